What follows belongs to an exercise in optimizing a design on an open flow for small area and a short achievable clock period; a production flow would make more cautious choices.
Only simulation tests tie the RTL to the original design; equivalence was not proved.
Order is by start time. A run may have started before the one above it ended, and the first run may already hold edits.
Not every run is shown, and edits may drop behaviour that the tests do not exercise.
The clock port is modelled as an ideal driver, which makes a skipped or thinned clock tree look cheaper than it is; a real chip needs a root buffer or a tree.

### flow/design.v
module mul_pipe (
    input  logic        clk,
    input  logic        reset_n,
    input  logic        valid_i,
    input  logic [2:0]  funct3_i,
    input  logic [31:0] op1_data_i,
    input  logic [31:0] op2_data_i,
    input  logic [4:0]  rd_i,
    input  logic        ctrl_reg_write_i,
    input  logic        flush_i,
    output logic        valid_result_o,
    output logic [31:0] result_o,
    output logic [4:0]  rd_o,
    output logic        ctrl_reg_write_o,
    output logic        op_ending_o,
    output logic        busy_o,
    output logic        unsupported_o
);
    localparam int WIDTH  = 32;
    localparam int STAGES = 5;
    localparam int RD_W   = 5;
    localparam int LAST = STAGES - 1;
    logic [STAGES-1:0] vld_q, vld_d;
    logic [STAGES-1:0] wr_q, wr_d;
    logic [RD_W-1:0]   rd_q [STAGES];
    logic [RD_W-1:0]   rd_d [STAGES];
    logic [WIDTH-1:0]  res_q [1:LAST];
    logic [WIDTH-1:0]  res_d [1:LAST];
    logic [WIDTH:0]    a_q, a_d;
    logic [WIDTH:0]    b_q, b_d;
    logic              hi_q, hi_d;
    logic              unsup_q, unsup_d;
    logic              accept;
    logic              a_signed;
    logic              b_signed;
    logic [2*WIDTH-1:0] prod;
    always_comb begin
        accept   = valid_i & ~funct3_i[2] & ~flush_i;
        unsup_d  = valid_i &  funct3_i[2] & ~flush_i;
        a_signed = (funct3_i[1:0] != 2'b11);
        b_signed = ~funct3_i[1];
        a_d      = {a_signed & op1_data_i[WIDTH-1], op1_data_i};
        b_d      = {b_signed & op2_data_i[WIDTH-1], op2_data_i};
        hi_d     = (funct3_i[1:0] != 2'b00);
        vld_d    = {vld_q[STAGES-2:0], accept};
        if (flush_i) begin
            vld_d = '0;
        end
        wr_d     = {wr_q[STAGES-2:0], ctrl_reg_write_i};
        rd_d[0]  = rd_i;
        for (int k = 1; k < STAGES; k++) begin
            rd_d[k] = rd_q[k-1];
        end
        prod     = {{(WIDTH-1){a_q[WIDTH]}}, a_q} * {{(WIDTH-1){b_q[WIDTH]}}, b_q};
        res_d[1] = hi_q ? prod[2*WIDTH-1:WIDTH] : prod[WIDTH-1:0];
        for (int k = 2; k < STAGES; k++) begin
            res_d[k] = res_q[k-1];
        end
    end
    always_ff @(posedge clk or negedge reset_n) begin
        if (!reset_n) begin
            vld_q   <= '0;
            wr_q    <= '0;
            a_q     <= '0;
            b_q     <= '0;
            hi_q    <= 1'b0;
            unsup_q <= 1'b0;
            for (int k = 0; k < STAGES; k++) begin
                rd_q[k] <= '0;
            end
            for (int k = 1; k < STAGES; k++) begin
                res_q[k] <= '0;
            end
        end else begin
            vld_q   <= vld_d;
            wr_q    <= wr_d;
            a_q     <= a_d;
            b_q     <= b_d;
            hi_q    <= hi_d;
            unsup_q <= unsup_d;
            for (int k = 0; k < STAGES; k++) begin
                rd_q[k] <= rd_d[k];
            end
            for (int k = 1; k < STAGES; k++) begin
                res_q[k] <= res_d[k];
            end
        end
    end
    assign valid_result_o   = vld_q[LAST];
    assign result_o         = res_q[LAST];
    assign rd_o             = rd_q[LAST];
    assign ctrl_reg_write_o = vld_q[LAST] & wr_q[LAST];
    assign op_ending_o      = vld_q[STAGES-2] & ~flush_i;
    assign busy_o           = |vld_q;
    assign unsupported_o    = unsup_q;
endmodule
### flow/run.sh
#!/bin/bash
# synth_recipe.tcl (not shown) runs the flow's synth.tcl, then flattens the netlist and writes it again
# the make line also repeats each setting of config.mk as NAME=value (left out here)
make -C /OpenROAD-flow-scripts/flow DESIGN_CONFIG=/design/flow/config.mk WORK_HOME=/design/flow/orfs CLKGATE_MAP_FILE= SYNTH_SCRIPT=/design/flow/synth_recipe.tcl finish
### flow/config.mk
export PLATFORM = sky130hd
export DESIGN_NAME = mul_pipe
export DESIGN_NICKNAME = mul_pipe
export VERILOG_FILES = /design/flow/design.v
export SDC_FILE = /design/flow/constraint.sdc
export NUM_CORES = 4
export LEC_CHECK = 0
export CAP_MARGIN = 20
export CORE_MARGIN = 2
export CORE_UTILIZATION = 40
export SLEW_MARGIN = 20
### flow/constraint.sdc
create_clock -name core_clock -period 10.0 [get_ports {clk}]
set_input_delay 2.0000 -clock core_clock [delete_from_list [all_inputs] [get_ports {clk}]]
set_output_delay 2.0000 -clock core_clock [all_outputs]
set_load 0.01 [all_outputs]
==> impl_results.md, run 1 <==
- Share of cells above drive strength 1: 3.585%
- Clock Sinks: 231
- Clk root buf: clkbuf_16
- Clock skew: 0.03845 ns
- FF/Latch Area: 5794 um2
- Post-CTS Setup Bufs: 0
- Worst setup SP type: flip-flop
- CTS tree: built
- Mapped Area: 44,780 um2
- Largest net degree at the start of global routing: 76
- Hold Crit Class: flip-flop to flip-flop
- Yosys Warn Count: 5
- 1st-iter DRT viols: 1,717
- CP peak stage delay: 1.09 ns
- Syn-to-layout area delta: 8.384%
- Period Utilization, post-route: 87.98%
- Fmax: 0.1137 GHz
- EDFF count, synth: 0
- First-pass GRT wire length: 191.3 mm
- Post-synthesis sequential area ratio: 12.91%
- Slew HR: 23.66%
- CP most frequent cell: fa_1
- First-pass detailed-route iteration total: 5
- Vias in the first global route: 33,100
- DRC errors left: 0
- Worst Max-Slew Pin Slew: 1.145 ns
- Syn_nets: 5,904
- Die X: 338.6 um
- Synth Area per Inst: 9.974 um2
- Via count: 29,820
- Post-Route WL: 117.9 mm
- Routed WL per cell: 19.63 um
- Clock Path Buffers: 3
- Crit. End Element: flip-flop
- Data arrival, critical path: 9.32 ns
- Die ar.: 114,700 um2
- Slowest cell on crit path: dfrtp_1
- Crit Path Category: flip-flop to flip-flop
- Initial antenna violation count: 0
- CTS resizes: 0
- Sum Neg Setup Slack: 0 ns
- Most common cell in the netlist: fa_1
- Main synth FF type: dfrtp_1
- Die H: 338.6 um
- Core area: 110,800 um2
- Commonest cells post-synth: fa_1, inv_1, nand2_1
- Slew Limit Fails: 0
- Placer Congestion: 0.8823
- Post-Syn Instances: 4,490
- Post-synth top area cell: fa_1
- CTS Hold Bufs: 0
- Reg clk slew, reported paths: 0.06 ns
- Num CTS Buffers: 30
- IO Count: 119
- Crit path max-delay family: adder cells
- Final Hold Fails: 0
- # port buffers: 118
- H-tree Lvls: 1
- Setup Viol. Count Final: 0
- Critical Path RT: 10.53 ns
- Antenna-violating nets left: 0
- Starting Density: 40.41%
- MaxCap Viol Count: 0
- Routed vias/inst: 4.964
- Synth unique cells: 74
- RSZ-0062 raised after global routing: false
- Layout fillers: 10,760
- Post-layout min period: 8.798 ns
- Worst Path Max Fanout: 26
- GR Util All Layers: 21.37%
- Multi-input logic area: 34,000 um2
- Share of the synthesized area in the top cell type: 50.29%
- #FFs+latches synth: 231
- Layout Nets: 5,911
- Dominant cells by area after synthesis: fa_1, dfrtp_1, inv_1
- Global route total overflow: 0
- Rows: 122
- Final HPWL DP: 99.73 mm
- Status: finished clean
- WP buf/inv: 7
- Clock latency on the worst-skew pair: 0.63 ns
- Share of synthesized registers carrying an async set or reset: 100.0%
sequential cells by signal (all words and copies together), names as in the netlist:
name     count
a_q         33
b_q         33
hi_q         1
rd_q        25
res_q      128
unsup_q      1
vld_q        5
wr_q         5
cells in the final DEF, fill, tap and decap left out, drive strengths merged, types with 4 or more instances in the layout:
master,n
nor2,51
nor3,11
nor4,4
o211ai,8
a211o,7
nand3,19
clkbuf,40
xnor2,33
a31oi,7
o21ai,40
clkinv,6
or3,6
a211oi,7
inv,1112
a21o,24
mux2,5
o22ai,6
a21boi,5
buf,77
o31ai,4
mux2i,4
ha,212
fa,1125
and2,539
nor2b,33
a21oi,63
o221ai,7
clkdlybuf4s50,117
o21bai,13
nand4,13
dfrtp,231
and3,9
xor2,30
o21a,11
nand2b,19
nand2,579
through the flow:
stage	util, %	hold WS, ns	cell area, um2	std cells	setup WS, ns
finish	43.80	0.3453	48540	6008	1.202
global route	43.80	0.3493	48540	6007	0.8056
CTS	43.80	0.3463	48540	6007	1.244
detailed placement	42.92	0.3347	47560	5953	1.294
global placement	42.92	0.3313	47560	5953	1.433
floorplan	-	0.3312	44780	4490	2.331
metal layers:
metal  vias up  share of wire (%)  GRT usage (%)
met1     16100                 40          27.76
li1      12880                  -              -
met5         -                  0              0
met2       677                 53          38.44
met3       161                3.8          1.856
met4         0                2.7          5.324
area by class of cell:
class | count | area share [%]
multi-input combinational | 2933 | 70.04
sequential | 231 | 11.94
inverter | 1107 | 8.561
tap | 1488 | 3.836
timing repair buffer | 194 | 3.619
clock buffer | 40 | 1.706
clock inverter | 14 | 0.2990
antenna | 1 | 0.005155
path summary, 6_finish.rpt:
| kind | cells after the start | end | slack (ns) | from |
|---|---|---|---|---|
| hold reg to reg | 0 | res_q[3][12] | 0.35 | res_q[2][12] |
| setup reg to reg | 25 | res_q[1][31] | 1.20 | b_q[7] |
| hold / removal | 0 | res_q[3][12] | 0.35 | res_q[2][12] |
| setup / recovery | 25 | res_q[1][31] | 1.20 | b_q[7] |
| max in group asynchronous | 2 | res_q[3][6] | 7.22 | reset_n |
| min in group asynchronous | 1 | b_q[17] | 1.33 | reset_n |
cells by family after synthesis:
| kind of cell | share of synthesized area [%] |
|---|---|
| adder cells (fa/ha/maj) | 56.21 |
| buffers and inverters | 11.18 |
| AND/OR/NAND/NOR | 14.58 |
| AO/OA/AOI/OAI | 3.671 |
| flip-flops | 12.91 |
| XOR/XNOR | 1.232 |
| multiplexers | 0.2151 |
Power of run 1 is left out: the tool's default activity adds up to more than one toggle a clock period on the data nets, which glitch-free logic cannot reach.
==> run 2: too many edits to list; what changed since run 1 <==
flow/design.v: 96 -> 2977 lines; modules unchanged: 0
  mul_pipe: edited, 96 -> 2977 lines, shown in part
==> module mul_pipe, changes in run 2, first 48 of 3031 lines <==
@@ -16,81 +16,2962 @@
     output logic        busy_o,
     output logic        unsupported_o
 );
-    localparam int WIDTH  = 32;
-    localparam int STAGES = 5;
-    localparam int RD_W   = 5;
-    localparam int LAST = STAGES - 1;
-    logic [STAGES-1:0] vld_q, vld_d;
-    logic [STAGES-1:0] wr_q, wr_d;
-    logic [RD_W-1:0]   rd_q [STAGES];
-    logic [RD_W-1:0]   rd_d [STAGES];
-    logic [WIDTH-1:0]  res_q [1:LAST];
-    logic [WIDTH-1:0]  res_d [1:LAST];
-    logic [WIDTH:0]    a_q, a_d;
-    logic [WIDTH:0]    b_q, b_d;
-    logic              hi_q, hi_d;
-    logic              unsup_q, unsup_d;
-    logic              accept;
-    logic              a_signed;
-    logic              b_signed;
-    logic [2*WIDTH-1:0] prod;
-    always_comb begin
-        accept   = valid_i & ~funct3_i[2] & ~flush_i;
-        unsup_d  = valid_i &  funct3_i[2] & ~flush_i;
-        a_signed = (funct3_i[1:0] != 2'b11);
-        b_signed = ~funct3_i[1];
-        a_d      = {a_signed & op1_data_i[WIDTH-1], op1_data_i};
-        b_d      = {b_signed & op2_data_i[WIDTH-1], op2_data_i};
-        hi_d     = (funct3_i[1:0] != 2'b00);
-        vld_d    = {vld_q[STAGES-2:0], accept};
-        if (flush_i) begin
-            vld_d = '0;
-        end
-        wr_d     = {wr_q[STAGES-2:0], ctrl_reg_write_i};
-        rd_d[0]  = rd_i;
-        for (int k = 1; k < STAGES; k++) begin
-            rd_d[k] = rd_q[k-1];
-        end
-        prod     = {{(WIDTH-1){a_q[WIDTH]}}, a_q} * {{(WIDTH-1){b_q[WIDTH]}}, b_q};
-        res_d[1] = hi_q ? prod[2*WIDTH-1:WIDTH] : prod[WIDTH-1:0];
-        for (int k = 2; k < STAGES; k++) begin
-            res_d[k] = res_q[k-1];
-        end
-    end
+    logic [4:0]  vld_q;
+    logic        unsup_q;
+    logic [4:0]  wr_q;
==> run 2 against run 1 <==
  * Sequential share of layout area decreased by 0.62 points
  * Critical path depth shrank 2
  * Global-route usage is 12 points higher
  * First-iteration DRC count rose to 3.7 times the previous value
  * Area after synthesis decreased by 12%
  * Hold slack got worse by 0.024 ns
  * Fmax up 9.3%
  * Routed wire length increased by 46%
  * Core utilization shrank 0.69 points
  * Final cell count grew 3.8%
  * Critical path type unchanged
  * Critical endpoint is now res1_q[29]
==> impl_results.md, run 2 <==
- Status: finished clean
- Layout fillers: 9,834 (-8.6%)
- Die ar.: 100,700 um2 (-12%)
- Rows: 114 (-6.6%)
- Dominant cells by area after synthesis: fa_1, dfxtp_1, a21oi_1
- Leading cell type in the layout, fill and taps excluded: a21oi_1
- Worst r2r dst: res1_q[29]
- Clock Sinks: 231 (unchanged)
- IO Count: 119 (unchanged)
- #FFs+latches synth: 231 (unchanged)
- CTS tree: built
- CTS resizes: 0 (unchanged)
- First-pass detailed-route iteration total: 9 (+4)
- CP peak stage delay: 0.73 ns (-0.36 ns)
- Post-Syn Instances: 5,317 (+18%)
- Hold worst-path end: res2_q[5]
- Period Utilization, post-route: 80.47% (-7.5 points)
- Clock Path Buffers: 3 (unchanged)
- Commonest cells after routing, fill and taps aside: a21oi_1, inv_1, nor2_1
- Most common cell in the netlist: clkbuf_1
- Die H: 317.3 um (-6.3%)
- Routed vias/inst: 6.448 (+30%)
- Clk root buf: clkbuf_16
- Final HPWL DP: 122.7 mm (+23%)
- Clock skew: 0.03378 ns (-0.004662 ns)
- Placed cells: 6,181 (+3.8%)
- Antenna-violating nets left: 0 (unchanged)
- Reg2reg start: b_q[5]
- Syn_nets: 5,978 (+1.3%)
- GR Util All Layers: 33.31% (+12 points)
- Reg clk slew, reported paths: 0.07 ns (about the same)
- Hold path depth: 0 (unchanged)
- Layout Nets: 5,597 (-5.3%)
- Syn-to-layout area delta: 6.518%
- Worst R2R Path Depth: 23 (-8.0%)
- Slew Limit Fails: 0 (unchanged)
- Largest regs: a_q (33), b_q (33)
- Num CTS Buffers: 29 (-3.3%)
- Post-CTS Setup Bufs: 0 (unchanged)
- Critical Path RT: 10.50 ns (-0.03 ns)
- Main synth FF type: dfxtp_1
- Crit. End Element: flip-flop
- DRC errors left: 0 (unchanged)
- Post-synthesis sequential area ratio: 11.86% (-1.1 points)
- Data arrival, critical path: 8.55 ns (-0.77 ns)
- Non-filler cells, final: 6,236 (+3.8%)
- MaxCap Viol Count: 0 (unchanged)
- Slew HR: 24.55% (+0.89 points)
- EDFF count, synth: 0 (unchanged)
- Area after DPL: 40,730 um2 (-14%)
- RSZ-0062 raised after global routing: false
- Share of synthesized registers carrying an async set or reset: 2.597% (-97 points)
- Initial antenna violation count: 7 (+7)
- First-pass GRT wire length: 250.3 mm (+31%)
- Via count: 40,210 (+35%)
- Post-layout min period: 8.047 ns (-0.7511 ns)
- Vias in the first global route: 36,790 (+11%)
- Slowest cell on crit path: buf_4
- Routed WL per cell: 27.52 um (+40%)
- Starting Density: 40.47% (+0.060 points)
- Hold path startpoint: res1_q[5]
- Die X: 317.3 um (-6.3%)
- Worst setup SP type: flip-flop
- Crit Path Category: flip-flop to flip-flop
- Worst reg-to-reg setup slack: 1.95 ns (+0.75 ns)
- CTS Hold Bufs: 0 (unchanged)
- Synth Area per Inst: 7.383 um2 (-26%)
- 1st-iter DRT viols: 6,383 (+270%)
- Fmax: 0.1243 GHz (+9.3%)
- Share of cells above drive strength 1: 5.707% (+2.1 points)
- Largest net degree at the start of global routing: 84 (+11%)
- Yosys Warn Count: 1 (-4)
- Worst Path Max Fanout: 83 (+220%)
- Global route total overflow: 0 (unchanged)
- Final Hold Fails: 0 (unchanged)
- Clock latency on the worst-skew pair: 0.64 ns (about the same)
- Crit path cell chain: buf_4, nand2_1, a211oi_1, nor2_1, a221oi_1, ha_1, inv_1, fa_1, inv_1, fa_1, inv_1, fa_1, inv_1, fa_1, fa_1, ha_1, nand4_1, or3_1, o41ai_2, a31o_1, a211oi_2, xnor2_1, mux2_2
- # port buffers: 118 (unchanged)
- Mapped Area: 39,250 um2 (-12%)
- Share of the synthesized area in the top cell type: 23.92% (-26 points)
- Hold Crit Class: flip-flop to flip-flop
- Core area: 96,990 um2 (-12%)
- Placer Congestion: 0.9849 (+12%)
- Post-Route WL: 171.6 mm (+46%)
- CP most frequent cell: fa_1
- Post-synth top area cell: fa_1
- Post-Layout Inst Area: 41,810 um2 (-14%)
- Worst Max-Slew Pin Slew: 1.132 ns (-0.01336 ns)
- Synth unique cells: 64 (-14%)
- Setup Viol. Count Final: 0 (unchanged)
- H-tree Lvls: 1 (unchanged)
- Commonest cells post-synth: clkbuf_1, a21oi_1, inv_1
- Sum Neg Setup Slack: 0 ns (unchanged)
## run 2: logic make-up (layout without fill, tap and decap cells)
group | Yosys count | in the layout | share of synthesized area [%]
compound gates | 1984 | 1984 | 32.39
buf+inv | 1217 | 859 | 11.65
simple gates | 1085 | 1085 | 11.40
fa+ha+maj | 657 | 657 | 29.45
flops | 231 | 231 | 11.86
xor+xnor | 125 | 125 | 2.789
mux | 18 | 18 | 0.4654
other cells | 0 | 1 | 0
## run 2: how the worst max path moves through the flow
stage | start | endpoint | slack (ns)
floorplan | b_q[15] | res1_q[26] | 3.26
global placement | b_q[17] | res1_q[10] | 2.07
detailed placement | b_q[17] | res1_q[10] | 2.08
CTS | b_q[17] | res1_q[10] | 2.07
global route | b_q[8] | res1_q[28] | 1.50
finish | b_q[5] | res1_q[29] | 1.95
## run 2: final cells by class
class / count / area, um2 / share of cell area, %
Multi-Input combinational cell: 3869 / 30090 / 71.96
Sequential cell: 231 / 4733 / 11.32
Timing Repair Buffer: 263 / 2282 / 5.458
Inverter: 542 / 2034 / 4.866
Tap cell: 1276 / 1597 / 3.818
Clock buffer: 33 / 770.7 / 1.843
Clock inverter: 21 / 306.5 / 0.7331
Antenna cell: 1 / 2.502 / 0.005985
## run 2: layer usage
metal,routed length (um),global-route usage [%]
met1,66430,44.41
met2,70480,48.11
met3,23530,10.02
met4,11130,18.10
met5,57,0.2367
## run 2: critical path: cells and delay by family (launching register included)
| kind | cells | cell delay [ns] |
|---|---|---|
| xor gates and xnor gates | 1 | 0.14 |
| muxes | 1 | 0.26 |
| AOI/OAI and AO/OA | 5 | 1.78 |
| and+or+nand+nor | 4 | 1.08 |
| adders and majority gates | 7 | 3.01 |
| DFF | 1 | 0.56 |
| buffers and inverters | 5 | 0.99 |
## run 2: through the flow
stage	util [%]	setup slack (ns)	hold WS, ns
2_1_floorplan	-	3.256	0.3096
3_3_place_gp	41.99	2.067	0.3103
3_5_place_dp	41.99	2.080	0.3121
4_1_cts	43.10	2.073	0.3230
5_1_grt	43.11	1.499	0.3282
6_report	43.11	1.953	0.3214
Power of run 2 is left out for the same reason.
==> run 3: too many edits to list; what changed since run 2 <==
flow/design.v: 2977 -> 2943 lines; modules unchanged: 0
  mul_pipe: edited, 2977 -> 2943 lines, shown in part
==> module mul_pipe, changes in run 3, first 47 of 1433 lines <==
@@ -20,14 +20,23 @@
     logic        unsup_q;
     logic [4:0]  wr_q;
     logic [4:0]  rd0_q, rd1_q, rd2_q, rd3_q, rd4_q;
-    logic [31:0] res1_q, res2_q, res3_q, res4_q;
-    logic [32:0] a_q, b_q;
+    logic [31:0] res2_q, res3_q, res4_q;
+    logic [32:0] a_q;
+    logic [16:0] bo_q, bt_q, bn_q;
+    logic [16:0] bo_d, bt_d, bn_d;
+    logic [34:0] b_in;
+    assign b_in = {{2{~funct3_i[1] & op2_data_i[31]}}, op2_data_i, 1'b0};
+    always_comb begin
+        for (int k = 0; k < 17; k++) begin
+            bo_d[k] = b_in[2*k+1] ^ b_in[2*k];
+            bt_d[k] = (b_in[2*k+2] & ~b_in[2*k+1] & ~b_in[2*k]) |
+                      (~b_in[2*k+2] & b_in[2*k+1] & b_in[2*k]);
+            bn_d[k] = b_in[2*k+2];
+        end
+    end
     logic        hi_q;
     logic        accept;
-    logic [63:0] prod;
-    logic [31:0] res1_d;
     assign accept = valid_i & ~funct3_i[2] & ~flush_i;
-    logic [16:0] bo, bt, bn;
     logic pp0_0;
     logic pp0_1;
     logic pp0_2;
@@ -1132,647 +1141,596 @@
     logic s1051, c1052;
     logic s1053, c1054;
     logic [63:0] r0, r1;
-    assign bo[0] = b_q[0] ^ 1'b0;
-    assign bt[0] = (b_q[1] & ~b_q[0] & ~1'b0) | (~b_q[1] & b_q[0] & 1'b0);
-    assign bn[0] = b_q[1];
-    assign bo[1] = b_q[2] ^ b_q[1];
-    assign bt[1] = (b_q[3] & ~b_q[2] & ~b_q[1]) | (~b_q[3] & b_q[2] & b_q[1]);
-    assign bn[1] = b_q[3];
-    assign bo[2] = b_q[4] ^ b_q[3];
-    assign bt[2] = (b_q[5] & ~b_q[4] & ~b_q[3]) | (~b_q[5] & b_q[4] & b_q[3]);
-    assign bn[2] = b_q[5];
-    assign bo[3] = b_q[6] ^ b_q[5];
-    assign bt[3] = (b_q[7] & ~b_q[6] & ~b_q[5]) | (~b_q[7] & b_q[6] & b_q[5]);
-    assign bn[3] = b_q[7];
-    assign bo[4] = b_q[8] ^ b_q[7];
-    assign bt[4] = (b_q[9] & ~b_q[8] & ~b_q[7]) | (~b_q[9] & b_q[8] & b_q[7]);
--- a/flow/config.mk
+++ b/flow/config.mk
@@ -5,7 +5,9 @@
 export SDC_FILE = /design/flow/constraint.sdc
 export NUM_CORES = 4
 export LEC_CHECK = 0
+export ABC_AREA = 1
 export CAP_MARGIN = 20
 export CORE_MARGIN = 2
 export CORE_UTILIZATION = 40
+export SETUP_SLACK_MARGIN = 5
 export SLEW_MARGIN = 20
==> run 3 against run 2 <==
  * Register-to-register slack better by 3.0 ns
  * Sequential share of layout area up 4.3 points
  * Setup slack better by 3.0 ns
  * Highest routed layer unchanged
  * Clock-buffer cell count up 13
  * Critical path depth down 2
  * Routed wire length down 35%
  * Area after synthesis down 20%
  * First-iteration DRC count down 59%
  * Largest cell class unchanged
==> impl_results.md, run 3 <==
- Met2 Usage GRT: 42.62% (-5.5 points)
- Commonest cells post-synth: inv_1, xor2_1, o22ai_1
- First-pass detailed-route iteration total: 6 (-3)
- Routed vias/inst: 5.534 (-14%)
- Share of cells above drive strength 1: 9.557% (+3.8 points)
- Share of the synthesized area in the top cell type: 30.00% (+6.1 points)
- Critical Path RT: 10.53 ns (+0.03 ns)
- Clock latency on the worst-skew pair: 0.60 ns (-0.04 ns)
- Crit path cell chain: clkinvlp_4, buf_6, o22ai_4, xor2_2, fa_1, inv_1, fa_2, fa_1, fa_2, inv_2, fa_1, fa_1, inv_2, ha_4, nand2_2, nor2_2, nor3b_2, inv_1, nor2_1, nand2_1, a21oi_1
- Dominant cells by area after synthesis: fa_1, dfxtp_1, xor2_1
- Yosys Warn Count: 1 (unchanged)
- Post-synthesis sequential area ratio: 18.03% (+6.2 points)
- Core area: 77,590 um2 (-20%)
- Hold Crit Class: flip-flop to flip-flop
- Final HPWL DP: 77.78 mm (-37%)
- WP buf/inv: 6 (+1)
- RSZ-0062 raised after global routing: true
- Clock Sinks: 281 (+22%)
- Setup Viol. Count Final: 0 (unchanged)
- Post-synth top area cell: fa_1
- Max reg flops: 33
- Gr busiest metal: met2
- Commonest cells after routing, fill and taps aside: inv_1, xor2_1, o22ai_1
- Slew HR: 49.08% (+25 points)
- Slew Limit Fails: 0 (unchanged)
- Adder-cell share of the synthesized area: 34.55% (+5.1 points)
- Main synth FF type: dfxtp_1
- Period Utilization, post-route: 50.65% (-30 points)
- Biggest register: a_q
- Die ar.: 80,660 um2 (-20%)
- Post-Route WL: 110.8 mm (-35%)
- Share of synthesized registers carrying an async set or reset: 2.135% (-0.46 points)
- Initial antenna violation count: 2 (-5)
- Slowest cell on crit path: fa_1
- IO Count: 119 (unchanged)
- Antenna-violating nets left: 0 (unchanged)
- Synth Area per Inst: 8.803 um2 (+19%)
- Multiplexer share of the synthesized area: 0.5027% (+0.037 points)
- Synth unique cells: 35 (-45%)
- Main combinational cell family by area after synthesis: adder cells
- Worst Max-Slew Pin Slew: 0.7638 ns (-0.3679 ns)
- Largest net degree at the start of global routing: 49 (-42%)
- Crit Path Category: flip-flop to flip-flop
- Data arrival, critical path: 5.59 ns (-2.96 ns)
- Clk root buf: clkbuf_16
- Vias in the first global route: 26,710 (-27%)
- Die H: 284.0 um (-10%)
- Layout fillers: 7,496 (-24%)
- Simple-Gate Fraction of Synth Area: 6.347% (-5.1 points)
- Syn-to-layout area delta: 16.38%
- Via count: 25,860 (-36%)
- XOR/XNOR Fraction of Synth Area: 16.59% (+14 points)
- CP most frequent cell: fa_1
- Mapped Area: 31,360 um2 (-20%)
- MaxCap Viol Count: 0 (unchanged)
- Crit path max-delay family: adder cells
- #FFs+latches synth: 281 (+22%)
- Clock Path Buffers: 3 (unchanged)
- Worst setup margin: 4.935 ns (+2.982 ns)
- Num CTS Buffers: 36 (+24%)
- Worst setup SP type: flip-flop
- Fmax: 0.1974 GHz (+59%)
- DRC errors left: 0 (unchanged)
- Most common cell in the netlist: inv_1
- Layout Nets: 4,266 (-24%)
- Post-synthesis compound-gate area fraction: 12.44% (-20 points)
- Placer Congestion: 0.9559 (-2.9%)
- Routed WL per cell: 23.72 um (-14%)
- # port buffers: 118 (unchanged)
- CP peak stage delay: 0.54 ns (-0.19 ns)
- 1st-iter DRT viols: 2,647 (-59%)
- Starting Density: 40.42% (-0.051 points)
- H-tree Lvls: 2 (+1)
- Global route total overflow: 0 (unchanged)
- Status: finished clean
- Post-layout min period: 5.065 ns (-2.982 ns)
- CTS tree: built
- Clock skew: 0.05068 ns (+0.01690 ns)
- Met1 Usage GRT: 33.92% (-10 points)
- First-pass GRT wire length: 167.2 mm (-33%)
- Syn_nets: 4,224 (-29%)
- Reg clk slew, reported paths: 0.06 ns (about the same)
- GR Util All Layers: 27.47% (-5.8 points)
- Die X: 284.0 um (-10%)
- Leading cell type in the layout, fill and taps excluded: inv_1
- Worst slack, placed: 4.178 ns (+2.098 ns)
- Crit. End Element: flip-flop
- Post-Syn Instances: 3,563 (-33%)
- EDFF count, synth: 0 (unchanged)
- Worst Path Max Fanout: 5 (-94%)
- Sum Neg Setup Slack: 0 ns (unchanged)
- Rows: 102 (-11%)
- Final Hold Fails: 0 (unchanged)
- Met3 Use GR: 9.059% (-0.96 points)
-- run 3: cell types whose count changed in the layout (fill, tap and decap cells not counted), sizes merged, moves of 53 or more --
| cell | previous run | this run |
|---|---|---|
| xnor2 | 68 | 5 |
| o22ai | 182 | 511 |
| nor2b | 53 | 0 |
| maj3 | 73 | 0 |
| a21oi | 539 | 59 |
| xor2 | 57 | 589 |
| o221ai | 62 | 0 |
| inv | 544 | 661 |
| a22oi | 280 | 0 |
| a211oi | 210 | 0 |
| nor2 | 497 | 94 |
| a221oi | 137 | 0 |
| o21ai | 398 | 67 |
| nand2 | 412 | 345 |
-- run 3: what timing repair did --
action                     4_1_cts  5_1_grt
setup buffers                   36       15
setup endpoints to repair       42       14
resized for setup              153       88
pin swaps                       14       36
gates cloned                    15        1
hold buffers                     0        0
-- run 3: per-stage QoR --
step	hold slack, ns	utilization [%]	instances	cell area [um2]
final	0.3248	47.04	4672	36500
after global routing	0.3273	47.04	4671	36500
after CTS	0.3254	46.42	4655	36020
after detailed placement	0.3121	43.11	4540	33450
after global placement	0.3107	43.11	4540	33450
after floorplan	0.3096	-	3563	31430
-- run 3: area by class of cell --
class | instances | area, um2 | share of cell area (%)
multi-input cells | 2336 | 22340 | 61.20
clock inverters | 18 | 262.8 | 0.7199
well taps | 1040 | 1301 | 3.565
inverters | 675 | 2636 | 7.223
diodes | 1 | 2.502 | 0.006856
flip-flops and latches | 281 | 5699 | 15.61
clock buffers | 46 | 1028 | 2.818
repair buffers | 275 | 3231 | 8.851
-- run 3: logic make-up (layout without fill, tap and decap cells) --
| family | after synthesis | after routing |
|---|---|---|
| xor+xnor | 594 | 594 |
| buf+inv | 946 | 1014 |
| flops | 281 | 281 |
| mux | 14 | 14 |
| simple gates | 497 | 497 |
| fa+ha+maj | 584 | 584 |
| other cells | 0 | 1 |
| compound gates | 647 | 647 |
-- run 3: worst register-to-register path, stage by stage, from the launching register on --
cell,delay [ns]
dfxtp_4,0.36
clkinvlp_4,0.22
buf_6,0.20
o22ai_4,0.13
xor2_2,0.21
fa_1,0.45
inv_1,0.08
fa_2,0.45
fa_1,0.52
fa_2,0.36
inv_2,0.06
fa_1,0.44
fa_1,0.54
inv_2,0.06
ha_4,0.26
nand2_2,0.04
nor2_2,0.09
nor3b_2,0.16
inv_1,0.08
nor2_1,0.10
nand2_1,0.06
a21oi_1,0.14
-- run 3: routing by layer --
layer / vias to the layer above / wire [um] / share of wire, %
li1: 11300 / - / -
met1: 12540 / 41560 / 38
met2: 1588 / 48480 / 44
met3: 427 / 14090 / 13
met4: 2 / 6655 / 6.0
met5: - / 13 / 0.012
-- run 3: final timing paths --
kind,from,end,cells past startpoint,slack [ns]
setup / recovery,bo_q[0],ci1_q,21,4.94
hold / removal,res2_q[9],res3_q[9],0,0.32
setup reg to reg,bo_q[0],ci1_q,21,4.94
hold reg to reg,res2_q[9],res3_q[9],0,0.32
max in group asynchronous,reset_n,vld_q[3],1,8.09
min in group asynchronous,reset_n,unsup_q,1,1.69
Power of run 3 is not shown: the default activity estimate is doubtful for this run.
--- run 4: outline of the changes from run 3 ---
flow/design.v: 2943 -> 2982 lines; modules unchanged: 0
  mul_pipe: edited, 2943 -> 2982 lines, shown in part
==> module mul_pipe as of run 4, first 78 of 2982 lines <==
module mul_pipe (
    input  logic        clk,
    input  logic        reset_n,
    input  logic        valid_i,
    input  logic [2:0]  funct3_i,
    input  logic [31:0] op1_data_i,
    input  logic [31:0] op2_data_i,
    input  logic [4:0]  rd_i,
    input  logic        ctrl_reg_write_i,
    input  logic        flush_i,
    output logic        valid_result_o,
    output logic [31:0] result_o,
    output logic [4:0]  rd_o,
    output logic        ctrl_reg_write_o,
    output logic        op_ending_o,
    output logic        busy_o,
    output logic        unsupported_o
);
    logic [4:0]  vld_q;
    logic        unsup_q;
    logic [4:0]  wr_q;
    logic [4:0]  rd0_q, rd1_q, rd2_q, rd3_q, rd4_q;
    logic [31:0] res2_q, res3_q, res4_q;
    logic [32:0] a_q;
    logic [32:0] b_q;
    logic        hi_q;
    logic        accept;
    assign accept = valid_i & ~funct3_i[2] & ~flush_i;
    logic [16:0] bo, bt, bn;
    logic pp0_0;
    logic pp0_1;
    logic pp0_2;
    logic pp0_3;
    logic pp0_4;
    logic pp0_5;
    logic pp0_6;
    logic pp0_7;
    logic pp0_8;
    logic pp0_9;
    logic pp0_10;
    logic pp0_11;
    logic pp0_12;
    logic pp0_13;
    logic pp0_14;
    logic pp0_15;
    logic pp0_16;
    logic pp0_17;
    logic pp0_18;
    logic pp0_19;
    logic pp0_20;
    logic pp0_21;
    logic pp0_22;
    logic pp0_23;
    logic pp0_24;
    logic pp0_25;
    logic pp0_26;
    logic pp0_27;
    logic pp0_28;
    logic pp0_29;
    logic pp0_30;
    logic pp0_31;
    logic pp0_32;
    logic pp0_33;
    logic pp1_0;
    logic pp1_1;
    logic pp1_2;
    logic pp1_3;
    logic pp1_4;
    logic pp1_5;
    logic pp1_6;
    logic pp1_7;
    logic pp1_8;
    logic pp1_9;
    logic pp1_10;
    logic pp1_11;
    logic pp1_12;
    logic pp1_13;
    logic pp1_14;
==> run 4 against run 3 <==
  * Still clean
  * Register-to-register slack got worse by 0.41 ns
  * Sequential share of layout area fell by 0.83 points
  * First-iteration DRC count rose by 14%
  * Hold slack lost 0.0081 ns
  * Critical path depth grew 3
==> impl_results.md, run 4 <==
- Clock Path Buffers: 3 (unchanged)
- Data arrival, critical path: 5.88 ns (+0.29 ns)
- Mapped Area: 30,960 um2 (-1.3%)
- Reg clk slew, reported paths: 0.06 ns (about the same)
- Final Hold Fails: 0 (unchanged)
- Multiplexer share of the synthesized area: 0% (-0.50 points)
- Crit Path Category: flip-flop to flip-flop
- Commonest cells after routing, fill and taps aside: inv_1, xor2_1, o22ai_1
- Rows: 102 (unchanged)
- Post-layout min period: 5.472 ns (+0.4076 ns)
- Setup Viol. Count Final: 0 (unchanged)
- Clk root buf: clkbuf_16
- Routed vias/inst: 5.571 (+0.66%)
- Commonest cells post-synth: inv_1, xor2_1, o22ai_1
- Reg2reg start: b_q[1]
- Antenna-violating nets left: 0 (unchanged)
- Placer Congestion: 0.9462 (-1.0%)
- Post-Route WL: 108.0 mm (-2.5%)
- EDFF count, synth: 0 (unchanged)
- Main combinational cell family by area after synthesis: adder cells
- Num CTS Buffers: 35 (-2.8%)
- Hold path startpoint: res3_q[30]
- Layout Nets: 4,214 (-1.2%)
- Largest regs: a_q (33), b_q (33)
- Sum Neg Setup Slack: 0 ns (unchanged)
- Worst Path Max Fanout: 5 (unchanged)
- #FFs+latches synth: 264 (-6.0%)
- Global route total overflow: 0 (unchanged)
- Post-synthesis sequential area ratio: 17.17% (-0.86 points)
- FF/Latch Area: 5339 um2 (-6.3%)
- RSZ-0062 raised after global routing: true
- Slew Limit Fails: 0 (unchanged)
- Clock skew: 0.06001 ns (+0.009328 ns)
- Slew HR: 44.99% (-4.1 points)
- Starting Density: 40.16% (-0.26 points)
- GR Util All Layers: 27.04% (-0.44 points)
- Layout fillers: 7,459 (-0.49%)
- Synth unique cells: 45 (+29%)
- Adder-cell share of the synthesized area: 35.00% (+0.45 points)
- Syn_nets: 4,148 (-1.8%)
- Syn-to-layout area delta: 16.67%
- First-pass detailed-route iteration total: 6 (unchanged)
- Post-synth top area cell: fa_1
- Synth Area per Inst: 8.878 um2 (+0.85%)
- H-tree Lvls: 2 (unchanged)
- Die ar.: 79,630 um2 (-1.3%)
- Main synth FF type: dfxtp_1
- Hold Crit Class: flip-flop to flip-flop
- Leading cell type in the layout, fill and taps excluded: inv_1
- Dominant cells by area after synthesis: fa_1, dfxtp_1, xor2_1
- Core area: 77,080 um2 (-0.66%)
- Largest net degree at the start of global routing: 82 (+67%)
- Status: finished clean
- Worst setup SP type: flip-flop
- Simple-Gate Fraction of Synth Area: 6.495% (+0.15 points)
- First-pass GRT wire length: 161.1 mm (-3.7%)
- Diodes inserted: 0 (-1)
- CTS tree: built
- Most common cell in the netlist: inv_1
- MaxCap Viol Count: 0 (unchanged)
- Share of synthesized registers carrying an async set or reset: 2.273% (+0.14 points)
- Clock latency on the worst-skew pair: 0.60 ns (about the same)
- Initial antenna violation count: 3 (+1)
- Share of the synthesized area in the top cell type: 30.39% (+0.39 points)
- Share of cells above drive strength 1: 10.90% (+1.3 points)
- Final HPWL DP: 75.43 mm (-3.0%)
- 1st-iter DRT viols: 3,005 (+14%)
- Fmax: 0.1827 GHz (-7.4%)
- DRC errors left: 0 (unchanged)
- Multi-input logic area: 22,570 um2 (+1.0%)
- Routed WL per cell: 23.39 um (-1.4%)
- XOR/XNOR Fraction of Synth Area: 15.56% (-1.0 points)
- Post-Syn Instances: 3,487 (-2.1%)
- Die X: 282.2 um (-0.64%)
- Clock Sinks: 264 (-6.0%)
- Die H: 282.2 um (-0.64%)
- Vias in the first global route: 26,000 (-2.7%)
- Worst Max-Slew Pin Slew: 0.8252 ns (+0.06138 ns)
- Post-synthesis compound-gate area fraction: 14.29% (+1.8 points)
- Crit. End Element: flip-flop
- IO Count: 119 (unchanged)
- Critical Path RT: 10.41 ns (-0.12 ns)
- Critical Path Start: b_q[1]
- Period Utilization, post-route: 54.72% (+4.1 points)
- Yosys Warn Count: 1 (unchanged)
- Via count: 25,730 (-0.50%)
- # port buffers: 118 (unchanged)
==> run 4: cell type report <==
type / instances / area share (%)
clock buffers: 40 / 2.560
well taps: 1040 / 3.603
multi-input cells: 2340 / 62.50
repair inverters: 1 / 0.02425
flip-flops and latches: 264 / 14.78
inverters: 611 / 6.807
repair buffers: 300 / 8.976
clock inverters: 22 / 0.7483
==> run 4: final timing paths <==
kind / slack [ns] / depth (start not counted) / endpoint
setup / recovery: 4.53 / 24 / ci1_q
hold / removal: 0.32 / 0 / res4_q[30]
setup reg to reg: 4.53 / 24 / ci1_q
hold reg to reg: 0.32 / 0 / res4_q[30]
max in group asynchronous: 8.11 / 1 / vld_q[3]
min in group asynchronous: 1.68 / 1 / vld_q[2]
==> run 4: cell families (layout without fill, tap and decap cells) <==
kind of cell / after synthesis / in the layout
AND/OR/NAND/NOR: 499 / 503
adder cells (fa/ha/maj): 584 / 584
flip-flops: 264 / 264
buffers and inverters: 887 / 974
XOR/XNOR: 549 / 549
AO/OA/AOI/OAI: 704 / 704
==> run 4: what timing repair did <==
action                                  in CTS  in global routing
hold buffers                                 0                  0
gates cloned                                10                  5
pin swaps                                   24                 17
resized for setup                          180                 71
endpoints found under the setup margin      65                 25
setup buffers                               37                 51
==> run 4: through the flow <==
| step | worst slack [ns] | std cells | hold WS, ns | cell area [um2] | utilization, % |
|---|---|---|---|---|---|
| finish | 4.528 | 4618 | 0.3166 | 36120 | 46.85 |
| global placement | 3.558 | 4453 | 0.3100 | 32910 | 42.70 |
| global route | 4.361 | 4618 | 0.3251 | 36120 | 46.85 |
| detailed placement | 3.484 | 4453 | 0.3121 | 32910 | 42.70 |
| floorplan | 4.941 | 3487 | 0.3096 | 31100 | - |
| CTS | 4.540 | 4562 | 0.3190 | 35350 | 45.86 |
==> run 4: critical path: stages, from the launching register on <==
cell and delay [ns]:
dfxtp_4 0.36, buf_12 0.14, nor2_4 0.16, clkinvlp_4 0.18, nand2_8 0.11, buf_4 0.12, o22ai_1 0.08, xor2_1 0.18
fa_1 0.51, inv_1 0.05, fa_1 0.50, fa_1 0.52, inv_1 0.05, fa_2 0.33, fa_1 0.48, fa_1 0.57
inv_1 0.06, ha_1 0.27, nand2_1 0.08, inv_1 0.05, nand3_2 0.07, a21oi_1 0.05, or2_4 0.23, a21oi_2 0.10
a21oi_1 0.06
==> run 4: metal layers <==
layer	up-vias	routed length, um	GRT usage [%]
met5	-	35	0
met4	6	6439	14.07
met3	402	12980	8.425
met2	1574	46700	41.01
met1	12490	41870	34.58
li1	11250	-	-
Power of run 4 is not shown: the default activity estimate is doubtful for this run.
==> run 5, diff against run 4 <==
==> flow/design.v: back to that of run 3 <==
==> flow/flow/run.sh (new file) <==
#!/bin/bash
# Own layout flow: the standard flow with two changes.
#  1. Synthesis: ORFS's synth.tcl, but Yosys's generic ABC pass before adder
#     extraction is skipped and only full adders are extracted, so the
#     design's explicit full adders map to full-adder cells without inverters.
#     The registers are exactly those of the standard synthesis.
#  2. After CTS (POST_CTS_TCL hook), the clock of the internal E1 pipeline
#     registers is delayed (useful skew between internal registers only) and
#     setup and hold are repaired there, since CTS's own repair is skipped.
#  3. Timing repair aims at a shorter period than the constraint (setup margin).
# Each tool's output goes to a log file in the work folder.
set -euo pipefail
W=$PWD
# the modified synthesis script
sed -e 's|synth -top $::env(DESIGN_NAME) -run fine: {\*}$synth_full_args|synth -top $::env(DESIGN_NAME) -run fine: -noabc {*}$synth_full_args|' \
    -e 's|extract_fa {\*}\[dont_use_extract_fa_args\]|extract_fa -fa|' \
    "$FLOW_HOME/scripts/synth.tcl" > "$W/own_synth.tcl"
grep -q -- '-run fine: -noabc' "$W/own_synth.tcl"
grep -q -- 'extract_fa -fa' "$W/own_synth.tcl"
sed -e "s|source \$::env(SCRIPTS_DIR)/synth.tcl|source $W/own_synth.tcl|" synth_recipe.tcl > "$W/own_synth_recipe.tcl"
grep -q "own_synth.tcl" "$W/own_synth_recipe.tcl"
sed -e "s|SYNTH_SCRIPT=[^ ]*|SYNTH_SCRIPT=$W/own_synth_recipe.tcl|" standard.sh > "$W/own_standard.sh"
grep -q "own_synth_recipe.tcl" "$W/own_standard.sh"
# repair aims at a period well below the 10 ns constraint (setup margin)
EXTRA=("SETUP_SLACK_MARGIN=5.5")
if [[ -f "$W/flow/skew.tcl" ]]; then
  EXTRA+=("POST_CTS_TCL=$W/flow/skew.tcl" "SKIP_CTS_REPAIR_TIMING=1")
fi
bash "$W/own_standard.sh" "${EXTRA[@]}" finish > "$W/make_flow.log" 2>&1
test -s "$W/out/final.def"
==> flow/flow/skew.tcl (new file) <==
# POST_CTS hook: delay the clock of the internal E1 registers (useful skew
# between internal register stages: E0 -> E1 gets more time, E1 -> E2 less).
# E1 registers are neither fed by inputs nor drive outputs.
set skew_pattern {^(s1_q|c1_q|ci1_q)(\\?\[|\$)}
set n_dly 2
set dly_master_name sky130_fd_sc_hd__clkdlybuf4s50_1
set buf_master_name sky130_fd_sc_hd__clkbuf_4

set db [ord::get_db]
set block [ord::get_db_block]
set dly_master [$db findMaster $dly_master_name]
set buf_master [$db findMaster $buf_master_name]

array set groups {}
foreach inst [$block getInsts] {
  if { [regexp $skew_pattern [$inst getName]] } {
    set it [$inst findITerm CLK]
    set net [$it getNet]
    lappend groups([$net getName]) $inst
  }
}
set gi 0
foreach netname [lsort [array names groups]] {
  set net [$block findNet $netname]
  set insts $groups($netname)
  # centroid of the group
  set sx 0; set sy 0
  foreach inst $insts {
    set loc [$inst getLocation]
    set sx [expr {$sx + [lindex $loc 0]}]
    set sy [expr {$sy + [lindex $loc 1]}]
  }
  set cx [expr {int($sx / [llength $insts])}]
  set cy [expr {int($sy / [llength $insts])}]
  set prev $net
  for {set i 0} {$i <= $n_dly} {incr i} {
    if { $i < $n_dly } { set m $dly_master } else { set m $buf_master }
    set inst [odb::dbInst_create $block $m "skew_${gi}_$i"]
    $inst setLocation $cx $cy
    $inst setPlacementStatus PLACED
    set out [odb::dbNet_create $block "skewnet_${gi}_$i"]
    $out setSigType CLOCK
    [$inst findITerm A] connect $prev
    [$inst findITerm X] connect $out
    set prev $out
  }
  foreach inst $insts {
    set it [$inst findITerm CLK]
    $it disconnect
    $it connect $prev
  }
  puts "skew: group $gi on $netname: [llength $insts] registers"
  incr gi
}
detailed_placement
estimate_parasitics -placement
report_clock_skew
report_worst_slack -max
report_worst_slack -min
repair_timing -setup -setup_margin 5.5 -verbose
repair_timing -hold -hold_margin 0.05 -verbose
detailed_placement
check_placement -verbose
estimate_parasitics -placement
report_worst_slack -max
report_worst_slack -min
report_checks -path_delay max -group_path_count 3 -format end
==> flow/standard.sh (new file) <==
#!/bin/bash
# synth_recipe.tcl (not shown) runs the flow's synth.tcl, then flattens the netlist and writes it again
# the make line also repeats each setting of config.mk as NAME=value (left out here)
make -C /OpenROAD-flow-scripts/flow DESIGN_CONFIG=/design/flow/config.mk WORK_HOME=/design/flow/orfs CLKGATE_MAP_FILE= SYNTH_SCRIPT=/design/flow/synth_recipe.tcl "${@:-finish}"
removed: flow/run.sh
==> run 5 against run 4 <==
  * Synthesized cell count decreased by 6.4%
  * Setup slack gained 1.1 ns
  * Flip-flop and latch count up 17
==> impl_results.md, run 5 <==
- Global route total overflow: 0 (unchanged)
- First-pass GRT wire length: 157.7 mm (-2.1%)
- #FFs+latches synth: 281 (+6.4%)
- Vias in the first global route: 25,710 (-1.1%)
- Status: finished clean
- Met3 Use GR: 7.576% (-0.85 points)
- EDFF count, synth: 0 (unchanged)
- Yosys Warn Count: 1 (unchanged)
- Layout fillers: 7,191 (-3.6%)
- Worst hold margin: 0.07435 ns (-0.2423 ns)
- Sum Neg Setup Slack: 0 ns (unchanged)
- Setup Viol. Count Final: 0 (unchanged)
- Worst Max-Slew Pin Slew: 1.002 ns (+0.1771 ns)
- Crit Path Category: flip-flop to flip-flop
- Diodes inserted: 0 (unchanged)
- Main synth FF type: dfxtp_1
- Crit. End Element: flip-flop
- Placer Congestion: 0.9675 (+2.3%)
- Final HPWL DP: 72.96 mm (-3.3%)
- Biggest register: a_q
- Final Hold Fails: 0 (unchanged)
- Routed vias/inst: 5.780 (+3.8%)
- Syn-to-layout area delta: 13.15%
- Via count: 24,850 (-3.4%)
- Met2 Usage GRT: 41.42% (+0.41 points)
- Commonest cells after routing, fill and taps aside: xor2_1, o22ai_1, fa_1
- Placed cells: 4,167 (-6.4%)
- Commonest cells post-synth: xor2_1, o22ai_1, fa_1
- Largest net degree at the start of global routing: 63 (-23%)
- Data arrival, critical path: 5.99 ns (+0.11 ns)
- Max reg flops: 33
- Fmax: 0.2275 GHz (+25%)
- Met1 Usage GRT: 34.55% (-0.038 points)
- Clock latency on the worst-skew pair: 1.71 ns (+1.11 ns)
- Worst setup SP type: flip-flop
- Layout Nets: 3,853 (-8.6%)
- Synth unique cells: 50 (+11%)
- DRC errors left: 0 (unchanged)
- Post-layout min period: 4.395 ns (-1.077 ns)
- Clock Sinks: 281 (+6.4%)
- Period Utilization, post-route: 43.95% (-11 points)
- Die H: 277.0 um (-1.9%)
- Critical Path RT: 11.60 ns (+1.19 ns)
- Share of synthesized registers carrying an async set or reset: 2.135% (-0.14 points)
- Rows: 100 (-2.0%)
- Non-filler cells, final: 4,300 (-6.9%)
- CTS tree: built
- Die X: 277.0 um (-1.9%)
- Clock skew: 1.152 ns (+1.092 ns)
- Routed WL per cell: 24.48 um (+4.7%)
- GR Util All Layers: 27.14% (+0.11 points)
- Most common cell in the netlist: xor2_1
- IO Count: 119 (unchanged)
- 1st-iter DRT viols: 3,022 (+0.57%)
- Post-Route WL: 105.3 mm (-2.5%)
- Syn_nets: 3,812 (-8.1%)
- Leading cell type in the layout, fill and taps excluded: xor2_1
- Antenna-violating nets left: 0 (unchanged)
- RSZ-0062 raised after global routing: false
- Hold Crit Class: flip-flop to flip-flop
- # port buffers: 118 (unchanged)
- Starting Density: 40.24% (+0.078 points)
- Post-Syn Instances: 3,264 (-6.4%)
- Initial antenna violation count: 2 (-1)
- Post-synthesis sequential area ratio: 18.97% (+1.8 points)
- Worst Path Max Fanout: 18 (+13)
- Core area: 74,070 um2 (-3.9%)
- Slew Limit Fails: 0 (unchanged)
- Mapped Area: 29,800 um2 (-3.7%)
- Post-synth top area cell: fa_1
- Slew HR: 33.11% (-12 points)
- Dominant cells by area after synthesis: fa_1, xor2_1, dfxtp_1
- MaxCap Viol Count: 0 (unchanged)
- Share of the synthesized area in the top cell type: 31.64% (+1.2 points)
- Die ar.: 76,710 um2 (-3.7%)
- Synth Area per Inst: 9.131 um2 (+2.9%)
- Gr busiest metal: met2
- Reg clk slew, reported paths: 0.12 ns (+0.06 ns)
- Share of cells above drive strength 1: 8.496% (-2.4 points)
- First-pass detailed-route iteration total: 5 (-1)
[run 5: cell type report, clock buffers not listed]
type	count	area (um2)	share of cell area, %
Buffer	39	357.8	1.061
Clock inverter	15	236.5	0.7012
Inverter	254	957.2	2.838
Multi-Input combinational cell	2463	22160	65.72
Sequential cell	281	5665	16.80
Tap cell	969	1212	3.595
Timing Repair Buffer	229	2085	6.181
[run 5: kinds of logic after synthesis]
kind of cell	Yosys count	synth area share [%]
and+or+nand+nor	672	9.550
xor gates and xnor gates	637	18.83
DFF	281	18.97
buffers and inverters	520	6.851
AOI/OAI and AO/OA	669	13.63
muxes	14	0.5289
adders and majority gates	471	31.64
[run 5: final timing paths]
kind | from | to | slack, ns | cells past startpoint
max in group asynchronous | reset_n | unsup_q | 8.12 | 1
worst max-delay path | a_q[32] | c1_q[2] | 5.60 | 13
min in group asynchronous | reset_n | vld_q[3] | 1.67 | 1
worst max register to register | a_q[32] | c1_q[2] | 5.60 | 13
worst min register to register | a_q[29] | c1_q[30] | 0.07 | 6
worst min-delay path | a_q[29] | c1_q[30] | 0.07 | 6
[run 5: routing by layer]
| layer | part of all wire, % | vias up |
|---|---|---|
| met3 | 11 | 430 |
| met4 | 6.1 | 2 |
| met1 | 39 | 12120 |
| li1 | - | 10730 |
| met5 | 0.013 | - |
| met2 | 44 | 1573 |
[run 5: worst max-delay path, stage by stage (launching register included)]
cell and delay (ns):
dfxtp_1 0.30, buf_4 0.33, inv_1 0.46, o22ai_1 0.33
xor2_1 0.22, fa_1 0.47, fa_1 0.50, fa_1 0.41
fa_1 0.47, fa_1 0.49, fa_1 0.49, nor2_1 0.05
a31oi_1 0.24, dlygate4sd3_1 0.62
[run 5: per-stage QoR]
stage,worst slack (ns),cell area (um2),utilization [%]
after floorplan,5.385,30030,-
after global routing,5.505,33720,45.53
after global placement,4.661,31790,42.92
final,5.605,33720,45.53
after detailed placement,4.604,31790,42.92
Power of run 5 is not shown: the default activity estimate is doubtful for this run.
==> run 6, diff against run 5 <==
--- a/flow/flow/run.sh
+++ b/flow/flow/run.sh
@@ -1,5 +1,5 @@
 #!/bin/bash
-# Own layout flow: the standard flow with two changes.
+# Own layout flow: the standard flow with these changes.
 #  1. Synthesis: ORFS's synth.tcl, but Yosys's generic ABC pass before adder
 #     extraction is skipped and only full adders are extracted, so the
 #     design's explicit full adders map to full-adder cells without inverters.
@@ -7,7 +7,9 @@
 #  2. After CTS (POST_CTS_TCL hook), the clock of the internal E1 pipeline
 #     registers is delayed (useful skew between internal registers only) and
 #     setup and hold are repaired there, since CTS's own repair is skipped.
-#  3. Timing repair aims at a shorter period than the constraint (setup margin).
+#  3. Port buffers are the smallest buffer; the clock tree uses clkbuf_8 and
+#     no dummy loads.
+#  4. Timing repair aims at a shorter period than the constraint (setup margin).
 # Each tool's output goes to a log file in the work folder.
 set -euo pipefail
 W=$PWD
@@ -23,6 +25,10 @@
 grep -q "own_synth_recipe.tcl" "$W/own_standard.sh"
 # repair aims at a period well below the 10 ns constraint (setup margin)
 EXTRA=("SETUP_SLACK_MARGIN=5.5")
+# smallest buffers on the ports (timing repair upsizes where needed), and a
+# clock tree of smaller buffers without dummy loads
+EXTRA+=("BUFFER_PORTS_ARGS=-buffer_cell sky130_fd_sc_hd__buf_1")
+EXTRA+=("CTS_ARGS=-sink_clustering_enable -repair_clock_nets -dont_use_dummy_load -buf_list sky130_fd_sc_hd__clkbuf_8")
 if [[ -f "$W/flow/skew.tcl" ]]; then
   EXTRA+=("POST_CTS_TCL=$W/flow/skew.tcl" "SKIP_CTS_REPAIR_TIMING=1")
 fi
==> run 6 against run 5 <==
  * Area after synthesis did not move
  * Die area unchanged
  * Still clean
  * Sequential share of layout area grew 0.66 points
  * Fmax down 1.3%
  * Synthesized cell count unchanged
  * Final area down 3.7%
  * Core utilization decreased by 1.7 points
==> impl_results.md, run 6 <==
- Share of the synthesized area in the top cell type: 31.64% (unchanged)
- Hold path startpoint: a_q[25]
- Multiplexer share of the synthesized area: 0.5289% (unchanged)
- Commonest cells post-synth: xor2_1, o22ai_1, fa_1
- Data arrival, critical path: 2.45 ns (-3.54 ns)
- Adder-cell share of the synthesized area: 31.64% (unchanged)
- Layout fillers: 7,259 (+0.95%)
- Die X: 277.0 um (unchanged)
- Max reg flops: 33 (unchanged)
- CP peak stage delay: 0.24 ns (-0.38 ns)
- Post-layout min period: 4.452 ns (+0.05641 ns)
- Clock Sinks: 281 (unchanged)
- Largest net degree at the start of global routing: 78 (+24%)
- Simple-Gate Fraction of Synth Area: 9.550% (unchanged)
- Worst Max-Slew Pin Slew: 1.032 ns (+0.02947 ns)
- Reg2reg start: bn_q[0]
- Worst R2R Path Depth: 18 (+5)
- Commonest cells after routing, fill and taps aside: xor2_1, o22ai_1, fa_1
- Core area: 74,070 um2 (unchanged)
- CTS tree: built
- Die H: 277.0 um (unchanged)
- Worst r2r dst: ci1_q
- Main synth FF type: dfxtp_1
- Post-synth top area cell: fa_1
- Biggest register: a_q
- Layout Nets: 3,870 (+0.44%)
- Vias in the first global route: 25,530 (-0.67%)
- Post-synthesis sequential area ratio: 18.97% (unchanged)
- First-pass GRT wire length: 156.3 mm (-0.88%)
- XOR/XNOR Fraction of Synth Area: 18.83% (unchanged)
- Worst setup margin: 5.548 ns (-0.05641 ns)
- Crit Path Category: input pin to output pin
- First-pass detailed-route iteration total: 8 (+3)
- #FFs+latches synth: 281 (unchanged)
- Die ar.: 76,710 um2 (unchanged)
- Dominant cells by area after synthesis: fa_1, xor2_1, dfxtp_1
- Worst reg-to-reg setup slack: 5.63 ns (+0.03 ns)
- Slew HR: 31.22% (-1.9 points)
- Synth Area per Inst: 9.131 um2 (unchanged)
- Slew Limit Fails: 0 (unchanged)
- Crit. End Element: output pin
- CP most frequent cell: buf_1
- Crit path cell chain: buf_1, nor2_1, buf_1
- Period Utilization, post-route: 44.52% (+0.56 points)
- Routed vias/inst: 5.775 (about the same)
- Critical Path RT: 8.00 ns (-3.60 ns)
- Initial antenna violation count: 4 (+2)
- Rows: 100 (unchanged)
- Worst setup SP type: input pin
- Leading cell type in the layout, fill and taps excluded: xor2_1
- MaxCap Viol Count: 0 (unchanged)
- Synth unique cells: 50 (unchanged)
- Syn_nets: 3,812 (unchanged)
- Slowest cell on crit path: buf_1
- Post-synthesis compound-gate area fraction: 13.63% (unchanged)
- Most common cell in the netlist: xor2_1
- Clock latency on the worst-skew pair: 1.76 ns (+0.05 ns)
- Hold Crit Class: flip-flop to flip-flop
- Share of synthesized registers carrying an async set or reset: 2.135% (unchanged)
- EDFF count, synth: 0 (unchanged)
- Placed cells: 4,165 (-0.048%)
- GR Util All Layers: 27.02% (-0.13 points)
- RSZ-0062 raised after global routing: false
- Non-filler cells, final: 4,289 (-0.26%)
- Post-Syn Instances: 3,264 (unchanged)
- Worst Path Max Fanout: 7 (-11)
- # port buffers: 118 (unchanged)
- Syn-to-layout area delta: 8.921%
- Clock skew: 1.155 ns (+0.002660 ns)
- Routed WL per cell: 24.45 um (-0.11%)
- Yosys Warn Count: 1 (unchanged)
- Final Hold Fails: 0 (unchanged)
- Placer Congestion: 0.9869 (+2.0%)
- Hold worst-path end: c1_q[26]
- Sum Neg Setup Slack: 0 ns (unchanged)
- Status: finished clean
- Antenna-violating nets left: 0 (unchanged)
- WP buf/inv: 2 (-1)
- Hold path depth: 6 (unchanged)
- Starting Density: 40.24% (unchanged)
- DRC errors left: 0 (unchanged)
- Crit path max-delay family: buffers and inverters
- Main combinational cell family by area after synthesis: adder cells
- 1st-iter DRT viols: 2,806 (-7.1%)
- Worst slack, placed: 4.588 ns (-0.01596 ns)
- Diodes inserted: 0 (unchanged)
- Setup Viol. Count Final: 0 (unchanged)
- Share of cells above drive strength 1: 8.434% (-0.062 points)
- Via count: 24,770 (-0.34%)
- Final HPWL DP: 73.22 mm (+0.35%)
- Mapped Area: 29,800 um2 (unchanged)
- Global route total overflow: 0 (unchanged)
- Post-Route WL: 104.9 mm (-0.37%)
- IO Count: 119 (unchanged)
- Fmax: 0.2246 GHz (-1.3%)
- Reg clk slew, reported paths: 0.06 ns (-0.06 ns)
## run 6: worst max-delay path by stage
stage | startpoint | endpoint | cells after the start
after floorplan | a_q[29] | ci1_q | 20
after global placement | bt_q[2] | ci1_q | 18
after detailed placement | bt_q[2] | ci1_q | 18
after global routing | bn_q[0] | ci1_q | 18
final | flush_i | op_ending_o | 3
## run 6: stage by stage
step,area (um2),utilization (%),hold slack [ns]
3_5_place_dp,31040,41.90,0.3121
5_1_grt,32460,43.83,0.1231
3_3_place_gp,31040,41.90,0.3095
6_report,32460,43.83,0.06474
2_1_floorplan,30030,-,0.3096
## run 6: kinds of logic after synthesis
| family | Yosys count |
|---|---|
| mux | 14 |
| xor+xnor | 637 |
| buf+inv | 520 |
| compound gates | 669 |
| simple gates | 672 |
| fa+ha+maj | 471 |
| flops | 281 |
## run 6: layout make-up, clock buffers not listed
type	instances	area, um2	area share [%]
sequential	281	5667	17.46
inverter	254	967.2	2.979
timing repair buffer	227	1340	4.128
tap	969	1212	3.735
multi-input combinational	2463	22160	68.27
buffer	42	385.4	1.187
## run 6: tightest hold or removal path: cells and delay by family (launching register included)
kind / cells / cell delay, ns
fa+ha+maj: 2 / 0.40
flops: 1 / 0.32
simple gates: 3 / 0.21
xor+xnor: 1 / 0.18
## run 6: routing by layer
| layer | GRT usage (%) | up-vias | share of wire (%) |
|---|---|---|---|
| li1 | - | 10760 | - |
| met1 | 34.07 | 11940 | 38 |
| met2 | 40.41 | 1665 | 43 |
| met3 | 8.378 | 405 | 12 |
| met4 | 16.76 | 4 | 6.6 |
| met5 | 0 | - | 0.028 |
Power of run 6 is not shown: the default activity estimate is doubtful for this run.
==> run 7, diff against run 6 <==
--- a/flow/design.v
+++ b/flow/design.v
@@ -2901,10 +2901,579 @@
     assign r1[63] = s1053;
     logic [31:0] s1_q, c1_q;
     logic        ci1_q;
-    logic [32:0] lo_sum;
+    logic        lo_c;
     logic [31:0] res2_d;
-    assign lo_sum = {1'b0, r0[31:0]} + {1'b0, r1[31:0]};
-    assign res2_d = s1_q + c1_q + {31'b0, ci1_q};
+    logic lc_g0_0, lc_p0_0;
+    logic lc_g0_1, lc_p0_1;
+    logic lc_g0_2, lc_p0_2;
+    logic lc_g0_3, lc_p0_3;
+    logic lc_g0_4, lc_p0_4;
+    logic lc_g0_5, lc_p0_5;
+    logic lc_g0_6, lc_p0_6;
+    logic lc_g0_7, lc_p0_7;
+    logic lc_g0_8, lc_p0_8;
+    logic lc_g0_9, lc_p0_9;
+    logic lc_g0_10, lc_p0_10;
+    logic lc_g0_11, lc_p0_11;
+    logic lc_g0_12, lc_p0_12;
+    logic lc_g0_13, lc_p0_13;
+    logic lc_g0_14, lc_p0_14;
+    logic lc_g0_15, lc_p0_15;
+    logic lc_g0_16, lc_p0_16;
+    logic lc_g0_17, lc_p0_17;
+    logic lc_g0_18, lc_p0_18;
+    logic lc_g0_19, lc_p0_19;
+    logic lc_g0_20, lc_p0_20;
+    logic lc_g0_21, lc_p0_21;
+    logic lc_g0_22, lc_p0_22;
+    logic lc_g0_23, lc_p0_23;
+    logic lc_g0_24, lc_p0_24;
+    logic lc_g0_25, lc_p0_25;
+    logic lc_g0_26, lc_p0_26;
+    logic lc_g0_27, lc_p0_27;
+    logic lc_g0_28, lc_p0_28;
+    logic lc_g0_29, lc_p0_29;
+    logic lc_g0_30, lc_p0_30;
+    logic lc_g0_31, lc_p0_31;
+    logic lc_gi0;
+    logic lc_G1, lc_P1;
+    logic lc_G2, lc_P2;
+    logic lc_G3, lc_P3;
+    logic lc_G4, lc_P4;
+    logic lc_G5, lc_P5;
+    logic lc_G6, lc_P6;
+    logic lc_G7, lc_P7;
+    logic lc_G8, lc_P8;
+    logic lc_G9, lc_P9;
+    logic lc_G10, lc_P10;
+    logic lc_G11, lc_P11;
+    logic lc_G12, lc_P12;
+    logic lc_G13, lc_P13;
+    logic lc_G14, lc_P14;
+    logic lc_G15, lc_P15;
+    logic lc_G16, lc_P16;
+    logic lc_G17, lc_P17;
+    logic lc_G18, lc_P18;
+    logic lc_G19, lc_P19;
+    logic lc_G20, lc_P20;
+    logic lc_G21, lc_P21;
+    logic lc_G22, lc_P22;
+    logic lc_G23, lc_P23;
+    logic lc_G24, lc_P24;
+    logic lc_G25, lc_P25;
+    logic lc_G26, lc_P26;
+    logic lc_G27, lc_P27;
+    logic lc_G28, lc_P28;
+    logic lc_G29, lc_P29;
+    logic lc_G30, lc_P30;
+    logic lc_G31, lc_P31;
+    logic lc_G32, lc_P32;
+    logic lc_G33, lc_P33;
+    logic lc_G34, lc_P34;
+    logic lc_G35, lc_P35;
+    logic lc_G36, lc_P36;
+    logic lc_G37, lc_P37;
+    logic lc_G38, lc_P38;
+    logic lc_G39, lc_P39;
+    logic lc_G40, lc_P40;
+    logic lc_G41, lc_P41;
+    logic lc_G42, lc_P42;
+    logic lc_G43, lc_P43;
+    logic lc_G44, lc_P44;
+    logic lc_G45, lc_P45;
+    logic lc_G46, lc_P46;
+    logic lc_G47, lc_P47;
+    logic lc_G48, lc_P48;
+    logic lc_G49, lc_P49;
+    logic lc_G50, lc_P50;
+    logic lc_G51, lc_P51;
+    logic lc_G52, lc_P52;
+    logic lc_G53, lc_P53;
+    logic lc_G54, lc_P54;
+    logic lc_G55, lc_P55;
+    logic lc_G56, lc_P56;
+    logic lc_G57, lc_P57;
+    logic fa2_g0_0, fa2_p0_0;
+    logic fa2_g0_1, fa2_p0_1;
+    logic fa2_g0_2, fa2_p0_2;
+    logic fa2_g0_3, fa2_p0_3;
+    logic fa2_g0_4, fa2_p0_4;
+    logic fa2_g0_5, fa2_p0_5;
+    logic fa2_g0_6, fa2_p0_6;
+    logic fa2_g0_7, fa2_p0_7;
+    logic fa2_g0_8, fa2_p0_8;
+    logic fa2_g0_9, fa2_p0_9;
+    logic fa2_g0_10, fa2_p0_10;
+    logic fa2_g0_11, fa2_p0_11;
+    logic fa2_g0_12, fa2_p0_12;
+    logic fa2_g0_13, fa2_p0_13;
+    logic fa2_g0_14, fa2_p0_14;
+    logic fa2_g0_15, fa2_p0_15;
+    logic fa2_g0_16, fa2_p0_16;
+    logic fa2_g0_17, fa2_p0_17;
+    logic fa2_g0_18, fa2_p0_18;
+    logic fa2_g0_19, fa2_p0_19;
+    logic fa2_g0_20, fa2_p0_20;
+    logic fa2_g0_21, fa2_p0_21;
+    logic fa2_g0_22, fa2_p0_22;
+    logic fa2_g0_23, fa2_p0_23;
+    logic fa2_g0_24, fa2_p0_24;
+    logic fa2_g0_25, fa2_p0_25;
+    logic fa2_g0_26, fa2_p0_26;
+    logic fa2_g0_27, fa2_p0_27;
+    logic fa2_g0_28, fa2_p0_28;
+    logic fa2_g0_29, fa2_p0_29;
+    logic fa2_g0_30, fa2_p0_30;
+    logic fa2_g0_31, fa2_p0_31;
+    logic fa2_gi0;
+    logic fa2_G1, fa2_P1;
+    logic fa2_G2, fa2_P2;
+    logic fa2_G3, fa2_P3;
+    logic fa2_G4, fa2_P4;
+    logic fa2_G5, fa2_P5;
+    logic fa2_G6, fa2_P6;
+    logic fa2_G7, fa2_P7;
+    logic fa2_G8, fa2_P8;
+    logic fa2_G9, fa2_P9;
+    logic fa2_G10, fa2_P10;
+    logic fa2_G11, fa2_P11;
+    logic fa2_G12, fa2_P12;
+    logic fa2_G13, fa2_P13;
+    logic fa2_G14, fa2_P14;
+    logic fa2_G15, fa2_P15;
+    logic fa2_G16, fa2_P16;
+    logic fa2_G17, fa2_P17;
+    logic fa2_G18, fa2_P18;
+    logic fa2_G19, fa2_P19;
+    logic fa2_G20, fa2_P20;
+    logic fa2_G21, fa2_P21;
+    logic fa2_G22, fa2_P22;
+    logic fa2_G23, fa2_P23;
+    logic fa2_G24, fa2_P24;
+    logic fa2_G25, fa2_P25;
+    logic fa2_G26, fa2_P26;
+    logic fa2_G27, fa2_P27;
+    logic fa2_G28, fa2_P28;
+    logic fa2_G29, fa2_P29;
+    logic fa2_G30, fa2_P30;
+    logic fa2_G31, fa2_P31;
+    logic fa2_G32, fa2_P32;
+    logic fa2_G33, fa2_P33;
+    logic fa2_G34, fa2_P34;
+    logic fa2_G35, fa2_P35;
+    logic fa2_G36, fa2_P36;
+    logic fa2_G37, fa2_P37;
+    logic fa2_G38, fa2_P38;
+    logic fa2_G39, fa2_P39;
+    logic fa2_G40, fa2_P40;
+    logic fa2_G41, fa2_P41;
+    logic fa2_G42, fa2_P42;
+    logic fa2_G43, fa2_P43;
+    logic fa2_G44, fa2_P44;
+    logic fa2_G45, fa2_P45;
+    logic fa2_G46, fa2_P46;
+    logic fa2_G47, fa2_P47;
+    logic fa2_G48, fa2_P48;
+    logic fa2_G49, fa2_P49;
+    logic fa2_G50, fa2_P50;
+    logic fa2_G51, fa2_P51;
+    logic fa2_G52, fa2_P52;
+    logic fa2_G53, fa2_P53;
+    logic fa2_G54, fa2_P54;
+    logic fa2_G55, fa2_P55;
+    logic fa2_G56, fa2_P56;
+    logic fa2_G57, fa2_P57;
+    assign lc_g0_0 = r0[0] & r1[0];
+    assign lc_p0_0 = r0[0] | r1[0];
+    assign lc_g0_1 = r0[1] & r1[1];
+    assign lc_p0_1 = r0[1] | r1[1];
+    assign lc_g0_2 = r0[2] & r1[2];
+    assign lc_p0_2 = r0[2] | r1[2];
+    assign lc_g0_3 = r0[3] & r1[3];
+    assign lc_p0_3 = r0[3] | r1[3];
+    assign lc_g0_4 = r0[4] & r1[4];
+    assign lc_p0_4 = r0[4] | r1[4];
+    assign lc_g0_5 = r0[5] & r1[5];
+    assign lc_p0_5 = r0[5] | r1[5];
+    assign lc_g0_6 = r0[6] & r1[6];
+    assign lc_p0_6 = r0[6] | r1[6];
+    assign lc_g0_7 = r0[7] & r1[7];
+    assign lc_p0_7 = r0[7] | r1[7];
+    assign lc_g0_8 = r0[8] & r1[8];
+    assign lc_p0_8 = r0[8] | r1[8];
+    assign lc_g0_9 = r0[9] & r1[9];
+    assign lc_p0_9 = r0[9] | r1[9];
+    assign lc_g0_10 = r0[10] & r1[10];
+    assign lc_p0_10 = r0[10] | r1[10];
+    assign lc_g0_11 = r0[11] & r1[11];
+    assign lc_p0_11 = r0[11] | r1[11];
+    assign lc_g0_12 = r0[12] & r1[12];
+    assign lc_p0_12 = r0[12] | r1[12];
+    assign lc_g0_13 = r0[13] & r1[13];
+    assign lc_p0_13 = r0[13] | r1[13];
+    assign lc_g0_14 = r0[14] & r1[14];
+    assign lc_p0_14 = r0[14] | r1[14];
+    assign lc_g0_15 = r0[15] & r1[15];
+    assign lc_p0_15 = r0[15] | r1[15];
+    assign lc_g0_16 = r0[16] & r1[16];
+    assign lc_p0_16 = r0[16] | r1[16];
+    assign lc_g0_17 = r0[17] & r1[17];
+    assign lc_p0_17 = r0[17] | r1[17];
+    assign lc_g0_18 = r0[18] & r1[18];
+    assign lc_p0_18 = r0[18] | r1[18];
+    assign lc_g0_19 = r0[19] & r1[19];
+    assign lc_p0_19 = r0[19] | r1[19];
+    assign lc_g0_20 = r0[20] & r1[20];
+    assign lc_p0_20 = r0[20] | r1[20];
+    assign lc_g0_21 = r0[21] & r1[21];
+    assign lc_p0_21 = r0[21] | r1[21];
+    assign lc_g0_22 = r0[22] & r1[22];
+    assign lc_p0_22 = r0[22] | r1[22];
+    assign lc_g0_23 = r0[23] & r1[23];
+    assign lc_p0_23 = r0[23] | r1[23];
+    assign lc_g0_24 = r0[24] & r1[24];
+    assign lc_p0_24 = r0[24] | r1[24];
+    assign lc_g0_25 = r0[25] & r1[25];
+    assign lc_p0_25 = r0[25] | r1[25];
+    assign lc_g0_26 = r0[26] & r1[26];
+    assign lc_p0_26 = r0[26] | r1[26];
+    assign lc_g0_27 = r0[27] & r1[27];
+    assign lc_p0_27 = r0[27] | r1[27];
+    assign lc_g0_28 = r0[28] & r1[28];
+    assign lc_p0_28 = r0[28] | r1[28];
+    assign lc_g0_29 = r0[29] & r1[29];
+    assign lc_p0_29 = r0[29] | r1[29];
+    assign lc_g0_30 = r0[30] & r1[30];
+    assign lc_p0_30 = r0[30] | r1[30];
+    assign lc_g0_31 = r0[31] & r1[31];
+    assign lc_p0_31 = r0[31] | r1[31];
+    assign lc_gi0 = lc_g0_0 | (lc_p0_0 & 1'b0);
+    assign lc_G1 = lc_g0_1 | (lc_p0_1 & lc_gi0);
+    assign lc_P1 = lc_p0_1 & lc_p0_0;
+    assign lc_G2 = lc_g0_3 | (lc_p0_3 & lc_g0_2);
+    assign lc_P2 = lc_p0_3 & lc_p0_2;
+    assign lc_G3 = lc_g0_5 | (lc_p0_5 & lc_g0_4);
+    assign lc_P3 = lc_p0_5 & lc_p0_4;
+    assign lc_G4 = lc_g0_7 | (lc_p0_7 & lc_g0_6);
+    assign lc_P4 = lc_p0_7 & lc_p0_6;
+    assign lc_G5 = lc_g0_9 | (lc_p0_9 & lc_g0_8);
+    assign lc_P5 = lc_p0_9 & lc_p0_8;
+    assign lc_G6 = lc_g0_11 | (lc_p0_11 & lc_g0_10);
+    assign lc_P6 = lc_p0_11 & lc_p0_10;
+    assign lc_G7 = lc_g0_13 | (lc_p0_13 & lc_g0_12);
+    assign lc_P7 = lc_p0_13 & lc_p0_12;
+    assign lc_G8 = lc_g0_15 | (lc_p0_15 & lc_g0_14);
+    assign lc_P8 = lc_p0_15 & lc_p0_14;
+    assign lc_G9 = lc_g0_17 | (lc_p0_17 & lc_g0_16);
+    assign lc_P9 = lc_p0_17 & lc_p0_16;
+    assign lc_G10 = lc_g0_19 | (lc_p0_19 & lc_g0_18);
+    assign lc_P10 = lc_p0_19 & lc_p0_18;
+    assign lc_G11 = lc_g0_21 | (lc_p0_21 & lc_g0_20);
+    assign lc_P11 = lc_p0_21 & lc_p0_20;
+    assign lc_G12 = lc_g0_23 | (lc_p0_23 & lc_g0_22);
+    assign lc_P12 = lc_p0_23 & lc_p0_22;
+    assign lc_G13 = lc_g0_25 | (lc_p0_25 & lc_g0_24);
+    assign lc_P13 = lc_p0_25 & lc_p0_24;
+    assign lc_G14 = lc_g0_27 | (lc_p0_27 & lc_g0_26);
+    assign lc_P14 = lc_p0_27 & lc_p0_26;
+    assign lc_G15 = lc_g0_29 | (lc_p0_29 & lc_g0_28);
+    assign lc_P15 = lc_p0_29 & lc_p0_28;
+    assign lc_G16 = lc_g0_31 | (lc_p0_31 & lc_g0_30);
+    assign lc_P16 = lc_p0_31 & lc_p0_30;
+    assign lc_G17 = lc_G2 | (lc_P2 & lc_G1);
+    assign lc_P17 = lc_P2 & lc_P1;
+    assign lc_G18 = lc_G4 | (lc_P4 & lc_G3);
+    assign lc_P18 = lc_P4 & lc_P3;
+    assign lc_G19 = lc_G6 | (lc_P6 & lc_G5);
+    assign lc_P19 = lc_P6 & lc_P5;
+    assign lc_G20 = lc_G8 | (lc_P8 & lc_G7);
+    assign lc_P20 = lc_P8 & lc_P7;
+    assign lc_G21 = lc_G10 | (lc_P10 & lc_G9);
+    assign lc_P21 = lc_P10 & lc_P9;
+    assign lc_G22 = lc_G12 | (lc_P12 & lc_G11);
+    assign lc_P22 = lc_P12 & lc_P11;
+    assign lc_G23 = lc_G14 | (lc_P14 & lc_G13);
+    assign lc_P23 = lc_P14 & lc_P13;
+    assign lc_G24 = lc_G16 | (lc_P16 & lc_G15);
+    assign lc_P24 = lc_P16 & lc_P15;
+    assign lc_G25 = lc_G18 | (lc_P18 & lc_G17);
+    assign lc_P25 = lc_P18 & lc_P17;
+    assign lc_G26 = lc_G20 | (lc_P20 & lc_G19);
+    assign lc_P26 = lc_P20 & lc_P19;
+    assign lc_G27 = lc_G22 | (lc_P22 & lc_G21);
+    assign lc_P27 = lc_P22 & lc_P21;
+    assign lc_G28 = lc_G24 | (lc_P24 & lc_G23);
+    assign lc_P28 = lc_P24 & lc_P23;
+    assign lc_G29 = lc_G26 | (lc_P26 & lc_G25);
+    assign lc_P29 = lc_P26 & lc_P25;
+    assign lc_G30 = lc_G28 | (lc_P28 & lc_G27);
+    assign lc_P30 = lc_P28 & lc_P27;
+    assign lc_G31 = lc_G30 | (lc_P30 & lc_G29);
+    assign lc_P31 = lc_P30 & lc_P29;
+    assign lc_G32 = lc_G27 | (lc_P27 & lc_G29);
+    assign lc_P32 = lc_P27 & lc_P29;
+    assign lc_G33 = lc_G19 | (lc_P19 & lc_G25);
+    assign lc_P33 = lc_P19 & lc_P25;
+    assign lc_G34 = lc_G21 | (lc_P21 & lc_G29);
+    assign lc_P34 = lc_P21 & lc_P29;
+    assign lc_G35 = lc_G23 | (lc_P23 & lc_G32);
+    assign lc_P35 = lc_P23 & lc_P32;
+    assign lc_G36 = lc_G3 | (lc_P3 & lc_G17);
+    assign lc_P36 = lc_P3 & lc_P17;
+    assign lc_G37 = lc_G5 | (lc_P5 & lc_G25);
+    assign lc_P37 = lc_P5 & lc_P25;
+    assign lc_G38 = lc_G7 | (lc_P7 & lc_G33);
+    assign lc_P38 = lc_P7 & lc_P33;
+    assign lc_G39 = lc_G9 | (lc_P9 & lc_G29);
+    assign lc_P39 = lc_P9 & lc_P29;
+    assign lc_G40 = lc_G11 | (lc_P11 & lc_G34);
+    assign lc_P40 = lc_P11 & lc_P34;
+    assign lc_G41 = lc_G13 | (lc_P13 & lc_G32);
+    assign lc_P41 = lc_P13 & lc_P32;
+    assign lc_G42 = lc_G15 | (lc_P15 & lc_G35);
+    assign lc_P42 = lc_P15 & lc_P35;
+    assign lc_G43 = lc_g0_2 | (lc_p0_2 & lc_G1);
+    assign lc_P43 = lc_p0_2 & lc_P1;
+    assign lc_G44 = lc_g0_4 | (lc_p0_4 & lc_G17);
+    assign lc_P44 = lc_p0_4 & lc_P17;
+    assign lc_G45 = lc_g0_6 | (lc_p0_6 & lc_G36);
+    assign lc_P45 = lc_p0_6 & lc_P36;
+    assign lc_G46 = lc_g0_8 | (lc_p0_8 & lc_G25);
+    assign lc_P46 = lc_p0_8 & lc_P25;
+    assign lc_G47 = lc_g0_10 | (lc_p0_10 & lc_G37);
+    assign lc_P47 = lc_p0_10 & lc_P37;
+    assign lc_G48 = lc_g0_12 | (lc_p0_12 & lc_G33);
+    assign lc_P48 = lc_p0_12 & lc_P33;
+    assign lc_G49 = lc_g0_14 | (lc_p0_14 & lc_G38);
+    assign lc_P49 = lc_p0_14 & lc_P38;
+    assign lc_G50 = lc_g0_16 | (lc_p0_16 & lc_G29);
+    assign lc_P50 = lc_p0_16 & lc_P29;
+    assign lc_G51 = lc_g0_18 | (lc_p0_18 & lc_G39);
+    assign lc_P51 = lc_p0_18 & lc_P39;
+    assign lc_G52 = lc_g0_20 | (lc_p0_20 & lc_G34);
+    assign lc_P52 = lc_p0_20 & lc_P34;
+    assign lc_G53 = lc_g0_22 | (lc_p0_22 & lc_G40);
+    assign lc_P53 = lc_p0_22 & lc_P40;
+    assign lc_G54 = lc_g0_24 | (lc_p0_24 & lc_G32);
+    assign lc_P54 = lc_p0_24 & lc_P32;
+    assign lc_G55 = lc_g0_26 | (lc_p0_26 & lc_G41);
+    assign lc_P55 = lc_p0_26 & lc_P41;
+    assign lc_G56 = lc_g0_28 | (lc_p0_28 & lc_G35);
+    assign lc_P56 = lc_p0_28 & lc_P35;
+    assign lc_G57 = lc_g0_30 | (lc_p0_30 & lc_G42);
+    assign lc_P57 = lc_p0_30 & lc_P42;
+    assign lo_c = lc_G31;
+    assign fa2_g0_0 = s1_q[0] & c1_q[0];
+    assign fa2_p0_0 = s1_q[0] ^ c1_q[0];
+    assign fa2_g0_1 = s1_q[1] & c1_q[1];
+    assign fa2_p0_1 = s1_q[1] ^ c1_q[1];
+    assign fa2_g0_2 = s1_q[2] & c1_q[2];
+    assign fa2_p0_2 = s1_q[2] ^ c1_q[2];
+    assign fa2_g0_3 = s1_q[3] & c1_q[3];
+    assign fa2_p0_3 = s1_q[3] ^ c1_q[3];
+    assign fa2_g0_4 = s1_q[4] & c1_q[4];
+    assign fa2_p0_4 = s1_q[4] ^ c1_q[4];
+    assign fa2_g0_5 = s1_q[5] & c1_q[5];
+    assign fa2_p0_5 = s1_q[5] ^ c1_q[5];
+    assign fa2_g0_6 = s1_q[6] & c1_q[6];
+    assign fa2_p0_6 = s1_q[6] ^ c1_q[6];
+    assign fa2_g0_7 = s1_q[7] & c1_q[7];
+    assign fa2_p0_7 = s1_q[7] ^ c1_q[7];
+    assign fa2_g0_8 = s1_q[8] & c1_q[8];
+    assign fa2_p0_8 = s1_q[8] ^ c1_q[8];
+    assign fa2_g0_9 = s1_q[9] & c1_q[9];
+    assign fa2_p0_9 = s1_q[9] ^ c1_q[9];
+    assign fa2_g0_10 = s1_q[10] & c1_q[10];
+    assign fa2_p0_10 = s1_q[10] ^ c1_q[10];
+    assign fa2_g0_11 = s1_q[11] & c1_q[11];
+    assign fa2_p0_11 = s1_q[11] ^ c1_q[11];
+    assign fa2_g0_12 = s1_q[12] & c1_q[12];
+    assign fa2_p0_12 = s1_q[12] ^ c1_q[12];
+    assign fa2_g0_13 = s1_q[13] & c1_q[13];
+    assign fa2_p0_13 = s1_q[13] ^ c1_q[13];
+    assign fa2_g0_14 = s1_q[14] & c1_q[14];
+    assign fa2_p0_14 = s1_q[14] ^ c1_q[14];
+    assign fa2_g0_15 = s1_q[15] & c1_q[15];
+    assign fa2_p0_15 = s1_q[15] ^ c1_q[15];
+    assign fa2_g0_16 = s1_q[16] & c1_q[16];
+    assign fa2_p0_16 = s1_q[16] ^ c1_q[16];
+    assign fa2_g0_17 = s1_q[17] & c1_q[17];
+    assign fa2_p0_17 = s1_q[17] ^ c1_q[17];
+    assign fa2_g0_18 = s1_q[18] & c1_q[18];
+    assign fa2_p0_18 = s1_q[18] ^ c1_q[18];
+    assign fa2_g0_19 = s1_q[19] & c1_q[19];
+    assign fa2_p0_19 = s1_q[19] ^ c1_q[19];
+    assign fa2_g0_20 = s1_q[20] & c1_q[20];
+    assign fa2_p0_20 = s1_q[20] ^ c1_q[20];
+    assign fa2_g0_21 = s1_q[21] & c1_q[21];
+    assign fa2_p0_21 = s1_q[21] ^ c1_q[21];
+    assign fa2_g0_22 = s1_q[22] & c1_q[22];
+    assign fa2_p0_22 = s1_q[22] ^ c1_q[22];
+    assign fa2_g0_23 = s1_q[23] & c1_q[23];
+    assign fa2_p0_23 = s1_q[23] ^ c1_q[23];
+    assign fa2_g0_24 = s1_q[24] & c1_q[24];
+    assign fa2_p0_24 = s1_q[24] ^ c1_q[24];
+    assign fa2_g0_25 = s1_q[25] & c1_q[25];
+    assign fa2_p0_25 = s1_q[25] ^ c1_q[25];
+    assign fa2_g0_26 = s1_q[26] & c1_q[26];
+    assign fa2_p0_26 = s1_q[26] ^ c1_q[26];
+    assign fa2_g0_27 = s1_q[27] & c1_q[27];
+    assign fa2_p0_27 = s1_q[27] ^ c1_q[27];
+    assign fa2_g0_28 = s1_q[28] & c1_q[28];
+    assign fa2_p0_28 = s1_q[28] ^ c1_q[28];
+    assign fa2_g0_29 = s1_q[29] & c1_q[29];
+    assign fa2_p0_29 = s1_q[29] ^ c1_q[29];
+    assign fa2_g0_30 = s1_q[30] & c1_q[30];
+    assign fa2_p0_30 = s1_q[30] ^ c1_q[30];
+    assign fa2_g0_31 = s1_q[31] & c1_q[31];
+    assign fa2_p0_31 = s1_q[31] ^ c1_q[31];
+    assign fa2_gi0 = fa2_g0_0 | (fa2_p0_0 & ci1_q);
+    assign fa2_G1 = fa2_g0_1 | (fa2_p0_1 & fa2_gi0);
+    assign fa2_P1 = fa2_p0_1 & fa2_p0_0;
+    assign fa2_G2 = fa2_g0_3 | (fa2_p0_3 & fa2_g0_2);
+    assign fa2_P2 = fa2_p0_3 & fa2_p0_2;
+    assign fa2_G3 = fa2_g0_5 | (fa2_p0_5 & fa2_g0_4);
+    assign fa2_P3 = fa2_p0_5 & fa2_p0_4;
+    assign fa2_G4 = fa2_g0_7 | (fa2_p0_7 & fa2_g0_6);
+    assign fa2_P4 = fa2_p0_7 & fa2_p0_6;
+    assign fa2_G5 = fa2_g0_9 | (fa2_p0_9 & fa2_g0_8);
+    assign fa2_P5 = fa2_p0_9 & fa2_p0_8;
+    assign fa2_G6 = fa2_g0_11 | (fa2_p0_11 & fa2_g0_10);
+    assign fa2_P6 = fa2_p0_11 & fa2_p0_10;
+    assign fa2_G7 = fa2_g0_13 | (fa2_p0_13 & fa2_g0_12);
+    assign fa2_P7 = fa2_p0_13 & fa2_p0_12;
+    assign fa2_G8 = fa2_g0_15 | (fa2_p0_15 & fa2_g0_14);
+    assign fa2_P8 = fa2_p0_15 & fa2_p0_14;
+    assign fa2_G9 = fa2_g0_17 | (fa2_p0_17 & fa2_g0_16);
+    assign fa2_P9 = fa2_p0_17 & fa2_p0_16;
+    assign fa2_G10 = fa2_g0_19 | (fa2_p0_19 & fa2_g0_18);
+    assign fa2_P10 = fa2_p0_19 & fa2_p0_18;
+    assign fa2_G11 = fa2_g0_21 | (fa2_p0_21 & fa2_g0_20);
+    assign fa2_P11 = fa2_p0_21 & fa2_p0_20;
+    assign fa2_G12 = fa2_g0_23 | (fa2_p0_23 & fa2_g0_22);
+    assign fa2_P12 = fa2_p0_23 & fa2_p0_22;
+    assign fa2_G13 = fa2_g0_25 | (fa2_p0_25 & fa2_g0_24);
+    assign fa2_P13 = fa2_p0_25 & fa2_p0_24;
+    assign fa2_G14 = fa2_g0_27 | (fa2_p0_27 & fa2_g0_26);
+    assign fa2_P14 = fa2_p0_27 & fa2_p0_26;
+    assign fa2_G15 = fa2_g0_29 | (fa2_p0_29 & fa2_g0_28);
+    assign fa2_P15 = fa2_p0_29 & fa2_p0_28;
+    assign fa2_G16 = fa2_g0_31 | (fa2_p0_31 & fa2_g0_30);
+    assign fa2_P16 = fa2_p0_31 & fa2_p0_30;
+    assign fa2_G17 = fa2_G2 | (fa2_P2 & fa2_G1);
+    assign fa2_P17 = fa2_P2 & fa2_P1;
+    assign fa2_G18 = fa2_G4 | (fa2_P4 & fa2_G3);
+    assign fa2_P18 = fa2_P4 & fa2_P3;
+    assign fa2_G19 = fa2_G6 | (fa2_P6 & fa2_G5);
+    assign fa2_P19 = fa2_P6 & fa2_P5;
+    assign fa2_G20 = fa2_G8 | (fa2_P8 & fa2_G7);
+    assign fa2_P20 = fa2_P8 & fa2_P7;
+    assign fa2_G21 = fa2_G10 | (fa2_P10 & fa2_G9);
+    assign fa2_P21 = fa2_P10 & fa2_P9;
+    assign fa2_G22 = fa2_G12 | (fa2_P12 & fa2_G11);
+    assign fa2_P22 = fa2_P12 & fa2_P11;
+    assign fa2_G23 = fa2_G14 | (fa2_P14 & fa2_G13);
+    assign fa2_P23 = fa2_P14 & fa2_P13;
+    assign fa2_G24 = fa2_G16 | (fa2_P16 & fa2_G15);
+    assign fa2_P24 = fa2_P16 & fa2_P15;
+    assign fa2_G25 = fa2_G18 | (fa2_P18 & fa2_G17);
+    assign fa2_P25 = fa2_P18 & fa2_P17;
+    assign fa2_G26 = fa2_G20 | (fa2_P20 & fa2_G19);
+    assign fa2_P26 = fa2_P20 & fa2_P19;
+    assign fa2_G27 = fa2_G22 | (fa2_P22 & fa2_G21);
+    assign fa2_P27 = fa2_P22 & fa2_P21;
+    assign fa2_G28 = fa2_G24 | (fa2_P24 & fa2_G23);
+    assign fa2_P28 = fa2_P24 & fa2_P23;
+    assign fa2_G29 = fa2_G26 | (fa2_P26 & fa2_G25);
+    assign fa2_P29 = fa2_P26 & fa2_P25;
+    assign fa2_G30 = fa2_G28 | (fa2_P28 & fa2_G27);
+    assign fa2_P30 = fa2_P28 & fa2_P27;
+    assign fa2_G31 = fa2_G30 | (fa2_P30 & fa2_G29);
+    assign fa2_P31 = fa2_P30 & fa2_P29;
+    assign fa2_G32 = fa2_G27 | (fa2_P27 & fa2_G29);
+    assign fa2_P32 = fa2_P27 & fa2_P29;
+    assign fa2_G33 = fa2_G19 | (fa2_P19 & fa2_G25);
+    assign fa2_P33 = fa2_P19 & fa2_P25;
+    assign fa2_G34 = fa2_G21 | (fa2_P21 & fa2_G29);
+    assign fa2_P34 = fa2_P21 & fa2_P29;
+    assign fa2_G35 = fa2_G23 | (fa2_P23 & fa2_G32);
+    assign fa2_P35 = fa2_P23 & fa2_P32;
+    assign fa2_G36 = fa2_G3 | (fa2_P3 & fa2_G17);
+    assign fa2_P36 = fa2_P3 & fa2_P17;
+    assign fa2_G37 = fa2_G5 | (fa2_P5 & fa2_G25);
+    assign fa2_P37 = fa2_P5 & fa2_P25;
+    assign fa2_G38 = fa2_G7 | (fa2_P7 & fa2_G33);
+    assign fa2_P38 = fa2_P7 & fa2_P33;
+    assign fa2_G39 = fa2_G9 | (fa2_P9 & fa2_G29);
+    assign fa2_P39 = fa2_P9 & fa2_P29;
+    assign fa2_G40 = fa2_G11 | (fa2_P11 & fa2_G34);
+    assign fa2_P40 = fa2_P11 & fa2_P34;
+    assign fa2_G41 = fa2_G13 | (fa2_P13 & fa2_G32);
+    assign fa2_P41 = fa2_P13 & fa2_P32;
+    assign fa2_G42 = fa2_G15 | (fa2_P15 & fa2_G35);
+    assign fa2_P42 = fa2_P15 & fa2_P35;
+    assign fa2_G43 = fa2_g0_2 | (fa2_p0_2 & fa2_G1);
+    assign fa2_P43 = fa2_p0_2 & fa2_P1;
+    assign fa2_G44 = fa2_g0_4 | (fa2_p0_4 & fa2_G17);
+    assign fa2_P44 = fa2_p0_4 & fa2_P17;
+    assign fa2_G45 = fa2_g0_6 | (fa2_p0_6 & fa2_G36);
+    assign fa2_P45 = fa2_p0_6 & fa2_P36;
+    assign fa2_G46 = fa2_g0_8 | (fa2_p0_8 & fa2_G25);
+    assign fa2_P46 = fa2_p0_8 & fa2_P25;
+    assign fa2_G47 = fa2_g0_10 | (fa2_p0_10 & fa2_G37);
+    assign fa2_P47 = fa2_p0_10 & fa2_P37;
+    assign fa2_G48 = fa2_g0_12 | (fa2_p0_12 & fa2_G33);
+    assign fa2_P48 = fa2_p0_12 & fa2_P33;
+    assign fa2_G49 = fa2_g0_14 | (fa2_p0_14 & fa2_G38);
+    assign fa2_P49 = fa2_p0_14 & fa2_P38;
+    assign fa2_G50 = fa2_g0_16 | (fa2_p0_16 & fa2_G29);
+    assign fa2_P50 = fa2_p0_16 & fa2_P29;
+    assign fa2_G51 = fa2_g0_18 | (fa2_p0_18 & fa2_G39);
+    assign fa2_P51 = fa2_p0_18 & fa2_P39;
+    assign fa2_G52 = fa2_g0_20 | (fa2_p0_20 & fa2_G34);
+    assign fa2_P52 = fa2_p0_20 & fa2_P34;
+    assign fa2_G53 = fa2_g0_22 | (fa2_p0_22 & fa2_G40);
+    assign fa2_P53 = fa2_p0_22 & fa2_P40;
+    assign fa2_G54 = fa2_g0_24 | (fa2_p0_24 & fa2_G32);
+    assign fa2_P54 = fa2_p0_24 & fa2_P32;
+    assign fa2_G55 = fa2_g0_26 | (fa2_p0_26 & fa2_G41);
+    assign fa2_P55 = fa2_p0_26 & fa2_P41;
+    assign fa2_G56 = fa2_g0_28 | (fa2_p0_28 & fa2_G35);
+    assign fa2_P56 = fa2_p0_28 & fa2_P35;
+    assign fa2_G57 = fa2_g0_30 | (fa2_p0_30 & fa2_G42);
+    assign fa2_P57 = fa2_p0_30 & fa2_P42;
+    assign res2_d[0] = fa2_p0_0 ^ ci1_q;
+    assign res2_d[1] = fa2_p0_1 ^ fa2_gi0;
+    assign res2_d[2] = fa2_p0_2 ^ fa2_G1;
+    assign res2_d[3] = fa2_p0_3 ^ fa2_G43;
+    assign res2_d[4] = fa2_p0_4 ^ fa2_G17;
+    assign res2_d[5] = fa2_p0_5 ^ fa2_G44;
+    assign res2_d[6] = fa2_p0_6 ^ fa2_G36;
+    assign res2_d[7] = fa2_p0_7 ^ fa2_G45;
+    assign res2_d[8] = fa2_p0_8 ^ fa2_G25;
+    assign res2_d[9] = fa2_p0_9 ^ fa2_G46;
+    assign res2_d[10] = fa2_p0_10 ^ fa2_G37;
+    assign res2_d[11] = fa2_p0_11 ^ fa2_G47;
+    assign res2_d[12] = fa2_p0_12 ^ fa2_G33;
+    assign res2_d[13] = fa2_p0_13 ^ fa2_G48;
+    assign res2_d[14] = fa2_p0_14 ^ fa2_G38;
+    assign res2_d[15] = fa2_p0_15 ^ fa2_G49;
+    assign res2_d[16] = fa2_p0_16 ^ fa2_G29;
+    assign res2_d[17] = fa2_p0_17 ^ fa2_G50;
+    assign res2_d[18] = fa2_p0_18 ^ fa2_G39;
+    assign res2_d[19] = fa2_p0_19 ^ fa2_G51;
+    assign res2_d[20] = fa2_p0_20 ^ fa2_G34;
+    assign res2_d[21] = fa2_p0_21 ^ fa2_G52;
+    assign res2_d[22] = fa2_p0_22 ^ fa2_G40;
+    assign res2_d[23] = fa2_p0_23 ^ fa2_G53;
+    assign res2_d[24] = fa2_p0_24 ^ fa2_G32;
+    assign res2_d[25] = fa2_p0_25 ^ fa2_G54;
+    assign res2_d[26] = fa2_p0_26 ^ fa2_G41;
+    assign res2_d[27] = fa2_p0_27 ^ fa2_G55;
+    assign res2_d[28] = fa2_p0_28 ^ fa2_G35;
+    assign res2_d[29] = fa2_p0_29 ^ fa2_G56;
+    assign res2_d[30] = fa2_p0_30 ^ fa2_G42;
+    assign res2_d[31] = fa2_p0_31 ^ fa2_G57;
     always_ff @(posedge clk or negedge reset_n) begin
         if (!reset_n) begin
             vld_q   <= '0;
@@ -2928,7 +3497,7 @@
         rd4_q  <= rd3_q;
         s1_q   <= hi_q ? r0[63:32] : r0[31:0];
         c1_q   <= hi_q ? r1[63:32] : r1[31:0];
-        ci1_q  <= hi_q & lo_sum[32];
+        ci1_q  <= hi_q & lo_c;
         res2_q <= res2_d;
         res3_q <= res2_q;
         res4_q <= res3_q;
--- a/flow/flow/skew.tcl
+++ b/flow/flow/skew.tcl
@@ -4,7 +4,7 @@
 set skew_pattern {^(s1_q|c1_q|ci1_q)(\\?\[|\$)}
 set n_dly 2
 set dly_master_name sky130_fd_sc_hd__clkdlybuf4s50_1
-set buf_master_name sky130_fd_sc_hd__clkbuf_4
+set buf_master_name sky130_fd_sc_hd__clkbuf_8
 
 set db [ord::get_db]
 set block [ord::get_db_block]
==> run 7 against run 6 <==
  * Routed wire length fell by 4.1%
  * Global-route usage increased by 0.12 points
  * Final area fell by 2.3%
  * First-iteration DRC count decreased by 6.4%
  * Clock skew is 0.016 ns lower
  * Setup slack better by 0.014 ns
  * Core utilization grew 0.52 points
  * Die area fell by 3.1%
  * Synthesized cell count decreased by 7.6%
  * Via count decreased by 5.4%
  * Critical path depth unchanged
  * Critical path type unchanged
  * Largest cell class unchanged
==> impl_results.md, run 7 <==
- Period Utilization, post-route: 44.38% (-0.14 points)
- 1st-iter DRT viols: 2,626 (-6.4%)
- Biggest register: a_q
- Main synth FF type: dfxtp_1
- Leading cell type in the layout, fill and taps excluded: xor2_1
- Syn_nets: 3,580 (-6.1%)
- First-pass detailed-route iteration total: 6 (-2)
- Area after DPL: 30,060 um2 (-3.1%)
- Multiplexer share of the synthesized area: 0.5460% (+0.017 points)
- Crit Path Category: input pin to output pin
- Post-synth top area cell: fa_1
- Worst Max-Slew Pin Slew: 0.8995 ns (-0.1323 ns)
- Clock skew: 1.139 ns (-0.01550 ns)
- Mapped Area: 28,870 um2 (-3.1%)
- Worst slack, placed: 4.830 ns (+0.2419 ns)
- Post-synthesis sequential area ratio: 19.59% (+0.61 points)
- Met3 Use GR: 8.488% (+0.11 points)
- Met2 Usage GRT: 41.29% (+0.88 points)
- Share of synthesized registers carrying an async set or reset: 2.135% (unchanged)
- Post-layout min period: 4.438 ns (-0.01413 ns)
- Crit. End Element: output pin
- Simple-Gate Fraction of Synth Area: 7.250% (-2.3 points)
- Post-Route WL: 100.6 mm (-4.1%)
- Clock latency on the worst-skew pair: 1.75 ns (about the same)
- Routed WL per cell: 24.93 um (+1.9%)
- Syn-to-layout area delta: 9.816%
- Reg clk slew, reported paths: 0.06 ns (about the same)
- Largest net degree at the start of global routing: 56 (-28%)
- Data arrival, critical path: 2.44 ns (about the same)
- IO Count: 119 (unchanged)
- Status: finished clean
- Worst Path Max Fanout: 7 (unchanged)
- CP peak stage delay: 0.23 ns (about the same)
- CTS tree: built
- Core area: 71,490 um2 (-3.5%)
- DRC errors left: 0 (unchanged)
- Slowest cell on crit path: buf_1
- Setup Viol. Count Final: 0 (unchanged)
- Hold Crit Class: flip-flop to flip-flop
- Most common cell in the netlist: xor2_1
- Synth unique cells: 45 (-10%)
- Worst setup margin: 5.562 ns (+0.01413 ns)
- Initial antenna violation count: 2 (-2)
- Main combinational cell family by area after synthesis: adder cells
- Placer Congestion: 0.9368 (-5.1%)
- Share of the synthesized area in the top cell type: 33.70% (+2.1 points)
- MaxCap Viol Count: 0 (unchanged)
- Vias in the first global route: 24,670 (-3.4%)
- Post-Layout Inst Area: 31,710 um2 (-2.3%)
- Share of cells above drive strength 1: 8.268% (-0.17 points)
- Crit path cell chain: buf_1, nor2_1, buf_1
- Global route total overflow: 0 (unchanged)
- Rows: 98 (-2.0%)
- Post-Syn Instances: 3,017 (-7.6%)
- #FFs+latches synth: 281 (unchanged)
- Layout Nets: 3,649 (-5.7%)
- Die X: 272.7 um (-1.6%)
- RSZ-0062 raised after global routing: false
- EDFF count, synth: 0 (unchanged)
- CP most frequent cell: buf_1
- Dominant cells by area after synthesis: fa_1, dfxtp_1, xor2_1
- Routed vias/inst: 5.806 (+0.53%)
- Critical Path RT: 8.00 ns (about the same)
- Starting Density: 40.39% (+0.15 points)
- Clock Sinks: 281 (unchanged)
- XOR/XNOR Fraction of Synth Area: 19.11% (+0.28 points)
- Sum Neg Setup Slack: 0 ns (unchanged)
- Final Hold Fails: 0 (unchanged)
- Commonest cells after routing, fill and taps aside: xor2_1, o22ai_1, fa_1
- GR Util All Layers: 27.13% (+0.12 points)
- Met1 Usage GRT: 34.31% (+0.24 points)
- Worst setup SP type: input pin
- Adder-cell share of the synthesized area: 33.70% (+2.1 points)
- Die H: 272.7 um (-1.6%)
- First-pass GRT wire length: 150.6 mm (-3.6%)
- Die ar.: 74,340 um2 (-3.1%)
- Slew HR: 39.97% (+8.8 points)
- Gr busiest metal: met2
- Synth Area per Inst: 9.570 um2 (+4.8%)
- Max reg flops: 33 (unchanged)
- Post-synthesis compound-gate area fraction: 13.23% (-0.40 points)
- Antenna-violating nets left: 0 (unchanged)
- Slew Limit Fails: 0 (unchanged)
- Commonest cells post-synth: xor2_1, o22ai_1, fa_1
- Yosys Warn Count: 1 (unchanged)
- # port buffers: 118 (unchanged)
- Via count: 23,430 (-5.4%)
- Fmax: 0.2253 GHz (+0.32%)
- Final HPWL DP: 67.40 mm (-8.0%)
[run 7: logic make-up (layout without fill, tap and decap cells)]
| kind of cell | Yosys count | after routing |
|---|---|---|
| xor+xnor | 630 | 630 |
| compound gates | 623 | 623 |
| simple gates | 508 | 508 |
| fa+ha+maj | 486 | 486 |
| buf+inv | 475 | 542 |
| flops | 281 | 281 |
| mux | 14 | 14 |
| other cells | 0 | 1 |
[run 7: path summary, 6_finish.rpt]
path                         start          end  slack [ns]  cells past startpoint
setup reg to reg           bn_q[0]        ci1_q        5.68                     15
hold / removal             bo_q[3]      c1_q[6]        0.12                      6
min in group asynchronous  reset_n     vld_q[4]        1.20                      1
hold reg to reg            bo_q[3]      c1_q[6]        0.12                      6
max in group asynchronous  reset_n     vld_q[0]        8.56                      1
setup / recovery           flush_i  op_ending_o        5.56                      3
[run 7: layout make-up, clock buffers not listed]
type	count	area, um2
fillers	6909	39780
well taps	950	1189
repair buffers	230	1370
multi-input cells	2261	21380
diodes	1	2.502
inverters	208	780.7
flip-flops and latches	281	5678
plain buffers	51	574.3
[run 7: layer usage]
metal  wire, um  part of all wire [%]
met1      37910                    38
met2      44030                    44
met3      12970                    13
met4       5670                   5.6
met5          0                     0
[run 7: per-stage QoR]
step | hold WS (ns) | instances | util (%)
after global placement | 0.3103 | 3897 | 42.06
after floorplan | 0.3096 | 3017 | -
after detailed placement | 0.3121 | 3897 | 42.06
after global routing | 0.1156 | 4035 | 44.35
final | 0.1207 | 4035 | 44.35
[run 7: critical path, delay by kind of cell]
family	cells	cell delay, ns
simple gates	1	0.08
buf+inv	2	0.36
Power of run 7 is not shown: the default activity estimate is doubtful for this run.
==> run 8, diff against run 7 <==
--- a/flow/flow/run.sh
+++ b/flow/flow/run.sh
@@ -24,7 +24,7 @@
 sed -e "s|SYNTH_SCRIPT=[^ ]*|SYNTH_SCRIPT=$W/own_synth_recipe.tcl|" standard.sh > "$W/own_standard.sh"
 grep -q "own_synth_recipe.tcl" "$W/own_standard.sh"
 # repair aims at a period well below the 10 ns constraint (setup margin)
-EXTRA=("SETUP_SLACK_MARGIN=5.5")
+EXTRA=("SETUP_SLACK_MARGIN=5.7")
 # smallest buffers on the ports (timing repair upsizes where needed), and a
 # clock tree of smaller buffers without dummy loads
 EXTRA+=("BUFFER_PORTS_ARGS=-buffer_cell sky130_fd_sc_hd__buf_1")
==> flow/flow/skew.tcl (replaced) <==
# POST_CTS hook: delay the clock of the internal E1 pipeline registers
# (useful skew between internal registers only: E0 -> E1 gets more time,
# E1 -> E2 less). E1 registers are neither fed by inputs nor drive outputs.
# The E1 registers get a clock subtree of their own: from the root clock net
# a chain of delay cells drives a trunk buffer, which drives one clock buffer
# per cluster of E1 registers. Then setup and hold are repaired.
set skew_pattern {^(s1_q|c1_q|ci1_q)(\\?\[|\$)}
set n_dly 2
set per_cluster 13
set dly_master_name sky130_fd_sc_hd__clkdlybuf4s50_1
set buf_master_name sky130_fd_sc_hd__clkbuf_8

set db [ord::get_db]
set block [ord::get_db_block]
set dly_master [$db findMaster $dly_master_name]
set buf_master [$db findMaster $buf_master_name]

# the root clock net: output of the buffer the clock port drives
set port_net [$block findNet clk]
set root_net ""
foreach it [$port_net getITerms] {
  if { [$it isInputSignal] } {
    set rinst [$it getInst]
    foreach ot [$rinst getITerms] {
      if { [$ot isOutputSignal] } { set root_net [$ot getNet] }
    }
  }
}
if { $root_net == "" } { error "skew: root clock net not found" }
puts "skew: root clock net [$root_net getName]"

set regs {}
foreach inst [$block getInsts] {
  if { [regexp $skew_pattern [$inst getName]] } { lappend regs $inst }
}
set n [llength $regs]
set k [expr {($n + $per_cluster - 1) / $per_cluster}]
puts "skew: $n registers in $k clusters"

# k-means on register locations
set pts {}
foreach inst $regs { lappend pts [$inst getLocation] }
set sorted [lsort -integer -index 0 $pts]
set cent {}
for {set c 0} {$c < $k} {incr c} {
  lappend cent [lindex $sorted [expr {int(($c + 0.5) * $n / $k)}]]
}
for {set iter 0} {$iter < 20} {incr iter} {
  set assign {}
  foreach p $pts {
    set best 0; set bd 1e30
    for {set c 0} {$c < $k} {incr c} {
      set q [lindex $cent $c]
      set d [expr {abs([lindex $p 0] - [lindex $q 0]) + abs([lindex $p 1] - [lindex $q 1])}]
      if { $d < $bd } { set bd $d; set best $c }
    }
    lappend assign $best
  }
  set newc {}
  for {set c 0} {$c < $k} {incr c} {
    set sx 0; set sy 0; set m 0
    foreach p $pts a $assign {
      if { $a == $c } { incr m; set sx [expr {$sx + [lindex $p 0]}]; set sy [expr {$sy + [lindex $p 1]}] }
    }
    if { $m == 0 } { lappend newc [lindex $cent $c] } else { lappend newc [list [expr {$sx / $m}] [expr {$sy / $m}]] }
  }
  set cent $newc
}
# overall centroid for the chain and trunk
set sx 0; set sy 0
foreach p $pts { set sx [expr {$sx + [lindex $p 0]}]; set sy [expr {$sy + [lindex $p 1]}] }
set gx [expr {$sx / $n}]; set gy [expr {$sy / $n}]

proc mkcell { block master name x y innet } {
  set inst [odb::dbInst_create $block $master $name]
  $inst setLocation $x $y
  $inst setPlacementStatus PLACED
  set out [odb::dbNet_create $block "${name}_net"]
  $out setSigType CLOCK
  [$inst findITerm A] connect $innet
  [$inst findITerm X] connect $out
  return $out
}
set prev $root_net
for {set i 0} {$i < $n_dly} {incr i} {
  set prev [mkcell $block $dly_master "skew_dly_$i" $gx $gy $prev]
}
set trunk [mkcell $block $buf_master "skew_trunk" $gx $gy $prev]
set old_nets {}
for {set c 0} {$c < $k} {incr c} {
  set q [lindex $cent $c]
  set cnet [mkcell $block $buf_master "skew_leaf_$c" [lindex $q 0] [lindex $q 1] $trunk]
  foreach inst $regs a $assign {
    if { $a == $c } {
      set it [$inst findITerm CLK]
      lappend old_nets [$it getNet]
      $it disconnect
      $it connect $cnet
    }
  }
}
# remove clock buffers left without loads
foreach net [lsort -unique $old_nets] {
  if { [llength [$net getITerms]] == 1 } {
    set drv [lindex [$net getITerms] 0]
    set binst [$drv getInst]
    puts "skew: removing unloaded clock buffer [$binst getName]"
    odb::dbInst_destroy $binst
    odb::dbNet_destroy $net
  }
}
detailed_placement
estimate_parasitics -placement
report_clock_skew
report_worst_slack -max
report_worst_slack -min
repair_timing -setup -setup_margin $::env(SETUP_SLACK_MARGIN) -verbose
repair_timing -hold -hold_margin 0.05 -verbose
detailed_placement
check_placement -verbose
estimate_parasitics -placement
report_worst_slack -max
report_worst_slack -min
report_checks -path_delay max -group_path_count 3 -format end
report_check_types -max_slew -max_capacitance -violators
==> run 8 against run 7 <==
  * First-iteration DRC count decreased by 2.7%
  * Sequential share of layout area increased by 0.28 points
  * Global-route usage decreased by 0.12 points
  * Area after synthesis unchanged
  * Core utilization is 0.66 points lower
  * Synthesized cell count unchanged
  * Final cell count shrank 1.2%
  * Routed wire length is 0.46% lower
  * Flip-flop and latch count is the same
  * Fmax grew 3.6%
  * Via count fell by 0.92%
  * Critical endpoint unchanged
  * Largest cell class unchanged
==> impl_results.md, run 8 <==
- Setup Viol. Count Final: 0 (unchanged)
- Share of cells above drive strength 1: 8.199% (-0.070 points)
- Share of the synthesized area in the top cell type: 33.70% (unchanged)
- Routed vias/inst: 5.820 (+0.25%)
- Clock latency on the worst-skew pair: 1.66 ns (-0.09 ns)
- Routed WL per cell: 25.10 um (+0.71%)
- CP peak stage delay: 0.13 ns (-0.10 ns)
- Die H: 272.7 um (unchanged)
- Crit Path Category: input pin to output pin
- Via count: 23,210 (-0.92%)
- Largest net degree at the start of global routing: 56 (unchanged)
- Commonest cells after routing, fill and taps aside: xor2_1, o22ai_1, fa_1
- Hold path startpoint: bn_q[0]
- GR Util All Layers: 27.01% (-0.12 points)
- Crit. End Element: output pin
- Yosys Warn Count: 1 (unchanged)
- Clock skew: 1.074 ns (-0.06556 ns)
- Core area: 71,490 um2 (unchanged)
- Leading cell type in the layout, fill and taps excluded: xor2_1
- Layout Nets: 3,602 (-1.3%)
- Critical Path RT: 8.00 ns (about the same)
- First-pass GRT wire length: 149.6 mm (-0.70%)
- Status: finished clean
- WP buf/inv: 2 (unchanged)
- Share of synthesized registers carrying an async set or reset: 2.135% (unchanged)
- Vias in the first global route: 24,140 (-2.1%)
- Period Utilization, post-route: 42.85% (-1.5 points)
- Placer Congestion: 0.9368 (unchanged)
- Hold Crit Class: flip-flop to flip-flop
- Data arrival, critical path: 2.29 ns (-0.15 ns)
- Crit path cell chain: buf_8, nor2_1, buf_2
- Post-Route WL: 100.1 mm (-0.46%)
- DRC errors left: 0 (unchanged)
- Worst Max-Slew Pin Slew: 0.8968 ns (-0.002725 ns)
- Sum Neg Setup Slack: 0 ns (unchanged)
- Syn-to-layout area delta: 8.191%
- Fin util: 43.70% (-0.66 points)
- Worst Path Max Fanout: 2 (-5)
- Antenna-violating nets left: 0 (unchanged)
- Final Hold Fails: 0 (unchanged)
- Post-synthesis sequential area ratio: 19.59% (unchanged)
- Post-Syn Instances: 3,017 (unchanged)
- Max reg flops: 33 (unchanged)
- Syn_nets: 3,580 (unchanged)
- First-pass detailed-route iteration total: 6 (unchanged)
- Reg clk slew, reported paths: 0.10 ns (+0.04 ns)
- Clock Sinks: 281 (unchanged)
- RSZ-0062 raised after global routing: true
- MaxCap Viol Count: 0 (unchanged)
- Slowest cell on crit path: buf_2
- Most common cell in the netlist: xor2_1
- Crit path max-delay family: buffers and inverters
- #FFs+latches synth: 281 (unchanged)
- Biggest register: a_q
- Post-synth top area cell: fa_1
- Rows: 98 (unchanged)
- Dominant cells by area after synthesis: fa_1, dfxtp_1, xor2_1
- Starting Density: 40.39% (unchanged)
- 1st-iter DRT viols: 2,556 (-2.7%)
- Die X: 272.7 um (unchanged)
- Post-Layout Inst Area: 31,240 um2 (-1.5%)
- Post-layout min period: 4.285 ns (-0.1524 ns)
- Synth Area per Inst: 9.570 um2 (unchanged)
- Slew Limit Fails: 0 (unchanged)
- EDFF count, synth: 0 (unchanged)
- Area after DPL: 30,060 um2 (unchanged)
- Initial antenna violation count: 4 (+2)
- Synth unique cells: 45 (unchanged)
- Mapped Area: 28,870 um2 (unchanged)
- Critical Path Start: flush_i
- Main synth FF type: dfxtp_1
- Die ar.: 74,340 um2 (unchanged)
- Fmax: 0.2334 GHz (+3.6%)
- Commonest cells post-synth: xor2_1, o22ai_1, fa_1
- Final HPWL DP: 67.40 mm (unchanged)
- IO Count: 119 (unchanged)
- Global route total overflow: 0 (unchanged)
- Reg2reg start: bo_q[7]
- # port buffers: 118 (unchanged)
- Slew HR: 40.15% (+0.18 points)
- Worst setup SP type: input pin
run 8: worst paths after layout:
path                          endpoint  slack, ns  cells past startpoint
max reg2reg                    s1_q[1]       5.79                     13
min reg2reg                    s1_q[0]        0.1                      4
min                            s1_q[0]        0.1                      4
max                        op_ending_o       5.71                      3
min in group asynchronous     vld_q[4]       1.21                      1
max in group asynchronous     vld_q[0]       8.55                      1
run 8: cells by family (layout without fill, tap and decap cells):
family	count (synthesis)	after routing	synth area share, %
other	0	1	0
adders and majority gates	486	486	33.70
DFF	281	281	19.59
buffers and inverters	475	495	6.579
muxes	14	14	0.5460
AOI/OAI and AO/OA	623	623	13.23
and+or+nand+nor	508	508	7.250
xor gates and xnor gates	630	630	19.11
run 8: layout make-up, clock buffers not listed:
| cell class | count | area (um2) |
|---|---|---|
| well taps | 950 | 1189 |
| diodes | 1 | 2.502 |
| flip-flops and latches | 281 | 5682 |
| inverters | 208 | 790.8 |
| plain buffers | 8 | 102.6 |
| multi-input cells | 2261 | 21390 |
| repair buffers | 232 | 1434 |
| fillers | 6926 | 40250 |
run 8: through the flow:
step	worst slack, ns	hold WS [ns]	std cells
finish	5.715	0.09551	3988
global route	5.699	0.1516	3988
detailed placement	4.830	0.3121	3897
global placement	4.888	0.3103	3897
floorplan	5.487	0.3096	3017
run 8: routing by layer:
layer / track usage [%] / up-vias / share of wire, %
li1: - / 9903 / -
met1: 33.81 / 11300 / 37
met2: 41.17 / 1592 / 43
met3: 9.085 / 414 / 13
met4: 14.55 / 2 / 6.1
met5: 0 / - / 0.011
run 8: tightest hold or removal path, cell delays in order (launching register included):
cell and delay [ns]:
dfxtp_1 0.30, dlymetal6s4s_1 0.34, clkbuf_16 0.25, nor2_1 0.08, nor2_1 0.13
Power of run 8 is not shown: the default activity estimate is doubtful for this run.
## Run 9: large edit since run 8, in outline
flow/design.v: 3512 -> 3511 lines; modules unchanged: 0
  mul_pipe: edited, 3512 -> 3511 lines, shown in part
==> module mul_pipe, changes in run 9, first 70 of 3551 lines <==
@@ -21,22 +21,55 @@
     logic [4:0]  wr_q;
     logic [4:0]  rd0_q, rd1_q, rd2_q, rd3_q, rd4_q;
     logic [31:0] res2_q, res3_q, res4_q;
-    logic [32:0] a_q;
-    logic [16:0] bo_q, bt_q, bn_q;
-    logic [16:0] bo_d, bt_d, bn_d;
+    logic [32:0] na_q;   
+    logic [15:0] nbo_q, nbt_q, bn_q;   
+    logic [15:0] bo_d, bt_d, bn_d;
     logic [34:0] b_in;
     assign b_in = {{2{~funct3_i[1] & op2_data_i[31]}}, op2_data_i, 1'b0};
     always_comb begin
-        for (int k = 0; k < 17; k++) begin
+        for (int k = 0; k < 16; k++) begin
             bo_d[k] = b_in[2*k+1] ^ b_in[2*k];
             bt_d[k] = (b_in[2*k+2] & ~b_in[2*k+1] & ~b_in[2*k]) |
                       (~b_in[2*k+2] & b_in[2*k+1] & b_in[2*k]);
             bn_d[k] = b_in[2*k+2];
         end
     end
+    logic        u_q;    
     logic        hi_q;
     logic        accept;
     assign accept = valid_i & ~funct3_i[2] & ~flush_i;
+    logic pp16_0;
+    logic pp16_1;
+    logic pp16_2;
+    logic pp16_3;
+    logic pp16_4;
+    logic pp16_5;
+    logic pp16_6;
+    logic pp16_7;
+    logic pp16_8;
+    logic pp16_9;
+    logic pp16_10;
+    logic pp16_11;
+    logic pp16_12;
+    logic pp16_13;
+    logic pp16_14;
+    logic pp16_15;
+    logic pp16_16;
+    logic pp16_17;
+    logic pp16_18;
+    logic pp16_19;
+    logic pp16_20;
+    logic pp16_21;
+    logic pp16_22;
+    logic pp16_23;
+    logic pp16_24;
+    logic pp16_25;
+    logic pp16_26;
+    logic pp16_27;
+    logic pp16_28;
+    logic pp16_29;
+    logic pp16_30;
+    logic pp16_31;
     logic pp0_0;
     logic pp0_1;
     logic pp0_2;
@@ -581,38 +614,6 @@
     logic pp15_31;
     logic pp15_32;
     logic pp15_33;
-    logic pp16_0;
-    logic pp16_1;
-    logic pp16_2;
-    logic pp16_3;
-    logic pp16_4;
-    logic pp16_5;
--- a/flow/flow/run.sh
+++ b/flow/flow/run.sh
@@ -28,7 +28,7 @@
 # smallest buffers on the ports (timing repair upsizes where needed), and a
 # clock tree of smaller buffers without dummy loads
 EXTRA+=("BUFFER_PORTS_ARGS=-buffer_cell sky130_fd_sc_hd__buf_1")
-EXTRA+=("CTS_ARGS=-sink_clustering_enable -repair_clock_nets -dont_use_dummy_load -buf_list sky130_fd_sc_hd__clkbuf_8")
+EXTRA+=("CTS_ARGS=-sink_clustering_enable -repair_clock_nets -dont_use_dummy_load -buf_list sky130_fd_sc_hd__clkbuf_8 -sink_clustering_size 16 -sink_clustering_max_diameter 80")
 if [[ -f "$W/flow/skew.tcl" ]]; then
   EXTRA+=("POST_CTS_TCL=$W/flow/skew.tcl" "SKIP_CTS_REPAIR_TIMING=1")
 fi
--- a/flow/flow/skew.tcl
+++ b/flow/flow/skew.tcl
@@ -5,14 +5,12 @@
 # a chain of delay cells drives a trunk buffer, which drives one clock buffer
 # per cluster of E1 registers. Then setup and hold are repaired.
 set skew_pattern {^(s1_q|c1_q|ci1_q)(\\?\[|\$)}
-set n_dly 2
-set per_cluster 13
-set dly_master_name sky130_fd_sc_hd__clkdlybuf4s50_1
+set dly_chain {sky130_fd_sc_hd__clkdlybuf4s50_1 sky130_fd_sc_hd__clkdlybuf4s50_1 sky130_fd_sc_hd__clkdlybuf4s25_1}
+set per_cluster 9
 set buf_master_name sky130_fd_sc_hd__clkbuf_8
 
 set db [ord::get_db]
 set block [ord::get_db_block]
-set dly_master [$db findMaster $dly_master_name]
 set buf_master [$db findMaster $buf_master_name]
 
 # the root clock net: output of the buffer the clock port drives
@@ -37,35 +35,38 @@
 set k [expr {($n + $per_cluster - 1) / $per_cluster}]
 puts "skew: $n registers in $k clusters"
 
-# k-means on register locations
+# balanced clusters of at most per_cluster registers: strips by x, then
+# groups by y within each strip
 set pts {}
 foreach inst $regs { lappend pts [$inst getLocation] }
-set sorted [lsort -integer -index 0 $pts]
+set idx {}
+for {set i 0} {$i < $n} {incr i} { lappend idx [list $i [lindex $pts $i 0] [lindex $pts $i 1]] }
+set nstrip [expr {int(ceil(sqrt($k)))}]
+set byx [lsort -integer -index 1 $idx]
+set assign [lrepeat $n 0]
 set cent {}
-for {set c 0} {$c < $k} {incr c} {
-  lappend cent [lindex $sorted [expr {int(($c + 0.5) * $n / $k)}]]
+set c 0
+for {set s 0} {$s < $nstrip} {incr s} {
+  set lo [expr {int($s * $n / $nstrip)}]
+  set hi [expr {int(($s + 1) * $n / $nstrip)}]
+  set strip [lsort -integer -index 2 [lrange $byx $lo [expr {$hi - 1}]]]
+  set m [llength $strip]
+  set ng [expr {($m + $per_cluster - 1) / $per_cluster}]
+  for {set g 0} {$g < $ng} {incr g} {
+    set glo [expr {int($g * $m / $ng)}]
+    set ghi [expr {int(($g + 1) * $m / $ng)}]
+    set sx 0; set sy 0
+    foreach e [lrange $strip $glo [expr {$ghi - 1}]] {
+      lset assign [lindex $e 0] $c
+      set sx [expr {$sx + [lindex $e 1]}]; set sy [expr {$sy + [lindex $e 2]}]
+    }
+    set cnt [expr {$ghi - $glo}]
+    lappend cent [list [expr {$sx / $cnt}] [expr {$sy / $cnt}]]
+    incr c
+  }
 }
-for {set iter 0} {$iter < 20} {incr iter} {
-  set assign {}
-  foreach p $pts {
-    set best 0; set bd 1e30
-    for {set c 0} {$c < $k} {incr c} {
-      set q [lindex $cent $c]
-      set d [expr {abs([lindex $p 0] - [lindex $q 0]) + abs([lindex $p 1] - [lindex $q 1])}]
-      if { $d < $bd } { set bd $d; set best $c }
-    }
-    lappend assign $best
-  }
-  set newc {}
-  for {set c 0} {$c < $k} {incr c} {
-    set sx 0; set sy 0; set m 0
-    foreach p $pts a $assign {
-      if { $a == $c } { incr m; set sx [expr {$sx + [lindex $p 0]}]; set sy [expr {$sy + [lindex $p 1]}] }
-    }
-    if { $m == 0 } { lappend newc [lindex $cent $c] } else { lappend newc [list [expr {$sx / $m}] [expr {$sy / $m}]] }
-  }
-  set cent $newc
-}
+set k $c
+puts "skew: $k balanced clusters"
 # overall centroid for the chain and trunk
 set sx 0; set sy 0
 foreach p $pts { set sx [expr {$sx + [lindex $p 0]}]; set sy [expr {$sy + [lindex $p 1]}] }
@@ -82,8 +83,10 @@
   return $out
 }
 set prev $root_net
-for {set i 0} {$i < $n_dly} {incr i} {
-  set prev [mkcell $block $dly_master "skew_dly_$i" $gx $gy $prev]
+set i 0
+foreach m $dly_chain {
+  set prev [mkcell $block [$db findMaster $m] "skew_dly_$i" $gx $gy $prev]
+  incr i
 }
 set trunk [mkcell $block $buf_master "skew_trunk" $gx $gy $prev]
 set old_nets {}
@@ -116,6 +119,7 @@
 report_worst_slack -min
 repair_timing -setup -setup_margin $::env(SETUP_SLACK_MARGIN) -verbose
 repair_timing -hold -hold_margin 0.05 -verbose
+repair_timing -setup -setup_margin $::env(SETUP_SLACK_MARGIN) -verbose
 detailed_placement
 check_placement -verbose
 estimate_parasitics -placement
==> run 9 against run 8 <==
  * Now fails the layout checks on negative hold slack
  * Final area shrank 1.7%
  * Largest cell class unchanged
  * Die area shrank 1.4%
  * Fmax grew 0.20%
  * Flip-flop and latch count shrank 1
  * Highest routed layer unchanged
==> impl_results.md, run 9 <==
- Status: failed layout checks
- Layout check faults: negative hold slack
- Post-synth top area cell: fa_1
- Layout Nets: 3,487 (-3.2%)
- Worst Path Max Fanout: 2 (unchanged)
- Commonest cells after routing, fill and taps aside: xor2_1, o22ai_1, fa_1
- Commonest cells post-synth: xor2_1, o22ai_1, fa_1
- Syn-to-layout area delta: 7.956%
- Hold Crit Class: flip-flop to flip-flop
- Share of the synthesized area in the top cell type: 34.13% (+0.43 points)
- Post-layout min period: 4.277 ns (-0.008400 ns)
- Initial antenna violation count: 4 (unchanged)
- Crit. End Element: output pin
- RSZ-0062 raised after global routing: false
- Synth Area per Inst: 9.657 um2 (+0.91%)
- IO Count: 119 (unchanged)
- Post-Route WL: 95.21 mm (-4.9%)
- Clock latency on the worst-skew pair: 1.88 ns (+0.22 ns)
- Routed vias/inst: 5.805 (-0.26%)
- EDFF count, synth: 0 (unchanged)
- Final Hold Fails: 2 (+2)
- Final HPWL DP: 64.51 mm (-4.3%)
- Crit Path Category: input pin to output pin
- Period Utilization, post-route: 42.77% (-0.084 points)
- Worst setup SP type: input pin
- Die ar.: 73,270 um2 (-1.4%)
- Die X: 270.7 um (-0.72%)
- Share of cells above drive strength 1: 8.142% (-0.057 points)
- Main synth FF type: dfxtp_1
- MaxCap Viol Count: 0 (unchanged)
- Via count: 22,440 (-3.3%)
- # port buffers: 118 (unchanged)
- Antenna-violating nets left: 0 (unchanged)
- Vias in the first global route: 22,730 (-5.8%)
- Placer Congestion: 0.9140 (-2.4%)
- Synth unique cells: 48 (+6.7%)
- 1st-iter DRT viols: 2,601 (+1.8%)
- Largest net degree at the start of global routing: 52 (-7.1%)
- First-pass GRT wire length: 142.1 mm (-5.0%)
- Die H: 270.7 um (-0.72%)
- DRC errors left: 0 (unchanged)
- Biggest register: na_q
- #FFs+latches synth: 280 (-0.36%)
- Layout fillers: 6,742 (-2.7%)
- Worst hold margin: -0.06187 ns (-0.1574 ns)
- Syn_nets: 3,508 (-2.0%)
- Post-synthesis sequential area ratio: 19.81% (+0.22 points)
- Mapped Area: 28,450 um2 (-1.5%)
- Leading cell type in the layout, fill and taps excluded: xor2_1
- Sum Neg Setup Slack: 0 ns (unchanged)
- First-pass detailed-route iteration total: 6 (unchanged)
- Setup Viol. Count Final: 0 (unchanged)
- Data arrival, critical path: 2.28 ns (about the same)
- Max reg flops: 33 (unchanged)
- Routed WL per cell: 24.63 um (-1.9%)
- Core area: 70,270 um2 (-1.7%)
- Clock skew: 1.273 ns (+0.1997 ns)
- Clock Sinks: 280 (-0.36%)
- Fmax: 0.2338 GHz (+0.20%)
- Worst Max-Slew Pin Slew: 0.9154 ns (+0.01867 ns)
- Post-Syn Instances: 2,946 (-2.4%)
- Share of synthesized registers carrying an async set or reset: 2.143% (+0.0076 points)
- Most common cell in the netlist: xor2_1
- Dominant cells by area after synthesis: fa_1, dfxtp_1, xor2_1
- Starting Density: 40.49% (+0.098 points)
- Critical Path RT: 8.00 ns (about the same)
- GR Util All Layers: 25.56% (-1.5 points)
- Reg clk slew, reported paths: 0.11 ns (about the same)
- Rows: 97 (-1.0%)
- Yosys Warn Count: 1 (unchanged)
- Global route total overflow: 0 (unchanged)
- Slew Limit Fails: 0 (unchanged)
- Slew HR: 38.97% (-1.2 points)
run 9: logic make-up (layout without fill, tap and decap cells):
logic type / after synthesis / count (layout) / share of synthesized area [%]
AOI/OAI and AO/OA: 641 / 641 / 13.75
xor gates and xnor gates: 614 / 614 / 18.90
adders and majority gates: 485 / 485 / 34.13
buffers and inverters: 469 / 446 / 6.395
DFF: 280 / 280 / 19.81
muxes: 7 / 7 / 0.2771
other: 0 / 3 / 0
and+or+nand+nor: 450 / 450 / 6.742
run 9: layout make-up, clock buffers not listed:
class                           count  area [um2]  area share, %
Buffer                             13       167.7         0.5459
Antenna cell                        3       7.507        0.02444
Multi-Input combinational cell   2197       21110          68.72
Tap cell                          940        1176          3.829
Timing Repair Buffer              229        1565          5.096
Inverter                          178       676.9          2.204
Sequential cell                   280        5657          18.42
run 9: worst paths after layout:
check	start	to	slack, ns	cells after the start
worst max-delay path	flush_i	op_ending_o	5.72	3
worst min-delay path	bn_q[0]	s1_q[0]	-0.06	4
worst max register to register	bn_q[12]	c1_q[3]	5.85	12
worst min register to register	bn_q[0]	s1_q[0]	-0.06	4
max in group asynchronous	reset_n	unsup_q	8.59	1
min in group asynchronous	reset_n	vld_q[4]	1.17	1
run 9: per-layer routing:
metal,vias up,share of wire [%],GRT usage [%]
met5,-,0.024,0
met4,4,5.7,12.59
met3,336,12,6.577
met2,1455,45,39.67
met1,11020,38,33.14
li1,9626,-,-
run 9: through the flow:
| step | setup WS [ns] | utilization (%) | instances | hold WS, ns | instance area (um2) |
|---|---|---|---|---|---|
| 6_report | 5.723 | 43.71 | 3866 | -0.06187 | 30710 |
| 3_5_place_dp | 4.830 | 42.10 | 3797 | 0.3121 | 29580 |
| 2_1_floorplan | 5.294 | - | 2946 | 0.3096 | 28630 |
| 3_3_place_gp | 4.871 | 42.10 | 3797 | 0.3097 | 29580 |
| 5_1_grt | 5.692 | 43.70 | 3865 | -0.01270 | 30710 |
run 9: worst max-delay path, cell delays in order:
cell,delay [ns]
buf_8,0.10
nor2_2,0.06
buf_2,0.12
Power of run 9 is not shown: the default activity estimate is doubtful for this run.
==> run 10, diff against run 9 <==
--- a/flow/flow/skew.tcl
+++ b/flow/flow/skew.tcl
@@ -118,7 +118,7 @@
 report_worst_slack -max
 report_worst_slack -min
 repair_timing -setup -setup_margin $::env(SETUP_SLACK_MARGIN) -verbose
-repair_timing -hold -hold_margin 0.05 -verbose
+repair_timing -hold -hold_margin 0.2 -verbose
 repair_timing -setup -setup_margin $::env(SETUP_SLACK_MARGIN) -verbose
 detailed_placement
 check_placement -verbose
--- a/flow/config.mk
+++ b/flow/config.mk
@@ -9,5 +9,6 @@
 export CAP_MARGIN = 20
 export CORE_MARGIN = 2
 export CORE_UTILIZATION = 40
+export HOLD_SLACK_MARGIN = 0.15
 export SETUP_SLACK_MARGIN = 5
 export SLEW_MARGIN = 20
==> run 10 against run 9 <==
  * The run now finishes clean
  * Routed wire length increased by 0.94%
  * Clock skew increased by 0.044 ns
  * Global-route usage increased by 0.079 points
  * First-iteration DRC count increased by 2.1%
  * Setup slack unchanged
  * Die area unchanged
  * Fmax unchanged
  * Final cell count increased by 0.41%
  * Via count increased by 0.73%
  * Critical path depth unchanged
  * Core utilization increased by 0.35 points
  * Hold slack improved by 0.19 ns
  * Critical endpoint unchanged
  * Largest cell class unchanged
  * Highest routed layer unchanged
==> impl_results.md, run 10 <==
- RSZ-0062 raised after global routing: false
- First-pass GRT wire length: 142.6 mm (+0.33%)
- Core area: 70,270 um2 (unchanged)
- Crit path cell chain: buf_8, nor2_2, buf_2
- Share of synthesized registers carrying an async set or reset: 2.143% (unchanged)
- Data arrival, critical path: 2.28 ns (about the same)
- Leading cell type in the layout, fill and taps excluded: xor2_1
- Crit. path cell count: 3 (unchanged)
- Placed cells: 3,797 (unchanged)
- Slew HR: 39.58% (+0.61 points)
- Post-synthesis sequential area ratio: 19.81% (unchanged)
- Syn-to-layout area delta: 8.818%
- CP peak stage delay: 0.12 ns (about the same)
- Max reg flops: 33 (unchanged)
- Commonest cells post-synth: xor2_1, o22ai_1, fa_1
- Worst Path Max Fanout: 2 (unchanged)
- Clock latency on the worst-skew pair: 1.89 ns (about the same)
- Main synth FF type: dfxtp_1
- # port buffers: 118 (unchanged)
- Biggest register: na_q
- Synth Area per Inst: 9.657 um2 (unchanged)
- Fmax: 0.2338 GHz (unchanged)
- Clock skew: 1.317 ns (+0.04367 ns)
- Syn_nets: 3,508 (unchanged)
- Sum Neg Setup Slack: 0 ns (unchanged)
- Clock Sinks: 280 (unchanged)
- Via count: 22,610 (+0.73%)
- Mapped Area: 28,450 um2 (unchanged)
- Yosys Warn Count: 1 (unchanged)
- Die X: 270.7 um (unchanged)
- Placer Congestion: 0.9140 (unchanged)
- Largest net degree at the start of global routing: 52 (unchanged)
- Final Hold Fails: 0 (-2)
- Worst R2R Path Depth: 17 (+5)
- Antenna-violating nets left: 0 (unchanged)
- Crit Path Category: input pin to output pin
- DRC errors left: 0 (unchanged)
- Non-filler cells, final: 3,882 (+0.41%)
- Critical Path RT: 8.00 ns (about the same)
- Most common cell in the netlist: xor2_1
- Crit path max-delay family: buffers and inverters
- Hold Crit Class: flip-flop to flip-flop
- Starting Density: 40.49% (unchanged)
- Period Utilization, post-route: 42.77% (unchanged)
- Vias in the first global route: 22,810 (+0.34%)
- Layout Nets: 3,503 (+0.46%)
- #FFs+latches synth: 280 (unchanged)
- Die ar.: 73,270 um2 (unchanged)
- GR Util All Layers: 25.64% (+0.079 points)
- Dominant cells by area after synthesis: fa_1, dfxtp_1, xor2_1
- 1st-iter DRT viols: 2,655 (+2.1%)
- Post-Syn Instances: 2,946 (unchanged)
- Post-synth top area cell: fa_1
- Initial antenna violation count: 4 (unchanged)
- Slowest cell on crit path: buf_2
- Commonest cells after routing, fill and taps aside: xor2_1, o22ai_1, fa_1
- Crit. End Element: output pin
- Routed vias/inst: 5.824 (+0.32%)
- Share of the synthesized area in the top cell type: 34.13% (unchanged)
- Slew Limit Fails: 0 (unchanged)
- Final HPWL DP: 64.51 mm (unchanged)
- Hold path depth: 6 (+2)
- Post-layout min period: 4.277 ns (unchanged)
- Worst setup SP type: input pin
- Die H: 270.7 um (unchanged)
- Fin util: 44.06% (+0.35 points)
- Global route total overflow: 0 (unchanged)
- IO Count: 119 (unchanged)
- Synth unique cells: 48 (unchanged)
- MaxCap Viol Count: 0 (unchanged)
- Share of cells above drive strength 1: 8.234% (+0.092 points)
- Reg clk slew, reported paths: 0.11 ns (about the same)
- Rows: 97 (unchanged)
- EDFF count, synth: 0 (unchanged)
- Setup Viol. Count Final: 0 (unchanged)
- Post-Route WL: 96.11 mm (+0.94%)
- Status: finished clean
- First-pass detailed-route iteration total: 6 (unchanged)
- Layout fillers: 6,728 (-0.21%)
- Worst Max-Slew Pin Slew: 0.9063 ns (-0.009152 ns)
- WP buf/inv: 2 (unchanged)
- Routed WL per cell: 24.76 um (+0.52%)
-- run 10: kinds of logic after synthesis --
group                      after synthesis  share of synthesized area [%]
xor gates and xnor gates               614                          18.90
buffers and inverters                  469                          6.395
and+or+nand+nor                        450                          6.742
AOI/OAI and AO/OA                      641                          13.75
muxes                                    7                         0.2771
adders and majority gates              485                          34.13
DFF                                    280                          19.81
-- run 10: area by class of cell, clock buffers not listed --
cell class              instances  area (um2)  share of cell area [%]
multi-input cells            2197       21110                   68.20
repair buffers                245        1803                   5.824
inverters                     178       676.9                   2.186
flip-flops and latches        280        5657                   18.27
plain buffers                  13       167.7                  0.5416
well taps                     940        1176                   3.799
diodes                          3       7.507                 0.02425
-- run 10: layer usage --
metal	global-route usage, %	share of wire, %	vias up
met1	33.18	37	11090
met3	6.692	12	357
met5	0	0.026	-
met2	39.79	45	1481
met4	12.63	5.9	4
li1	-	-	9671
-- run 10: path summary, 6_finish.rpt --
check	startpoint	endpoint	slack [ns]
max	flush_i	op_ending_o	5.72
min	na_q[28]	c1_q[29]	0.12
max reg2reg	ci1_q	res2_q[31]	5.84
min reg2reg	na_q[28]	c1_q[29]	0.12
max in group asynchronous	reset_n	unsup_q	8.60
min in group asynchronous	reset_n	vld_q[4]	1.17
-- run 10: metrics by stage --
stage               worst slack, ns  cell area (um2)  hold WS (ns)
floorplan                     5.294            28630        0.3096
global placement              4.871            29580        0.3097
detailed placement            4.830            29580        0.3121
global route                  5.684            30950        0.2142
finish                        5.723            30960        0.1247
-- run 10: worst reg2reg max path: cells and delay by family (launching register included) --
kind | cells | cell delay, ns
AO/OA/AOI/OAI | 1 | 0.15
flip-flops | 1 | 0.37
AND/OR/NAND/NOR | 12 | 1.03
XOR/XNOR | 1 | 0.14
adder cells (fa/ha/maj) | 3 | 1.13
Power of run 10 is not shown: the default activity estimate is doubtful for this run.
==> run 11, diff against run 10 <==
--- a/flow/flow/run.sh
+++ b/flow/flow/run.sh
@@ -28,7 +28,7 @@
 # smallest buffers on the ports (timing repair upsizes where needed), and a
 # clock tree of smaller buffers without dummy loads
 EXTRA+=("BUFFER_PORTS_ARGS=-buffer_cell sky130_fd_sc_hd__buf_1")
-EXTRA+=("CTS_ARGS=-sink_clustering_enable -repair_clock_nets -dont_use_dummy_load -buf_list sky130_fd_sc_hd__clkbuf_8 -sink_clustering_size 16 -sink_clustering_max_diameter 80")
+EXTRA+=("CTS_ARGS=-sink_clustering_enable -repair_clock_nets -dont_use_dummy_load -buf_list sky130_fd_sc_hd__clkbuf_8")
 if [[ -f "$W/flow/skew.tcl" ]]; then
   EXTRA+=("POST_CTS_TCL=$W/flow/skew.tcl" "SKIP_CTS_REPAIR_TIMING=1")
 fi
==> run 11 against run 10 <==
  * Still clean on timing, DRC and antenna
  * Final cell count is 1.3% higher
  * Register-to-register slack hardly changed
  * Flip-flop and latch count unchanged
  * Global-route usage grew 0.31 points
  * Hold slack improved by 0.027 ns
==> impl_results.md, run 11 <==
- IO Count: 119 (unchanged)
- Period Utilization, post-route: 42.77% (unchanged)
- # port buffers: 118 (unchanged)
- Antenna-violating nets left: 0 (unchanged)
- Biggest register: na_q
- Slew Limit Fails: 0 (unchanged)
- Clock skew: 1.369 ns (+0.05214 ns)
- Area after DPL: 29,580 um2 (unchanged)
- Share of the synthesized area in the top cell type: 34.13% (unchanged)
- Crit. End Element: output pin
- Global route total overflow: 0 (unchanged)
- Post-synth top area cell: fa_1
- MaxCap Viol Count: 0 (unchanged)
- GR Util All Layers: 25.94% (+0.31 points)
- Post-Layout Inst Area: 31,380 um2 (+1.4%)
- Share of synthesized registers carrying an async set or reset: 2.143% (unchanged)
- Post-synthesis sequential area ratio: 19.81% (unchanged)
- Die ar.: 73,270 um2 (unchanged)
- Worst setup margin: 5.723 ns (unchanged)
- First-pass detailed-route iteration total: 5 (-1)
- #FFs+latches synth: 280 (unchanged)
- Clock Sinks: 280 (unchanged)
- DRC errors left: 0 (unchanged)
- Largest net degree at the start of global routing: 52 (unchanged)
- Leading cell type in the layout, fill and taps excluded: xor2_1
- Starting Density: 40.49% (unchanged)
- Main synth FF type: dfxtp_1
- Hold Crit Class: flip-flop to flip-flop
- Clock latency on the worst-skew pair: 1.96 ns (+0.07 ns)
- Vias in the first global route: 23,200 (+1.7%)
- Syn-to-layout area delta: 10.29%
- Worst Path Max Fanout: 2 (unchanged)
- Worst slack, placed: 4.830 ns (unchanged)
- EDFF count, synth: 0 (unchanged)
- Worst Max-Slew Pin Slew: 0.9302 ns (+0.02392 ns)
- Final Hold Fails: 0 (unchanged)
- Share of cells above drive strength 1: 9.006% (+0.77 points)
- Layout Nets: 3,551 (+1.4%)
- Initial antenna violation count: 4 (unchanged)
- Layout fillers: 6,725 (-0.045%)
- Syn_nets: 3,508 (unchanged)
- Die X: 270.7 um (unchanged)
- Post-Syn Instances: 2,946 (unchanged)
- Placer Congestion: 0.9140 (unchanged)
- Worst setup SP type: input pin
- Synth Area per Inst: 9.657 um2 (unchanged)
- Core area: 70,270 um2 (unchanged)
- Final HPWL DP: 64.51 mm (unchanged)
- Most common cell in the netlist: xor2_1
- Dominant cells by area after synthesis: fa_1, dfxtp_1, xor2_1
- Data arrival, critical path: 2.28 ns (about the same)
- Max reg flops: 33 (unchanged)
- Via count: 22,730 (+0.52%)
- Critical Path RT: 8.00 ns (about the same)
- Sum Neg Setup Slack: 0 ns (unchanged)
- Post-Route WL: 95.94 mm (-0.17%)
- 1st-iter DRT viols: 2,680 (+0.94%)
- Die H: 270.7 um (unchanged)
- Synth unique cells: 48 (unchanged)
- Post-layout min period: 4.277 ns (unchanged)
- Commonest cells post-synth: xor2_1, o22ai_1, fa_1
- Fmax: 0.2338 GHz (unchanged)
- Rows: 97 (unchanged)
- Slew HR: 37.99% (-1.6 points)
- Routed WL per cell: 24.41 um (-1.4%)
- Commonest cells after routing, fill and taps aside: xor2_1, o22ai_1, fa_1
- Mapped Area: 28,450 um2 (unchanged)
- RSZ-0062 raised after global routing: true
- Status: finished clean
- Crit Path Category: input pin to output pin
- Routed vias/inst: 5.781 (-0.73%)
- First-pass GRT wire length: 144.0 mm (+0.99%)
- Setup Viol. Count Final: 0 (unchanged)
- Yosys Warn Count: 1 (unchanged)
- Reg clk slew, reported paths: 0.06 ns (-0.05 ns)
-- run 11: cell type report, clock buffers not listed --
cell class,count,area (um2),area share [%]
sequential,280,5660,18.04
timing repair buffer,274,1948,6.209
multi-input combinational,2197,21120,67.30
tap,940,1176,3.748
antenna,4,10.01,0.03190
buffer,13,167.7,0.5343
inverter,178,678.2,2.161
-- run 11: worst paths after layout --
kind	start	to	slack, ns	cells past startpoint
worst max register to register	ci1_q	res2_q[21]	5.85	13
worst max-delay path	flush_i	op_ending_o	5.72	3
min in group asynchronous	reset_n	vld_q[4]	1.24	1
worst min-delay path	na_q[28]	s1_q[30]	0.15	6
max in group asynchronous	reset_n	vld_q[3]	8.51	1
worst min register to register	na_q[28]	s1_q[30]	0.15	6
-- run 11: logic make-up after synthesis --
group / synth area share (%)
AND/OR/NAND/NOR: 6.742
flip-flops: 19.81
adder cells (fa/ha/maj): 34.13
AO/OA/AOI/OAI: 13.75
multiplexers: 0.2771
XOR/XNOR: 18.90
buffers and inverters: 6.395
-- run 11: metal layers --
metal  GRT usage (%)  up-vias  part of all wire, %
li1                -     9765                    -
met1           33.09    11120                   38
met2           40.47     1501                   45
met3           7.331      335                   12
met4           12.65        6                  5.5
met5               0        -                0.043
-- run 11: worst max-delay path: stages --
cell and delay [ns]:
buf_8 0.10, nor2_2 0.06, buf_2 0.12
-- run 11: stage by stage --
stage	utilization, %	cells	hold WS, ns
finish	44.65	3931	0.1518
global route	44.65	3931	0.2011
detailed placement	42.10	3797	0.3121
global placement	42.10	3797	0.3097
floorplan	-	2946	0.3096
Power of run 11 is not shown: the default activity estimate is doubtful for this run.
==> run 12, diff against run 11 <==
--- a/flow/flow/run.sh
+++ b/flow/flow/run.sh
@@ -24,11 +24,11 @@
 sed -e "s|SYNTH_SCRIPT=[^ ]*|SYNTH_SCRIPT=$W/own_synth_recipe.tcl|" standard.sh > "$W/own_standard.sh"
 grep -q "own_synth_recipe.tcl" "$W/own_standard.sh"
 # repair aims at a period well below the 10 ns constraint (setup margin)
-EXTRA=("SETUP_SLACK_MARGIN=5.7")
+EXTRA=("SETUP_SLACK_MARGIN=5.85")
 # smallest buffers on the ports (timing repair upsizes where needed), and a
 # clock tree of smaller buffers without dummy loads
 EXTRA+=("BUFFER_PORTS_ARGS=-buffer_cell sky130_fd_sc_hd__buf_1")
-EXTRA+=("CTS_ARGS=-sink_clustering_enable -repair_clock_nets -dont_use_dummy_load -buf_list sky130_fd_sc_hd__clkbuf_8")
+EXTRA+=("CTS_ARGS=-sink_clustering_enable -repair_clock_nets -dont_use_dummy_load -buf_list sky130_fd_sc_hd__clkbuf_8 -sink_clustering_size 16 -sink_clustering_max_diameter 80")
 if [[ -f "$W/flow/skew.tcl" ]]; then
   EXTRA+=("POST_CTS_TCL=$W/flow/skew.tcl" "SKIP_CTS_REPAIR_TIMING=1")
 fi
--- a/flow/flow/skew.tcl
+++ b/flow/flow/skew.tcl
@@ -5,7 +5,7 @@
 # a chain of delay cells drives a trunk buffer, which drives one clock buffer
 # per cluster of E1 registers. Then setup and hold are repaired.
 set skew_pattern {^(s1_q|c1_q|ci1_q)(\\?\[|\$)}
-set dly_chain {sky130_fd_sc_hd__clkdlybuf4s50_1 sky130_fd_sc_hd__clkdlybuf4s50_1 sky130_fd_sc_hd__clkdlybuf4s25_1}
+set dly_chain {sky130_fd_sc_hd__clkdlybuf4s50_1 sky130_fd_sc_hd__clkdlybuf4s50_1 sky130_fd_sc_hd__clkdlybuf4s50_1}
 set per_cluster 9
 set buf_master_name sky130_fd_sc_hd__clkbuf_8
 
==> run 12 against run 11 <==
  * Fmax fell by 0.34%
  * Final area fell by 0.24%
  * Critical path depth rose by 14
  * Core utilization fell by 0.11 points
  * Register-to-register slack got worse by 0.14 ns
  * Routed wire length fell by 0.50%
  * Critical path type is now flip-flop to flip-flop
  * Global-route usage fell by 0.23 points
  * Via count fell by 0.18%
  * Largest cell class unchanged
==> impl_results.md, run 12 <==
- Fin util: 44.54% (-0.11 points)
- Starting Density: 40.49% (unchanged)
- Mapped Area: 28,450 um2 (unchanged)
- Synth Area per Inst: 9.657 um2 (unchanged)
- Synth unique cells: 48 (unchanged)
- Met1 Usage GRT: 32.11% (-0.99 points)
- Share of cells above drive strength 1: 8.716% (-0.29 points)
- Setup Viol. Count Final: 0 (unchanged)
- Main combinational cell family by area after synthesis: adder cells
- Global route total overflow: 0 (unchanged)
- # port buffers: 118 (unchanged)
- Max reg flops: 33 (unchanged)
- Period Utilization, post-route: 42.91% (+0.15 points)
- Core area: 70,270 um2 (unchanged)
- Post-synthesis sequential area ratio: 19.81% (unchanged)
- Via count: 22,690 (-0.18%)
- Worst hold margin: 0.1672 ns (+0.01540 ns)
- Met3 Use GR: 6.914% (-0.42 points)
- Fmax: 0.2330 GHz (-0.34%)
- Biggest register: na_q
- Main synth FF type: dfxtp_1
- Commonest cells post-synth: xor2_1, o22ai_1, fa_1
- XOR/XNOR Fraction of Synth Area: 18.90% (unchanged)
- Data arrival, critical path: 4.82 ns (+2.54 ns)
- Post-Syn Instances: 2,946 (unchanged)
- Initial antenna violation count: 2 (-2)
- Crit. End Element: flip-flop
- Layout Nets: 3,547 (-0.11%)
- Clock Sinks: 280 (unchanged)
- Syn_nets: 3,508 (unchanged)
- #FFs+latches synth: 280 (unchanged)
- EDFF count, synth: 0 (unchanged)
- 1st-iter DRT viols: 2,358 (-12%)
- Share of the synthesized area in the top cell type: 34.13% (unchanged)
- Rows: 97 (unchanged)
- First-pass GRT wire length: 143.5 mm (-0.35%)
- Critical Path RT: 10.53 ns (+2.53 ns)
- Clock skew: 1.525 ns (+0.1557 ns)
- Die ar.: 73,270 um2 (unchanged)
- Vias in the first global route: 23,450 (+1.1%)
- Final HPWL DP: 64.07 mm (-0.68%)
- DRC errors left: 0 (unchanged)
- Post-synthesis compound-gate area fraction: 13.75% (unchanged)
- Routed vias/inst: 5.781 (about the same)
- Non-filler cells, final: 3,924 (-0.18%)
- Post-layout min period: 4.291 ns (+0.01456 ns)
- Clock latency on the worst-skew pair: 2.14 ns (+0.18 ns)
- Largest net degree at the start of global routing: 59 (+13%)
- Sum Neg Setup Slack: 0 ns (unchanged)
- Post-synth top area cell: fa_1
- Worst Path Max Fanout: 3 (+1)
- Yosys Warn Count: 1 (unchanged)
- Placed cells: 3,798 (+0.026%)
- Crit Path Category: flip-flop to flip-flop
- Commonest cells after routing, fill and taps aside: xor2_1, o22ai_1, fa_1
- Die H: 270.7 um (unchanged)
- Adder-cell share of the synthesized area: 34.13% (unchanged)
- Worst Max-Slew Pin Slew: 0.7671 ns (-0.1631 ns)
- Status: finished clean
- Routed WL per cell: 24.33 um (-0.32%)
- Multiplexer share of the synthesized area: 0.2771% (unchanged)
- RSZ-0062 raised after global routing: true
- Gr busiest metal: met2
- Met2 Usage GRT: 40.18% (-0.30 points)
- GR Util All Layers: 25.71% (-0.23 points)
- Hold Crit Class: flip-flop to flip-flop
- Share of synthesized registers carrying an async set or reset: 2.143% (unchanged)
- Slew Limit Fails: 0 (unchanged)
- Antenna-violating nets left: 0 (unchanged)
- Most common cell in the netlist: xor2_1
- Post-Route WL: 95.46 mm (-0.50%)
- Simple-Gate Fraction of Synth Area: 6.742% (unchanged)
- IO Count: 119 (unchanged)
- Leading cell type in the layout, fill and taps excluded: xor2_1
- Worst setup SP type: flip-flop
- Dominant cells by area after synthesis: fa_1, dfxtp_1, xor2_1
- MaxCap Viol Count: 0 (unchanged)
- Reg clk slew, reported paths: 0.09 ns (+0.03 ns)
- Final Hold Fails: 0 (unchanged)
- Placer Congestion: 0.8959 (-2.0%)
- Die X: 270.7 um (unchanged)
- Slew HR: 48.86% (+11 points)
- Syn-to-layout area delta: 10.02%
- First-pass detailed-route iteration total: 7 (+2)
run 12: cell types whose count changed in the layout (fill, tap and decap cells not counted), moves of 6 or more:
cell	change
fa_1	-6
dlygate4sd3_1	+17
fa_2	+6
clkbuf_8	-19
run 12: stage by stage:
stage	setup WS (ns)	cell area (um2)
after floorplan	5.294	28660
after global placement	4.848	29600
after detailed placement	4.803	29600
after global routing	5.596	31300
final	5.709	31300
run 12: layout make-up, clock buffers not listed:
| class | count | area [um2] |
|---|---|---|
| inverter | 178 | 681.9 |
| timing repair buffer | 289 | 2116 |
| antenna | 1 | 2.502 |
| buffer | 13 | 167.7 |
| fill | 6803 | 38970 |
| tap | 940 | 1176 |
| multi-input combinational | 2197 | 21140 |
| sequential | 280 | 5662 |
run 12: kinds of logic after synthesis:
logic type | Yosys count
AOI/OAI and AO/OA | 641
xor gates and xnor gates | 614
adders and majority gates | 485
buffers and inverters | 469
and+or+nand+nor | 450
DFF | 280
muxes | 7
run 12: critical path: stages, from the launching register on:
cell     delay (ns)
dfxtp_4        0.39
fa_2           0.35
fa_2           0.39
a21oi_2        0.14
or2_1          0.11
nand2_2        0.07
nand2_2        0.08
nand2_4        0.07
nand2_4        0.11
nand2_4        0.08
nand2_4        0.09
nand2_4        0.06
nand2_2        0.07
nand2_2        0.06
nand2_1        0.06
nand2_1        0.06
fa_2           0.35
xnor2_2        0.14
run 12: worst paths after layout:
path / slack [ns] / cells after the start / start / to
setup / recovery: 5.71 / 17 / ci1_q / res2_q[31]
hold / removal: 0.17 / 8 / na_q[28] / s1_q[30]
setup reg to reg: 5.71 / 17 / ci1_q / res2_q[31]
hold reg to reg: 0.17 / 8 / na_q[28] / s1_q[30]
max in group asynchronous: 8.54 / 1 / reset_n / vld_q[3]
min in group asynchronous: 1.17 / 1 / reset_n / vld_q[4]
run 12: per-layer routing:
layer  up-vias  wire (um)
met5         -         13
met2      1472      43030
met1     11070      35510
li1       9771          -
met3       367      10780
met4         2       6129
Power of run 12 is not shown: the default activity estimate is doubtful for this run.
==> run 13, diff against run 12 <==
--- a/flow/flow/run.sh
+++ b/flow/flow/run.sh
@@ -24,7 +24,7 @@
 sed -e "s|SYNTH_SCRIPT=[^ ]*|SYNTH_SCRIPT=$W/own_synth_recipe.tcl|" standard.sh > "$W/own_standard.sh"
 grep -q "own_synth_recipe.tcl" "$W/own_standard.sh"
 # repair aims at a period well below the 10 ns constraint (setup margin)
-EXTRA=("SETUP_SLACK_MARGIN=5.85")
+EXTRA=("SETUP_SLACK_MARGIN=5.8")
 # smallest buffers on the ports (timing repair upsizes where needed), and a
 # clock tree of smaller buffers without dummy loads
 EXTRA+=("BUFFER_PORTS_ARGS=-buffer_cell sky130_fd_sc_hd__buf_1")
--- a/flow/flow/skew.tcl
+++ b/flow/flow/skew.tcl
@@ -5,7 +5,7 @@
 # a chain of delay cells drives a trunk buffer, which drives one clock buffer
 # per cluster of E1 registers. Then setup and hold are repaired.
 set skew_pattern {^(s1_q|c1_q|ci1_q)(\\?\[|\$)}
-set dly_chain {sky130_fd_sc_hd__clkdlybuf4s50_1 sky130_fd_sc_hd__clkdlybuf4s50_1 sky130_fd_sc_hd__clkdlybuf4s50_1}
+set dly_chain {sky130_fd_sc_hd__clkdlybuf4s50_1 sky130_fd_sc_hd__clkdlybuf4s50_1 sky130_fd_sc_hd__clkdlybuf4s25_1}
 set per_cluster 9
 set buf_master_name sky130_fd_sc_hd__clkbuf_8
 
==> run 13 against run 12 <==
  * Area after synthesis stayed put
  * Critical path type is now input pin to output pin
  * Final cell count fell by 0.74%
  * Flip-flop and latch count did not move
  * Core utilization shrank 0.14 points
  * First-iteration DRC count is 3.2% higher
==> impl_results.md, run 13 <==
- Routed vias/inst: 5.832 (+0.87%)
- GR Util All Layers: 26.02% (+0.31 points)
- 1st-iter DRT viols: 2,434 (+3.2%)
- Core area: 70,270 um2 (unchanged)
- Worst slack, placed: 4.599 ns (-0.2038 ns)
- Synth unique cells: 48 (unchanged)
- First-pass GRT wire length: 144.2 mm (+0.52%)
- Placer Congestion: 0.9134 (+2.0%)
- Sum Neg Setup Slack: 0 ns (unchanged)
- Crit Path Category: input pin to output pin
- Commonest cells after routing, fill and taps aside: xor2_1, o22ai_1, fa_1
- Worst R2R Path Depth: 14 (-3)
- Final HPWL DP: 64.10 mm (about the same)
- Critical Path Start: flush_i
- Setup Viol. Count Final: 0 (unchanged)
- Final Hold Fails: 0 (unchanged)
- Met2 Usage GRT: 40.49% (+0.31 points)
- Share of synthesized registers carrying an async set or reset: 2.143% (unchanged)
- FF/Latch Area: 5664 um2 (about the same)
- # port buffers: 118 (unchanged)
- EDFF count, synth: 0 (unchanged)
- Multi-input logic area: 21,120 um2 (about the same)
- DRC errors left: 0 (unchanged)
- Largest net degree at the start of global routing: 60 (+1.7%)
- Reg clk slew, reported paths: 0.09 ns (about the same)
- Leading cell type in the layout, fill and taps excluded: xor2_1
- Hold Crit Class: flip-flop to flip-flop
- Data arrival, critical path: 2.29 ns (-2.53 ns)
- Max reg flops: 33 (unchanged)
- Multiplexer share of the synthesized area: 0.2771% (unchanged)
- Simple-Gate Fraction of Synth Area: 6.742% (unchanged)
- Worst r2r dst: res2_q[23]
- Post-synth top area cell: fa_1
- Vias in the first global route: 23,220 (-0.98%)
- Clock latency on the worst-skew pair: 1.91 ns (-0.23 ns)
- Post-synthesis sequential area ratio: 19.81% (unchanged)
- Clock Sinks: 280 (unchanged)
- Antenna-violating nets left: 0 (unchanged)
- Worst setup SP type: input pin
- Fin util: 44.40% (-0.14 points)
- Worst Path Max Fanout: 2 (-1)
- Global route total overflow: 0 (unchanged)
- Met3 Use GR: 7.660% (+0.75 points)
- Worst reg-to-reg setup slack: 5.88 ns (+0.17 ns)
- Crit. End Element: output pin
- Mapped Area: 28,450 um2 (unchanged)
- RSZ-0062 raised after global routing: true
- Adder-cell share of the synthesized area: 34.13% (unchanged)
- Status: finished clean
- Layout Nets: 3,518 (-0.82%)
- Worst setup margin: 5.713 ns (+0.004230 ns)
- Critical Path RT: 8.00 ns (-2.53 ns)
- Syn_nets: 3,508 (unchanged)
- Layout fillers: 6,645 (-2.3%)
- Met1 Usage GRT: 32.30% (+0.20 points)
- Timing endpoint of the critical path: op_ending_o
- Rows: 97 (unchanged)
- Share of the synthesized area in the top cell type: 34.13% (unchanged)
- Dominant cells by area after synthesis: fa_1, dfxtp_1, xor2_1
- Gr busiest metal: met2
- Routed WL per cell: 25.18 um (+3.5%)
- Post-synthesis compound-gate area fraction: 13.75% (unchanged)
- Most common cell in the netlist: xor2_1
- Main combinational cell family by area after synthesis: adder cells
- Syn-to-layout area delta: 9.671%
- Slew Limit Fails: 0 (unchanged)
- Commonest cells post-synth: xor2_1, o22ai_1, fa_1
- Post-Route WL: 98.09 mm (+2.7%)
- Via count: 22,710 (+0.13%)
- Share of cells above drive strength 1: 8.565% (-0.15 points)
- Die ar.: 73,270 um2 (unchanged)
- First-pass detailed-route iteration total: 6 (-1)
- Post-Syn Instances: 2,946 (unchanged)
- Reg2reg start: ci1_q
- Initial antenna violation count: 3 (+1)
- Main synth FF type: dfxtp_1
- Post-layout min period: 4.287 ns (-0.004230 ns)
- Synth Area per Inst: 9.657 um2 (unchanged)
- Die H: 270.7 um (unchanged)
- Clock skew: 1.314 ns (-0.2106 ns)
- Period Utilization, post-route: 42.87% (about the same)
- Die X: 270.7 um (unchanged)
- #FFs+latches synth: 280 (unchanged)
- Fmax: 0.2333 GHz (about the same)
- Yosys Warn Count: 1 (unchanged)
- Starting Density: 40.49% (unchanged)
- IO Count: 119 (unchanged)
- Slew HR: 38.61% (-10 points)
- Biggest register: na_q
- MaxCap Viol Count: 0 (unchanged)
- Worst Max-Slew Pin Slew: 0.9208 ns (+0.1537 ns)
- XOR/XNOR Fraction of Synth Area: 18.90% (unchanged)
==> run 13: changes by cell type in the layout (fill, tap and decap cells not counted), sizes merged <==
cell           delta
dlygate4sd3      -45
clkdlybuf4s50     -1
buf               -5
clkdlybuf4s25     +1
dlymetal6s4s     +11
clkbuf           +10
==> run 13: worst max-delay path: stages <==
cell    delay, ns
buf_8        0.09
nor2_1       0.07
buf_2        0.13
==> run 13: cell families (layout without fill, tap and decap cells) <==
logic type,count (synthesis),in the layout
xor gates and xnor gates,614,614
and+or+nand+nor,450,450
adders and majority gates,485,485
muxes,7,7
buffers and inverters,469,477
AOI/OAI and AO/OA,641,641
DFF,280,280
other,0,1
==> run 13: worst min path at each step <==
stage                          start         end  slack, ns  depth (start not counted)
after floorplan             rd0_q[0]    rd1_q[0]       0.31                          0
after global placement     res2_q[0]   res3_q[0]       0.31                          0
after detailed placement  res2_q[13]  res3_q[13]       0.31                          0
after global routing         bn_q[1]     s1_q[3]       0.18                          4
final                        bn_q[1]     s1_q[3]       0.09                          4
==> run 13: metrics by stage <==
step	instance area (um2)	hold slack, ns	std cells
global route	31200	0.1793	3895
floorplan	28640	0.3096	2946
finish	31200	0.09371	3895
global placement	29580	0.3099	3796
detailed placement	29580	0.3121	3796
==> run 13: layout make-up, clock buffers not listed <==
cell class                      instances  share of cell area (%)
Sequential cell                       280                   18.15
Timing Repair Buffer                  260                   6.504
Multi-Input combinational cell       2197                   67.69
Buffer                                 13                  0.5374
Antenna cell                            1                0.008020
Tap cell                              940                   3.770
Inverter                              178                   2.194
==> run 13: per-layer routing <==
metal / routed length, um / vias to the layer above / part of all wire [%]
met5: 21 / - / 0.021
met1: 36200 / 11110 / 37
met2: 44240 / 1517 / 45
met3: 11410 / 368 / 12
li1: - / 9712 / -
met4: 6216 / 4 / 6.3
Power of run 13 is not shown: the default activity estimate is doubtful for this run.
==> run 14, diff against run 13 <==
--- a/flow/flow/run.sh
+++ b/flow/flow/run.sh
@@ -24,7 +24,7 @@
 sed -e "s|SYNTH_SCRIPT=[^ ]*|SYNTH_SCRIPT=$W/own_synth_recipe.tcl|" standard.sh > "$W/own_standard.sh"
 grep -q "own_synth_recipe.tcl" "$W/own_standard.sh"
 # repair aims at a period well below the 10 ns constraint (setup margin)
-EXTRA=("SETUP_SLACK_MARGIN=5.8")
+EXTRA=("SETUP_SLACK_MARGIN=5.6")
 # smallest buffers on the ports (timing repair upsizes where needed), and a
 # clock tree of smaller buffers without dummy loads
 EXTRA+=("BUFFER_PORTS_ARGS=-buffer_cell sky130_fd_sc_hd__buf_1")
==> run 14 against run 13 <==
  * Via count down 1.5%
  * Synthesized cell count is the same
  * Die area is the same
  * Critical path depth unchanged
  * Sequential share of layout area is 0.25 points higher
  * Final cell count shrank 0.54%
  * First-iteration DRC count grew 5.2%
  * Routed wire length fell by 3.2%
  * Fmax down 1.8%
  * Global-route usage is 0.40 points lower
  * Critical path type unchanged
==> impl_results.md, run 14 <==
- Status: finished clean
- Final Hold Fails: 0 (unchanged)
- Share of cells above drive strength 1: 8.055% (-0.51 points)
- Max reg flops: 33 (unchanged)
- Initial antenna violation count: 4 (+1)
- Period Utilization, post-route: 43.64% (+0.76 points)
- Slowest cell on crit path: buf_2
- Hold Crit Class: flip-flop to flip-flop
- Vias in the first global route: 22,850 (-1.6%)
- Rows: 97 (unchanged)
- Critical Path Start: flush_i
- Antenna-violating nets left: 0 (unchanged)
- GR Util All Layers: 25.63% (-0.40 points)
- RSZ-0062 raised after global routing: true
- Mapped Area: 28,450 um2 (unchanged)
- Most common cell in the netlist: xor2_1
- Fin util: 43.73% (-0.67 points)
- Slew HR: 40.15% (+1.5 points)
- Dominant cells by area after synthesis: fa_1, dfxtp_1, xor2_1
- Syn-to-layout area delta: 8.004%
- 1st-iter DRT viols: 2,560 (+5.2%)
- Core area: 70,270 um2 (unchanged)
- EDFF count, synth: 0 (unchanged)
- Starting Density: 40.49% (unchanged)
- Reg2reg start: ci1_q
- Worst Path Max Fanout: 7 (+5)
- Sum Neg Setup Slack: 0 ns (unchanged)
- Critical Path RT: 8.00 ns (about the same)
- Global route total overflow: 0 (unchanged)
- Die X: 270.7 um (unchanged)
- Post-synth top area cell: fa_1
- Placer Congestion: 0.9140 (about the same)
- Crit. End Element: output pin
- Multi-input logic area: 21,130 um2 (about the same)
- Clock skew: 1.307 ns (-0.006720 ns)
- # port buffers: 118 (unchanged)
- Layout Nets: 3,494 (-0.68%)
- CP peak stage delay: 0.14 ns (about the same)
- Commonest cells after routing, fill and taps aside: xor2_1, o22ai_1, fa_1
- Routed WL per cell: 24.51 um (-2.7%)
- Slew Limit Fails: 0 (unchanged)
- Final HPWL DP: 64.51 mm (+0.64%)
- Yosys Warn Count: 1 (unchanged)
- Die ar.: 73,270 um2 (unchanged)
- Reg clk slew, reported paths: 0.11 ns (+0.02 ns)
- Die H: 270.7 um (unchanged)
- Synth unique cells: 48 (unchanged)
- Layout fillers: 6,757 (+1.7%)
- FF/Latch Area: 5655 um2 (-0.15%)
- Fmax: 0.2292 GHz (-1.8%)
- Leading cell type in the layout, fill and taps excluded: xor2_1
- #FFs+latches synth: 280 (unchanged)
- Post-Route WL: 94.97 mm (-3.2%)
- Post-Syn Instances: 2,946 (unchanged)
- Commonest cells post-synth: xor2_1, o22ai_1, fa_1
- DRC errors left: 0 (unchanged)
- Clock latency on the worst-skew pair: 1.89 ns (-0.02 ns)
- Post-layout min period: 4.364 ns (+0.07646 ns)
- IO Count: 119 (unchanged)
- MaxCap Viol Count: 0 (unchanged)
- Largest net degree at the start of global routing: 52 (-13%)
- Share of synthesized registers carrying an async set or reset: 2.143% (unchanged)
- Share of the synthesized area in the top cell type: 34.13% (unchanged)
- Worst hold margin: 0.1410 ns (+0.04731 ns)
- Post-synthesis sequential area ratio: 19.81% (unchanged)
- Worst Max-Slew Pin Slew: 0.8977 ns (-0.02304 ns)
- Via count: 22,360 (-1.5%)
- Routed vias/inst: 5.773 (-1.0%)
- Main synth FF type: dfxtp_1
- First-pass GRT wire length: 142.4 mm (-1.3%)
- Biggest register: na_q
- Worst setup SP type: input pin
- Hold path startpoint: nbo_q[0]
- Setup Viol. Count Final: 0 (unchanged)
- Clock Sinks: 280 (unchanged)
- First-pass detailed-route iteration total: 6 (unchanged)
- Data arrival, critical path: 2.36 ns (+0.07 ns)
- Syn_nets: 3,508 (unchanged)
- Crit Path Category: input pin to output pin
- Synth Area per Inst: 9.657 um2 (unchanged)
- Crit path cell chain: buf_2, nor2_1, clkbuf_2
==> run 14: per-stage QoR <==
step	std cells	cell area, um2	setup WS (ns)
3_5_place_dp	3797	29580	4.830
3_3_place_gp	3797	29580	4.871
2_1_floorplan	2946	28630	5.294
6_report	3874	30730	5.636
5_1_grt	3872	30720	5.554
==> run 14: layout make-up, clock buffers not listed <==
class                           count  share of cell area (%)
Antenna cell                        4                 0.03258
Buffer                             13                  0.5456
Sequential cell                   280                   18.41
Inverter                          178                   2.191
Tap cell                          940                   3.828
Timing Repair Buffer              236                   5.061
Multi-Input combinational cell   2197                   68.77
==> run 14: path summary, 6_finish.rpt <==
kind / endpoint / depth (start not counted) / slack (ns)
max reg2reg: res2_q[31] / 17 / 5.73
min: c1_q[0] / 5 / 0.14
min in group asynchronous: vld_q[4] / 1 / 1.17
max: op_ending_o / 3 / 5.64
min reg2reg: c1_q[0] / 5 / 0.14
max in group asynchronous: unsup_q / 1 / 8.60
==> run 14: cells by family after synthesis <==
| kind of cell | Yosys count | synth area share, % |
|---|---|---|
| AO/OA/AOI/OAI | 641 | 13.75 |
| adder cells (fa/ha/maj) | 485 | 34.13 |
| buffers and inverters | 469 | 6.395 |
| XOR/XNOR | 614 | 18.90 |
| flip-flops | 280 | 19.81 |
| AND/OR/NAND/NOR | 450 | 6.742 |
| multiplexers | 7 | 0.2771 |
==> run 14: per-layer routing <==
metal  up-vias  share of wire (%)  global-route usage [%]  wire [um]
met4         4                5.8                   12.88       5506
met5         -              0.024                       0         23
met2      1413                 45                   39.69      42680
met1     10960                 38                   33.06      35700
li1       9652                  -                       -          -
met3       336                 12                   6.799      11050
==> run 14: worst max-delay path: cells and delay by family <==
family	cells	cell delay, ns
buffers and inverters	2	0.27
AND/OR/NAND/NOR	1	0.09
Power of run 14 is not shown: the default activity estimate is doubtful for this run.
--- run 15: outline of the changes from run 14 ---
flow/design.v: 3511 -> 3525 lines; modules unchanged: 0
  mul_pipe: edited, 3511 -> 3525 lines, shown in part
==> module mul_pipe, changes in run 15, first 44 of 1152 lines <==
@@ -22,15 +22,13 @@
     logic [4:0]  rd0_q, rd1_q, rd2_q, rd3_q, rd4_q;
     logic [31:0] res2_q, res3_q, res4_q;
     logic [32:0] na_q;   
-    logic [15:0] nbo_q, nbt_q, bn_q;   
-    logic [15:0] bo_d, bt_d, bn_d;
+    logic [15:0] nbo_q, bn_q;   
+    logic [15:0] bo_d, bn_d;
     logic [34:0] b_in;
     assign b_in = {{2{~funct3_i[1] & op2_data_i[31]}}, op2_data_i, 1'b0};
     always_comb begin
         for (int k = 0; k < 16; k++) begin
             bo_d[k] = b_in[2*k+1] ^ b_in[2*k];
-            bt_d[k] = (b_in[2*k+2] & ~b_in[2*k+1] & ~b_in[2*k]) |
-                      (~b_in[2*k+2] & b_in[2*k+1] & b_in[2*k]);
             bn_d[k] = b_in[2*k+2];
         end
     end
@@ -38,6 +36,7 @@
     logic        hi_q;
     logic        accept;
     assign accept = valid_i & ~funct3_i[2] & ~flush_i;
+    logic [15:0] bt2;
     logic pp16_0;
     logic pp16_1;
     logic pp16_2;
@@ -1141,6 +1140,22 @@
     logic s1049, c1050;
     logic s1051, c1052;
     logic [63:0] r0, r1;
+    assign bt2[0] = nbo_q[0] & (bn_q[0] ^ 1'b0);
+    assign bt2[1] = nbo_q[1] & (bn_q[1] ^ bn_q[0]);
+    assign bt2[2] = nbo_q[2] & (bn_q[2] ^ bn_q[1]);
+    assign bt2[3] = nbo_q[3] & (bn_q[3] ^ bn_q[2]);
+    assign bt2[4] = nbo_q[4] & (bn_q[4] ^ bn_q[3]);
+    assign bt2[5] = nbo_q[5] & (bn_q[5] ^ bn_q[4]);
+    assign bt2[6] = nbo_q[6] & (bn_q[6] ^ bn_q[5]);
+    assign bt2[7] = nbo_q[7] & (bn_q[7] ^ bn_q[6]);
+    assign bt2[8] = nbo_q[8] & (bn_q[8] ^ bn_q[7]);
+    assign bt2[9] = nbo_q[9] & (bn_q[9] ^ bn_q[8]);
+    assign bt2[10] = nbo_q[10] & (bn_q[10] ^ bn_q[9]);
+    assign bt2[11] = nbo_q[11] & (bn_q[11] ^ bn_q[10]);
+    assign bt2[12] = nbo_q[12] & (bn_q[12] ^ bn_q[11]);
+    assign bt2[13] = nbo_q[13] & (bn_q[13] ^ bn_q[12]);
--- a/flow/flow/run.sh
+++ b/flow/flow/run.sh
@@ -24,7 +24,7 @@
 sed -e "s|SYNTH_SCRIPT=[^ ]*|SYNTH_SCRIPT=$W/own_synth_recipe.tcl|" standard.sh > "$W/own_standard.sh"
 grep -q "own_synth_recipe.tcl" "$W/own_standard.sh"
 # repair aims at a period well below the 10 ns constraint (setup margin)
-EXTRA=("SETUP_SLACK_MARGIN=5.6")
+EXTRA=("SETUP_SLACK_MARGIN=5.7")
 # smallest buffers on the ports (timing repair upsizes where needed), and a
 # clock tree of smaller buffers without dummy loads
 EXTRA+=("BUFFER_PORTS_ARGS=-buffer_cell sky130_fd_sc_hd__buf_1")
==> run 15 against run 14 <==
  * First-iteration DRC count increased by 17%
  * Die area decreased by 0.46%
  * Fmax increased by 1.4%
==> impl_results.md, run 15 <==
- Post-synthesis sequential area ratio: 18.77% (-1.0 points)
- DRC errors left: 0 (unchanged)
- Largest net degree at the start of global routing: 102 (+96%)
- Mapped Area: 28,320 um2 (-0.47%)
- Non-filler cells, final: 3,919 (+1.2%)
- Fmax: 0.2323 GHz (+1.4%)
- Synth Area per Inst: 9.661 um2 (about the same)
- Final HPWL DP: 61.97 mm (-3.9%)
- Hold path depth: 7 (+2)
- Clock Sinks: 264 (-5.7%)
- Die ar.: 72,940 um2 (-0.46%)
- Crit Path Category: flip-flop to flip-flop
- Critical Path RT: 11.69 ns (+3.69 ns)
- Syn-to-layout area delta: 12.49%
- Global route total overflow: 0 (unchanged)
- Hold worst-path end: s1_q[7]
- Period Utilization, post-route: 43.05% (-0.59 points)
- Worst setup SP type: flip-flop
- Die X: 270.1 um (-0.23%)
- Syn_nets: 3,493 (-0.43%)
- FF/Latch Area: 5356 um2 (-5.3%)
- Worst Path Max Fanout: 29 (+22)
- First-pass detailed-route iteration total: 6 (unchanged)
- Share of the synthesized area in the top cell type: 34.29% (+0.16 points)
- Main synth FF type: dfxtp_1
- Post-layout min period: 4.305 ns (-0.05897 ns)
- First-pass GRT wire length: 146.7 mm (+3.0%)
- Clock latency on the worst-skew pair: 1.84 ns (-0.05 ns)
- Placer Congestion: 0.9005 (-1.5%)
- Hold Crit Class: flip-flop to flip-flop
- Vias in the first global route: 23,580 (+3.2%)
- Initial antenna violation count: 4 (unchanged)
- Commonest cells after routing, fill and taps aside: xor2_1, o22ai_1, fa_1
- Worst reg-to-reg setup slack: 5.70 ns (-0.03 ns)
- Placed cells: 3,766 (-0.82%)
- Data arrival, critical path: 5.99 ns (+3.63 ns)
- Most common cell in the netlist: xor2_1
- Reg clk slew, reported paths: 0.09 ns (-0.02 ns)
- Hold path startpoint: bn_q[3]
- Final Hold Fails: 0 (unchanged)
- Commonest cells post-synth: xor2_1, o22ai_1, fa_1
- Worst r2r dst: c1_q[2]
- Slew HR: 36.82% (-3.3 points)
- Leading cell type in the layout, fill and taps excluded: xor2_1
- Area after DPL: 29,270 um2 (-1.1%)
- #FFs+latches synth: 264 (-5.7%)
- IO Count: 119 (unchanged)
- Yosys Warn Count: 1 (unchanged)
- Post-Route WL: 98.74 mm (+4.0%)
- Biggest register: na_q
- Dominant cells by area after synthesis: fa_1, dfxtp_1, xor2_1
- EDFF count, synth: 0 (unchanged)
- Max reg flops: 33 (unchanged)
- RSZ-0062 raised after global routing: true
- Crit. End Element: flip-flop
- Rows: 97 (unchanged)
- Starting Density: 40.43% (-0.051 points)
- Setup Viol. Count Final: 0 (unchanged)
- # port buffers: 118 (unchanged)
- Reg2reg start: bn_q[6]
- Antenna-violating nets left: 0 (unchanged)
- Worst R2R Path Depth: 16 (-1)
- Post-synth top area cell: fa_1
- Post-Layout Inst Area: 31,850 um2 (+3.7%)
- Clock skew: 1.272 ns (-0.03487 ns)
- Sum Neg Setup Slack: 0 ns (unchanged)
- Worst Max-Slew Pin Slew: 0.9477 ns (+0.04996 ns)
- 1st-iter DRT viols: 3,006 (+17%)
- Synth unique cells: 52 (+8.3%)
- Routed vias/inst: 5.893 (+2.1%)
- Die H: 270.1 um (-0.23%)
- Layout Nets: 3,542 (+1.4%)
- Layout fillers: 6,665 (-1.4%)
- Share of cells above drive strength 1: 11.79% (+3.7 points)
- Share of synthesized registers carrying an async set or reset: 2.273% (+0.13 points)
- Multi-input logic area: 21,480 um2 (+1.7%)
- Core area: 70,030 um2 (-0.35%)
- GR Util All Layers: 26.50% (+0.88 points)
- Post-Syn Instances: 2,931 (-0.51%)
- MaxCap Viol Count: 0 (unchanged)
- Status: finished clean
- Routed WL per cell: 25.19 um (+2.8%)
- Via count: 23,100 (+3.3%)
- Slew Limit Fails: 0 (unchanged)
## run 15: changes by cell type after synthesis, sizes merged, moves of 10 or more
cell,change
dfxtp,-16
or2,-11
buf,+20
inv,+14
xnor2,+12
xor2,-20
a21o,+15
clkbuf,-17
nor2,+17
nand2,-10
## run 15: final cells by class, clock buffers not listed
type	count	share of cell area, %
repair buffers	298	8.234
multi-input cells	2195	67.45
inverters	185	2.282
flip-flops and latches	264	16.82
plain buffers	13	0.5264
diodes	1	0.007856
well taps	940	3.693
## run 15: metal layers
layer	track usage [%]	part of all wire (%)
met5	0	0.024
met4	14.97	6.8
met3	7.539	12
met2	40.84	44
met1	33.40	37
## run 15: how the worst max path moves through the flow
stage                         end  slack, ns  cells past startpoint  startpoint
after floorplan             ci1_q       5.07                     23     bn_q[3]
after global placement      ci1_q       3.51                     20     bn_q[1]
after detailed placement    ci1_q       3.37                     20     bn_q[1]
after global routing        ci1_q       5.56                     22     bn_q[0]
final                     c1_q[2]       5.70                     16     bn_q[6]
## run 15: logic make-up (layout without fill, tap and decap cells)
family	count (synthesis)	in the layout	synth area share [%]
adder cells (fa/ha/maj)	485	485	34.29
other	0	1	0
XOR/XNOR	606	606	18.74
AND/OR/NAND/NOR	456	463	6.990
AO/OA/AOI/OAI	641	641	14.16
flip-flops	264	264	18.77
buffers and inverters	479	519	7.043
## run 15: worst max-delay path, stage by stage (launching register included)
cell           delay, ns
dfxtp_2             0.34
buf_12              0.25
inv_4               0.17
nand2_2             0.19
nand3_4             0.17
buf_4               0.24
o22ai_1             0.14
xor2_1              0.23
fa_1                0.49
fa_1                0.52
fa_1                0.44
fa_2                0.36
fa_1                0.56
fa_1                0.44
nor2_1              0.17
a31oi_1             0.05
dlygate4sd3_1       0.59
## run 15: metrics by stage
step           hold slack (ns)  util [%]  setup slack [ns]
2_1_floorplan           0.3096         -             5.073
3_3_place_gp            0.3102     41.80             3.506
3_5_place_dp            0.3121     41.80             3.373
5_1_grt                 0.1911     45.48             5.562
6_report               0.07946     45.48             5.695
Power of run 15 is not shown: default switching activity piles up to over one toggle a cycle in this logic, so the estimate is an artifact.

[separate check: timing with driven ports]
In the flow no input, the clock included, has a driving cell. The finished layouts below were timed again as built, in two steps. Step 1 assumes that a clkbuf_16 drives the clock port and a buf_2 every other input. Step 2, shift: input delay + t, output delay - t, t = (earliest + latest rising clock arrival at the registers) / 2. This alone moves slack from input paths to output paths. Slacks: ideal ports / drivers / drivers and shift; pairs: ideal ports / drivers.
| run | t, ns | setup slack, ns | hold slack, ns | latest minus earliest clock arrival (ns) | worst slew at a driven data input, ns |
|---|---|---|---|---|---|
| run 1 | 0.685 | 1.202 / 1.202 / 1.202 | 0.345 / 0.345 / 0.345 | 0.039 / 0.038 | 0.07 |
| run 2 | 0.699 | 1.953 / 1.953 / 1.953 | 0.321 / 0.321 / 0.321 | 0.034 / 0.033 | 0.06 |
| run 3 | 0.639 | 4.935 / 4.935 / 4.935 | 0.325 / 0.325 / 0.325 | 0.050 / 0.051 | 0.06 |
| run 4 | 0.639 | 4.528 / 4.528 / 4.528 | 0.317 / 0.317 / 0.317 | 0.060 / 0.060 | 0.05 |
| run 5 | 1.192 | 5.605 / 5.583 / 5.583 | 0.074 / 0.074 / 0.074 | 1.152 / 1.152 | 0.04 |
| run 6 | 1.240 | 5.548 / 5.524 / 5.524 | 0.065 / 0.065 / 0.065 | 1.155 / 1.155 | 0.05 |
| run 7 | 1.240 | 5.562 / 5.539 / 5.539 | 0.121 / 0.121 / 0.121 | 1.140 / 1.140 | 0.04 |
| run 8 | 1.185 | 5.715 / 5.674 / 5.674 | 0.096 / 0.096 / 0.096 | 1.074 / 1.074 | 0.05 |
| run 9 | 1.308 | 5.723 / 5.684 / 5.684 | -0.062 / -0.062 / -0.062 | 1.273 / 1.273 | 0.06 |
| run 10 | 1.296 | 5.723 / 5.684 / 5.684 | 0.125 / 0.125 / 0.125 | 1.317 / 1.317 | 0.06 |
| run 11 | 1.337 | 5.723 / 5.684 / 5.684 | 0.152 / 0.152 / 0.152 | 1.369 / 1.369 | 0.06 |
| run 12 | 1.442 | 5.709 / 5.680 / 5.680 | 0.167 / 0.167 / 0.167 | 1.525 / 1.524 | 0.05 |
| run 13 | 1.313 | 5.713 / 5.673 / 5.673 | 0.094 / 0.094 / 0.094 | 1.314 / 1.314 | 0.05 |
| run 14 | 1.293 | 5.636 / 5.617 / 5.617 | 0.141 / 0.141 / 0.141 | 1.308 / 1.308 | 0.06 |
| run 15 | 1.268 | 5.695 / 5.687 / 5.687 | 0.079 / 0.079 / 0.079 | 1.273 / 1.272 | 0.05 |
Clock arrivals are far apart in 11 of these runs, so t is only a midpoint there and step 2 fits no single register. The setup slack of run 8, which loses most, moves by -0.041 ns with the drivers and by -0.041 ns with both steps.
